From an optimization exercise on the open Yosys and OpenROAD flow, aimed at a short achievable clock period and few clock cycles; shortcuts taken in it are not production practice. Only simulation tests tie the RTL to the original design; equivalence was not proved. The runs stand in the order in which they began. Some may have run side by side, so a run need not build on the results above it, and the first need not be the original design. Not every run is shown, and edits may drop behaviour that the tests do not exercise. Power and IR drop assume default switching activity.

<file path="run.sh">
#!/bin/bash
# synth_recipe.tcl (not shown) runs the flow's synth.tcl, then flattens the netlist and writes it again
# the make line also repeats each setting of config.mk as NAME=value (left out here)
make -C /OpenROAD-flow-scripts/flow DESIGN_CONFIG=/design/flow/config.mk WORK_HOME=/design/flow/orfs CLKGATE_MAP_FILE= SYNTH_SCRIPT=/design/flow/synth_recipe.tcl finish
</file>
<file path="config.mk">
export PLATFORM = sky130hd
export DESIGN_NAME = cpu_core
export DESIGN_NICKNAME = cpu_core
export VERILOG_FILES = /design/flow/design.v
export SDC_FILE = /design/flow/constraint.sdc
export NUM_CORES = 4
export LEC_CHECK = 0
export CAP_MARGIN = 20
export CORE_MARGIN = 2
export CORE_UTILIZATION = 40
export SLEW_MARGIN = 20
</file>
<file path="constraint.sdc">
create_clock -name core_clock -period 9.0 [get_ports {clk}]
set_input_delay 1.8000 -clock core_clock [delete_from_list [all_inputs] [get_ports {clk}]]
set_output_delay 1.8000 -clock core_clock [all_outputs]
set_load 0.01 [all_outputs]
</file>
<file path="design.v">
`default_nettype none
package cpu_pkg;
    typedef logic [15:0] word_t;      
    typedef logic [31:0] instr_t;     
    typedef logic [3:0]  reg_idx_t;   
    localparam logic [5:0] OP_R_TYPE  = 6'h00;
    localparam logic [5:0] OP_LOAD    = 6'h01;
    localparam logic [5:0] OP_STORE   = 6'h02;
    localparam logic [5:0] OP_J       = 6'h03;
    localparam logic [5:0] OP_JAL     = 6'h04;
    localparam logic [5:0] OP_BEQ     = 6'h05;
    localparam logic [5:0] OP_BNE     = 6'h06;
    localparam logic [5:0] OP_JT      = 6'h07;
    localparam logic [5:0] OP_JF      = 6'h08;
    localparam logic [5:0] OP_LOADLIT = 6'h09;
    localparam logic [5:0] OP_ADDI    = 6'h0a;
    localparam logic [5:0] OP_ANDI    = 6'h0b;
    localparam logic [5:0] OP_ORI     = 6'h0c;
    localparam logic [5:0] OP_SLTI    = 6'h0d;
    localparam logic [5:0] FN_JR  = 6'h08;
    localparam logic [5:0] FN_ADD = 6'h20;
    localparam logic [5:0] FN_SUB = 6'h22;
    localparam logic [5:0] FN_AND = 6'h24;
    localparam logic [5:0] FN_OR  = 6'h25;
    localparam logic [5:0] FN_SLT = 6'h2a;
    typedef struct packed {
        logic add;
        logic sub;
        logic andl;
        logic orl;
        logic slt;
        logic pass;
    } aluop_t;
endpackage
`default_nettype wire
`timescale 1ns/10ps
`default_nettype none
module control_unit (
    input  cpu_pkg::instr_t  instr,
    output cpu_pkg::aluop_t  aluop,
    output logic             use_rs,       
    output logic             use_rt,       
    output logic             b_imm,        
    output logic             b_link,       
    output logic             reg_write,    
    output cpu_pkg::reg_idx_t dst,
    output logic             flag_write,
    output logic             is_load,
    output logic             is_store,
    output logic             is_jimm,      
    output logic             is_jreg,      
    output logic             is_branch,
    output logic             br_true,      
    output logic             br_inv        
);
    logic [5:0] op;
    logic [5:0] fn;
    logic       rtype_alu;
    assign op = instr[31:26];
    assign fn = instr[5:0];
    assign rtype_alu = (op == cpu_pkg::OP_R_TYPE) &&
                       (fn == cpu_pkg::FN_ADD || fn == cpu_pkg::FN_SUB || fn == cpu_pkg::FN_AND ||
                        fn == cpu_pkg::FN_OR  || fn == cpu_pkg::FN_SLT);
    always_comb begin
        aluop = '0;
        if (rtype_alu) begin
            aluop.add  = (fn == cpu_pkg::FN_ADD);
            aluop.sub  = (fn == cpu_pkg::FN_SUB);
            aluop.andl = (fn == cpu_pkg::FN_AND);
            aluop.orl  = (fn == cpu_pkg::FN_OR);
            aluop.slt  = (fn == cpu_pkg::FN_SLT);
        end else begin
            aluop.add  = (op == cpu_pkg::OP_ADDI);
            aluop.andl = (op == cpu_pkg::OP_ANDI);
            aluop.orl  = (op == cpu_pkg::OP_ORI);
            aluop.slt  = (op == cpu_pkg::OP_SLTI);
            aluop.pass = (op == cpu_pkg::OP_LOADLIT) || (op == cpu_pkg::OP_JAL);
        end
    end
    assign is_load   = (op == cpu_pkg::OP_LOAD);
    assign is_store  = (op == cpu_pkg::OP_STORE);
    assign is_jimm   = (op == cpu_pkg::OP_J);
    assign is_jreg   = (op == cpu_pkg::OP_JAL) || ((op == cpu_pkg::OP_R_TYPE) && (fn == cpu_pkg::FN_JR));
    assign is_branch = (op == cpu_pkg::OP_BEQ) || (op == cpu_pkg::OP_BNE) ||
                       (op == cpu_pkg::OP_JT)  || (op == cpu_pkg::OP_JF);
    assign br_true   = (op == cpu_pkg::OP_JT) || (op == cpu_pkg::OP_JF);
    assign br_inv    = (op == cpu_pkg::OP_BNE) || (op == cpu_pkg::OP_JF);
    assign use_rs = rtype_alu || is_load || is_store || is_jreg ||
                    (op >= cpu_pkg::OP_ADDI && op <= cpu_pkg::OP_SLTI);
    assign use_rt = rtype_alu || is_store;
    assign b_imm  = (op >= cpu_pkg::OP_LOADLIT && op <= cpu_pkg::OP_SLTI);
    assign b_link = (op == cpu_pkg::OP_JAL);
    assign reg_write  = rtype_alu || (op >= cpu_pkg::OP_LOADLIT && op <= cpu_pkg::OP_SLTI) ||
                        (op == cpu_pkg::OP_JAL);
    assign flag_write = rtype_alu || (op >= cpu_pkg::OP_ADDI && op <= cpu_pkg::OP_SLTI);
    always_comb begin
        if (rtype_alu)                   dst = instr[15:12];
        else if (op == cpu_pkg::OP_JAL)  dst = 4'd15;
        else                             dst = instr[21:18];
    end
endmodule
`default_nettype wire
`timescale 1ns/10ps
`default_nettype none
module cycle_fsm (
    input  logic  clk,
    input  logic  arst_n,
    input  logic  fetch_valid,        
    input  logic  redirect,           
    input  logic  load_hazard,        
    output logic  accept,             
    output logic  ex_valid,           
    output logic  ex_wait,            
    output logic  ex_fire             
);
    assign accept  = fetch_valid && !redirect && !ex_wait;
    assign ex_fire = ex_valid && !ex_wait;
    always_ff @(posedge clk or negedge arst_n) begin
        if (!arst_n) begin
            ex_valid <= 1'b0;
            ex_wait  <= 1'b0;
        end else begin
            ex_valid <= accept || ex_wait;
            ex_wait  <= accept && load_hazard;
        end
    end
endmodule
`default_nettype wire
`timescale 1ns/10ps
`default_nettype none
module program_counter (
    input  logic  clk,
    input  logic  arst_n,
    input  logic  redirect,           
    input  cpu_pkg::word_t target,
    input  logic  refetch,            
    output cpu_pkg::word_t pc,        
    output cpu_pkg::word_t pc_inc,    
    output logic  pc_valid,           
    output cpu_pkg::word_t fetch_addr
);
    always_comb begin
        if (redirect)     fetch_addr = target;
        else if (refetch) fetch_addr = pc;
        else              fetch_addr = pc_inc;
    end
    always_ff @(posedge clk or negedge arst_n) begin
        if (!arst_n) begin
            pc       <= '0;
            pc_inc   <= '0;
            pc_valid <= 1'b0;
        end else begin
            pc       <= fetch_addr;
            pc_inc   <= fetch_addr + cpu_pkg::word_t'(1);
            pc_valid <= 1'b1;
        end
    end
endmodule
`default_nettype wire
`timescale 1ns/10ps
`default_nettype none
module register_file (
    input  logic     clk,
    input  logic     arst_n,
    input  cpu_pkg::reg_idx_t rs_idx,
    input  cpu_pkg::reg_idx_t rt_idx,
    input  logic     we_a,
    input  cpu_pkg::reg_idx_t wr_a,
    input  cpu_pkg::word_t    wd_a,
    input  logic     we_b,
    input  cpu_pkg::reg_idx_t wr_b,
    input  cpu_pkg::word_t    wd_b,
    output cpu_pkg::word_t    rs_data,
    output cpu_pkg::word_t    rt_data
);
    cpu_pkg::word_t regs [16];
    always_ff @(posedge clk or negedge arst_n) begin
        if (!arst_n) begin
            for (int i = 0; i < 16; i++) begin
                regs[i] <= '0;
            end
        end else begin
            for (int i = 0; i < 16; i++) begin
                if (we_a && wr_a == cpu_pkg::reg_idx_t'(i)) begin
                    regs[i] <= wd_a;
                end else if (we_b && wr_b == cpu_pkg::reg_idx_t'(i)) begin
                    regs[i] <= wd_b;
                end
            end
        end
    end
    assign rs_data = regs[rs_idx];
    assign rt_data = regs[rt_idx];
endmodule
`default_nettype wire
`timescale 1ns/10ps
`default_nettype none
module alu_flags (
    input  logic  clk,
    input  logic  arst_n,
    input  cpu_pkg::aluop_t op,
    input  logic  flag_en,
    input  cpu_pkg::word_t a,
    input  cpu_pkg::word_t b,
    output cpu_pkg::word_t result,
    output logic  zero_flag,
    output logic  true_flag
);
    cpu_pkg::word_t sum;
    cpu_pkg::word_t diff;
    logic  lt;
    assign sum  = a + b;
    assign diff = a - b;
    assign lt   = (a[15] ^ b[15]) ? a[15] : diff[15];
    always_comb begin
        result = '0;
        if (op.add)  result = result | sum;
        if (op.sub)  result = result | diff;
        if (op.andl) result = result | (a & b);
        if (op.orl)  result = result | (a | b);
        if (op.slt)  result = result | {15'd0, lt};
        if (op.pass) result = result | b;
    end
    always_ff @(posedge clk or negedge arst_n) begin
        if (!arst_n) begin
            zero_flag <= 1'b0;
            true_flag <= 1'b0;
        end else if (flag_en) begin
            zero_flag <= (result == '0);
            true_flag <= result[0];
        end
    end
endmodule
`default_nettype wire
`timescale 1ns/10ps
`default_nettype none
module cpu_core #(
    parameter cpu_pkg::word_t RESET_PC = '0
) (
    input  logic   clk,
    input  logic   arst_n,
    output cpu_pkg::word_t  imem_addr,         
    input  cpu_pkg::instr_t imem_rdata,
    output cpu_pkg::word_t  dmem_addr,
    output cpu_pkg::word_t  dmem_wdata,
    output logic   dmem_we,           
    output logic   dmem_re,           
    input  cpu_pkg::word_t  dmem_rdata
);
    cpu_pkg::word_t    pc1, pc1_inc;
    logic              v1;
    cpu_pkg::reg_idx_t rs1, rt1;
    cpu_pkg::word_t    imm1;
    cpu_pkg::aluop_t   aluop1;
    logic              use_rs1, use_rt1, b_imm1, b_link1, reg_write1, flag_write1;
    logic              is_load1, is_store1, is_jimm1, is_jreg1, is_branch1, br_true1, br_inv1;
    cpu_pkg::reg_idx_t dst1;
    cpu_pkg::word_t    rf_rs, rf_rt;
    cpu_pkg::word_t    opa1, opb1;
    logic              hazard_a1, hazard_b1, load_hazard;
    logic              accept, v2, w2, fire2;
    cpu_pkg::word_t    opa2, opb2, imm2, tgt2;
    cpu_pkg::aluop_t   aluop2;
    logic              reg_write2, flag_write2, is_load2, is_store2;
    logic              is_jimm2, is_jreg2, is_branch2, br_true2, br_inv2;
    logic              fwd_a2, fwd_b2;
    cpu_pkg::reg_idx_t dst2;
    cpu_pkg::word_t    res2;
    logic              zf, tf;
    logic              redirect;
    cpu_pkg::word_t    target;
    logic              ldp;               
    cpu_pkg::reg_idx_t ld_dst;
    assign rs1  = imem_rdata[25:22];
    assign rt1  = imem_rdata[21:18];
    assign imm1 = imem_rdata[15:0];
    program_counter i_program_counter (
        .clk, .arst_n,
        .redirect, .target, .refetch(w2),
        .pc(pc1), .pc_inc(pc1_inc), .pc_valid(v1), .fetch_addr(imem_addr)
    );
    control_unit i_control_unit (
        .instr      (imem_rdata),
        .aluop      (aluop1),
        .use_rs     (use_rs1),
        .use_rt     (use_rt1),
        .b_imm      (b_imm1),
        .b_link     (b_link1),
        .reg_write  (reg_write1),
        .dst        (dst1),
        .flag_write (flag_write1),
        .is_load    (is_load1),
        .is_store   (is_store1),
        .is_jimm    (is_jimm1),
        .is_jreg    (is_jreg1),
        .is_branch  (is_branch1),
        .br_true    (br_true1),
        .br_inv     (br_inv1)
    );
    register_file i_register_file (
        .clk, .arst_n,
        .rs_idx (rs1),
        .rt_idx (rt1),
        .we_a   (fire2 && reg_write2),
        .wr_a   (dst2),
        .wd_a   (res2),
        .we_b   (ldp),
        .wr_b   (ld_dst),
        .wd_b   (dmem_rdata),
        .rs_data(rf_rs),
        .rt_data(rf_rt)
    );
    always_comb begin
        if (fire2 && reg_write2 && dst2 == rs1) opa1 = res2;
        else if (ldp && ld_dst == rs1)          opa1 = dmem_rdata;
        else                                    opa1 = rf_rs;
        if (fire2 && reg_write2 && dst2 == rt1) opb1 = res2;
        else if (ldp && ld_dst == rt1)          opb1 = dmem_rdata;
        else                                    opb1 = rf_rt;
    end
    assign hazard_a1   = fire2 && is_load2 && use_rs1 && dst2 == rs1;
    assign hazard_b1   = fire2 && is_load2 && use_rt1 && dst2 == rt1;
    assign load_hazard = hazard_a1 || hazard_b1;
    cycle_fsm i_cycle_fsm (
        .clk, .arst_n,
        .fetch_valid (v1),
        .redirect,
        .load_hazard,
        .accept,
        .ex_valid    (v2),
        .ex_wait     (w2),
        .ex_fire     (fire2)
    );
    always_ff @(posedge clk) begin
        if (accept) begin
            opa2        <= opa1;
            opb2        <= b_link1 ? pc1_inc : (b_imm1 ? imm1 : opb1);
            imm2        <= imm1;
            tgt2        <= is_jimm1 ? imm1 : pc1_inc + imm1;
            aluop2      <= aluop1;
            reg_write2  <= reg_write1;
            flag_write2 <= flag_write1;
            is_load2    <= is_load1;
            is_store2   <= is_store1;
            is_jimm2    <= is_jimm1;
            is_jreg2    <= is_jreg1;
            is_branch2  <= is_branch1;
            br_true2    <= br_true1;
            br_inv2     <= br_inv1;
            dst2        <= dst1;
            fwd_a2      <= hazard_a1;
            fwd_b2      <= hazard_b1;
        end else if (w2) begin
            if (fwd_a2) opa2 <= dmem_rdata;
            if (fwd_b2) opb2 <= dmem_rdata;
        end
    end
    alu_flags i_alu_flags (
        .clk, .arst_n,
        .op        (aluop2),
        .flag_en   (fire2 && flag_write2),
        .a         (opa2),
        .b         (opb2),
        .result    (res2),
        .zero_flag (zf),
        .true_flag (tf)
    );
    assign redirect = fire2 && (is_jimm2 || is_jreg2 ||
                                (is_branch2 && ((br_true2 ? tf : zf) ^ br_inv2)));
    assign target   = is_jreg2 ? opa2 : tgt2;
    always_ff @(posedge clk or negedge arst_n) begin
        if (!arst_n) begin
            ldp <= 1'b0;
        end else begin
            ldp <= fire2 && is_load2;
        end
    end
    always_ff @(posedge clk) begin
        ld_dst <= dst2;
    end
    assign dmem_addr  = opa2 + imm2;
    assign dmem_wdata = opb2;
    assign dmem_we    = fire2 && is_store2;
    assign dmem_re    = fire2 && is_load2;
endmodule
`default_nettype wire
</file>
==> results.toml, run 1 <==
[sta]
finalMaxSlewViolations = 0
min_period_over_period_pct = 64.6
worstMarginPinSlew_ns = 1.08
final-setup-viol-count = 0
hold_viol = 0
rsz0062_at_grt = "no"
final.setup_skew_ns = 0.0458
final.setup.tns_ns = 0
max_slew_margin_pct = 27.7
finalCriticalPeriod_ns = 5.81
max_freq_mhz = 172

[die]
boundaryPins = 100
core-area_um2 = 62700
die_h_um = 255
die_area_um2 = 65200
start_util_pct = 40.3
die_w_um = 255
rows = 92

[worst_setup_path]
path_class = "reg -> reg"
worstPathMaxFanout = 19
r2r_start = "opa2[1]$_DFFE_PP_"
startpoint = "opa2[1]$_DFFE_PP_"
path_common_cell = "nor2_1"
cp-start-kind = "flop"
max_stage_delay_ns = 0.75
critPathArrivalTime_ns = 6.31
reg2reg_slack_ns = 3.19
end_kind = "flop"
crit_required_ns = 9.50
path_cells = "inv_1 > ha_1 > o21bai_1 > nor4b_2 > or3_1 > a21oi_1 > a31o_2 > nor2_1 > nor2_1 > nor2_1 > nor2_1 > fa_1 > o22ai_1 > nand3b_1 > a2111oi_0 > nand3_1 > or4_1 > or4_1 > o21ai_1"
crit_slowest_cell = "nand3_1"

[clock_network]
htree_levels = 2
cts.hold.buffers_added = 0
cts.sinks = 383
cts-root-buf = "clkbuf_16"
cts_made_buffers = 46
clk_latency_ns = 0.60
cts_resized = 0
cts_tree = "built"
clk_pin_slew_ns = 0.06
cts_buffer_depth = 3
postCtsSetupBuffers = 0

[detailed_routing]
vias = 23800
firstDrtPassIters = 9
wl_per_cell_um = 27.9
initialDrtViolationCount = 3394
drt_wl_total_mm = 104
postRouteAntennaNets = 0
drc_errors = 0
via_per_inst = 6.39

[placed_design]
port_buffers = 97
place_area_um2 = 27400
gp_congestion = 0.968
dp_hpwl_mm = 67.1
dp_cells = 3631

[yosys]
synth_top_flop_cell = "dfrtp_1"
synth_top_area_share_pct = 29.1
ys_seq_elements = 383
yosysTopAreaCell = "dfrtp_1"
synth-seq-area-share_pct = 39.5
syn_nets = 2965
yosysWarnings = 7
synth_area_leaders = "dfrtp_1 (29%), edfxtp_1 (10%), mux2i_1 (9.7%)"
synth_edf_count = 85
syn_area_um2 = 25300
synthCells = 2826
synth_area_per_cell_um2 = 8.95
async_flop_share_pct = 76.8
ys_types = 81

[layout]
areaGrowthSynthToFinish_pct = 14.7
stdcell_area_um2 = 29000
seq_area_um2 = 9990
final_layout_size_suffix_gt1_share_pct = 10.2
final_util_pct = 46.2
instances_no_fill = 3716
fillers = 5943
diodes = 0
nNetsFinal = 2973
largest_reg_flops = 256
regMostFlops = "i_register_file.regs"
multiInputGateArea_um2 = 14400

[run]
max_cap_viol_count = 0

[global_route]
grt_pass1_wl_mm = 152
grt_overflow_total = 0
antenna_found_initial = 4
grt_pass1_vias = 23100
grt_usage_pct = 30.9
grt_max_degree = 182

[outcome]
outcome = "finished clean"

[power]
p_per_area_nw_per_um2 = 232
vdd_drop_max_mv = 0.172
leakagePower_nw = 11.3

[min_path]
min_from = "i_alu_flags.true_flag$_DFFE_PN0P_"
hp-class = "reg -> reg"
==> final timing paths <==
path	depth (start not counted)	endpoint
worst max register to register	19	i_alu_flags.zero_flag$_DFFE_PN0P_
min in group asynchronous	1	i_register_file.regs[3][1]$_DFFE_PN0P_
worst min-delay path	1	i_alu_flags.true_flag$_DFFE_PN0P_
worst min register to register	1	i_alu_flags.true_flag$_DFFE_PN0P_
max in group asynchronous	3	i_register_file.regs[0][12]$_DFFE_PN0P_
worst max-delay path	19	i_alu_flags.zero_flag$_DFFE_PN0P_
==> Yosys cell counts (all sizes together), types with 31 or more instances <==
| library cell | instances |
|---|---|
| a22oi | 154 |
| ha | 84 |
| clkbuf | 214 |
| nand4 | 38 |
| o21ai | 221 |
| nor3 | 39 |
| mux2 | 52 |
| dfrtp | 294 |
| nand3 | 44 |
| nor2b | 38 |
| a22o | 31 |
| edfxtp | 85 |
| xnor2 | 54 |
| mux2i | 246 |
| a211oi | 36 |
| nor2 | 257 |
| nand2 | 245 |
| inv | 74 |
| a21oi | 254 |
==> area by class of cell <==
type	count	area share (%)
clock buffer	59	4.38
timing repair buffer	193	5.89
clock inverter	25	1.12
tap	846	3.65
sequential	383	34.4
multi-input combinational	2134	49.5
inverter	76	0.983
==> cells by family after synthesis <==
logic type,Yosys count,synth area share [%]
compound gates,879,22.0
mux,298,12.1
buf+inv,309,4.64
xor+xnor,71,2.46
simple gates,796,14.7
flops,383,39.5
other cells,1,0.0148
fa+ha+maj,89,4.55
==> cell usage in the layout, fill, tap and decap left out, types with 54 or more instances in the layout <==
master           synthesis  layout
a21oi_1                254     253
buf_4                    0      94
inv_1                   72      72
a22oi_1                154     154
dfrtp_1                294     294
nand2_1                245     242
mux2i_1                246     246
edfxtp_1                85      85
clkdlybuf4s50_1          0      92
xnor2_1                 54      54
ha_1                    84      84
o21ai_0                208     208
nor2_1                 257     242
==> critical path: cells and delay by family (launching register included) <==
family / cells / cell delay, ns
AO/OA/AOI/OAI: 6 / 1.14
adder cells (fa/ha/maj): 2 / 0.77
buffers and inverters: 1 / 0.19
flip-flops: 1 / 0.51
AND/OR/NAND/NOR: 10 / 3.12
==> stage by stage <==
stage | setup slack (ns) | power [mW] | hold WS (ns)
after CTS | 3.15 | 6.69 | 0.521
after global routing | 2.70 | 7.07 | 0.550
after global placement | 3.24 | 4.62 | 0.504
final | 3.19 | 6.73 | 0.518
after floorplan | 4.59 | 3.93 | 0.428
after detailed placement | 3.21 | 4.70 | 0.508
==> layer usage <==
layer  up-vias  global-route usage (%)  routed length [µm]
li1      10400                       -                   -
met1     11400                    39.9               40200
met2      1513                    46.8               44900
met3       418                    8.06               11600
met4         2                    17.9                6980
met5         -                   0.292                  12
==> report_power, final <==
group	switching [mW]	internal, mW	leakage, nW	total, mW
combinational	1.13	0.860	6.45	1.99
sequential	0.468	2.29	4.03	2.76
clock	0.792	1.20	0.796	1.99
Testbench counts, summed over its fixed seeds: cycles 10,224.
==> run 2: changes to the inputs <==
--- a/design.v
+++ b/design.v
@@ -134,25 +134,49 @@
     input  logic  redirect,           
     input  cpu_pkg::word_t target,
     input  logic  refetch,            
+    input  logic  install,            
+    input  cpu_pkg::word_t install_key,   
+    input  cpu_pkg::word_t install_tgt,
     output cpu_pkg::word_t pc,        
     output cpu_pkg::word_t pc_inc,    
     output logic  pc_valid,           
+    output logic  predicted,          
     output cpu_pkg::word_t fetch_addr
 );
+    logic           btb_valid;
+    cpu_pkg::word_t btb_key;
+    cpu_pkg::word_t btb_tgt;
+    cpu_pkg::word_t pred_tgt;         
+    cpu_pkg::word_t next_inc;
     always_comb begin
-        if (redirect)     fetch_addr = target;
-        else if (refetch) fetch_addr = pc;
-        else              fetch_addr = pc_inc;
+        if (redirect)       fetch_addr = target;
+        else if (refetch)   fetch_addr = pc;
+        else if (predicted) fetch_addr = pred_tgt;
+        else                fetch_addr = pc_inc;
     end
+    assign next_inc = fetch_addr + cpu_pkg::word_t'(1);
     always_ff @(posedge clk or negedge arst_n) begin
         if (!arst_n) begin
-            pc       <= '0;
-            pc_inc   <= '0;
-            pc_valid <= 1'b0;
+            pc        <= '0;
+            pc_inc    <= '0;
+            pc_valid  <= 1'b0;
+            predicted <= 1'b0;
+            btb_valid <= 1'b0;
         end else begin
-            pc       <= fetch_addr;
-            pc_inc   <= fetch_addr + cpu_pkg::word_t'(1);
-            pc_valid <= 1'b1;
+            pc        <= fetch_addr;
+            pc_inc    <= next_inc;
+            pc_valid  <= 1'b1;
+            predicted <= btb_valid && (btb_key == next_inc);
+            if (install) begin
+                btb_valid <= 1'b1;
+            end
+        end
+    end
+    always_ff @(posedge clk) begin
+        pred_tgt <= btb_tgt;
+        if (install) begin
+            btb_key <= install_key;
+            btb_tgt <= install_tgt;
         end
     end
 endmodule
@@ -209,6 +233,10 @@
     cpu_pkg::word_t sum;
     cpu_pkg::word_t diff;
     logic  lt;
+    cpu_pkg::word_t carry_z;            
+    logic  zero_add;
+    logic  zero_next;
+    logic  true_next;
     assign sum  = a + b;
     assign diff = a - b;
     assign lt   = (a[15] ^ b[15]) ? a[15] : diff[15];
@@ -221,13 +249,39 @@
         if (op.slt)  result = result | {15'd0, lt};
         if (op.pass) result = result | b;
     end
+    assign carry_z  = {a[14:0] | b[14:0], 1'b0};
+    assign zero_add = ((a ^ b) == carry_z);
+    always_comb begin
+        zero_next = 1'b0;
+        true_next = 1'b0;
+        if (op.add) begin
+            zero_next = zero_add;
+            true_next = a[0] ^ b[0];
+        end
+        if (op.sub) begin
+            zero_next = (a == b);
+            true_next = a[0] ^ b[0];
+        end
+        if (op.andl) begin
+            zero_next = ((a & b) == '0);
+            true_next = a[0] & b[0];
+        end
+        if (op.orl) begin
+            zero_next = ((a | b) == '0);
+            true_next = a[0] | b[0];
+        end
+        if (op.slt) begin
+            zero_next = !lt;
+            true_next = lt;
+        end
+    end
     always_ff @(posedge clk or negedge arst_n) begin
         if (!arst_n) begin
             zero_flag <= 1'b0;
             true_flag <= 1'b0;
         end else if (flag_en) begin
-            zero_flag <= (result == '0);
-            true_flag <= result[0];
+            zero_flag <= zero_next;
+            true_flag <= true_next;
         end
     end
 endmodule
@@ -249,6 +303,7 @@
 );
     cpu_pkg::word_t    pc1, pc1_inc;
     logic              v1;
+    logic              pred1;
     cpu_pkg::reg_idx_t rs1, rt1;
     cpu_pkg::word_t    imm1;
     cpu_pkg::aluop_t   aluop1;
@@ -264,6 +319,10 @@
     logic              reg_write2, flag_write2, is_load2, is_store2;
     logic              is_jimm2, is_jreg2, is_branch2, br_true2, br_inv2;
     logic              fwd_a2, fwd_b2;
+    logic              pred2;             
+    cpu_pkg::word_t    pc2_inc;
+    logic              taken2;
+    logic              install;
     cpu_pkg::reg_idx_t dst2;
     cpu_pkg::word_t    res2;
     logic              zf, tf;
@@ -277,7 +336,9 @@
     program_counter i_program_counter (
         .clk, .arst_n,
         .redirect, .target, .refetch(w2),
-        .pc(pc1), .pc_inc(pc1_inc), .pc_valid(v1), .fetch_addr(imem_addr)
+        .install, .install_key(pc2_inc), .install_tgt(tgt2),
+        .pc(pc1), .pc_inc(pc1_inc), .pc_valid(v1), .predicted(pred1),
+        .fetch_addr(imem_addr)
     );
     control_unit i_control_unit (
         .instr      (imem_rdata),
@@ -350,6 +411,8 @@
             dst2        <= dst1;
             fwd_a2      <= hazard_a1;
             fwd_b2      <= hazard_b1;
+            pred2       <= pred1;
+            pc2_inc     <= pc1_inc;
         end else if (w2) begin
             if (fwd_a2) opa2 <= dmem_rdata;
             if (fwd_b2) opb2 <= dmem_rdata;
@@ -365,9 +428,10 @@
         .zero_flag (zf),
         .true_flag (tf)
     );
-    assign redirect = fire2 && (is_jimm2 || is_jreg2 ||
-                                (is_branch2 && ((br_true2 ? tf : zf) ^ br_inv2)));
-    assign target   = is_jreg2 ? opa2 : tgt2;
+    assign taken2   = is_jimm2 || is_jreg2 || (is_branch2 && ((br_true2 ? tf : zf) ^ br_inv2));
+    assign redirect = fire2 && (taken2 != pred2);
+    assign target   = pred2 ? pc2_inc : (is_jreg2 ? opa2 : tgt2);
+    assign install  = fire2 && taken2 && !pred2 && (is_jimm2 || is_branch2);
     always_ff @(posedge clk or negedge arst_n) begin
         if (!arst_n) begin
             ldp <= 1'b0;
--- a/config.mk
+++ b/config.mk
@@ -8,4 +8,6 @@
 export CAP_MARGIN = 20
 export CORE_MARGIN = 2
 export CORE_UTILIZATION = 40
+export SETUP_SLACK_MARGIN = 5
 export SLEW_MARGIN = 20
+export TNS_END_PERCENT = 100
==> results.toml, run 2 <==
[detailed_routing]
wl_per_cell_um = 29.9
initialDrtViolationCount = 4471
drc_errors = 0
postRouteAntennaNets = 0
firstDrtPassIters = 10
drt_wl_total_mm = 126
via_per_inst = 6.64
vias = 28000

[yosys]
synth_area_per_cell_um2 = 9.26
syn_nets = 3155
ys_types = 90
synth-seq-area-share_pct = 42.3
synthCells = 3021
ys_seq_elements = 450
yosysTopAreaCell = "dfrtp_1"
synth_top_area_share_pct = 26.5
syn_area_um2 = 28000
yosysWarnings = 7
synthTopCellsByCount = "dfrtp_1 (296), nand2_1 (294), o21ai_0 (251)"
async_flop_share_pct = 65.8
synth_edf_count = 134
synth_most_common_cell = "dfrtp_1"
synth_top_flop_cell = "dfrtp_1"
synth_area_leaders = "dfrtp_1 (26%), edfxtp_1 (14%), mux2i_1 (6.9%)"

[worst_setup_path]
reg2reg_slack_ns = 4.83
critPathArrivalTime_ns = 3.44
rr_endpoint = "i_program_counter.predicted$_DFF_PN0_"
end_kind = "primary output"
worstPathMaxFanout = 3
crit_required_ns = 7.20
path_class = "reg -> out"
r2r_start = "br_true2$_DFFE_PP_"
reg2reg_depth = 16
cp-start-kind = "flop"

[global_route]
grt_pass1_wl_mm = 175
busiest_layer = "met2"
met3_usage_pct = 9.63
grt_max_degree = 98
grt_overflow_total = 0
grt_pass1_vias = 26100
antenna_found_initial = 5
grt_usage_pct = 32.9
use_met2_pct = 50.2
grt_use_met1_pct = 42.6

[run]
max_cap_viol_count = 0

[sta]
worstMarginPinSlew_ns = 1.10
final.setup.tns_ns = 0
final.setup_skew_ns = 0.0412
finalCriticalPeriod_ns = 5.24
max_freq_mhz = 191
rsz0062_at_grt = "yes"
hold_viol = 0
min_period_over_period_pct = 58.2
final-setup-viol-count = 0
max_slew_margin_pct = 26.4
finalMaxSlewViolations = 0
hold_slack_ns = 0.340

[layout]
final_layout_size_suffix_gt1_share_pct = 24.7
final_util_pct = 51.9
areaGrowthSynthToFinish_pct = 27.8
largest_reg_flops = 256
nNetsFinal = 3371
mostFrequentLayoutCell = "dfrtp_1"
final_cell_mix = "dfrtp_1 (295), nand2_1 (265), buf_4 (224)"
regMostFlops = "i_register_file.regs"

[placed_design]
port_buffers = 97
dp_hpwl_mm = 77.4
gp_congestion = 0.963

[min_path]
min_to = "i_program_counter.pred_tgt[4]$_DFF_P_"
hp-class = "reg -> reg"
hold_depth = 0
min_from = "i_program_counter.btb_tgt[4]$_DFFE_PP_"

[clock_network]
cts.hold.buffers_added = 0
clk_latency_ns = 0.64
cts_tree = "built"
cts-root-buf = "clkbuf_16"
cts.sinks = 450
cts_made_buffers = 52
cts_buffer_depth = 3
htree_levels = 2
clk_pin_slew_ns = 0.06

[die]
die_h_um = 268
boundaryPins = 100
die_w_um = 268
die_area_um2 = 72100
rows = 96
start_util_pct = 40.6
core-area_um2 = 68900

[power]
leakagePower_nw = 13.8
p_per_area_nw_per_um2 = 239
vdd_drop_max_mv = 0.166

[outcome]
outcome = "finished clean"
## run 2: cell types whose count changed in the layout (fill, tap and decap cells not counted), moves of 24 or more
cell	change
buf_6	+66
mux2_2	+31
a21oi_1	-45
edfxtp_1	+49
a22oi_1	+29
buf_4	+130
a21oi_2	+24
clkdlybuf4s50_1	-44
mux2i_1	-54
nor2_1	-70
## run 2: through the flow
stage | worst slack, ns | instance area [µm²] | instances | total power, mW
after CTS | 3.89 | 33800 | 4103 | 8.13
final | 3.76 | 35800 | 4213 | 8.53
after global routing | 3.65 | 35800 | 4212 | 8.87
after global placement | 3.51 | 30400 | 3898 | 5.57
after detailed placement | 3.42 | 30400 | 3898 | 5.66
after floorplan | 4.86 | 28200 | 3021 | 4.67
## run 2: layout make-up
type	instances	area, µm²
sequential	450	11800
fill	6166	33200
clock buffer	70	1420
antenna	2	5.00
multi-input combinational	2244	16800
inverter	81	317
tap	931	1160
clock inverter	27	324
timing repair buffer	408	3850
## run 2: repair_timing
action                     4_1_cts  5_1_grt
cloned                           4        3
setup endpoints to repair      190      122
setup buffers                  104      105
pin swaps                       63      102
gates resized for setup        341      266
## run 2: critical path, cell delays in order (launching register included)
cell and delay [ns]:
edfxtp_1 0.48, ha_2 0.24, buf_6 0.11, a21o_1 0.18
a21oi_2 0.14, o21ai_1 0.09, a21oi_2 0.15, o21a_1 0.22
o21ai_4 0.09, o41ai_4 0.41, o2111ai_2 0.17, a21oi_2 0.19
xnor2_2 0.17, buf_2 0.18
## run 2: how the worst max path moves through the flow
stage / from / end / slack (ns) / cells after the start
floorplan: opa2[1]$_DFFE_PP_ / dmem_addr[15] / 4.86 / 11
global placement: imem_rdata[23] / opa2[2]$_DFFE_PP_ / 3.51 / 10
detailed placement: imem_rdata[23] / opa2[0]$_DFFE_PP_ / 3.42 / 10
CTS: opa2[0]$_DFFE_PP_ / dmem_addr[14] / 3.89 / 14
global route: opa2[0]$_DFFE_PP_ / dmem_addr[14] / 3.65 / 14
finish: opa2[0]$_DFFE_PP_ / dmem_addr[15] / 3.76 / 13
## run 2: logic make-up (layout without fill, tap and decap cells)
| kind of cell | count (synthesis) | count (layout) | share of synthesized area, % |
|---|---|---|---|
| buf+inv | 328 | 586 | 4.47 |
| flops | 450 | 450 | 42.3 |
| fa+ha+maj | 84 | 84 | 3.89 |
| compound gates | 964 | 964 | 22.0 |
| xor+xnor | 80 | 80 | 2.76 |
| mux | 279 | 279 | 10.4 |
| other cells | 1 | 3 | 0.0134 |
| simple gates | 835 | 836 | 14.2 |
## run 2: routing by layer
metal	routed length, µm	vias up
met4	8460	10
met3	15500	643
met2	54400	2157
met1	47200	13500
met5	159	-
li1	-	11600
## run 2: where the power goes
part,internal [mW],switching (mW),leakage [nW]
registers,2.73,0.642,4.71
clock network,1.30,0.927,0.847
logic,1.32,1.61,8.29
total,5.35,3.18,13.8
Testbench counts for the RTL of run 2, summed over its fixed seeds: cycles 9,902.
==> run 3: changes to the inputs <==
--- a/config.mk
+++ b/config.mk
@@ -7,7 +7,8 @@
 export LEC_CHECK = 0
 export CAP_MARGIN = 20
 export CORE_MARGIN = 2
-export CORE_UTILIZATION = 40
+export CORE_UTILIZATION = 60
+export PLACE_DENSITY = 0.7
 export SETUP_SLACK_MARGIN = 5
 export SLEW_MARGIN = 20
 export TNS_END_PERCENT = 100
==> results.toml, run 3 <==
[outcome]
outcome = "finished clean"

[global_route]
grt_usage_pct = 48.3
grt_use_met1_pct = 59.5
use_met2_pct = 71.0
grt_overflow_total = 0
grt_pass1_wl_mm = 171
grt_pass1_vias = 26500
grt_max_degree = 121
met3_usage_pct = 16.1
antenna_found_initial = 11
busiest_layer = "met2"

[layout]
final_layout_size_suffix_gt1_share_pct = 23.7
stdcell_area_um2 = 35200
areaGrowthSynthToFinish_pct = 25.7
final_cell_mix = "dfrtp_1 (295), nand2_1 (277), a21oi_1 (217)"
regMostFlops = "i_register_file.regs"
nNetsFinal = 3364
final_util_pct = 76.0
mostFrequentLayoutCell = "dfrtp_1"
instances_no_fill = 3883
seq_area_um2 = 11800
fillers = 3073
largest_reg_flops = 256
multiInputGateArea_um2 = 16600

[worst_setup_path]
worstPathMaxFanout = 2
end_kind = "primary output"
critPathArrivalTime_ns = 3.50
cp-start-kind = "flop"
crit_required_ns = 7.20
crit_slowest_cell = "edfxtp_1"
reg2reg_depth = 16
path_class = "reg -> out"
path_cells = "ha_2 > inv_2 > fa_2 > nor2b_4 > o21ai_2 > a21boi_2 > o21ai_2 > a21oi_2 > o21ai_2 > a21o_1 > a31oi_4 > buf_6 > nand4_1 > o311ai_2 > buf_2"
r2r_start = "br_true2$_DFFE_PP_"
max_stage_delay_ns = 0.44
rr_endpoint = "i_program_counter.predicted$_DFF_PN0_"
path_common_cell = "o21ai_2"
reg2reg_slack_ns = 4.31

[sta]
hold_viol = 0
final.setup_skew_ns = 0.0437
finalMaxSlewViolations = 0
finalCriticalPeriod_ns = 5.30
min_period_over_period_pct = 58.9
worstMarginPinSlew_ns = 1.16
final-setup-viol-count = 0
final.setup.tns_ns = 0
max_slew_margin_pct = 22.2
rsz0062_at_grt = "yes"
max_freq_mhz = 189

[yosys]
synthCells = 3021
syn_nets = 3155
syn_area_um2 = 28000
yosysTopAreaCell = "dfrtp_1"
async_flop_share_pct = 65.8
synth_top_flop_cell = "dfrtp_1"
synth-seq-area-share_pct = 42.3
synth_most_common_cell = "dfrtp_1"
yosysWarnings = 7
synthTopCellsByCount = "dfrtp_1 (296), nand2_1 (294), o21ai_0 (251)"
synth_edf_count = 134
ys_seq_elements = 450
synth_area_per_cell_um2 = 9.26
synth_area_leaders = "dfrtp_1 (26%), edfxtp_1 (14%), mux2i_1 (6.9%)"
synth_top_area_share_pct = 26.5
ys_types = 90

[die]
start_util_pct = 60.5
die_h_um = 220
die_w_um = 220
die_area_um2 = 48400
core-area_um2 = 46300
rows = 79
boundaryPins = 100

[detailed_routing]
firstDrtPassIters = 10
initialDrtViolationCount = 4869
wl_per_cell_um = 32.6
vias = 29000
via_per_inst = 7.48
drc_errors = 0
drt_wl_total_mm = 127
postRouteAntennaNets = 0

[power]
p_per_area_nw_per_um2 = 246
vdd_drop_max_mv = 0.271
p_total_mw = 8.64
leakagePower_nw = 13.8

[placed_design]
place_area_um2 = 29900
gp_congestion = 1.01
dp_hpwl_mm = 72.7
dp_cells = 3566
port_buffers = 97

[clock_network]
cts.hold.buffers_added = 0
cts.sinks = 450
clk_latency_ns = 0.65
cts_made_buffers = 49
cts_tree = "built"
cts-root-buf = "clkbuf_16"
clk_pin_slew_ns = 0.07
cts_buffer_depth = 3
htree_levels = 2

[min_path]
min_from = "i_program_counter.btb_tgt[9]$_DFFE_PP_"
hp-class = "reg -> reg"
min_to = "i_program_counter.pred_tgt[9]$_DFF_P_"
hold_depth = 0

[run]
max_cap_viol_count = 0
run 3: cell counts after synthesis:
No cell type changed its count.
run 3: worst max-delay path by stage:
stage                      start            endpoint  slack (ns)
2_1_floorplan  opa2[1]$_DFFE_PP_       dmem_addr[15]        4.86
3_3_place_gp      imem_rdata[18]  opb2[14]$_DFFE_PP_        3.43
3_5_place_dp      imem_rdata[18]  opb2[14]$_DFFE_PP_        3.45
4_1_cts        opa2[0]$_DFFE_PP_       dmem_addr[14]        3.92
5_1_grt        opa2[0]$_DFFE_PP_       dmem_addr[14]        3.62
6_report       opa2[0]$_DFFE_PP_       dmem_addr[14]        3.70
run 3: logic make-up after synthesis:
family | after synthesis | share of synthesized area (%)
AOI/OAI and AO/OA | 964 | 22.0
adders and majority gates | 84 | 3.89
and+or+nand+nor | 835 | 14.2
buffers and inverters | 328 | 4.47
xor gates and xnor gates | 80 | 2.76
other | 1 | 0.0134
DFF | 450 | 42.3
muxes | 279 | 10.4
run 3: through the flow:
stage | setup slack, ns | hold slack [ns]
2_1_floorplan | 4.86 | 0.323
3_5_place_dp | 3.45 | 0.328
6_report | 3.70 | 0.328
4_1_cts | 3.92 | 0.343
3_3_place_gp | 3.43 | 0.326
5_1_grt | 3.62 | 0.347
run 3: area by class of cell:
type	instances	share of cell area, %
Clock inverter	25	1.09
Multi-Input combinational cell	2244	47.2
Timing Repair Buffer	404	11.1
Clock buffer	67	3.85
Tap cell	607	2.16
Inverter	81	0.911
Antenna cell	5	0.0356
Sequential cell	450	33.7
run 3: layer usage:
metal  share of wire, %  wire [µm]  vias to the layer above
li1                   -          -                    11700
met1                 34      42400                    13700
met2                 41      52200                     2740
met3                 15      19300                      974
met4                9.9      12500                       16
met5               0.12        154                        -
run 3: power breakdown:
part / internal, mW / leakage, nW / switching, mW
clock: 1.32 / 0.854 / 0.929
combinational: 1.33 / 8.21 / 1.66
sequential: 2.73 / 4.71 / 0.665
total: 5.38 / 13.8 / 3.26
run 3: what timing repair did:
| item | 4_1_cts | 5_1_grt |
|---|---|---|
| gates resized for setup | 346 | 200 |
| endpoints found under the setup margin | 185 | 121 |
| cloned | 3 | 4 |
| pin swaps | 68 | 78 |
| setup buffers | 146 | 65 |
run 3: worst max-delay path, delay by kind of cell, from the launching register on:
| family | cells | cell delay [ns] |
|---|---|---|
| adder cells (fa/ha/maj) | 2 | 0.63 |
| buffers and inverters | 3 | 0.37 |
| AO/OA/AOI/OAI | 8 | 1.23 |
| flip-flops | 1 | 0.44 |
| AND/OR/NAND/NOR | 2 | 0.21 |
==> run 4: changes to the inputs <==
--- a/design.v
+++ b/design.v
@@ -105,25 +105,36 @@
 module cycle_fsm (
     input  logic  clk,
     input  logic  arst_n,
-    input  logic  fetch_valid,        
-    input  logic  redirect,           
-    input  logic  load_hazard,        
-    output logic  accept,             
-    output logic  ex_valid,           
-    output logic  ex_wait,            
-    output logic  ex_fire             
+    input  logic  issue_load,
+    input  logic  issue_store,
+    input  cpu_pkg::word_t    addr,
+    input  cpu_pkg::word_t    wdata,
+    input  cpu_pkg::reg_idx_t load_dst,
+    output cpu_pkg::word_t    dmem_addr,
+    output cpu_pkg::word_t    dmem_wdata,
+    output logic  dmem_we,
+    output logic  dmem_re,            
+    output cpu_pkg::reg_idx_t req_dst,    
+    output logic  data_valid,         
+    output cpu_pkg::reg_idx_t data_dst
 );
-    assign accept  = fetch_valid && !redirect && !ex_wait;
-    assign ex_fire = ex_valid && !ex_wait;
     always_ff @(posedge clk or negedge arst_n) begin
         if (!arst_n) begin
-            ex_valid <= 1'b0;
-            ex_wait  <= 1'b0;
+            dmem_we    <= 1'b0;
+            dmem_re    <= 1'b0;
+            data_valid <= 1'b0;
         end else begin
-            ex_valid <= accept || ex_wait;
-            ex_wait  <= accept && load_hazard;
+            dmem_we    <= issue_store;
+            dmem_re    <= issue_load;
+            data_valid <= dmem_re;
         end
     end
+    always_ff @(posedge clk) begin
+        dmem_addr  <= addr;
+        dmem_wdata <= wdata;
+        req_dst    <= load_dst;
+        data_dst   <= req_dst;
+    end
 endmodule
 `default_nettype wire
 `timescale 1ns/10ps
@@ -131,52 +142,62 @@
 module program_counter (
     input  logic  clk,
     input  logic  arst_n,
+    input  logic  refetch,            
     input  logic  redirect,           
     input  cpu_pkg::word_t target,
-    input  logic  refetch,            
     input  logic  install,            
-    input  cpu_pkg::word_t install_key,   
-    input  cpu_pkg::word_t install_tgt,
-    output cpu_pkg::word_t pc,        
+    output cpu_pkg::word_t fetch_addr,
+    output cpu_pkg::word_t pc,
     output cpu_pkg::word_t pc_inc,    
     output logic  pc_valid,           
-    output logic  predicted,          
-    output cpu_pkg::word_t fetch_addr
+    output logic  predicted           
 );
     logic           btb_valid;
     cpu_pkg::word_t btb_key;
     cpu_pkg::word_t btb_tgt;
-    cpu_pkg::word_t pred_tgt;         
-    cpu_pkg::word_t next_inc;
-    always_comb begin
-        if (redirect)       fetch_addr = target;
-        else if (refetch)   fetch_addr = pc;
-        else if (predicted) fetch_addr = pred_tgt;
-        else                fetch_addr = pc_inc;
-    end
-    assign next_inc = fetch_addr + cpu_pkg::word_t'(1);
+    cpu_pkg::word_t fetch_inc;
+    logic           hit;
+    cpu_pkg::word_t early_addr;
+    cpu_pkg::word_t redirect_addr;
+    cpu_pkg::word_t next_addr;
+    logic           ins_pending;
+    cpu_pkg::word_t ins_key;
+    cpu_pkg::word_t ins_tgt;
+    assign fetch_inc = fetch_addr + cpu_pkg::word_t'(1);
+    assign hit       = btb_valid && (btb_key == fetch_addr);
+    assign early_addr    = refetch ? pc : (hit ? btb_tgt : fetch_inc);
+    assign redirect_addr = predicted ? pc_inc : target;
+    assign next_addr     = redirect ? redirect_addr : early_addr;
     always_ff @(posedge clk or negedge arst_n) begin
         if (!arst_n) begin
-            pc        <= '0;
-            pc_inc    <= '0;
-            pc_valid  <= 1'b0;
-            predicted <= 1'b0;
-            btb_valid <= 1'b0;
+            fetch_addr <= '0;
+            pc_valid   <= 1'b0;
+            predicted  <= 1'b0;
+            btb_valid  <= 1'b0;
         end else begin
-            pc        <= fetch_addr;
-            pc_inc    <= next_inc;
-            pc_valid  <= 1'b1;
-            predicted <= btb_valid && (btb_key == next_inc);
-            if (install) begin
+            fetch_addr <= next_addr;
+            pc_valid   <= !(redirect || refetch);
+            predicted  <= !(redirect || refetch) && hit;
+            if (ins_pending) begin
                 btb_valid <= 1'b1;
             end
         end
     end
+    always_ff @(posedge clk or negedge arst_n) begin
+        if (!arst_n) begin
+            ins_pending <= 1'b0;
+        end else begin
+            ins_pending <= install;
+        end
+    end
     always_ff @(posedge clk) begin
-        pred_tgt <= btb_tgt;
-        if (install) begin
-            btb_key <= install_key;
-            btb_tgt <= install_tgt;
+        pc      <= fetch_addr;
+        pc_inc  <= fetch_inc;
+        ins_key <= pc;
+        ins_tgt <= target;
+        if (ins_pending) begin
+            btb_key <= ins_key;
+            btb_tgt <= ins_tgt;
         end
     end
 endmodule
@@ -188,6 +209,7 @@
     input  logic     arst_n,
     input  cpu_pkg::reg_idx_t rs_idx,
     input  cpu_pkg::reg_idx_t rt_idx,
+    input  cpu_pkg::word_t    imm,
     input  logic     we_a,
     input  cpu_pkg::reg_idx_t wr_a,
     input  cpu_pkg::word_t    wd_a,
@@ -195,9 +217,11 @@
     input  cpu_pkg::reg_idx_t wr_b,
     input  cpu_pkg::word_t    wd_b,
     output cpu_pkg::word_t    rs_data,
-    output cpu_pkg::word_t    rt_data
+    output cpu_pkg::word_t    rt_data,
+    output cpu_pkg::word_t    rs_plus_imm
 );
     cpu_pkg::word_t regs [16];
+    cpu_pkg::word_t sums [16];
     always_ff @(posedge clk or negedge arst_n) begin
         if (!arst_n) begin
             for (int i = 0; i < 16; i++) begin
@@ -213,8 +237,15 @@
             end
         end
     end
-    assign rs_data = regs[rs_idx];
-    assign rt_data = regs[rt_idx];
+    always_comb begin
+        rs_plus_imm = '0;
+        for (int i = 0; i < 16; i++) begin
+            sums[i] = regs[i] + imm;
+            rs_plus_imm = rs_plus_imm | ({16{rs_idx == cpu_pkg::reg_idx_t'(i)}} & sums[i]);
+        end
+    end
+    assign rs_data     = regs[rs_idx];
+    assign rt_data     = regs[rt_idx];
 endmodule
 `default_nettype wire
 `timescale 1ns/10ps
@@ -223,20 +254,22 @@
     input  logic  clk,
     input  logic  arst_n,
     input  cpu_pkg::aluop_t op,
-    input  logic  flag_en,
+    input  logic  flag_en,            
     input  cpu_pkg::word_t a,
     input  cpu_pkg::word_t b,
     output cpu_pkg::word_t result,
-    output logic  zero_flag,
-    output logic  true_flag
+    output logic  zero_now,           
+    output logic  true_now
 );
     cpu_pkg::word_t sum;
     cpu_pkg::word_t diff;
     logic  lt;
-    cpu_pkg::word_t carry_z;            
+    cpu_pkg::word_t carry_z;           
     logic  zero_add;
     logic  zero_next;
     logic  true_next;
+    logic  zero_flag;
+    logic  true_flag;
     assign sum  = a + b;
     assign diff = a - b;
     assign lt   = (a[15] ^ b[15]) ? a[15] : diff[15];
@@ -284,6 +317,8 @@
             true_flag <= true_next;
         end
     end
+    assign zero_now = flag_en ? zero_next : zero_flag;
+    assign true_now = flag_en ? true_next : true_flag;
 endmodule
 `default_nettype wire
 `timescale 1ns/10ps
@@ -302,44 +337,35 @@
     input  cpu_pkg::word_t  dmem_rdata
 );
     cpu_pkg::word_t    pc1, pc1_inc;
-    logic              v1;
-    logic              pred1;
+    logic              v1, pred1;
     cpu_pkg::reg_idx_t rs1, rt1;
     cpu_pkg::word_t    imm1;
     cpu_pkg::aluop_t   aluop1;
     logic              use_rs1, use_rt1, b_imm1, b_link1, reg_write1, flag_write1;
     logic              is_load1, is_store1, is_jimm1, is_jreg1, is_branch1, br_true1, br_inv1;
     cpu_pkg::reg_idx_t dst1;
-    cpu_pkg::word_t    rf_rs, rf_rt;
-    cpu_pkg::word_t    opa1, opb1;
-    logic              hazard_a1, hazard_b1, load_hazard;
-    logic              accept, v2, w2, fire2;
-    cpu_pkg::word_t    opa2, opb2, imm2, tgt2;
+    cpu_pkg::word_t    rf_rs, rf_rt, rf_rs_imm;
+    logic              fwd_ex_a, fwd_ex_b, fwd_ld_a, fwd_ld_b;
+    cpu_pkg::word_t    opa1, opb1, addr1, addr_ex, addr_ld, rs_jump;
+    logic              pass2, fwd_pass_a;
+    logic              stall, go;
+    logic              cond, taken;
+    cpu_pkg::word_t    target;
+    logic              redirect, install;
+    logic              v2;
+    cpu_pkg::word_t    opa2, opb2;
     cpu_pkg::aluop_t   aluop2;
-    logic              reg_write2, flag_write2, is_load2, is_store2;
-    logic              is_jimm2, is_jreg2, is_branch2, br_true2, br_inv2;
-    logic              fwd_a2, fwd_b2;
-    logic              pred2;             
-    cpu_pkg::word_t    pc2_inc;
-    logic              taken2;
-    logic              install;
+    logic              reg_write2, flag_write2;
     cpu_pkg::reg_idx_t dst2;
     cpu_pkg::word_t    res2;
-    logic              zf, tf;
-    logic              redirect;
-    cpu_pkg::word_t    target;
-    logic              ldp;               
+    logic              zero_now, true_now;
+    logic              req_load;          
+    cpu_pkg::reg_idx_t req_dst;
+    logic              ld_valid;          
     cpu_pkg::reg_idx_t ld_dst;
     assign rs1  = imem_rdata[25:22];
     assign rt1  = imem_rdata[21:18];
     assign imm1 = imem_rdata[15:0];
-    program_counter i_program_counter (
-        .clk, .arst_n,
-        .redirect, .target, .refetch(w2),
-        .install, .install_key(pc2_inc), .install_tgt(tgt2),
-        .pc(pc1), .pc_inc(pc1_inc), .pc_valid(v1), .predicted(pred1),
-        .fetch_addr(imem_addr)
-    );
     control_unit i_control_unit (
         .instr      (imem_rdata),
         .aluop      (aluop1),
@@ -360,91 +386,102 @@
     );
     register_file i_register_file (
         .clk, .arst_n,
-        .rs_idx (rs1),
-        .rt_idx (rt1),
-        .we_a   (fire2 && reg_write2),
-        .wr_a   (dst2),
-        .wd_a   (res2),
-        .we_b   (ldp),
-        .wr_b   (ld_dst),
-        .wd_b   (dmem_rdata),
-        .rs_data(rf_rs),
-        .rt_data(rf_rt)
+        .rs_idx      (rs1),
+        .rt_idx      (rt1),
+        .imm         (imm1),
+        .we_a        (v2 && reg_write2),
+        .wr_a        (dst2),
+        .wd_a        (res2),
+        .we_b        (ld_valid),
+        .wr_b        (ld_dst),
+        .wd_b        (dmem_rdata),
+        .rs_data     (rf_rs),
+        .rt_data     (rf_rt),
+        .rs_plus_imm (rf_rs_imm)
     );
+    assign fwd_ex_a = v2 && reg_write2 && dst2 == rs1;
+    assign fwd_ex_b = v2 && reg_write2 && dst2 == rt1;
+    assign fwd_ld_a = ld_valid && ld_dst == rs1;
+    assign fwd_ld_b = ld_valid && ld_dst == rt1;
     always_comb begin
-        if (fire2 && reg_write2 && dst2 == rs1) opa1 = res2;
-        else if (ldp && ld_dst == rs1)          opa1 = dmem_rdata;
-        else                                    opa1 = rf_rs;
-        if (fire2 && reg_write2 && dst2 == rt1) opb1 = res2;
-        else if (ldp && ld_dst == rt1)          opb1 = dmem_rdata;
-        else                                    opb1 = rf_rt;
-    end
-    assign hazard_a1   = fire2 && is_load2 && use_rs1 && dst2 == rs1;
-    assign hazard_b1   = fire2 && is_load2 && use_rt1 && dst2 == rt1;
-    assign load_hazard = hazard_a1 || hazard_b1;
-    cycle_fsm i_cycle_fsm (
+        if (fwd_ex_a)      opa1 = res2;
+        else if (fwd_ld_a) opa1 = dmem_rdata;
+        else               opa1 = rf_rs;
+        if (fwd_ex_b)      opb1 = res2;
+        else if (fwd_ld_b) opb1 = dmem_rdata;
+        else               opb1 = rf_rt;
+    end
+    assign pass2     = aluop2.pass;
+    assign fwd_pass_a = fwd_ex_a && pass2;
+    assign addr_ex   = opb2 + imm1;
+    assign addr_ld   = dmem_rdata + imm1;
+    assign addr1     = ({16{fwd_pass_a}} & addr_ex) |
+                       ({16{!fwd_ex_a && fwd_ld_a}} & addr_ld) |
+                       ({16{!fwd_ex_a && !fwd_ld_a}} & rf_rs_imm);
+    assign rs_jump   = ({16{fwd_pass_a}} & opb2) |
+                       ({16{!fwd_ex_a && fwd_ld_a}} & dmem_rdata) |
+                       ({16{!fwd_ex_a && !fwd_ld_a}} & rf_rs);
+    assign stall = v1 && ((req_load &&
+                           ((use_rs1 && req_dst == rs1) || (use_rt1 && req_dst == rt1))) ||
+                          (fwd_ex_a && !pass2 && (is_load1 || is_store1 || is_jreg1)));
+    assign go    = v1 && !stall;
+    assign cond   = (br_true1 ? true_now : zero_now) ^ br_inv1;
+    assign taken  = is_jimm1 || is_jreg1 || (is_branch1 && cond);
+    assign target = is_jreg1 ? rs_jump : (is_jimm1 ? imm1 : pc1_inc + imm1);
+    assign redirect     = go && (taken ^ pred1);
+    assign install      = go && taken && !pred1 && (is_jimm1 || is_branch1);
+    program_counter i_program_counter (
         .clk, .arst_n,
-        .fetch_valid (v1),
+        .refetch      (stall),
         .redirect,
-        .load_hazard,
-        .accept,
-        .ex_valid    (v2),
-        .ex_wait     (w2),
-        .ex_fire     (fire2)
+        .target,
+        .install,
+        .fetch_addr   (imem_addr),
+        .pc           (pc1),
+        .pc_inc       (pc1_inc),
+        .pc_valid     (v1),
+        .predicted    (pred1)
     );
-    always_ff @(posedge clk) begin
-        if (accept) begin
-            opa2        <= opa1;
-            opb2        <= b_link1 ? pc1_inc : (b_imm1 ? imm1 : opb1);
-            imm2        <= imm1;
-            tgt2        <= is_jimm1 ? imm1 : pc1_inc + imm1;
-            aluop2      <= aluop1;
-            reg_write2  <= reg_write1;
-            flag_write2 <= flag_write1;
-            is_load2    <= is_load1;
-            is_store2   <= is_store1;
-            is_jimm2    <= is_jimm1;
-            is_jreg2    <= is_jreg1;
-            is_branch2  <= is_branch1;
-            br_true2    <= br_true1;
-            br_inv2     <= br_inv1;
-            dst2        <= dst1;
-            fwd_a2      <= hazard_a1;
-            fwd_b2      <= hazard_b1;
-            pred2       <= pred1;
-            pc2_inc     <= pc1_inc;
-        end else if (w2) begin
-            if (fwd_a2) opa2 <= dmem_rdata;
-            if (fwd_b2) opb2 <= dmem_rdata;
-        end
-    end
-    alu_flags i_alu_flags (
+    cycle_fsm i_cycle_fsm (
         .clk, .arst_n,
-        .op        (aluop2),
-        .flag_en   (fire2 && flag_write2),
-        .a         (opa2),
-        .b         (opb2),
-        .result    (res2),
-        .zero_flag (zf),
-        .true_flag (tf)
+        .issue_load  (go && is_load1),
+        .issue_store (go && is_store1),
+        .addr        (addr1),
+        .wdata       (opb1),
+        .load_dst    (rt1),
+        .dmem_addr,
+        .dmem_wdata,
+        .dmem_we,
+        .dmem_re     (req_load),
+        .req_dst,
+        .data_valid  (ld_valid),
+        .data_dst    (ld_dst)
     );
-    assign taken2   = is_jimm2 || is_jreg2 || (is_branch2 && ((br_true2 ? tf : zf) ^ br_inv2));
-    assign redirect = fire2 && (taken2 != pred2);
-    assign target   = pred2 ? pc2_inc : (is_jreg2 ? opa2 : tgt2);
-    assign install  = fire2 && taken2 && !pred2 && (is_jimm2 || is_branch2);
+    assign dmem_re = req_load;
     always_ff @(posedge clk or negedge arst_n) begin
         if (!arst_n) begin
-            ldp <= 1'b0;
+            v2 <= 1'b0;
         end else begin
-            ldp <= fire2 && is_load2;
+            v2 <= go && (reg_write1 || flag_write1);
         end
     end
     always_ff @(posedge clk) begin
-        ld_dst <= dst2;
+        opa2        <= opa1;
+        opb2        <= b_link1 ? pc1_inc : (b_imm1 ? imm1 : opb1);
+        aluop2      <= aluop1;
+        reg_write2  <= reg_write1;
+        flag_write2 <= flag_write1;
+        dst2        <= dst1;
     end
-    assign dmem_addr  = opa2 + imm2;
-    assign dmem_wdata = opb2;
-    assign dmem_we    = fire2 && is_store2;
-    assign dmem_re    = fire2 && is_load2;
+    alu_flags i_alu_flags (
+        .clk, .arst_n,
+        .op        (aluop2),
+        .flag_en   (v2 && flag_write2),
+        .a         (opa2),
+        .b         (opb2),
+        .result    (res2),
+        .zero_now,
+        .true_now
+    );
 endmodule
 `default_nettype wire
--- a/config.mk
+++ b/config.mk
@@ -7,8 +7,7 @@
 export LEC_CHECK = 0
 export CAP_MARGIN = 20
 export CORE_MARGIN = 2
-export CORE_UTILIZATION = 60
-export PLACE_DENSITY = 0.7
+export CORE_UTILIZATION = 40
 export SETUP_SLACK_MARGIN = 5
 export SLEW_MARGIN = 20
 export TNS_END_PERCENT = 100
==> results.toml, run 4 <==
[sta]
finalMaxSlewViolations = 0
finalCriticalPeriod_ns = 4.57
max_freq_mhz = 219
final-setup-viol-count = 0
final.setup_skew_ns = 0.0450
worstMarginPinSlew_ns = 1.12
max_slew_margin_pct = 25.5
hold_viol = 0
final.setup.tns_ns = 0
min_period_over_period_pct = 50.7
rsz0062_at_grt = "yes"
hold_slack_ns = 0.354

[detailed_routing]
via_per_inst = 6.91
route.met3.wl_mm = 37.2
routed.top_layer = "met5"
firstDrtPassIters = 10
wl_met1_mm = 87.1
drt_wl_total_mm = 227
wl_per_cell_um = 35.2
vias = 44600
drc_errors = 0
initialDrtViolationCount = 7027
postRouteAntennaNets = 0
wl_met2_mm = 86.8

[yosys]
synth_edf_count = 32
async_flop_share_pct = 61.0
synthCells = 4920
synth_area_per_cell_um2 = 8.28
synth_top_flop_cell = "dfrtp_1"
synth_comb_area_leader = "compound AO/OA/AOI/OAI gates"
synth_top_area_share_pct = 17.3
synth-seq-area-share_pct = 27.0
ys_seq_elements = 462
syn_nets = 5326
yosysWarnings = 8
synth_fa_ha_area_share_pct = 11.3
yosysTopAreaCell = "dfrtp_1"
synth_compound_area_share_pct = 28.2
syn_area_um2 = 40700
ys_types = 100
synthSimpleGateAreaFrac_pct = 16.8
synthXorXnorAreaFrac_pct = 6.09
synthTopCellsByCount = "a21oi_1 (412), nand2_1 (393), o21ai_0 (349)"
synth_area_leaders = "dfrtp_1 (17%), ha_1 (10%), dfxtp_1 (7.3%)"
synth_most_common_cell = "a21oi_1"
synth.mux.area_fraction_pct = 6.43

[clock_network]
cts_made_buffers = 54
htree_levels = 2
cts.sinks = 462
cts_tree = "built"
cts.hold.buffers_added = 0
cts_buffer_depth = 3
cts-root-buf = "clkbuf_16"
clk_latency_ns = 0.66
clk_pin_slew_ns = 0.06

[placed_design]
gp_congestion = 1.08
place_area_um2 = 43900
dp_hpwl_mm = 161
port_buffers = 97

[run]
max_cap_viol_count = 0

[die]
core-area_um2 = 101000
die_area_um2 = 104000
start_util_pct = 40.1
die_h_um = 323
die_w_um = 323
rows = 117
boundaryPins = 100

[layout]
seq_area_um2 = 11000
final_cell_mix = "nand2_1 (389), a21oi_1 (377), nor2_1 (298)"
multiInputGateArea_um2 = 30900
final_util_pct = 49.1
nNetsFinal = 5426
fillers = 9583
final_layout_size_suffix_gt1_share_pct = 18.0
regMostFlops = "i_register_file.regs"
largest_reg_flops = 256
areaGrowthSynthToFinish_pct = 22.4
mostFrequentLayoutCell = "nand2_1"
stdcell_area_um2 = 49800

[global_route]
grt_overflow_total = 0
grt_pass1_wl_mm = 307
grt_usage_pct = 41.7
grt_pass1_vias = 40200
antenna_found_initial = 22
grt_max_degree = 135

[min_path]
hp-class = "reg -> reg"
min_from = "i_program_counter.pc[15]$_DFF_P_"

[power]
vdd_drop_max_mv = 0.175
leakagePower_nw = 19.7
p_per_area_nw_per_um2 = 178

[worst_setup_path]
max_stage_delay_ns = 0.43
path_class = "in -> reg"
cp_top_family = "compound AO/OA/AOI/OAI gates"
end_kind = "flop"
startpoint = "imem_rdata[0]"
r2r_start = "opb2[1]$_DFF_P_"
crit_slowest_cell = "o41ai_4"
worstPathMaxFanout = 11
path_cells = "buf_16 > buf_12 > ha_4 > fa_2 > a21oi_2 > o21ai_2 > o41a_1 > a41o_1 > o41ai_4 > buf_4 > buf_4 > xnor2_4 > a21oi_4 > o2111ai_2 > nor2_4 > nor2_2"
crit_required_ns = 9.51
cp-start-kind = "input port"
path_common_cell = "buf_4"
critPathArrivalTime_ns = 5.08
cp_num_buf_inv = 4

[outcome]
outcome = "finished clean"
[run 4: cell types whose count changed after synthesis, sizes merged, moves of 102 or more]
cell    before  now
o21ai      257  365
xor2        22  135
dfxtp       20  148
a21oi      238  414
ha          79  334
edfxtp     134   32
nor2       217  332
[run 4: layout make-up]
| cell class | instances | area share (%) |
|---|---|---|
| clock inverter | 25 | 0.457 |
| timing repair buffer | 362 | 7.74 |
| sequential | 462 | 22.1 |
| tap | 1368 | 3.43 |
| inverter | 106 | 0.823 |
| multi-input combinational | 4034 | 62.1 |
| antenna | 16 | 0.0803 |
| clock buffer | 76 | 3.27 |
[run 4: cell families after synthesis]
kind of cell / after synthesis
compound gates: 1754
xor+xnor: 283
fa+ha+maj: 356
buf+inv: 427
flops: 462
mux: 256
simple gates: 1382
[run 4: through the flow]
| step | cells | total power, mW | setup WS, ns |
|---|---|---|---|
| 4_1_cts | 6386 | 8.54 | 4.45 |
| 6_report | 6449 | 8.89 | 4.43 |
| 3_5_place_dp | 6196 | 5.97 | 2.06 |
| 2_1_floorplan | 4920 | 4.70 | 4.69 |
| 3_3_place_gp | 6196 | 5.95 | 2.08 |
| 5_1_grt | 6437 | 9.18 | 4.47 |
[run 4: what timing repair did]
action | 4_1_cts | 5_1_grt
pin swaps | 117 | 112
endpoints found under the setup margin | 138 | 66
resized for setup | 482 | 227
gates cloned | 14 | 4
endpoints found under the hold margin | 0 | 0
setup buffers | 75 | 42
[run 4: report_power, final]
group,internal (mW),switching (mW),total (mW)
Sequential,2.43,0.539,2.97
Clock,1.35,0.979,2.33
Combinational,1.47,2.13,3.60
Total,5.25,3.65,8.89
[run 4: final timing paths]
check,endpoint,slack [ns],cells after the start
worst max-delay path,i_cycle_fsm.dmem_addr[12]$_DFF_P_,4.43,16
worst min-delay path,i_program_counter.ins_key[15]$_DFF_P_,0.35,0
worst max register to register,i_program_counter.fetch_addr[4]$_DFF_PN0_,4.56,23
worst min register to register,i_program_counter.ins_key[15]$_DFF_P_,0.35,0
max in group asynchronous,i_program_counter.fetch_addr[14]$_DFF_PN0_,6.33,2
min in group asynchronous,i_register_file.regs[8][14]$_DFFE_PN0P_,1.19,1
[run 4: metal layers]
metal	vias to the layer above	global-route usage, %
met4	24	22.9
li1	18800	-
met3	772	19.8
met2	3502	56.0
met5	-	1.25
met1	21500	54.3
Testbench counts for the RTL of run 4, summed over its fixed seeds: cycles 10,003.
==> run 5: changes to the inputs <==
--- a/design.v
+++ b/design.v
@@ -142,59 +142,61 @@
 module program_counter (
     input  logic  clk,
     input  logic  arst_n,
-    input  logic  refetch,            
-    input  logic  redirect,           
-    input  cpu_pkg::word_t target,
+    input  logic  redirect_f0,        
+    input  logic  redirect_f1,        
+    input  logic  flag,               
+    input  cpu_pkg::word_t redirect_addr,
+    input  logic  hold,               
     input  logic  install,            
+    input  cpu_pkg::word_t install_key,
+    input  cpu_pkg::word_t install_tgt,
     output cpu_pkg::word_t fetch_addr,
-    output cpu_pkg::word_t pc,
-    output cpu_pkg::word_t pc_inc,    
-    output logic  pc_valid,           
-    output logic  predicted           
+    output cpu_pkg::word_t arr_pc,    
+    output logic  arr_valid,          
+    output logic  arr_pred            
 );
     logic           btb_valid;
     cpu_pkg::word_t btb_key;
     cpu_pkg::word_t btb_tgt;
+    logic           ins_pending;
+    cpu_pkg::word_t ins_key;
+    cpu_pkg::word_t ins_tgt;
     cpu_pkg::word_t fetch_inc;
     logic           hit;
+    logic           refetch;
     cpu_pkg::word_t early_addr;
-    cpu_pkg::word_t redirect_addr;
     cpu_pkg::word_t next_addr;
-    logic           ins_pending;
-    cpu_pkg::word_t ins_key;
-    cpu_pkg::word_t ins_tgt;
-    assign fetch_inc = fetch_addr + cpu_pkg::word_t'(1);
-    assign hit       = btb_valid && (btb_key == fetch_addr);
-    assign early_addr    = refetch ? pc : (hit ? btb_tgt : fetch_inc);
-    assign redirect_addr = predicted ? pc_inc : target;
-    assign next_addr     = redirect ? redirect_addr : early_addr;
+    logic           next_valid;
+    logic           redirect;
+    assign fetch_inc  = fetch_addr + cpu_pkg::word_t'(1);
+    assign hit        = btb_valid && (btb_key == fetch_addr);
+    assign refetch    = hold && arr_valid;
+    assign early_addr = refetch ? arr_pc : (hit ? btb_tgt : fetch_inc);
+    assign next_addr  = flag ? (redirect_f1 ? redirect_addr : early_addr)
+                             : (redirect_f0 ? redirect_addr : early_addr);
+    assign redirect   = flag ? redirect_f1 : redirect_f0;
+    assign next_valid = !redirect && !refetch;
     always_ff @(posedge clk or negedge arst_n) begin
         if (!arst_n) begin
-            fetch_addr <= '0;
-            pc_valid   <= 1'b0;
-            predicted  <= 1'b0;
-            btb_valid  <= 1'b0;
+            fetch_addr  <= '0;
+            arr_valid   <= 1'b0;
+            arr_pred    <= 1'b0;
+            btb_valid   <= 1'b0;
+            ins_pending <= 1'b0;
         end else begin
-            fetch_addr <= next_addr;
-            pc_valid   <= !(redirect || refetch);
-            predicted  <= !(redirect || refetch) && hit;
+            fetch_addr  <= next_addr;
+            arr_valid   <= next_valid;
+            arr_pred    <= next_valid && hit;
+            ins_pending <= install;
             if (ins_pending) begin
                 btb_valid <= 1'b1;
             end
         end
     end
-    always_ff @(posedge clk or negedge arst_n) begin
-        if (!arst_n) begin
-            ins_pending <= 1'b0;
-        end else begin
-            ins_pending <= install;
-        end
-    end
     always_ff @(posedge clk) begin
-        pc      <= fetch_addr;
-        pc_inc  <= fetch_inc;
-        ins_key <= pc;
-        ins_tgt <= target;
+        arr_pc  <= fetch_addr;
+        ins_key <= install_key;
+        ins_tgt <= install_tgt;
         if (ins_pending) begin
             btb_key <= ins_key;
             btb_tgt <= ins_tgt;
@@ -207,8 +209,8 @@
 module register_file (
     input  logic     clk,
     input  logic     arst_n,
-    input  cpu_pkg::reg_idx_t rs_idx,
-    input  cpu_pkg::reg_idx_t rt_idx,
+    input  logic [15:0]       rs_sel,     
+    input  logic [15:0]       rt_sel,     
     input  cpu_pkg::word_t    imm,
     input  logic     we_a,
     input  cpu_pkg::reg_idx_t wr_a,
@@ -238,14 +240,16 @@
         end
     end
     always_comb begin
+        rs_data     = '0;
+        rt_data     = '0;
         rs_plus_imm = '0;
         for (int i = 0; i < 16; i++) begin
-            sums[i] = regs[i] + imm;
-            rs_plus_imm = rs_plus_imm | ({16{rs_idx == cpu_pkg::reg_idx_t'(i)}} & sums[i]);
+            sums[i]     = regs[i] + imm;
+            rs_data     = rs_data     | ({16{rs_sel[i]}} & regs[i]);
+            rt_data     = rt_data     | ({16{rt_sel[i]}} & regs[i]);
+            rs_plus_imm = rs_plus_imm | ({16{rs_sel[i]}} & sums[i]);
         end
     end
-    assign rs_data     = regs[rs_idx];
-    assign rt_data     = regs[rt_idx];
 endmodule
 `default_nettype wire
 `timescale 1ns/10ps
@@ -261,22 +265,61 @@
     output logic  zero_now,           
     output logic  true_now
 );
-    cpu_pkg::word_t sum;
-    cpu_pkg::word_t diff;
+    cpu_pkg::word_t bx;                 
+    cpu_pkg::word_t g [5];              
+    cpu_pkg::word_t p [5];              
+    cpu_pkg::word_t carry;              
+    cpu_pkg::word_t sum;                
+    cpu_pkg::word_t lt_t [5];           
+    cpu_pkg::word_t eq_t [5];           
     logic  lt;
-    cpu_pkg::word_t carry_z;           
+    cpu_pkg::word_t carry_z;            
     logic  zero_add;
     logic  zero_next;
     logic  true_next;
     logic  zero_flag;
     logic  true_flag;
-    assign sum  = a + b;
-    assign diff = a - b;
-    assign lt   = (a[15] ^ b[15]) ? a[15] : diff[15];
+    assign bx = op.sub ? ~b : b;
+    always_comb begin
+        g[0] = a & bx;
+        p[0] = a ^ bx;
+        for (int l = 0; l < 4; l++) begin
+            for (int i = 0; i < 16; i++) begin
+                if (((i >> l) & 1) == 1) begin
+                    g[l+1][i] = g[l][i] | (p[l][i] & g[l][((i >> l) << l) - 1]);
+                    p[l+1][i] = p[l][i] & p[l][((i >> l) << l) - 1];
+                end else begin
+                    g[l+1][i] = g[l][i];
+                    p[l+1][i] = p[l][i];
+                end
+            end
+        end
+        carry[0] = op.sub;
+        for (int i = 1; i < 16; i++) begin
+            carry[i] = g[4][i-1] | (p[4][i-1] & op.sub);
+        end
+    end
+    assign sum = p[0] ^ carry;
+    always_comb begin
+        lt_t[0] = ~a & b;
+        lt_t[0][15] = a[15] & ~b[15];
+        eq_t[0] = ~(a ^ b);
+        for (int l = 0; l < 4; l++) begin
+            for (int i = 0; i < 16; i++) begin
+                if (((i >> l) & 1) == 1) begin
+                    lt_t[l+1][i] = lt_t[l][i] | (eq_t[l][i] & lt_t[l][((i >> l) << l) - 1]);
+                    eq_t[l+1][i] = eq_t[l][i] & eq_t[l][((i >> l) << l) - 1];
+                end else begin
+                    lt_t[l+1][i] = lt_t[l][i];
+                    eq_t[l+1][i] = eq_t[l][i];
+                end
+            end
+        end
+    end
+    assign lt = lt_t[4][15];
     always_comb begin
         result = '0;
-        if (op.add)  result = result | sum;
-        if (op.sub)  result = result | diff;
+        if (op.add || op.sub) result = result | sum;
         if (op.andl) result = result | (a & b);
         if (op.orl)  result = result | (a | b);
         if (op.slt)  result = result | {15'd0, lt};
@@ -336,62 +379,113 @@
     output logic   dmem_re,           
     input  cpu_pkg::word_t  dmem_rdata
 );
-    cpu_pkg::word_t    pc1, pc1_inc;
-    logic              v1, pred1;
-    cpu_pkg::reg_idx_t rs1, rt1;
-    cpu_pkg::word_t    imm1;
-    cpu_pkg::aluop_t   aluop1;
-    logic              use_rs1, use_rt1, b_imm1, b_link1, reg_write1, flag_write1;
-    logic              is_load1, is_store1, is_jimm1, is_jreg1, is_branch1, br_true1, br_inv1;
-    cpu_pkg::reg_idx_t dst1;
+    cpu_pkg::word_t    arr_pc;
+    logic              arr_valid, arr_pred;
+    cpu_pkg::aluop_t   aluop0;
+    logic              use_rs0, use_rt0, b_imm0, b_link0, reg_write0, flag_write0;
+    logic              is_load0, is_store0, is_jimm0, is_jreg0, is_branch0, br_true0, br_inv0;
+    cpu_pkg::reg_idx_t dst0;
+    logic              r_v, r_pred;
+    cpu_pkg::word_t    r_pc, r_pcinc, r_imm;
+    cpu_pkg::reg_idx_t r_rs, r_rt, r_dst;
+    logic [15:0]       r_rs_sel, r_rt_sel;
+    cpu_pkg::aluop_t   r_aluop;
+    logic              r_use_rs, r_use_rt, r_b_imm, r_b_link, r_reg_write, r_flag_write;
+    logic              r_is_load, r_is_store, r_is_jimm, r_is_jreg, r_is_branch, r_br_true, r_br_inv;
     cpu_pkg::word_t    rf_rs, rf_rt, rf_rs_imm;
     logic              fwd_ex_a, fwd_ex_b, fwd_ld_a, fwd_ld_b;
-    cpu_pkg::word_t    opa1, opb1, addr1, addr_ex, addr_ld, rs_jump;
-    logic              pass2, fwd_pass_a;
-    logic              stall, go;
-    logic              cond, taken;
-    cpu_pkg::word_t    target;
+    cpu_pkg::word_t    opa, opb, addr, rs_jump, addr_ex;
+    logic              uses_addr, stall_load, stall_addr, stall, go;
+    logic              flag, taken_f0, taken_f1, taken;
+    logic              redirect_f0, redirect_f1;
+    cpu_pkg::word_t    target, redirect_addr;
     logic              redirect, install;
-    logic              v2;
-    cpu_pkg::word_t    opa2, opb2;
-    cpu_pkg::aluop_t   aluop2;
-    logic              reg_write2, flag_write2;
-    cpu_pkg::reg_idx_t dst2;
-    cpu_pkg::word_t    res2;
+    logic              e_v;
+    cpu_pkg::word_t    e_opa, e_opb;
+    cpu_pkg::aluop_t   e_aluop;
+    logic              e_reg_write, e_flag_write;
+    cpu_pkg::reg_idx_t e_dst;
+    cpu_pkg::word_t    e_res;
     logic              zero_now, true_now;
     logic              req_load;          
     cpu_pkg::reg_idx_t req_dst;
     logic              ld_valid;          
     cpu_pkg::reg_idx_t ld_dst;
-    assign rs1  = imem_rdata[25:22];
-    assign rt1  = imem_rdata[21:18];
-    assign imm1 = imem_rdata[15:0];
+    program_counter i_program_counter (
+        .clk, .arst_n,
+        .redirect_f0,
+        .redirect_f1,
+        .flag,
+        .redirect_addr,
+        .hold        (stall),
+        .install,
+        .install_key (r_pc),
+        .install_tgt (target),
+        .fetch_addr  (imem_addr),
+        .arr_pc,
+        .arr_valid,
+        .arr_pred
+    );
     control_unit i_control_unit (
         .instr      (imem_rdata),
-        .aluop      (aluop1),
-        .use_rs     (use_rs1),
-        .use_rt     (use_rt1),
-        .b_imm      (b_imm1),
-        .b_link     (b_link1),
-        .reg_write  (reg_write1),
-        .dst        (dst1),
-        .flag_write (flag_write1),
-        .is_load    (is_load1),
-        .is_store   (is_store1),
-        .is_jimm    (is_jimm1),
-        .is_jreg    (is_jreg1),
-        .is_branch  (is_branch1),
-        .br_true    (br_true1),
-        .br_inv     (br_inv1)
+        .aluop      (aluop0),
+        .use_rs     (use_rs0),
+        .use_rt     (use_rt0),
+        .b_imm      (b_imm0),
+        .b_link     (b_link0),
+        .reg_write  (reg_write0),
+        .dst        (dst0),
+        .flag_write (flag_write0),
+        .is_load    (is_load0),
+        .is_store   (is_store0),
+        .is_jimm    (is_jimm0),
+        .is_jreg    (is_jreg0),
+        .is_branch  (is_branch0),
+        .br_true    (br_true0),
+        .br_inv     (br_inv0)
     );
+    always_ff @(posedge clk or negedge arst_n) begin
+        if (!arst_n) begin
+            r_v <= 1'b0;
+        end else if (!stall) begin
+            r_v <= arr_valid && !redirect;
+        end
+    end
+    always_ff @(posedge clk) begin
+        if (!stall) begin
+            r_pred       <= arr_pred;
+            r_pc         <= arr_pc;
+            r_pcinc      <= arr_pc + cpu_pkg::word_t'(1);
+            r_imm        <= imem_rdata[15:0];
+            r_rs         <= imem_rdata[25:22];
+            r_rt         <= imem_rdata[21:18];
+            r_rs_sel     <= 16'd1 << imem_rdata[25:22];
+            r_rt_sel     <= 16'd1 << imem_rdata[21:18];
+            r_dst        <= dst0;
+            r_aluop      <= aluop0;
+            r_use_rs     <= use_rs0;
+            r_use_rt     <= use_rt0;
+            r_b_imm      <= b_imm0;
+            r_b_link     <= b_link0;
+            r_reg_write  <= reg_write0;
+            r_flag_write <= flag_write0;
+            r_is_load    <= is_load0;
+            r_is_store   <= is_store0;
+            r_is_jimm    <= is_jimm0;
+            r_is_jreg    <= is_jreg0;
+            r_is_branch  <= is_branch0;
+            r_br_true    <= br_true0;
+            r_br_inv     <= br_inv0;
+        end
+    end
     register_file i_register_file (
         .clk, .arst_n,
-        .rs_idx      (rs1),
-        .rt_idx      (rt1),
-        .imm         (imm1),
-        .we_a        (v2 && reg_write2),
-        .wr_a        (dst2),
-        .wd_a        (res2),
+        .rs_sel      (r_rs_sel),
+        .rt_sel      (r_rt_sel),
+        .imm         (r_imm),
+        .we_a        (e_v && e_reg_write),
+        .wr_a        (e_dst),
+        .wd_a        (e_res),
         .we_b        (ld_valid),
         .wr_b        (ld_dst),
         .wd_b        (dmem_rdata),
@@ -399,56 +493,44 @@
         .rt_data     (rf_rt),
         .rs_plus_imm (rf_rs_imm)
     );
-    assign fwd_ex_a = v2 && reg_write2 && dst2 == rs1;
-    assign fwd_ex_b = v2 && reg_write2 && dst2 == rt1;
-    assign fwd_ld_a = ld_valid && ld_dst == rs1;
-    assign fwd_ld_b = ld_valid && ld_dst == rt1;
+    assign fwd_ex_a = e_v && e_reg_write && e_dst == r_rs;
+    assign fwd_ex_b = e_v && e_reg_write && e_dst == r_rt;
+    assign fwd_ld_a = ld_valid && ld_dst == r_rs;
+    assign fwd_ld_b = ld_valid && ld_dst == r_rt;
     always_comb begin
-        if (fwd_ex_a)      opa1 = res2;
-        else if (fwd_ld_a) opa1 = dmem_rdata;
-        else               opa1 = rf_rs;
-        if (fwd_ex_b)      opb1 = res2;
-        else if (fwd_ld_b) opb1 = dmem_rdata;
-        else               opb1 = rf_rt;
-    end
-    assign pass2     = aluop2.pass;
-    assign fwd_pass_a = fwd_ex_a && pass2;
-    assign addr_ex   = opb2 + imm1;
-    assign addr_ld   = dmem_rdata + imm1;
-    assign addr1     = ({16{fwd_pass_a}} & addr_ex) |
-                       ({16{!fwd_ex_a && fwd_ld_a}} & addr_ld) |
-                       ({16{!fwd_ex_a && !fwd_ld_a}} & rf_rs_imm);
-    assign rs_jump   = ({16{fwd_pass_a}} & opb2) |
-                       ({16{!fwd_ex_a && fwd_ld_a}} & dmem_rdata) |
-                       ({16{!fwd_ex_a && !fwd_ld_a}} & rf_rs);
-    assign stall = v1 && ((req_load &&
-                           ((use_rs1 && req_dst == rs1) || (use_rt1 && req_dst == rt1))) ||
-                          (fwd_ex_a && !pass2 && (is_load1 || is_store1 || is_jreg1)));
-    assign go    = v1 && !stall;
-    assign cond   = (br_true1 ? true_now : zero_now) ^ br_inv1;
-    assign taken  = is_jimm1 || is_jreg1 || (is_branch1 && cond);
-    assign target = is_jreg1 ? rs_jump : (is_jimm1 ? imm1 : pc1_inc + imm1);
-    assign redirect     = go && (taken ^ pred1);
-    assign install      = go && taken && !pred1 && (is_jimm1 || is_branch1);
-    program_counter i_program_counter (
-        .clk, .arst_n,
-        .refetch      (stall),
-        .redirect,
-        .target,
-        .install,
-        .fetch_addr   (imem_addr),
-        .pc           (pc1),
-        .pc_inc       (pc1_inc),
-        .pc_valid     (v1),
-        .predicted    (pred1)
-    );
+        if (fwd_ex_a)      opa = e_res;
+        else if (fwd_ld_a) opa = dmem_rdata;
+        else               opa = rf_rs;
+        if (fwd_ex_b)      opb = e_res;
+        else if (fwd_ld_b) opb = dmem_rdata;
+        else               opb = rf_rt;
+    end
+    assign addr_ex = e_opb + r_imm;
+    assign addr    = fwd_ex_a ? addr_ex : rf_rs_imm;
+    assign rs_jump = fwd_ex_a ? e_opb : rf_rs;
+    assign uses_addr  = r_is_load || r_is_store || r_is_jreg;
+    assign stall_addr = uses_addr && (fwd_ex_a ? !e_aluop.pass : fwd_ld_a);
+    assign stall_load = req_load && ((r_use_rs && req_dst == r_rs) ||
+                                     (r_use_rt && req_dst == r_rt));
+    assign stall = r_v && (stall_addr || stall_load);
+    assign go    = r_v && !stall;
+    assign flag     = r_br_true ? true_now : zero_now;
+    assign taken_f0 = r_is_jimm || r_is_jreg || (r_is_branch && r_br_inv);
+    assign taken_f1 = r_is_jimm || r_is_jreg || (r_is_branch && !r_br_inv);
+    assign taken    = flag ? taken_f1 : taken_f0;
+    assign target = r_is_jreg ? rs_jump : (r_is_jimm ? r_imm : r_pcinc + r_imm);
+    assign redirect_f0   = go && (taken_f0 ^ r_pred);
+    assign redirect_f1   = go && (taken_f1 ^ r_pred);
+    assign redirect      = flag ? redirect_f1 : redirect_f0;
+    assign redirect_addr = r_pred ? r_pcinc : target;
+    assign install       = go && taken && !r_pred && (r_is_jimm || r_is_branch);
     cycle_fsm i_cycle_fsm (
         .clk, .arst_n,
-        .issue_load  (go && is_load1),
-        .issue_store (go && is_store1),
-        .addr        (addr1),
-        .wdata       (opb1),
-        .load_dst    (rt1),
+        .issue_load  (go && r_is_load),
+        .issue_store (go && r_is_store),
+        .addr        (addr),
+        .wdata       (opb),
+        .load_dst    (r_rt),
         .dmem_addr,
         .dmem_wdata,
         .dmem_we,
@@ -460,26 +542,26 @@
     assign dmem_re = req_load;
     always_ff @(posedge clk or negedge arst_n) begin
         if (!arst_n) begin
-            v2 <= 1'b0;
+            e_v <= 1'b0;
         end else begin
-            v2 <= go && (reg_write1 || flag_write1);
+            e_v <= go && (r_reg_write || r_flag_write);
         end
     end
     always_ff @(posedge clk) begin
-        opa2        <= opa1;
-        opb2        <= b_link1 ? pc1_inc : (b_imm1 ? imm1 : opb1);
-        aluop2      <= aluop1;
-        reg_write2  <= reg_write1;
-        flag_write2 <= flag_write1;
-        dst2        <= dst1;
+        e_opa        <= opa;
+        e_opb        <= r_b_link ? r_pcinc : (r_b_imm ? r_imm : opb);
+        e_aluop      <= r_aluop;
+        e_reg_write  <= r_reg_write;
+        e_flag_write <= r_flag_write;
+        e_dst        <= r_dst;
     end
     alu_flags i_alu_flags (
         .clk, .arst_n,
-        .op        (aluop2),
-        .flag_en   (v2 && flag_write2),
-        .a         (opa2),
-        .b         (opb2),
-        .result    (res2),
+        .op        (e_aluop),
+        .flag_en   (e_v && e_flag_write),
+        .a         (e_opa),
+        .b         (e_opb),
+        .result    (e_res),
         .zero_now,
         .true_now
     );
==> results.toml, run 5 <==
[clock_network]
cts.sinks = 559
cts_tree = "built"
cts-root-buf = "clkbuf_16"
cts_buffer_depth = 3
cts_made_buffers = 68
htree_levels = 3
clk_latency_ns = 0.68
clk_pin_slew_ns = 0.06
cts.hold.buffers_added = 0

[die]
die_area_um2 = 108000
core-area_um2 = 104000
rows = 118
boundaryPins = 100
die_h_um = 328
die_w_um = 328
start_util_pct = 40.4

[worst_setup_path]
worstPathMaxFanout = 20
end_kind = "flop"
path_class = "reg -> reg"
cp_num_buf_inv = 1
crit_slowest_cell = "a222oi_1"
cp_top_family = "compound AO/OA/AOI/OAI gates"
reg2reg_slack_ns = 4.88
reg2reg_depth = 12
crit_required_ns = 9.47
r2r_start = "r_imm[0]$_DFFE_PN_"
cp-start-kind = "flop"
rr_endpoint = "i_cycle_fsm.dmem_addr[14]$_DFF_P_"
critPathArrivalTime_ns = 4.59
max_stage_delay_ns = 0.67
path_cells = "buf_8 > ha_1 > fa_2 > a21oi_4 > o2111ai_1 > a31o_2 > a21oi_2 > nor2b_1 > o31ai_4 > o21ai_1 > a222oi_1 > a32oi_4"

[global_route]
grt_pass1_wl_mm = 291
grt_usage_pct = 38.3
grt_pass1_vias = 37800
antenna_found_initial = 7
grt_overflow_total = 0
grt_max_degree = 95

[yosys]
synth_fa_ha_area_share_pct = 10.8
synth_compound_area_share_pct = 22.7
synthSimpleGateAreaFrac_pct = 15.5
ys_types = 88
syn_nets = 5159
async_flop_share_pct = 50.6
synth_top_flop_cell = "dfrtp_1"
ys_seq_elements = 559
synth_top_area_share_pct = 16.9
synthCells = 4756
synthXorXnorAreaFrac_pct = 6.49
synth_comb_area_leader = "compound AO/OA/AOI/OAI gates"
synth.mux.area_fraction_pct = 7.63
yosysTopAreaCell = "dfrtp_1"
syn_area_um2 = 42000
synth_most_common_cell = "nand2_1"
yosysWarnings = 12
synth_area_leaders = "dfrtp_1 (17%), edfxtp_1 (10%), ha_1 (10%)"
synth-seq-area-share_pct = 33.5
synth_area_per_cell_um2 = 8.82
synthTopCellsByCount = "nand2_1 (487), o21ai_0 (422), ha_1 (335)"
synth_edf_count = 144

[min_path]
min_to = "i_program_counter.ins_key[6]$_DFF_P_"
hp-class = "reg -> reg"
hold_depth = 0
min_from = "r_pc[6]$_DFFE_PN_"

[detailed_routing]
postRouteAntennaNets = 0
via_per_inst = 6.61
firstDrtPassIters = 7
drc_errors = 0
drt_wl_total_mm = 212
initialDrtViolationCount = 5544
wl_per_cell_um = 34.0
vias = 41200

[sta]
worstMarginPinSlew_ns = 1.26
min_period_over_period_pct = 45.8
final-setup-viol-count = 0
fin_ws_ns = 4.88
final.setup_skew_ns = 0.0382
hold_viol = 0
finalCriticalPeriod_ns = 4.12
rsz0062_at_grt = "yes"
max_freq_mhz = 242
max_slew_margin_pct = 16.0
final.setup.tns_ns = 0
finalMaxSlewViolations = 0

[layout]
areaGrowthSynthToFinish_pct = 14.4
mostFrequentLayoutCell = "nand2_1"
regMostFlops = "i_register_file.regs"
final_util_pct = 46.3
nNetsFinal = 5203
final_cell_mix = "nand2_1 (486), o21ai_0 (409), ha_1 (329)"
largest_reg_flops = 256
final_layout_size_suffix_gt1_share_pct = 8.53

[placed_design]
place_ws_ns = 4.03
gp_congestion = 1.06
port_buffers = 97
dp_hpwl_mm = 148

[power]
p_per_area_nw_per_um2 = 205
leakagePower_nw = 18.4
vdd_drop_max_mv = 0.225

[outcome]
outcome = "finished clean"

[run]
max_cap_viol_count = 0
run 5: cell types whose count changed after synthesis, sizes merged, moves of 34 or more:
cell,before,now
mux2i,211,306
buf,90,35
mux2,45,11
o21ai,365,452
edfxtp,32,144
nand2,394,487
o22ai,75,9
a21oi,414,254
a211oi,128,74
nor2b,102,51
run 5: kinds of logic after synthesis:
family / count (synthesis)
and+or+nand+nor: 1392
xor gates and xnor gates: 311
DFF: 559
AOI/OAI and AO/OA: 1456
muxes: 317
adders and majority gates: 353
buffers and inverters: 368
run 5: worst max path at each step:
stage | cells after the start | slack [ns] | from | end
final | 12 | 4.88 | r_imm[0]$_DFFE_PN_ | i_cycle_fsm.dmem_addr[14]$_DFF_P_
after global routing | 13 | 4.87 | r_imm[0]$_DFFE_PN_ | i_cycle_fsm.dmem_addr[14]$_DFF_P_
after CTS | 14 | 4.83 | r_imm[0]$_DFFE_PN_ | i_cycle_fsm.dmem_addr[14]$_DFF_P_
after detailed placement | 13 | 4.03 | r_imm[0]$_DFFE_PN_ | i_cycle_fsm.dmem_addr[14]$_DFF_P_
after global placement | 13 | 4.06 | r_imm[0]$_DFFE_PN_ | i_cycle_fsm.dmem_addr[14]$_DFF_P_
after floorplan | 14 | 5.17 | e_aluop[4]$_DFF_P_ | i_register_file.regs[11][12]$_DFFE_PN0P_
run 5: area by class of cell:
cell class                      count  area (µm²)
Antenna cell                        3        7.51
Clock buffer                       94        1890
Clock inverter                     30         480
Fill cell                        9977       55800
Inverter                          102         387
Multi-Input combinational cell   3829       27400
Sequential cell                   559       14000
Tap cell                         1380        1730
Timing Repair Buffer              240        2120
run 5: what timing repair did:
action,in CTS,in global routing
endpoints found under the hold margin,0,0
setup buffers,6,11
setup endpoints to repair,31,44
gates resized for setup,68,75
pin swaps,9,24
run 5: stage by stage:
step                      hold WS (ns)  power [mW]  instances  instance area [µm²]
after CTS                        0.339        9.63       6221                47500
after global placement           0.323        6.58       6091                44700
after detailed placement         0.327        6.61       6091                44700
after floorplan                  0.323        5.33       4756                42000
after global routing             0.343        10.2       6234                48000
final                            0.339        9.82       6237                48000
run 5: layer usage:
metal | up-vias | track usage (%) | wire, µm
met5 | - | 0 | 63
met3 | 698 | 14.9 | 28400
li1 | 17800 | - | -
met4 | 6 | 22.6 | 15800
met1 | 19900 | 49.9 | 84300
met2 | 2772 | 53.1 | 83400
run 5: where the power goes:
part / switching (mW) / leakage [nW] / internal (mW)
registers: 0.512 / 5.41 / 3.03
clock network: 1.24 / 1.14 / 1.73
logic: 2.01 / 11.9 / 1.30
Testbench counts for the RTL of run 5, summed over its fixed seeds: cycles 10,965.
==> run 6: changes to the inputs <==
--- a/design.v
+++ b/design.v
@@ -55,48 +55,61 @@
 );
     logic [5:0] op;
     logic [5:0] fn;
-    logic       rtype_alu;
+    logic       o_r, o_ld, o_st, o_j, o_jal, o_beq, o_bne, o_jt, o_jf;
+    logic       o_lit, o_addi, o_andi, o_ori, o_slti;
+    logic       f_jr, f_add, f_sub, f_and, f_or, f_slt;
+    logic       r_add, r_sub, r_and, r_or, r_slt, r_alu;
     assign op = instr[31:26];
     assign fn = instr[5:0];
-    assign rtype_alu = (op == cpu_pkg::OP_R_TYPE) &&
-                       (fn == cpu_pkg::FN_ADD || fn == cpu_pkg::FN_SUB || fn == cpu_pkg::FN_AND ||
-                        fn == cpu_pkg::FN_OR  || fn == cpu_pkg::FN_SLT);
+    assign o_r    = (op == cpu_pkg::OP_R_TYPE);
+    assign o_ld   = (op == cpu_pkg::OP_LOAD);
+    assign o_st   = (op == cpu_pkg::OP_STORE);
+    assign o_j    = (op == cpu_pkg::OP_J);
+    assign o_jal  = (op == cpu_pkg::OP_JAL);
+    assign o_beq  = (op == cpu_pkg::OP_BEQ);
+    assign o_bne  = (op == cpu_pkg::OP_BNE);
+    assign o_jt   = (op == cpu_pkg::OP_JT);
+    assign o_jf   = (op == cpu_pkg::OP_JF);
+    assign o_lit  = (op == cpu_pkg::OP_LOADLIT);
+    assign o_addi = (op == cpu_pkg::OP_ADDI);
+    assign o_andi = (op == cpu_pkg::OP_ANDI);
+    assign o_ori  = (op == cpu_pkg::OP_ORI);
+    assign o_slti = (op == cpu_pkg::OP_SLTI);
+    assign f_jr  = (fn == cpu_pkg::FN_JR);
+    assign f_add = (fn == cpu_pkg::FN_ADD);
+    assign f_sub = (fn == cpu_pkg::FN_SUB);
+    assign f_and = (fn == cpu_pkg::FN_AND);
+    assign f_or  = (fn == cpu_pkg::FN_OR);
+    assign f_slt = (fn == cpu_pkg::FN_SLT);
+    assign r_add = o_r && f_add;
+    assign r_sub = o_r && f_sub;
+    assign r_and = o_r && f_and;
+    assign r_or  = o_r && f_or;
+    assign r_slt = o_r && f_slt;
+    assign r_alu = r_add || r_sub || r_and || r_or || r_slt;
+    assign aluop.add  = r_add || o_addi || o_ld || o_st;
+    assign aluop.sub  = r_sub;
+    assign aluop.andl = r_and || o_andi;
+    assign aluop.orl  = r_or  || o_ori;
+    assign aluop.slt  = r_slt || o_slti;
+    assign aluop.pass = o_lit || o_jal;
+    assign is_load   = o_ld;
+    assign is_store  = o_st;
+    assign is_jimm   = o_j;
+    assign is_jreg   = o_jal || (o_r && f_jr);
+    assign is_branch = o_beq || o_bne || o_jt || o_jf;
+    assign br_true   = o_jt || o_jf;
+    assign br_inv    = o_bne || o_jf;
+    assign use_rs = r_alu || o_ld || o_st || is_jreg || o_addi || o_andi || o_ori || o_slti;
+    assign use_rt = r_alu || o_st;
+    assign b_imm  = o_lit || o_addi || o_andi || o_ori || o_slti || o_ld || o_st;
+    assign b_link = o_jal;
+    assign reg_write  = r_alu || o_lit || o_addi || o_andi || o_ori || o_slti || o_jal;
+    assign flag_write = r_alu || o_addi || o_andi || o_ori || o_slti;
     always_comb begin
-        aluop = '0;
-        if (rtype_alu) begin
-            aluop.add  = (fn == cpu_pkg::FN_ADD);
-            aluop.sub  = (fn == cpu_pkg::FN_SUB);
-            aluop.andl = (fn == cpu_pkg::FN_AND);
-            aluop.orl  = (fn == cpu_pkg::FN_OR);
-            aluop.slt  = (fn == cpu_pkg::FN_SLT);
-        end else begin
-            aluop.add  = (op == cpu_pkg::OP_ADDI);
-            aluop.andl = (op == cpu_pkg::OP_ANDI);
-            aluop.orl  = (op == cpu_pkg::OP_ORI);
-            aluop.slt  = (op == cpu_pkg::OP_SLTI);
-            aluop.pass = (op == cpu_pkg::OP_LOADLIT) || (op == cpu_pkg::OP_JAL);
-        end
-    end
-    assign is_load   = (op == cpu_pkg::OP_LOAD);
-    assign is_store  = (op == cpu_pkg::OP_STORE);
-    assign is_jimm   = (op == cpu_pkg::OP_J);
-    assign is_jreg   = (op == cpu_pkg::OP_JAL) || ((op == cpu_pkg::OP_R_TYPE) && (fn == cpu_pkg::FN_JR));
-    assign is_branch = (op == cpu_pkg::OP_BEQ) || (op == cpu_pkg::OP_BNE) ||
-                       (op == cpu_pkg::OP_JT)  || (op == cpu_pkg::OP_JF);
-    assign br_true   = (op == cpu_pkg::OP_JT) || (op == cpu_pkg::OP_JF);
-    assign br_inv    = (op == cpu_pkg::OP_BNE) || (op == cpu_pkg::OP_JF);
-    assign use_rs = rtype_alu || is_load || is_store || is_jreg ||
-                    (op >= cpu_pkg::OP_ADDI && op <= cpu_pkg::OP_SLTI);
-    assign use_rt = rtype_alu || is_store;
-    assign b_imm  = (op >= cpu_pkg::OP_LOADLIT && op <= cpu_pkg::OP_SLTI);
-    assign b_link = (op == cpu_pkg::OP_JAL);
-    assign reg_write  = rtype_alu || (op >= cpu_pkg::OP_LOADLIT && op <= cpu_pkg::OP_SLTI) ||
-                        (op == cpu_pkg::OP_JAL);
-    assign flag_write = rtype_alu || (op >= cpu_pkg::OP_ADDI && op <= cpu_pkg::OP_SLTI);
-    always_comb begin
-        if (rtype_alu)                   dst = instr[15:12];
-        else if (op == cpu_pkg::OP_JAL)  dst = 4'd15;
-        else                             dst = instr[21:18];
+        if (r_alu)      dst = instr[15:12];
+        else if (o_jal) dst = 4'd15;
+        else            dst = instr[21:18];
     end
 endmodule
 `default_nettype wire
@@ -110,6 +123,7 @@
     input  cpu_pkg::word_t    addr,
     input  cpu_pkg::word_t    wdata,
     input  cpu_pkg::reg_idx_t load_dst,
+    input  logic  cancel,             
     output cpu_pkg::word_t    dmem_addr,
     output cpu_pkg::word_t    dmem_wdata,
     output logic  dmem_we,
@@ -126,7 +140,7 @@
         end else begin
             dmem_we    <= issue_store;
             dmem_re    <= issue_load;
-            data_valid <= dmem_re;
+            data_valid <= dmem_re && !cancel;
         end
     end
     always_ff @(posedge clk) begin
@@ -211,7 +225,6 @@
     input  logic     arst_n,
     input  logic [15:0]       rs_sel,     
     input  logic [15:0]       rt_sel,     
-    input  cpu_pkg::word_t    imm,
     input  logic     we_a,
     input  cpu_pkg::reg_idx_t wr_a,
     input  cpu_pkg::word_t    wd_a,
@@ -219,11 +232,9 @@
     input  cpu_pkg::reg_idx_t wr_b,
     input  cpu_pkg::word_t    wd_b,
     output cpu_pkg::word_t    rs_data,
-    output cpu_pkg::word_t    rt_data,
-    output cpu_pkg::word_t    rs_plus_imm
+    output cpu_pkg::word_t    rt_data
 );
     cpu_pkg::word_t regs [16];
-    cpu_pkg::word_t sums [16];
     always_ff @(posedge clk or negedge arst_n) begin
         if (!arst_n) begin
             for (int i = 0; i < 16; i++) begin
@@ -240,14 +251,11 @@
         end
     end
     always_comb begin
-        rs_data     = '0;
-        rt_data     = '0;
-        rs_plus_imm = '0;
+        rs_data = '0;
+        rt_data = '0;
         for (int i = 0; i < 16; i++) begin
-            sums[i]     = regs[i] + imm;
-            rs_data     = rs_data     | ({16{rs_sel[i]}} & regs[i]);
-            rt_data     = rt_data     | ({16{rt_sel[i]}} & regs[i]);
-            rs_plus_imm = rs_plus_imm | ({16{rs_sel[i]}} & sums[i]);
+            rs_data = rs_data | ({16{rs_sel[i]}} & regs[i]);
+            rt_data = rt_data | ({16{rt_sel[i]}} & regs[i]);
         end
     end
 endmodule
@@ -392,10 +400,10 @@
     cpu_pkg::aluop_t   r_aluop;
     logic              r_use_rs, r_use_rt, r_b_imm, r_b_link, r_reg_write, r_flag_write;
     logic              r_is_load, r_is_store, r_is_jimm, r_is_jreg, r_is_branch, r_br_true, r_br_inv;
-    cpu_pkg::word_t    rf_rs, rf_rt, rf_rs_imm;
+    cpu_pkg::word_t    rf_rs, rf_rt;
     logic              fwd_ex_a, fwd_ex_b, fwd_ld_a, fwd_ld_b;
-    cpu_pkg::word_t    opa, opb, addr, rs_jump, addr_ex;
-    logic              uses_addr, stall_load, stall_addr, stall, go;
+    cpu_pkg::word_t    opa, opb, rs_jump;
+    logic              stall_load, stall_jump, stall, go;
     logic              flag, taken_f0, taken_f1, taken;
     logic              redirect_f0, redirect_f1;
     cpu_pkg::word_t    target, redirect_addr;
@@ -403,7 +411,8 @@
     logic              e_v;
     cpu_pkg::word_t    e_opa, e_opb;
     cpu_pkg::aluop_t   e_aluop;
-    logic              e_reg_write, e_flag_write;
+    logic              e_reg_write, e_flag_write, e_load, e_store;
+    cpu_pkg::word_t    e_wd;
     cpu_pkg::reg_idx_t e_dst;
     cpu_pkg::word_t    e_res;
     logic              zero_now, true_now;
@@ -482,7 +491,6 @@
         .clk, .arst_n,
         .rs_sel      (r_rs_sel),
         .rt_sel      (r_rt_sel),
-        .imm         (r_imm),
         .we_a        (e_v && e_reg_write),
         .wr_a        (e_dst),
         .wd_a        (e_res),
@@ -490,8 +498,7 @@
         .wr_b        (ld_dst),
         .wd_b        (dmem_rdata),
         .rs_data     (rf_rs),
-        .rt_data     (rf_rt),
-        .rs_plus_imm (rf_rs_imm)
+        .rt_data     (rf_rt)
     );
     assign fwd_ex_a = e_v && e_reg_write && e_dst == r_rs;
     assign fwd_ex_b = e_v && e_reg_write && e_dst == r_rt;
@@ -505,14 +512,13 @@
         else if (fwd_ld_b) opb = dmem_rdata;
         else               opb = rf_rt;
     end
-    assign addr_ex = e_opb + r_imm;
-    assign addr    = fwd_ex_a ? addr_ex : rf_rs_imm;
-    assign rs_jump = fwd_ex_a ? e_opb : rf_rs;
-    assign uses_addr  = r_is_load || r_is_store || r_is_jreg;
-    assign stall_addr = uses_addr && (fwd_ex_a ? !e_aluop.pass : fwd_ld_a);
-    assign stall_load = req_load && ((r_use_rs && req_dst == r_rs) ||
-                                     (r_use_rt && req_dst == r_rt));
-    assign stall = r_v && (stall_addr || stall_load);
+    assign rs_jump    = fwd_ex_a ? e_opb : rf_rs;
+    assign stall_jump = r_is_jreg && (fwd_ex_a ? !e_aluop.pass : fwd_ld_a);
+    assign stall_load = (e_v && e_load &&
+                         ((r_use_rs && e_dst == r_rs) || (r_use_rt && e_dst == r_rt))) ||
+                        (req_load &&
+                         ((r_use_rs && req_dst == r_rs) || (r_use_rt && req_dst == r_rt)));
+    assign stall = r_v && (stall_jump || stall_load);
     assign go    = r_v && !stall;
     assign flag     = r_br_true ? true_now : zero_now;
     assign taken_f0 = r_is_jimm || r_is_jreg || (r_is_branch && r_br_inv);
@@ -524,13 +530,15 @@
     assign redirect      = flag ? redirect_f1 : redirect_f0;
     assign redirect_addr = r_pred ? r_pcinc : target;
     assign install       = go && taken && !r_pred && (r_is_jimm || r_is_branch);
+    assign dmem_re = req_load;
     cycle_fsm i_cycle_fsm (
         .clk, .arst_n,
-        .issue_load  (go && r_is_load),
-        .issue_store (go && r_is_store),
-        .addr        (addr),
-        .wdata       (opb),
-        .load_dst    (r_rt),
+        .issue_load  (e_v && e_load),
+        .issue_store (e_v && e_store),
+        .addr        (e_res),
+        .wdata       (e_wd),
+        .load_dst    (e_dst),
+        .cancel      (e_v && e_reg_write && e_dst == req_dst),
         .dmem_addr,
         .dmem_wdata,
         .dmem_we,
@@ -539,12 +547,11 @@
         .data_valid  (ld_valid),
         .data_dst    (ld_dst)
     );
-    assign dmem_re = req_load;
     always_ff @(posedge clk or negedge arst_n) begin
         if (!arst_n) begin
             e_v <= 1'b0;
         end else begin
-            e_v <= go && (r_reg_write || r_flag_write);
+            e_v <= go && (r_reg_write || r_flag_write || r_is_load || r_is_store);
         end
     end
     always_ff @(posedge clk) begin
@@ -554,6 +561,9 @@
         e_reg_write  <= r_reg_write;
         e_flag_write <= r_flag_write;
         e_dst        <= r_dst;
+        e_load       <= r_is_load;
+        e_store      <= r_is_store;
+        e_wd         <= opb;
     end
     alu_flags i_alu_flags (
         .clk, .arst_n,
==> flow/run.sh (new file) <==
#!/bin/bash
# Standard ORFS layout (standard.sh: standard synthesis, floorplan,
# placement, CTS, routing, finish), with repair aiming further below the
# clock period and sized port buffers. All tool output is in make.log here
# and in ORFS's own logs under orfs/logs.
set -euo pipefail
bash standard.sh \
  SETUP_SLACK_MARGIN=6.5 \
  TNS_END_PERCENT=100 \
  MATCH_CELL_FOOTPRINT=0 \
  "BUFFER_PORTS_ARGS=-buffer_cell sky130_fd_sc_hd__buf_4" \
  finish > make.log 2>&1
==> standard.sh (new file) <==
#!/bin/bash
# synth_recipe.tcl (not shown) runs the flow's synth.tcl, then flattens the netlist and writes it again
# the make line also repeats each setting of config.mk as NAME=value (left out here)
make -C /OpenROAD-flow-scripts/flow DESIGN_CONFIG=/design/flow/config.mk WORK_HOME=/design/flow/orfs CLKGATE_MAP_FILE= SYNTH_SCRIPT=/design/flow/synth_recipe.tcl "${@:-finish}"
--- a/config.mk
+++ b/config.mk
@@ -8,6 +8,4 @@
 export CAP_MARGIN = 20
 export CORE_MARGIN = 2
 export CORE_UTILIZATION = 40
-export SETUP_SLACK_MARGIN = 5
 export SLEW_MARGIN = 20
-export TNS_END_PERCENT = 100
removed: run.sh
==> results.toml, run 6 <==
[sta]
rsz0062_at_grt = "yes"
worstMarginPinSlew_ns = 1.08
final.setup_skew_ns = 0.0242
hold_slack_ns = 0.309
max_freq_mhz = 302
min_period_over_period_pct = 36.8
max_slew_margin_pct = 28.0
finalCriticalPeriod_ns = 3.31
finalMaxSlewViolations = 0
fin_ws_ns = 5.69
final-setup-viol-count = 0
final.setup.tns_ns = 0
hold_viol = 0

[layout]
final_util_pct = 53.0
final_layout_size_suffix_gt1_share_pct = 31.2
nNetsFinal = 3365
fillers = 6342
final_cell_mix = "dfrtp_1 (268), mux2i_1 (252), nand2_1 (208)"
regMostFlops = "i_register_file.regs"
areaGrowthSynthToFinish_pct = 32.0
largest_reg_flops = 256
mostFrequentLayoutCell = "dfrtp_1"

[worst_setup_path]
path_cells = "inv_4 > ha_4 > nor4_4 > nand4_1 > nor3_2 > nor3_2 > o311ai_4 > buf_6 > a211oi_4 > nor4b_4 > mux2i_4 > buf_12 > mux2_4"
path_common_cell = "nor3_2"
cp_top_family = "simple AND/OR/NAND/NOR gates"
critPathArrivalTime_ns = 3.81
cp-start-kind = "flop"
path_class = "reg -> reg"
max_stage_delay_ns = 0.38
end_kind = "flop"
cp_num_buf_inv = 3
crit_required_ns = 9.50
worstPathMaxFanout = 7
crit_slowest_cell = "dfxtp_4"

[clock_network]
cts_made_buffers = 66
clk_pin_slew_ns = 0.07
cts.hold.buffers_added = 0
cts_buffer_depth = 3
cts-root-buf = "clkbuf_16"
cts.sinks = 577
htree_levels = 3
cts_tree = "built"
clk_latency_ns = 0.63

[global_route]
grt_use_met1_pct = 38.3
grt_pass1_wl_mm = 173
busiest_layer = "met2"
grt_overflow_total = 0
met3_usage_pct = 8.13
grt_usage_pct = 30.4
use_met2_pct = 47.2
grt_pass1_vias = 25900
grt_max_degree = 103
antenna_found_initial = 7

[yosys]
synthTopCellsByCount = "nand2_1 (308), dfrtp_1 (283), o21ai_0 (280)"
syn_area_um2 = 29800
ys_seq_elements = 577
synth_area_leaders = "dfrtp_1 (24%), edfxtp_1 (15%), dfxtp_1 (10%)"
synth_top_flop_cell = "dfrtp_1"
ys_types = 75
syn_nets = 3154
async_flop_share_pct = 49.0
yosysTopAreaCell = "dfrtp_1"
synth_edf_count = 144
synthCells = 3022
synth_top_area_share_pct = 23.8
synth_area_per_cell_um2 = 9.85
synth_most_common_cell = "nand2_1"
yosysWarnings = 11
synth-seq-area-share_pct = 48.4

[power]
p_per_area_nw_per_um2 = 221
leakagePower_nw = 16.0
vdd_drop_max_mv = 0.144

[die]
start_util_pct = 40.2
core-area_um2 = 74100
die_area_um2 = 76600
boundaryPins = 100
rows = 100
die_h_um = 277
die_w_um = 277

[detailed_routing]
postRouteAntennaNets = 0
drc_errors = 0
via_per_inst = 6.26
drt_wl_total_mm = 123
wl_per_cell_um = 28.8
firstDrtPassIters = 7
initialDrtViolationCount = 3270
vias = 26600

[outcome]
outcome = "finished clean"

[run]
max_cap_viol_count = 0

[placed_design]
gp_congestion = 0.912
dp_hpwl_mm = 68.9
port_buffers = 97
place_ws_ns = 4.42

[min_path]
hp-class = "reg -> reg"
==> run 6: changes by cell type after synthesis, sizes merged, moves of 49 or more <==
cell and delta:
ha -254, a21o -49, xnor2 -133, xor2 -60, nor3 -82, a21oi -111
nand2 -179, mux2i -51, o21ai -165, nor2 -137
==> run 6: path summary, 6_finish.rpt <==
kind | from | end | slack, ns | cells past startpoint
max | e_opb[15]$_DFF_P_ | i_program_counter.fetch_addr[6]$_DFF_PN0_ | 5.69 | 13
min | e_wd[6]$_DFF_P_ | i_cycle_fsm.dmem_wdata[6]$_DFF_P_ | 0.31 | 0
max reg2reg | e_opb[15]$_DFF_P_ | i_program_counter.fetch_addr[6]$_DFF_PN0_ | 5.69 | 13
min reg2reg | e_wd[6]$_DFF_P_ | i_cycle_fsm.dmem_wdata[6]$_DFF_P_ | 0.31 | 0
max in group asynchronous | arst_n | i_register_file.regs[11][12]$_DFFE_PN0P_ | 6.72 | 2
min in group asynchronous | arst_n | i_register_file.regs[0][9]$_DFFE_PN0P_ | 1.15 | 1
==> run 6: worst reg2reg max path: stages (launching register included) <==
cell and delay (ns):
dfxtp_4 0.38, inv_4 0.05, ha_4 0.26, nor4_4 0.38, nand4_1 0.23, nor3_2 0.20, nor3_2 0.08, o311ai_4 0.23
buf_6 0.17, a211oi_4 0.07, nor4b_4 0.37, mux2i_4 0.31, buf_12 0.16, mux2_4 0.30
==> run 6: cell families (layout without fill, tap and decap cells) <==
kind of cell	after synthesis	in the layout	share of synthesized area (%)
XOR/XNOR	118	118	3.47
multiplexers	286	286	9.82
AO/OA/AOI/OAI	840	840	18.2
adder cells (fa/ha/maj)	82	82	3.47
other	0	2	0
buffers and inverters	313	570	4.02
AND/OR/NAND/NOR	806	814	12.5
flip-flops	577	577	48.4
==> run 6: area by class of cell <==
| cell class | count | area, µm² | area share [%] |
|---|---|---|---|
| diodes | 2 | 5.00 | 0.0127 |
| clock buffers | 89 | 1890 | 4.81 |
| clock inverters | 33 | 468 | 1.19 |
| inverters | 63 | 258 | 0.656 |
| multi-input cells | 2140 | 16600 | 42.1 |
| flip-flops and latches | 577 | 14600 | 37.1 |
| well taps | 969 | 1210 | 3.09 |
| repair buffers | 385 | 4340 | 11.0 |
==> run 6: power by group <==
part / leakage (nW) / switching, mW / total [mW] / internal (mW)
clock network: 1.16 / 1.17 / 2.95 / 1.78
logic: 9.14 / 1.17 / 2.23 / 1.05
registers: 5.74 / 0.348 / 3.49 / 3.14
==> run 6: repair_timing <==
action	4_1_cts	5_1_grt
gates cloned	32	16
setup buffers	122	48
resized for setup	373	378
pin swaps	61	62
endpoints found under the setup margin	692	615
==> run 6: layer usage <==
metal / up-vias / routed length (µm)
met5: - / 149
met4: 10 / 8500
met3: 537 / 13100
met2: 1658 / 54400
met1: 13000 / 46400
li1: 11400 / -
==> run 6: through the flow <==
step	instances	power [mW]	instance area, µm²
2_1_floorplan	3022	4.52	30500
3_3_place_gp	3912	5.05	31900
3_5_place_dp	3914	5.12	31900
4_1_cts	4190	8.42	37200
5_1_grt	4258	9.01	39300
6_report	4258	8.66	39300
Testbench counts for the RTL of run 6, summed over its fixed seeds: cycles 10,981.
==> run 7: changes to the inputs <==
--- a/design.v
+++ b/design.v
@@ -161,6 +161,8 @@
     input  logic  flag,               
     input  cpu_pkg::word_t redirect_addr,
     input  logic  hold,               
+    input  logic  early_jump,         
+    input  cpu_pkg::word_t early_target,
     input  logic  install,            
     input  cpu_pkg::word_t install_key,
     input  cpu_pkg::word_t install_tgt,
@@ -175,6 +177,8 @@
     logic           ins_pending;
     cpu_pkg::word_t ins_key;
     cpu_pkg::word_t ins_tgt;
+    cpu_pkg::word_t fetch_reg;
+    cpu_pkg::word_t jump_reg;
     cpu_pkg::word_t fetch_inc;
     logic           hit;
     logic           refetch;
@@ -182,23 +186,26 @@
     cpu_pkg::word_t next_addr;
     logic           next_valid;
     logic           redirect;
+    assign fetch_addr = jump_reg | fetch_reg;
     assign fetch_inc  = fetch_addr + cpu_pkg::word_t'(1);
     assign hit        = btb_valid && (btb_key == fetch_addr);
     assign refetch    = hold && arr_valid;
     assign early_addr = refetch ? arr_pc : (hit ? btb_tgt : fetch_inc);
+    assign redirect   = flag ? redirect_f1 : redirect_f0;
     assign next_addr  = flag ? (redirect_f1 ? redirect_addr : early_addr)
                              : (redirect_f0 ? redirect_addr : early_addr);
-    assign redirect   = flag ? redirect_f1 : redirect_f0;
-    assign next_valid = !redirect && !refetch;
+    assign next_valid = !redirect && !refetch && !early_jump;
     always_ff @(posedge clk or negedge arst_n) begin
         if (!arst_n) begin
-            fetch_addr  <= '0;
+            fetch_reg   <= '0;
+            jump_reg    <= '0;
             arr_valid   <= 1'b0;
             arr_pred    <= 1'b0;
             btb_valid   <= 1'b0;
             ins_pending <= 1'b0;
         end else begin
-            fetch_addr  <= next_addr;
+            fetch_reg   <= next_addr & {16{!early_jump}};
+            jump_reg    <= early_target & {16{early_jump}};
             arr_valid   <= next_valid;
             arr_pred    <= next_valid && hit;
             ins_pending <= install;
@@ -208,9 +215,9 @@
         end
     end
     always_ff @(posedge clk) begin
-        arr_pc  <= fetch_addr;
-        ins_key <= install_key;
-        ins_tgt <= install_tgt;
+        arr_pc   <= fetch_addr;
+        ins_key  <= install_key;
+        ins_tgt  <= install_tgt;
         if (ins_pending) begin
             btb_key <= ins_key;
             btb_tgt <= ins_tgt;
@@ -232,7 +239,8 @@
     input  cpu_pkg::reg_idx_t wr_b,
     input  cpu_pkg::word_t    wd_b,
     output cpu_pkg::word_t    rs_data,
-    output cpu_pkg::word_t    rt_data
+    output cpu_pkg::word_t    rt_data,
+    output cpu_pkg::word_t    r15_data    
 );
     cpu_pkg::word_t regs [16];
     always_ff @(posedge clk or negedge arst_n) begin
@@ -250,6 +258,7 @@
             end
         end
     end
+    assign r15_data = regs[15];
     always_comb begin
         rs_data = '0;
         rt_data = '0;
@@ -267,11 +276,11 @@
     input  logic  arst_n,
     input  cpu_pkg::aluop_t op,
     input  logic  flag_en,            
+    input  logic  test_true,          
     input  cpu_pkg::word_t a,
     input  cpu_pkg::word_t b,
     output cpu_pkg::word_t result,
-    output logic  zero_now,           
-    output logic  true_now
+    output logic  flag_now            
 );
     cpu_pkg::word_t bx;                 
     cpu_pkg::word_t g [5];              
@@ -335,30 +344,15 @@
     end
     assign carry_z  = {a[14:0] | b[14:0], 1'b0};
     assign zero_add = ((a ^ b) == carry_z);
-    always_comb begin
-        zero_next = 1'b0;
-        true_next = 1'b0;
-        if (op.add) begin
-            zero_next = zero_add;
-            true_next = a[0] ^ b[0];
-        end
-        if (op.sub) begin
-            zero_next = (a == b);
-            true_next = a[0] ^ b[0];
-        end
-        if (op.andl) begin
-            zero_next = ((a & b) == '0);
-            true_next = a[0] & b[0];
-        end
-        if (op.orl) begin
-            zero_next = ((a | b) == '0);
-            true_next = a[0] | b[0];
-        end
-        if (op.slt) begin
-            zero_next = !lt;
-            true_next = lt;
-        end
-    end
+    assign zero_next = (op.add  && zero_add) ||
+                       (op.sub  && (a == b)) ||
+                       (op.andl && ((a & b) == '0)) ||
+                       (op.orl  && ((a | b) == '0)) ||
+                       (op.slt  && !lt);
+    assign true_next = ((op.add || op.sub) && (a[0] ^ b[0])) ||
+                       (op.andl && a[0] && b[0]) ||
+                       (op.orl  && (a[0] || b[0])) ||
+                       (op.slt  && lt);
     always_ff @(posedge clk or negedge arst_n) begin
         if (!arst_n) begin
             zero_flag <= 1'b0;
@@ -368,8 +362,10 @@
             true_flag <= true_next;
         end
     end
-    assign zero_now = flag_en ? zero_next : zero_flag;
-    assign true_now = flag_en ? true_next : true_flag;
+    assign flag_now = (flag_en && !test_true && zero_next) ||
+                      (flag_en &&  test_true && true_next) ||
+                      (!flag_en && !test_true && zero_flag) ||
+                      (!flag_en &&  test_true && true_flag);
 endmodule
 `default_nettype wire
 `timescale 1ns/10ps
@@ -393,6 +389,9 @@
     logic              use_rs0, use_rt0, b_imm0, b_link0, reg_write0, flag_write0;
     logic              is_load0, is_store0, is_jimm0, is_jreg0, is_branch0, br_true0, br_inv0;
     cpu_pkg::reg_idx_t dst0;
+    cpu_pkg::reg_idx_t rs0;
+    logic              lit_hit, r15_ok, r_safe, early_jump;
+    cpu_pkg::word_t    early_target, rf_r15;
     logic              r_v, r_pred;
     cpu_pkg::word_t    r_pc, r_pcinc, r_imm;
     cpu_pkg::reg_idx_t r_rs, r_rt, r_dst;
@@ -415,7 +414,6 @@
     cpu_pkg::word_t    e_wd;
     cpu_pkg::reg_idx_t e_dst;
     cpu_pkg::word_t    e_res;
-    logic              zero_now, true_now;
     logic              req_load;          
     cpu_pkg::reg_idx_t req_dst;
     logic              ld_valid;          
@@ -427,6 +425,8 @@
         .flag,
         .redirect_addr,
         .hold        (stall),
+        .early_jump,
+        .early_target,
         .install,
         .install_key (r_pc),
         .install_tgt (target),
@@ -462,7 +462,7 @@
     end
     always_ff @(posedge clk) begin
         if (!stall) begin
-            r_pred       <= arr_pred;
+            r_pred       <= arr_pred || early_jump;
             r_pc         <= arr_pc;
             r_pcinc      <= arr_pc + cpu_pkg::word_t'(1);
             r_imm        <= imem_rdata[15:0];
@@ -487,6 +487,17 @@
             r_br_inv     <= br_inv0;
         end
     end
+    assign rs0     = imem_rdata[25:22];
+    assign lit_hit = r_v && r_aluop.pass && !r_b_link && r_dst == rs0;
+    assign r15_ok  = rs0 == 4'd15 &&
+                     !(r_v && (r_reg_write || r_is_load) && r_dst == 4'd15) &&
+                     !(e_v && (e_reg_write || e_load) && e_dst == 4'd15) &&
+                     !(req_load && req_dst == 4'd15) &&
+                     !(ld_valid && ld_dst == 4'd15);
+    assign r_safe = !(r_v && (r_is_branch || ((r_is_jimm || r_is_jreg) && !r_pred)));
+    assign early_jump = arr_valid && !arr_pred && !stall && r_safe &&
+                        (is_jimm0 || (is_jreg0 && (lit_hit || r15_ok)));
+    assign early_target = is_jimm0 ? imem_rdata[15:0] : (lit_hit ? r_imm : rf_r15);
     register_file i_register_file (
         .clk, .arst_n,
         .rs_sel      (r_rs_sel),
@@ -498,7 +509,8 @@
         .wr_b        (ld_dst),
         .wd_b        (dmem_rdata),
         .rs_data     (rf_rs),
-        .rt_data     (rf_rt)
+        .rt_data     (rf_rt),
+        .r15_data    (rf_r15)
     );
     assign fwd_ex_a = e_v && e_reg_write && e_dst == r_rs;
     assign fwd_ex_b = e_v && e_reg_write && e_dst == r_rt;
@@ -520,7 +532,6 @@
                          ((r_use_rs && req_dst == r_rs) || (r_use_rt && req_dst == r_rt)));
     assign stall = r_v && (stall_jump || stall_load);
     assign go    = r_v && !stall;
-    assign flag     = r_br_true ? true_now : zero_now;
     assign taken_f0 = r_is_jimm || r_is_jreg || (r_is_branch && r_br_inv);
     assign taken_f1 = r_is_jimm || r_is_jreg || (r_is_branch && !r_br_inv);
     assign taken    = flag ? taken_f1 : taken_f0;
@@ -572,8 +583,8 @@
         .a         (e_opa),
         .b         (e_opb),
         .result    (e_res),
-        .zero_now,
-        .true_now
+        .test_true (r_br_true),
+        .flag_now  (flag)
     );
 endmodule
 `default_nettype wire
==> results.toml, run 7 <==
[sta]
final.setup.tns_ns = 0
rsz0062_at_grt = "yes"
finalMaxSlewViolations = 0
final.setup_skew_ns = 0.0420
finalCriticalPeriod_ns = 3.42
worstMarginPinSlew_ns = 1.39
max_freq_mhz = 292
final-setup-viol-count = 0
max_slew_margin_pct = 7.51
min_period_over_period_pct = 38.0
hold_viol = 0

[yosys]
synth_top_area_share_pct = 24.3
synth_edf_count = 144
synth_fa_ha_area_share_pct = 3.36
synthSimpleGateAreaFrac_pct = 12.5
synth_area_per_cell_um2 = 9.74
synth.mux.area_fraction_pct = 10.5
synth_most_common_cell = "nand2_1"
ys_seq_elements = 593
synthTopCellsByCount = "nand2_1 (394), o21ai_0 (351), mux2i_1 (316)"
synthXorXnorAreaFrac_pct = 3.87
synth-seq-area-share_pct = 48.1
synth_area_leaders = "dfrtp_1 (24%), edfxtp_1 (14%), mux2i_1 (10%)"
synthCells = 3161
async_flop_share_pct = 50.4
synth_compound_area_share_pct = 17.7
synth_top_flop_cell = "dfrtp_1"
synth_comb_area_leader = "compound AO/OA/AOI/OAI gates"
syn_area_um2 = 30800
syn_nets = 3293
yosysTopAreaCell = "dfrtp_1"
ys_types = 77
yosysWarnings = 11

[clock_network]
clk_pin_slew_ns = 0.06
cts_tree = "built"
clk_latency_ns = 0.64
cts.hold.buffers_added = 0
cts_buffer_depth = 3
cts.sinks = 593
cts_made_buffers = 67
cts-root-buf = "clkbuf_16"
htree_levels = 3

[layout]
final_util_pct = 53.8
nNetsFinal = 3541
areaGrowthSynthToFinish_pct = 32.9
largest_reg_flops = 256
mostFrequentLayoutCell = "mux2i_1"
final_layout_size_suffix_gt1_share_pct = 32.4
stdcell_area_um2 = 40900
final_cell_mix = "mux2i_1 (315), dfrtp_1 (299), buf_4 (235)"
fillers = 6645
regMostFlops = "i_register_file.regs"

[detailed_routing]
drc_errors = 0
postRouteAntennaNets = 0
drt_wl_total_mm = 128
via_per_inst = 6.21
initialDrtViolationCount = 3710
vias = 27900
wl_per_cell_um = 28.4
firstDrtPassIters = 7

[global_route]
grt_pass1_vias = 25900
grt_max_degree = 104
grt_overflow_total = 0
grt_pass1_wl_mm = 177
antenna_found_initial = 6
grt_usage_pct = 30.6

[placed_design]
dp_hpwl_mm = 72.9
port_buffers = 97
place_area_um2 = 32800
gp_congestion = 0.914

[worst_setup_path]
path_cells = "inv_2 > ha_4 > nor4_4 > nand4b_1 > a21oi_2 > o41ai_4 > a31oi_4 > buf_6 > a311oi_2 > buf_4 > and3_4 > nor2_4 > mux2_4"
crit_required_ns = 9.50
path_class = "reg -> reg"
worstPathMaxFanout = 7
critPathArrivalTime_ns = 3.92
reg2reg_slack_ns = 5.58
max_stage_delay_ns = 0.36
crit_slowest_cell = "dfxtp_2"
cp-start-kind = "flop"
end_kind = "flop"

[min_path]
hp-class = "reg -> reg"

[power]
vdd_drop_max_mv = 0.235
power.clock.fraction_pct = 31.4
pwr-share-comb_pct = 29.6
p_int_mw = 6.18
power_frac_seq_pct = 39.1
swShare_pct = 32.6
p_switching_mw = 2.99
leakagePower_nw = 17.0
p_per_area_nw_per_um2 = 224

[die]
die_area_um2 = 79200
die_h_um = 281
rows = 101
die_w_um = 281
start_util_pct = 40.5
boundaryPins = 100
core-area_um2 = 76100

[outcome]
outcome = "finished clean"

[run]
max_cap_viol_count = 0
[run 7: cell count changes in the layout (fill, tap and decap cells not counted), sizes merged, moves of 16 or more]
cell	previous run	this run
mux2i	255	316
nor2b	54	13
a22oi	147	125
mux2	31	5
xnor2	44	84
a21oi	143	86
dfrtp	283	299
o21ai	287	361
buf	359	405
xor2	74	52
nand2	311	396
nand3	85	60
a211oi	56	38
[run 7: worst paths after layout]
path | startpoint | end | cells past startpoint
hold reg to reg | r_pc[7]$_DFFE_PN_ | i_program_counter.ins_key[7]$_DFF_P_ | 0
max in group asynchronous | arst_n | i_register_file.regs[6][3]$_DFFE_PN0P_ | 3
setup reg to reg | e_opa[14]$_DFF_P_ | i_program_counter.fetch_reg[2]$_DFF_PN0_ | 13
min in group asynchronous | arst_n | i_register_file.regs[8][14]$_DFFE_PN0P_ | 1
setup / recovery | e_opa[14]$_DFF_P_ | i_program_counter.fetch_reg[2]$_DFF_PN0_ | 13
hold / removal | r_pc[7]$_DFFE_PN_ | i_program_counter.ins_key[7]$_DFF_P_ | 0
[run 7: power by group through the flow]
stage	clock network, mW	registers (mW)	logic (mW)
floorplan	0	3.46	1.30
finish	2.88	3.58	2.71
CTS	2.89	3.56	2.32
global route	3.00	3.62	2.89
global placement	0	3.59	1.82
detailed placement	0	3.59	1.83
[run 7: critical path: cells and delay by family (launching register included)]
kind	cells	cell delay [ns]
buffers and inverters	3	0.39
adders and majority gates	1	0.26
AOI/OAI and AO/OA	4	0.85
muxes	1	0.33
DFF	1	0.36
and+or+nand+nor	4	1.10
[run 7: metal layers]
layer | global-route usage, % | wire length [µm]
met5 | 0.366 | 68
met4 | 14.9 | 7800
met3 | 9.70 | 15900
met2 | 44.3 | 54000
met1 | 41.2 | 50200
[run 7: kinds of logic (layout without fill, tap and decap cells)]
kind of cell               after synthesis  after routing
AOI/OAI and AO/OA                      840            844
xor gates and xnor gates               136            136
adders and majority gates               82             82
buffers and inverters                  328            625
DFF                                    593            593
muxes                                  321            321
other                                    0              3
and+or+nand+nor                        861            863
[run 7: what timing repair did]
action,in CTS,in global routing
pin swaps,86,92
setup buffers,133,79
gates resized for setup,430,522
gates cloned,20,27
setup endpoints to repair,684,620
[run 7: final cells by class]
cell class / count / area [µm²] / area share (%)
diodes: 3 / 7.51 / 0.0183
inverters: 70 / 270 / 0.661
repair buffers: 430 / 4590 / 11.2
flip-flops and latches: 593 / 14900 / 36.5
multi-input cells: 2246 / 17500 / 42.8
clock buffers: 92 / 1920 / 4.70
well taps: 1030 / 1290 / 3.15
repair inverters: 1 / 7.51 / 0.0183
clock inverters: 32 / 368 / 0.899
[run 7: stage by stage]
step	setup WS [ns]	hold slack, ns	power, mW	cells
finish	5.58	0.327	9.17	4497
global route	5.55	0.324	9.51	4494
CTS	5.66	0.316	8.78	4387
detailed placement	4.43	0.313	5.43	4110
global placement	4.42	0.312	5.41	4109
floorplan	5.08	0.310	4.76	3161
Testbench counts for the RTL of run 7, summed over its fixed seeds: cycles 10,491.
==> run 8: changes to the inputs <==
--- a/design.v
+++ b/design.v
@@ -123,7 +123,6 @@
     input  cpu_pkg::word_t    addr,
     input  cpu_pkg::word_t    wdata,
     input  cpu_pkg::reg_idx_t load_dst,
-    input  logic  cancel,             
     output cpu_pkg::word_t    dmem_addr,
     output cpu_pkg::word_t    dmem_wdata,
     output logic  dmem_we,
@@ -140,7 +139,7 @@
         end else begin
             dmem_we    <= issue_store;
             dmem_re    <= issue_load;
-            data_valid <= dmem_re && !cancel;
+            data_valid <= dmem_re;
         end
     end
     always_ff @(posedge clk) begin
@@ -286,7 +285,11 @@
     cpu_pkg::word_t g [5];              
     cpu_pkg::word_t p [5];              
     cpu_pkg::word_t carry;              
+    cpu_pkg::word_t gs [5];             
+    cpu_pkg::word_t ps [5];
+    cpu_pkg::word_t borrow;             
     cpu_pkg::word_t sum;                
+    cpu_pkg::word_t diff;               
     cpu_pkg::word_t lt_t [5];           
     cpu_pkg::word_t eq_t [5];           
     logic  lt;
@@ -296,10 +299,10 @@
     logic  true_next;
     logic  zero_flag;
     logic  true_flag;
-    assign bx = op.sub ? ~b : b;
+    assign bx = ~b;
     always_comb begin
-        g[0] = a & bx;
-        p[0] = a ^ bx;
+        g[0] = a & b;
+        p[0] = a ^ b;
         for (int l = 0; l < 4; l++) begin
             for (int i = 0; i < 16; i++) begin
                 if (((i >> l) & 1) == 1) begin
@@ -311,12 +314,30 @@
                 end
             end
         end
-        carry[0] = op.sub;
+        carry[0] = 1'b0;
         for (int i = 1; i < 16; i++) begin
-            carry[i] = g[4][i-1] | (p[4][i-1] & op.sub);
+            carry[i] = g[4][i-1];
+        end
+        gs[0] = a & bx;
+        ps[0] = a ^ bx;
+        for (int l = 0; l < 4; l++) begin
+            for (int i = 0; i < 16; i++) begin
+                if (((i >> l) & 1) == 1) begin
+                    gs[l+1][i] = gs[l][i] | (ps[l][i] & gs[l][((i >> l) << l) - 1]);
+                    ps[l+1][i] = ps[l][i] & ps[l][((i >> l) << l) - 1];
+                end else begin
+                    gs[l+1][i] = gs[l][i];
+                    ps[l+1][i] = ps[l][i];
+                end
+            end
+        end
+        borrow[0] = 1'b1;
+        for (int i = 1; i < 16; i++) begin
+            borrow[i] = gs[4][i-1] | ps[4][i-1];
         end
     end
-    assign sum = p[0] ^ carry;
+    assign sum  = p[0] ^ carry;
+    assign diff = ps[0] ^ borrow;
     always_comb begin
         lt_t[0] = ~a & b;
         lt_t[0][15] = a[15] & ~b[15];
@@ -336,7 +357,8 @@
     assign lt = lt_t[4][15];
     always_comb begin
         result = '0;
-        if (op.add || op.sub) result = result | sum;
+        if (op.add)  result = result | sum;
+        if (op.sub)  result = result | diff;
         if (op.andl) result = result | (a & b);
         if (op.orl)  result = result | (a | b);
         if (op.slt)  result = result | {15'd0, lt};
@@ -400,7 +422,7 @@
     logic              r_use_rs, r_use_rt, r_b_imm, r_b_link, r_reg_write, r_flag_write;
     logic              r_is_load, r_is_store, r_is_jimm, r_is_jreg, r_is_branch, r_br_true, r_br_inv;
     cpu_pkg::word_t    rf_rs, rf_rt;
-    logic              fwd_ex_a, fwd_ex_b, fwd_ld_a, fwd_ld_b;
+    logic              fwd_ex_a, fwd_ex_b, fwd_wb_a, fwd_wb_b, fwd_ld_a, fwd_ld_b;
     cpu_pkg::word_t    opa, opb, rs_jump;
     logic              stall_load, stall_jump, stall, go;
     logic              flag, taken_f0, taken_f1, taken;
@@ -414,6 +436,9 @@
     cpu_pkg::word_t    e_wd;
     cpu_pkg::reg_idx_t e_dst;
     cpu_pkg::word_t    e_res;
+    logic              w_v;               
+    cpu_pkg::reg_idx_t w_dst;
+    cpu_pkg::word_t    w_res;
     logic              req_load;          
     cpu_pkg::reg_idx_t req_dst;
     logic              ld_valid;          
@@ -492,6 +517,7 @@
     assign r15_ok  = rs0 == 4'd15 &&
                      !(r_v && (r_reg_write || r_is_load) && r_dst == 4'd15) &&
                      !(e_v && (e_reg_write || e_load) && e_dst == 4'd15) &&
+                     !(w_v && w_dst == 4'd15) &&
                      !(req_load && req_dst == 4'd15) &&
                      !(ld_valid && ld_dst == 4'd15);
     assign r_safe = !(r_v && (r_is_branch || ((r_is_jimm || r_is_jreg) && !r_pred)));
@@ -502,9 +528,9 @@
         .clk, .arst_n,
         .rs_sel      (r_rs_sel),
         .rt_sel      (r_rt_sel),
-        .we_a        (e_v && e_reg_write),
-        .wr_a        (e_dst),
-        .wd_a        (e_res),
+        .we_a        (w_v),
+        .wr_a        (w_dst),
+        .wd_a        (w_res),
         .we_b        (ld_valid),
         .wr_b        (ld_dst),
         .wd_b        (dmem_rdata),
@@ -514,18 +540,22 @@
     );
     assign fwd_ex_a = e_v && e_reg_write && e_dst == r_rs;
     assign fwd_ex_b = e_v && e_reg_write && e_dst == r_rt;
+    assign fwd_wb_a = w_v && w_dst == r_rs;
+    assign fwd_wb_b = w_v && w_dst == r_rt;
     assign fwd_ld_a = ld_valid && ld_dst == r_rs;
     assign fwd_ld_b = ld_valid && ld_dst == r_rt;
     always_comb begin
         if (fwd_ex_a)      opa = e_res;
+        else if (fwd_wb_a) opa = w_res;
         else if (fwd_ld_a) opa = dmem_rdata;
         else               opa = rf_rs;
         if (fwd_ex_b)      opb = e_res;
+        else if (fwd_wb_b) opb = w_res;
         else if (fwd_ld_b) opb = dmem_rdata;
         else               opb = rf_rt;
     end
-    assign rs_jump    = fwd_ex_a ? e_opb : rf_rs;
-    assign stall_jump = r_is_jreg && (fwd_ex_a ? !e_aluop.pass : fwd_ld_a);
+    assign rs_jump    = fwd_ex_a ? e_opb : (fwd_wb_a ? w_res : rf_rs);
+    assign stall_jump = r_is_jreg && (fwd_ex_a ? !e_aluop.pass : (!fwd_wb_a && fwd_ld_a));
     assign stall_load = (e_v && e_load &&
                          ((r_use_rs && e_dst == r_rs) || (r_use_rt && e_dst == r_rt))) ||
                         (req_load &&
@@ -549,7 +579,6 @@
         .addr        (e_res),
         .wdata       (e_wd),
         .load_dst    (e_dst),
-        .cancel      (e_v && e_reg_write && e_dst == req_dst),
         .dmem_addr,
         .dmem_wdata,
         .dmem_we,
@@ -576,6 +605,17 @@
         e_store      <= r_is_store;
         e_wd         <= opb;
     end
+    always_ff @(posedge clk or negedge arst_n) begin
+        if (!arst_n) begin
+            w_v <= 1'b0;
+        end else begin
+            w_v <= e_v && e_reg_write;
+        end
+    end
+    always_ff @(posedge clk) begin
+        w_dst <= e_dst;
+        w_res <= e_res;
+    end
     alu_flags i_alu_flags (
         .clk, .arst_n,
         .op        (e_aluop),
==> results.toml, run 8 <==
[clock_network]
cts-root-buf = "clkbuf_16"
cts_buffer_depth = 3
cts_tree = "built"
cts_made_buffers = 69
cts.sinks = 594
clk_latency_ns = 0.65
cts.hold.buffers_added = 0
htree_levels = 3
clk_pin_slew_ns = 0.06

[global_route]
grt_pass1_vias = 27000
antenna_found_initial = 6
grt_pass1_wl_mm = 190
grt_overflow_total = 0
grt_max_degree = 91
grt_usage_pct = 31.6

[power]
power.clock.fraction_pct = 31.7
leakagePower_nw = 16.6
p_per_area_nw_per_um2 = 233
p_switching_mw = 3.23
p_int_mw = 6.32
p_total_mw = 9.55
pwr-share-comb_pct = 30.6
vdd_drop_max_mv = 0.132
power_frac_seq_pct = 37.7
swShare_pct = 33.8

[sta]
final.setup_skew_ns = 0.0349
max_slew_margin_pct = 26.6
hold_viol = 0
max_freq_mhz = 300
final.setup.tns_ns = 0
rsz0062_at_grt = "yes"
hold_slack_ns = 0.317
finalMaxSlewViolations = 0
final-setup-viol-count = 0
min_period_over_period_pct = 37.0
finalCriticalPeriod_ns = 3.33
worstMarginPinSlew_ns = 1.10

[min_path]
min_from = "e_wd[4]$_DFF_P_"
hp-class = "reg -> reg"
hold_depth = 0
min_to = "i_cycle_fsm.dmem_wdata[4]$_DFF_P_"

[worst_setup_path]
rr_endpoint = "i_program_counter.fetch_reg[15]$_DFF_PN0_"
crit_required_ns = 9.50
path_class = "in -> reg"
critPathArrivalTime_ns = 3.83
reg2reg_slack_ns = 5.70
end_kind = "flop"
reg2reg_depth = 11
worstPathMaxFanout = 16
cp-start-kind = "input port"
r2r_start = "e_opb[9]$_DFF_P_"

[yosys]
async_flop_share_pct = 50.5
synth_area_per_cell_um2 = 9.74
synthTopCellsByCount = "mux2i_1 (317), nor2_1 (313), dfrtp_1 (300)"
syn_nets = 3399
synth_most_common_cell = "mux2i_1"
yosysTopAreaCell = "dfrtp_1"
ys_types = 79
synth_top_area_share_pct = 23.6
synth_top_flop_cell = "dfrtp_1"
synth_area_leaders = "dfrtp_1 (24%), edfxtp_1 (14%), mux2i_1 (10%)"
synth_edf_count = 144
synth-seq-area-share_pct = 46.7
syn_area_um2 = 31800
synthCells = 3263
ys_seq_elements = 594
yosysWarnings = 13

[detailed_routing]
postRouteAntennaNets = 0
wl_per_cell_um = 29.3
drt_wl_total_mm = 134
drc_errors = 0
initialDrtViolationCount = 3588
firstDrtPassIters = 7
via_per_inst = 6.30
vias = 28800

[placed_design]
gp_congestion = 0.968
dp_hpwl_mm = 79.5
dp_cells = 4199
port_buffers = 97

[die]
start_util_pct = 40.3
core-area_um2 = 78900
die_h_um = 286
die_w_um = 286
rows = 103
die_area_um2 = 81700
boundaryPins = 100

[layout]
final_cell_mix = "mux2i_1 (311), dfrtp_1 (289), nor2_1 (279)"
final_util_pct = 52.0
areaGrowthSynthToFinish_pct = 29.0
final_layout_size_suffix_gt1_share_pct = 27.8
fillers = 6955
seq_area_um2 = 15000
mostFrequentLayoutCell = "mux2i_1"
multiInputGateArea_um2 = 17600
nNetsFinal = 3602
regMostFlops = "i_register_file.regs"
instances_no_fill = 4576
largest_reg_flops = 256

[outcome]
outcome = "finished clean"

[run]
max_cap_viol_count = 0
## run 8: changes by cell type after synthesis, moves of 16 or more
cell      before  now
a21oi_1       85  254
xnor2_1       84   56
nor2_1       201  313
nand2_1      394  222
inv_1         70  105
o21ai_0      351  172
nand3_1       60   38
a31oi_1        5   21
mux2_2         5   23
a22o_1        69  102
a22oi_1      125   68
a221oi_1      71  107
and3_1         9   40
clkbuf_1     216  252
## run 8: power by group through the flow
stage,combinational [mW],clock [mW],sequential [mW]
floorplan,1.47,0,3.45
global placement,1.99,0,3.69
detailed placement,2.01,0,3.69
CTS,2.64,3.04,3.58
global route,3.09,3.16,3.64
finish,2.92,3.03,3.60
## run 8: final cells by class
cell class                 instances  area share, %
inverter                         105           1.03
clock inverter                    41           1.19
tap                             1050           3.20
multi-input combinational       2276           42.8
antenna                            3         0.0183
timing repair buffer             420           10.4
sequential                       594           36.5
clock buffer                      87           4.75
## run 8: kinds of logic after synthesis
logic type | synth area share, %
AO/OA/AOI/OAI | 19.2
AND/OR/NAND/NOR | 12.1
flip-flops | 46.7
buffers and inverters | 4.80
multiplexers | 10.8
XOR/XNOR | 2.92
adder cells (fa/ha/maj) | 3.53
## run 8: routing by layer
| metal | routed length (µm) | part of all wire (%) | track usage (%) | vias up |
|---|---|---|---|---|
| li1 | - | - | - | 12300 |
| met1 | 51300 | 38 | 40.1 | 14000 |
| met2 | 58200 | 43 | 48.1 | 1918 |
| met3 | 15200 | 11 | 9.19 | 566 |
| met4 | 9340 | 7.0 | 17.7 | 6 |
| met5 | 46 | 0.034 | 0.233 | - |
## run 8: worst max-delay path, stage by stage
cell       delay, ns
buf_6           0.09
or2_4           0.25
or3_4           0.38
nor4_4          0.17
a31o_2          0.24
nand2_4         0.10
a211o_4         0.41
buf_12          0.17
o2111ai_1       0.10
mux2i_1         0.09
## run 8: metrics by stage
| step | area (µm²) | setup WS [ns] |
|---|---|---|
| finish | 41000 | 5.67 |
| global route | 41000 | 5.60 |
| CTS | 39800 | 5.68 |
| detailed placement | 33800 | 4.39 |
| global placement | 33800 | 4.44 |
| floorplan | 32400 | 5.18 |
## run 8: how the worst max path moves through the flow
stage                                               from                                        end  slack (ns)  depth (start not counted)
final                                     imem_rdata[30]  i_program_counter.fetch_reg[14]$_DFF_PN0_        5.67                         10
after global placement    i_cycle_fsm.req_dst[1]$_DFF_P_  i_program_counter.fetch_reg[12]$_DFF_PN0_        4.44                         10
after floorplan                           imem_rdata[31]  i_program_counter.fetch_reg[11]$_DFF_PN0_        5.18                         10
after global routing                      imem_rdata[30]   i_program_counter.fetch_reg[0]$_DFF_PN0_        5.60                         10
after detailed placement  i_cycle_fsm.req_dst[1]$_DFF_P_  i_program_counter.fetch_reg[12]$_DFF_PN0_        4.39                         10
after CTS                                 imem_rdata[30]   i_program_counter.fetch_reg[2]$_DFF_PN0_        5.68                         10
## run 8: timing repair
item	CTS	global route
endpoints found under the setup margin	440	354
resized for setup	446	144
pin swaps	117	88
setup buffers	176	43
cloned	20	7
Testbench counts for the RTL of run 8, summed over its fixed seeds: cycles 10,525.
==> run 9: changes to the inputs <==
--- a/config.mk
+++ b/config.mk
@@ -7,5 +7,6 @@
 export LEC_CHECK = 0
 export CAP_MARGIN = 20
 export CORE_MARGIN = 2
-export CORE_UTILIZATION = 40
+export CORE_UTILIZATION = 55
+export PLACE_DENSITY = 0.7
 export SLEW_MARGIN = 20
==> results.toml, run 9 <==
[sta]
worstMarginPinSlew_ns = 1.07
finalCriticalPeriod_ns = 3.47
rsz0062_at_grt = "yes"
final-setup-viol-count = 0
final.setup.tns_ns = 0
max_freq_mhz = 288
finalMaxSlewViolations = 0
hold_viol = 0
final.setup_skew_ns = 0.0273
hold_slack_ns = 0.325
max_slew_margin_pct = 28.7
min_period_over_period_pct = 38.5

[worst_setup_path]
max_stage_delay_ns = 0.46
cp_num_buf_inv = 3
worstPathMaxFanout = 17
crit_required_ns = 9.49
path_common_cell = "buf_4"
crit_slowest_cell = "a211o_4"
path_class = "in -> reg"
cp-start-kind = "input port"
end_kind = "flop"
critPathArrivalTime_ns = 3.96
path_cells = "buf_4 > xor2_1 > nor3_1 > nand4_1 > buf_4 > o41ai_4 > nand2_8 > a211o_4 > clkbuf_16 > o211ai_1 > mux2i_1"
cp_top_family = "compound AO/OA/AOI/OAI gates"

[yosys]
syn_nets = 3399
synth_top_flop_cell = "dfrtp_1"
synthCells = 3263
syn_area_um2 = 31800
synthTopCellsByCount = "mux2i_1 (317), nor2_1 (313), dfrtp_1 (300)"
synth_edf_count = 144
async_flop_share_pct = 50.5
yosysWarnings = 13
synth-seq-area-share_pct = 46.7
synth_top_area_share_pct = 23.6
ys_types = 79
synth_area_per_cell_um2 = 9.74
synth_area_leaders = "dfrtp_1 (24%), edfxtp_1 (14%), mux2i_1 (10%)"
synth_most_common_cell = "mux2i_1"
yosysTopAreaCell = "dfrtp_1"
ys_seq_elements = 594

[power]
p_per_area_nw_per_um2 = 235
pwr-share-comb_pct = 32.4
leakagePower_nw = 16.5
power_frac_seq_pct = 37.9
p_total_mw = 9.51
vdd_drop_max_mv = 0.236
p_int_mw = 6.27
swShare_pct = 34.1
power.clock.fraction_pct = 29.7
p_switching_mw = 3.25

[clock_network]
clk_pin_slew_ns = 0.06
cts_buffer_depth = 3
htree_levels = 3
cts_made_buffers = 67
cts-root-buf = "clkbuf_16"
cts.hold.buffers_added = 0
cts.sinks = 594
clk_latency_ns = 0.64
cts_tree = "built"

[global_route]
grt_usage_pct = 42.9
grt_pass1_vias = 28600
grt_pass1_wl_mm = 188
grt_max_degree = 132
grt_overflow_total = 0
antenna_found_initial = 2

[run]
max_cap_viol_count = 0

[die]
die_w_um = 244
rows = 88
start_util_pct = 55.4
core-area_um2 = 57400
die_area_um2 = 59700
boundaryPins = 100
die_h_um = 244

[layout]
areaGrowthSynthToFinish_pct = 27.4
final_util_pct = 70.6
fillers = 4011
final_cell_mix = "mux2i_1 (313), dfrtp_1 (293), buf_4 (291)"
regMostFlops = "i_register_file.regs"
largest_reg_flops = 256
seq_area_um2 = 15000
final_layout_size_suffix_gt1_share_pct = 27.6
nNetsFinal = 3629
multiInputGateArea_um2 = 17500
mostFrequentLayoutCell = "mux2i_1"

[detailed_routing]
drc_errors = 0
wl_per_cell_um = 31.2
postRouteAntennaNets = 0
vias = 30200
via_per_inst = 7.01
initialDrtViolationCount = 4901
drt_wl_total_mm = 135
firstDrtPassIters = 8

[outcome]
outcome = "finished clean"

[placed_design]
gp_congestion = 0.990
dp_hpwl_mm = 76.1
port_buffers = 97

[min_path]
hp-class = "reg -> reg"
==> run 9: kinds of logic (layout without fill, tap and decap cells) <==
logic type                 count (synthesis)  count (layout)  synth area share [%]
AOI/OAI and AO/OA                        909             909                  19.2
other                                      0               2                     0
muxes                                    340             340                  10.8
xor gates and xnor gates                 106             106                  2.92
DFF                                      594             594                  46.7
buffers and inverters                    396             676                  4.80
and+or+nand+nor                          832             834                  12.1
adders and majority gates                 86              86                  3.53
==> run 9: final timing paths <==
check	startpoint	endpoint	slack [ns]	depth (start not counted)
setup / recovery	imem_rdata[22]	i_program_counter.fetch_reg[5]$_DFF_PN0_	5.53	11
hold / removal	e_wd[0]$_DFF_P_	i_cycle_fsm.dmem_wdata[0]$_DFF_P_	0.32	0
setup reg to reg	e_aluop[4]$_DFF_P_	i_program_counter.fetch_reg[5]$_DFF_PN0_	5.56	11
hold reg to reg	e_wd[0]$_DFF_P_	i_cycle_fsm.dmem_wdata[0]$_DFF_P_	0.32	0
max in group asynchronous	arst_n	i_program_counter.jump_reg[2]$_DFF_PN0_	7.10	2
min in group asynchronous	arst_n	i_register_file.regs[3][5]$_DFFE_PN0P_	1.04	1
==> run 9: layer usage <==
layer  vias to the layer above  track usage (%)  share of wire (%)
met5                         -             1.06               0.12
met4                         4             29.7                8.8
met3                       846             14.1                 13
met2                      2487             63.8                 43
met1                     14500             52.6                 35
li1                      12400                -                  -
==> run 9: worst reg2reg max path, stage by stage (launching register included) <==
cell and delay [ns]:
dfxtp_2 0.49, clkinvlp_4 0.44, nor4_1 0.10, and4_1 0.22, or4_4 0.53, o21a_4 0.25
a221oi_4 0.27, buf_6 0.19, and4bb_4 0.30, or2_4 0.17, buf_8 0.15, mux2i_1 0.25
==> run 9: cell type report <==
class                   instances  area share (%)
repair inverters                5          0.0927
inverters                     105            1.02
diodes                          2          0.0124
flip-flops and latches        594            37.0
well taps                     765            2.36
clock buffers                  88            4.67
repair buffers                445            10.7
clock inverters                33           0.835
multi-input cells            2275            43.3
==> run 9: stage by stage <==
| step | setup slack (ns) | instance area, µm² | std cells |
|---|---|---|---|
| after floorplan | 5.18 | 32400 | 3263 |
| after detailed placement | 3.94 | 33400 | 3903 |
| final | 5.53 | 40500 | 4312 |
| after global routing | 5.53 | 40500 | 4310 |
| after global placement | 3.63 | 33400 | 3902 |
| after CTS | 5.60 | 39000 | 4234 |
==> run 9: timing repair <==
action | in CTS | in global routing
gates resized for setup | 416 | 163
hold endpoints to repair | 0 | 0
setup buffers | 189 | 69
cloned | 21 | 6
endpoints found under the setup margin | 454 | 294
pin swaps | 123 | 116
==> run 9: power groups by stage <==
stage	sequential, mW	combinational [mW]	clock, mW
after floorplan	3.45	1.47	0
after global placement	3.66	1.93	0
after detailed placement	3.68	1.97	0
after CTS	3.58	2.63	2.81
after global routing	3.63	3.22	2.93
final	3.60	3.08	2.83
==> run 10: changes to the inputs <==
--- a/design.v
+++ b/design.v
@@ -423,6 +423,8 @@
     logic              r_is_load, r_is_store, r_is_jimm, r_is_jreg, r_is_branch, r_br_true, r_br_inv;
     cpu_pkg::word_t    rf_rs, rf_rt;
     logic              fwd_ex_a, fwd_ex_b, fwd_wb_a, fwd_wb_b, fwd_ld_a, fwd_ld_b;
+    logic              m_e_a, m_e_b, m_q_a, m_q_b, m_l_a, m_l_b;
+    cpu_pkg::reg_idx_t n_rs, n_rt;
     cpu_pkg::word_t    opa, opb, rs_jump;
     logic              stall_load, stall_jump, stall, go;
     logic              flag, taken_f0, taken_f1, taken;
@@ -538,12 +540,22 @@
         .rt_data     (rf_rt),
         .r15_data    (rf_r15)
     );
-    assign fwd_ex_a = e_v && e_reg_write && e_dst == r_rs;
-    assign fwd_ex_b = e_v && e_reg_write && e_dst == r_rt;
-    assign fwd_wb_a = w_v && w_dst == r_rs;
-    assign fwd_wb_b = w_v && w_dst == r_rt;
-    assign fwd_ld_a = ld_valid && ld_dst == r_rs;
-    assign fwd_ld_b = ld_valid && ld_dst == r_rt;
+    assign n_rs = stall ? r_rs : imem_rdata[25:22];
+    assign n_rt = stall ? r_rt : imem_rdata[21:18];
+    always_ff @(posedge clk) begin
+        m_e_a <= n_rs == r_dst;
+        m_e_b <= n_rt == r_dst;
+        m_q_a <= n_rs == e_dst;
+        m_q_b <= n_rt == e_dst;
+        m_l_a <= n_rs == req_dst;
+        m_l_b <= n_rt == req_dst;
+    end
+    assign fwd_ex_a = e_v && e_reg_write && m_e_a;
+    assign fwd_ex_b = e_v && e_reg_write && m_e_b;
+    assign fwd_wb_a = w_v && m_q_a;
+    assign fwd_wb_b = w_v && m_q_b;
+    assign fwd_ld_a = ld_valid && m_l_a;
+    assign fwd_ld_b = ld_valid && m_l_b;
     always_comb begin
         if (fwd_ex_a)      opa = e_res;
         else if (fwd_wb_a) opa = w_res;
@@ -557,9 +569,9 @@
     assign rs_jump    = fwd_ex_a ? e_opb : (fwd_wb_a ? w_res : rf_rs);
     assign stall_jump = r_is_jreg && (fwd_ex_a ? !e_aluop.pass : (!fwd_wb_a && fwd_ld_a));
     assign stall_load = (e_v && e_load &&
-                         ((r_use_rs && e_dst == r_rs) || (r_use_rt && e_dst == r_rt))) ||
+                         ((r_use_rs && m_e_a) || (r_use_rt && m_e_b))) ||
                         (req_load &&
-                         ((r_use_rs && req_dst == r_rs) || (r_use_rt && req_dst == r_rt)));
+                         ((r_use_rs && m_q_a) || (r_use_rt && m_q_b)));
     assign stall = r_v && (stall_jump || stall_load);
     assign go    = r_v && !stall;
     assign taken_f0 = r_is_jimm || r_is_jreg || (r_is_branch && r_br_inv);
--- a/config.mk
+++ b/config.mk
@@ -7,6 +7,5 @@
 export LEC_CHECK = 0
 export CAP_MARGIN = 20
 export CORE_MARGIN = 2
-export CORE_UTILIZATION = 55
-export PLACE_DENSITY = 0.7
+export CORE_UTILIZATION = 40
 export SLEW_MARGIN = 20
==> results.toml, run 10 <==
[power]
vdd_drop_max_mv = 0.157
swShare_pct = 33.1
p_per_area_nw_per_um2 = 232
pwr-share-comb_pct = 31.1
p_switching_mw = 3.17
power_frac_seq_pct = 37.7
power.clock.fraction_pct = 31.2
leakagePower_nw = 16.5
p_int_mw = 6.40

[worst_setup_path]
path_class = "in -> reg"
crit_required_ns = 9.50
critPathArrivalTime_ns = 4.07
end_kind = "flop"
cp-start-kind = "input port"
worstPathMaxFanout = 3

[die]
rows = 103
die_area_um2 = 82200
die_w_um = 287
start_util_pct = 40.4
die_h_um = 287
core-area_um2 = 79100
boundaryPins = 100

[detailed_routing]
vias = 29300
firstDrtPassIters = 7
postRouteAntennaNets = 0
drt_wl_total_mm = 131
via_per_inst = 6.21
wl_per_cell_um = 27.8
initialDrtViolationCount = 3742
drc_errors = 0

[run]
max_cap_viol_count = 0

[placed_design]
gp_congestion = 0.945
place_area_um2 = 34100
dp_hpwl_mm = 81.8
port_buffers = 97

[layout]
final_cell_mix = "buf_4 (308), nor2_1 (303), mux2i_1 (293), dfrtp_1 (293), nand2_1 (277)"
fillers = 7089
areaGrowthSynthToFinish_pct = 28.9
regMostFlops = "i_register_file.regs"
largest_reg_flops = 256
final_layout_size_suffix_gt1_share_pct = 26.7
stdcell_area_um2 = 41200
mostFrequentLayoutCell = "buf_4"
nNetsFinal = 3737

[clock_network]
cts_tree = "built"
htree_levels = 3
clk_pin_slew_ns = 0.06
cts.hold.buffers_added = 0
clk_latency_ns = 0.63
cts-root-buf = "clkbuf_16"
cts.sinks = 600
cts_made_buffers = 70
cts_buffer_depth = 3

[sta]
final.setup.tns_ns = 0
max_slew_margin_pct = 21.5
max_freq_mhz = 281
hold_viol = 0
rsz0062_at_grt = "yes"
final.setup_skew_ns = 0.0205
finalMaxSlewViolations = 0
final-setup-viol-count = 0
worstMarginPinSlew_ns = 1.18
finalCriticalPeriod_ns = 3.56
min_period_over_period_pct = 39.6

[yosys]
syn_nets = 3500
synth_area_per_cell_um2 = 9.51
ys_seq_elements = 600
async_flop_share_pct = 50.0
synth_area_leaders = "dfrtp_1 (23%), edfxtp_1 (13%), dfxtp_1 (10%)"
synth_most_common_cell = "nor2_1"
syn_area_um2 = 32000
ys_types = 84
synth_top_area_share_pct = 23.5
synth_top_flop_cell = "dfrtp_1"
yosysTopAreaCell = "dfrtp_1"
synth_edf_count = 136
yosysWarnings = 13
synthTopCellsByCount = "nor2_1 (339), mux2i_1 (303), dfrtp_1 (300)"
synth-seq-area-share_pct = 46.5
synthCells = 3364

[global_route]
grt_usage_pct = 30.7
grt_max_degree = 142
antenna_found_initial = 6
grt_pass1_wl_mm = 186
grt_pass1_vias = 27500
grt_overflow_total = 0

[min_path]
hp-class = "reg -> reg"

[outcome]
outcome = "finished clean"
==> run 10: path summary, 6_finish.rpt <==
path                                   from                                         to  slack (ns)  cells after the start
setup reg to reg           e_opa[9]$_DFF_P_  i_program_counter.fetch_reg[15]$_DFF_PN0_        5.58                     14
min in group asynchronous            arst_n     i_register_file.regs[2][4]$_DFFE_PN0P_        1.19                      1
hold / removal              e_wd[5]$_DFF_P_          i_cycle_fsm.dmem_wdata[5]$_DFF_P_        0.31                      0
max in group asynchronous            arst_n    i_register_file.regs[15][0]$_DFFE_PN0P_        6.76                      2
hold reg to reg             e_wd[5]$_DFF_P_          i_cycle_fsm.dmem_wdata[5]$_DFF_P_        0.31                      0
setup / recovery             imem_rdata[30]                         r_use_rs$_DFFE_PN_        5.44                     17
==> run 10: cell families (layout without fill, tap and decap cells) <==
kind of cell             count (synthesis)  count (layout)  share of synthesized area, %
AND/OR/NAND/NOR                        921             924                          13.1
XOR/XNOR                               102             102                          2.79
adder cells (fa/ha/maj)                 86              86                          3.50
other                                    0               3                             0
buffers and inverters                  395             686                          4.73
flip-flops                             600             600                          46.5
AO/OA/AOI/OAI                          952             952                          19.7
multiplexers                           308             308                          9.66
==> run 10: repair_timing <==
action	CTS	global route
cloned	10	5
setup buffers	186	80
pin swaps	107	102
setup endpoints to repair	468	462
gates resized for setup	387	201
==> run 10: layout make-up <==
cell class,count,area (µm²),share of cell area [%]
Multi-Input combinational cell,2372,17800,43.1
Sequential cell,600,15000,36.5
Clock buffer,102,2070,5.01
Clock inverter,27,337,0.816
Inverter,103,415,1.01
Timing Repair Buffer,454,4280,10.4
Antenna cell,3,7.51,0.0182
Tap cell,1050,1310,3.19
==> run 10: routing by layer <==
metal | GRT usage (%) | routed length, µm | vias to the layer above
met5 | 0 | 13 | -
li1 | - | - | 12700
met2 | 43.4 | 54700 | 1809
met1 | 42.9 | 53700 | 14300
met4 | 15.7 | 7530 | 2
met3 | 8.50 | 14800 | 469
==> run 10: worst max-delay path: stages <==
cell and delay, ns:
buf_8 0.10, nor4_4 0.33, nand2_2 0.10, buf_4 0.15, buf_6 0.11, buf_6 0.10
buf_4 0.12, buf_4 0.12, buf_4 0.13, buf_6 0.11, buf_6 0.10, buf_6 0.11
buf_6 0.12, nor2b_4 0.22, buf_6 0.14, a31o_4 0.09, or3b_4 0.12
==> run 10: stage by stage <==
stage          hold WS [ns]  worst slack, ns  power (mW)  util, %  instances
4_1_cts               0.318             5.60        9.21     50.2       4623
3_3_place_gp          0.311             4.31        5.65     43.1       4298
3_5_place_dp          0.312             4.29        5.67     43.1       4298
2_1_floorplan         0.310             5.07        4.93        -       3364
6_report              0.314             5.44        9.57     52.1       4711
5_1_grt               0.320             5.38        9.95     52.1       4711
==> run 10: power groups by stage <==
stage                     combinational, mW  clock [mW]  sequential, mW
after floorplan                        1.45           0            3.48
after global placement                 1.95           0            3.70
after detailed placement               1.97           0            3.71
after CTS                              2.60        3.02            3.59
after global routing                   3.17        3.13            3.65
final                                  2.97        2.98            3.61
Testbench counts for the RTL of run 10, summed over its fixed seeds: cycles 10,525.
==> run 11: changes to the inputs <==
--- a/flow/run.sh
+++ b/flow/run.sh
@@ -5,7 +5,7 @@
 # and in ORFS's own logs under orfs/logs.
 set -euo pipefail
 bash standard.sh \
-  SETUP_SLACK_MARGIN=6.5 \
+  SETUP_SLACK_MARGIN=6 \
   TNS_END_PERCENT=100 \
   MATCH_CELL_FOOTPRINT=0 \
   "BUFFER_PORTS_ARGS=-buffer_cell sky130_fd_sc_hd__buf_4" \
==> results.toml, run 11 <==
[outcome]
outcome = "finished clean"

[layout]
largest_reg_flops = 256
nNetsFinal = 3615
final_cell_mix = "nor2_1 (311), mux2i_1 (292), dfrtp_1 (290)"
regMostFlops = "i_register_file.regs"
mostFrequentLayoutCell = "nor2_1"
final_util_pct = 49.0
areaGrowthSynthToFinish_pct = 21.2
final_layout_size_suffix_gt1_share_pct = 20.5
stdcell_area_um2 = 38800

[yosys]
synth_fa_ha_area_share_pct = 3.50
synthSimpleGateAreaFrac_pct = 13.1
yosysTopAreaCell = "dfrtp_1"
synthCells = 3364
ys_seq_elements = 600
synth.mux.area_fraction_pct = 9.66
synth_compound_area_share_pct = 19.7
ys_types = 84
synth_most_common_cell = "nor2_1"
synth_top_area_share_pct = 23.5
async_flop_share_pct = 50.0
yosysWarnings = 13
synth_top_flop_cell = "dfrtp_1"
syn_nets = 3500
synthTopCellsByCount = "nor2_1 (339), mux2i_1 (303), dfrtp_1 (300)"
synth_area_per_cell_um2 = 9.51
synth-seq-area-share_pct = 46.5
synthXorXnorAreaFrac_pct = 2.79
synth_edf_count = 136
syn_area_um2 = 32000
synth_comb_area_leader = "compound AO/OA/AOI/OAI gates"
synth_area_leaders = "dfrtp_1 (23%), edfxtp_1 (13%), dfxtp_1 (10%)"

[die]
rows = 103
boundaryPins = 100
start_util_pct = 40.4
die_h_um = 287
die_w_um = 287
core-area_um2 = 79100
die_area_um2 = 82200

[clock_network]
cts_made_buffers = 68
htree_levels = 3
cts_buffer_depth = 3
cts_tree = "built"
clk_latency_ns = 0.63
cts.sinks = 600
clk_pin_slew_ns = 0.06
cts-root-buf = "clkbuf_16"

[worst_setup_path]
crit_required_ns = 9.51
worstPathMaxFanout = 7
reg2reg_depth = 13
crit_slowest_cell = "or3_4"
rr_endpoint = "i_program_counter.fetch_reg[4]$_DFF_PN0_"
max_stage_delay_ns = 0.36
critPathArrivalTime_ns = 3.97
cp_num_buf_inv = 2
path_class = "in -> reg"
r2r_start = "e_opa[0]$_DFF_P_"
cp-start-kind = "input port"
cp_top_family = "simple AND/OR/NAND/NOR gates"
end_kind = "flop"
reg2reg_slack_ns = 5.56
path_cells = "buf_8 > nor4_4 > nand2_1 > or3_4 > o41ai_4 > o21ai_2 > a221oi_2 > buf_6 > a211oi_2 > mux2_4"

[power]
swShare_pct = 33.3
vdd_drop_max_mv = 0.132
p_total_mw = 9.13
p_switching_mw = 3.04
leakagePower_nw = 15.4
pwr-share-comb_pct = 28.8
p_per_area_nw_per_um2 = 235
power.clock.fraction_pct = 31.6
p_int_mw = 6.09
power_frac_seq_pct = 39.5

[sta]
hold_viol = 0
final-setup-viol-count = 0
finalCriticalPeriod_ns = 3.46
final.setup.tns_ns = 0
rsz0062_at_grt = "yes"
finalMaxSlewViolations = 0
max_freq_mhz = 289
min_period_over_period_pct = 38.5
final.setup_skew_ns = 0.0205
max_slew_margin_pct = 19.2
worstMarginPinSlew_ns = 1.21

[detailed_routing]
postRouteAntennaNets = 0
via_per_inst = 6.27
initialDrtViolationCount = 3678
wl_per_cell_um = 28.6
firstDrtPassIters = 6
vias = 28700
drc_errors = 0
drt_wl_total_mm = 131

[min_path]
min_to = "i_cycle_fsm.dmem_wdata[8]$_DFF_P_"
hold_depth = 0
min_from = "e_wd[8]$_DFF_P_"
hp-class = "reg -> reg"

[global_route]
antenna_found_initial = 5
grt_overflow_total = 0
grt_pass1_wl_mm = 187
grt_usage_pct = 30.9
grt_pass1_vias = 27000
grt_max_degree = 163

[placed_design]
gp_congestion = 0.970
dp_hpwl_mm = 83.9
port_buffers = 97
place_area_um2 = 33800

[run]
max_cap_viol_count = 0
==> run 11: cell count changes in the layout (fill, tap and decap cells not counted), moves of 9 or more <==
| cell | delta |
|---|---|
| a311oi_1 | +9 |
| a311oi_2 | -9 |
| clkbuf_16 | -13 |
| o21ai_0 | +33 |
| buf_6 | -71 |
| o21ai_1 | -22 |
| dfxtp_1 | +23 |
| buf_4 | -30 |
| dfxtp_2 | -16 |
| nor3_1 | +11 |
| nor3_2 | -9 |
| o21ai_2 | -9 |
==> run 11: power by group through the flow <==
stage	clock network (mW)	logic, mW	registers (mW)
2_1_floorplan	0	1.38	3.47
3_3_place_gp	0	1.91	3.67
3_5_place_dp	0	1.92	3.68
4_1_cts	2.92	2.37	3.60
5_1_grt	3.02	2.82	3.64
6_report	2.89	2.63	3.61
==> run 11: area by class of cell <==
cell class / instances / area [µm²]
repair buffers: 334 / 2820
clock buffers: 97 / 1910
multi-input cells: 2372 / 17000
well taps: 1050 / 1310
clock inverters: 25 / 367
flip-flops and latches: 600 / 15000
diodes: 1 / 2.50
fillers: 7309 / 40400
inverters: 103 / 392
==> run 11: worst register-to-register path, stage by stage (launching register included) <==
cell     delay (ns)
dfxtp_4        0.38
inv_4          0.05
buf_4          0.13
ha_2           0.22
nand4_1        0.10
nor4_1         0.06
a41o_1         0.24
or4_4          0.53
a21oi_2        0.14
buf_6          0.14
mux2_4         0.34
or4_4          0.61
a221o_1        0.38
o21ai_1        0.07
==> run 11: cells by family after synthesis <==
logic type,Yosys count
xor gates and xnor gates,102
adders and majority gates,86
muxes,308
and+or+nand+nor,921
buffers and inverters,395
AOI/OAI and AO/OA,952
DFF,600
==> run 11: worst max-delay path by stage <==
stage / from / endpoint / slack, ns / depth (start not counted)
global route: imem_rdata[30] / i_program_counter.jump_reg[7]$_DFF_PN0_ / 5.45 / 9
finish: imem_rdata[30] / i_program_counter.fetch_reg[6]$_DFF_PN0_ / 5.54 / 10
global placement: imem_rdata[29] / i_program_counter.fetch_reg[1]$_DFF_PN0_ / 4.44 / 10
floorplan: imem_rdata[29] / i_program_counter.fetch_reg[15]$_DFF_PN0_ / 5.07 / 9
CTS: e_opa[0]$_DFF_P_ / i_program_counter.fetch_reg[4]$_DFF_PN0_ / 5.60 / 13
detailed placement: imem_rdata[29] / i_program_counter.fetch_reg[3]$_DFF_PN0_ / 4.41 / 10
==> run 11: routing by layer <==
metal | up-vias | track usage [%] | wire [µm]
met1 | 13900 | 41.6 | 51200
met2 | 1833 | 45.5 | 55700
met5 | - | 0.640 | 109
met3 | 518 | 8.27 | 15700
li1 | 12500 | - | -
met4 | 8 | 16.3 | 8270
==> run 11: metrics by stage <==
stage	setup WS (ns)	hold WS [ns]	cells
after detailed placement	4.41	0.312	4308
final	5.54	0.325	4582
after global routing	5.45	0.331	4581
after CTS	5.60	0.327	4541
after floorplan	5.07	0.310	3364
after global placement	4.44	0.312	4308
==> run 11: what timing repair did <==
item,4_1_cts,5_1_grt
pin swaps,63,67
gates cloned,2,1
hold buffers,0,0
setup buffers,109,39
setup endpoints to repair,184,154
gates resized for setup,282,120
==> run 12: changes to the inputs <==
--- a/config.mk
+++ b/config.mk
@@ -8,4 +8,5 @@
 export CAP_MARGIN = 20
 export CORE_MARGIN = 2
 export CORE_UTILIZATION = 40
+export GPL_ROUTABILITY_DRIVEN = 0
 export SLEW_MARGIN = 20
==> results.toml, run 12 <==
[sta]
finalMaxSlewViolations = 0
hold_viol = 0
max_freq_mhz = 282
finalCriticalPeriod_ns = 3.55
min_period_over_period_pct = 39.4
hold_slack_ns = 0.323
max_slew_margin_pct = 17.8
final-setup-viol-count = 0
final.setup.tns_ns = 0
rsz0062_at_grt = "yes"
final.setup_skew_ns = 0.0346
worstMarginPinSlew_ns = 1.22

[outcome]
outcome = "finished clean"

[worst_setup_path]
end_kind = "flop"
worstPathMaxFanout = 5
path_class = "in -> reg"
critPathArrivalTime_ns = 4.06
reg2reg_slack_ns = 5.58
crit_required_ns = 9.52
cp-start-kind = "input port"

[detailed_routing]
firstDrtPassIters = 7
wl_met2_mm = 55.2
via_per_inst = 6.27
drc_errors = 0
vias = 28700
wl_met1_mm = 51.1
initialDrtViolationCount = 3992
drt_wl_total_mm = 130
wl_per_cell_um = 28.4
route.met3.wl_mm = 15.5
postRouteAntennaNets = 0
routed.top_layer = "met5"

[global_route]
grt_overflow_total = 0
grt_usage_pct = 30.9
grt_pass1_vias = 26900
grt_pass1_wl_mm = 187
grt_max_degree = 115
antenna_found_initial = 8

[placed_design]
dp_hpwl_mm = 84.5
port_buffers = 97

[clock_network]
cts_buffer_depth = 3
htree_levels = 3
cts_made_buffers = 70
cts_tree = "built"
clk_latency_ns = 0.65
cts-root-buf = "clkbuf_16"
clk_pin_slew_ns = 0.06
cts.hold.buffers_added = 0
cts.sinks = 600

[yosys]
synth_most_common_cell = "nor2_1"
synth_top_flop_cell = "dfrtp_1"
synth_top_area_share_pct = 23.5
async_flop_share_pct = 50.0
syn_area_um2 = 32000
synth_area_per_cell_um2 = 9.51
syn_nets = 3500
synthTopCellsByCount = "nor2_1 (339), mux2i_1 (303), dfrtp_1 (300)"
ys_types = 84
yosysTopAreaCell = "dfrtp_1"
synthCells = 3364
synth_area_leaders = "dfrtp_1 (23%), edfxtp_1 (13%), dfxtp_1 (10%)"
yosysWarnings = 13
ys_seq_elements = 600
synth_edf_count = 136
synth-seq-area-share_pct = 46.5

[power]
power.clock.fraction_pct = 32.2
power_frac_seq_pct = 39.4
vdd_drop_max_mv = 0.130
pwr-share-comb_pct = 28.4
swShare_pct = 33.4
p_int_mw = 6.11
p_per_area_nw_per_um2 = 236
leakagePower_nw = 15.5
p_switching_mw = 3.06

[die]
start_util_pct = 40.4
core-area_um2 = 79100
die_area_um2 = 82200
boundaryPins = 100
rows = 103
die_h_um = 287
die_w_um = 287

[layout]
largest_reg_flops = 256
nNetsFinal = 3612
areaGrowthSynthToFinish_pct = 21.5
mostFrequentLayoutCell = "nor2_1"
final_cell_mix = "nor2_1 (312), mux2i_1 (293), dfrtp_1 (289)"
final_layout_size_suffix_gt1_share_pct = 20.7
regMostFlops = "i_register_file.regs"

[run]
max_cap_viol_count = 0

[min_path]
hp-class = "reg -> reg"
==> run 12: changes by cell type in the layout (fill, tap and decap cells not counted), moves of 3 or more <==
cell,before,now
clkbuf_1,20,17
a311oi_2,5,10
mux2i_4,4,7
clkinv_2,4,10
clkbuf_16,69,73
nor2b_4,3,0
inv_4,2,6
mux2i_2,7,3
inv_1,68,65
buf_4,278,273
a311oi_1,11,6
clkbuf_8,8,13
dfxtp_1,124,121
a21oi_2,12,9
==> run 12: what timing repair did <==
action                                 CTS  global route
gates resized for setup                308           110
gates cloned                             3             0
setup buffers                           96            43
setup endpoints to repair              206           177
pin swaps                               64            73
endpoints found under the hold margin    0             0
==> run 12: worst max-delay path: stages <==
cell      delay, ns
buf_8          0.10
nor4_4         0.28
nand2_1        0.12
or3_4          0.36
o41ai_4        0.31
o21ai_2        0.15
a221oi_4       0.34
buf_4          0.17
buf_12         0.12
a211oi_1       0.04
mux2_2         0.26
==> run 12: kinds of logic (layout without fill, tap and decap cells) <==
kind of cell             count (synthesis)  after routing  synth area share (%)
XOR/XNOR                               102            102                  2.79
flip-flops                             600            600                  46.5
buffers and inverters                  395            562                  4.73
AO/OA/AOI/OAI                          952            952                  19.7
adder cells (fa/ha/maj)                 86             86                  3.50
other                                    0              3                     0
AND/OR/NAND/NOR                        921            923                  13.1
multiplexers                           308            308                  9.66
==> run 12: final timing paths <==
kind / from / end / cells past startpoint
worst max-delay path: imem_rdata[30] / i_program_counter.fetch_reg[6]$_DFF_PN0_ / 11
worst max register to register: r_rs_sel[4]$_SDFFCE_PP0N_ / i_program_counter.fetch_reg[15]$_DFF_PN0_ / 10
worst min-delay path: e_wd[14]$_DFF_P_ / i_cycle_fsm.dmem_wdata[14]$_DFF_P_ / 0
max in group asynchronous: arst_n / i_register_file.regs[0][5]$_DFFE_PN0P_ / 3
min in group asynchronous: arst_n / i_register_file.regs[4][6]$_DFFE_PN0P_ / 1
worst min register to register: e_wd[14]$_DFF_P_ / i_cycle_fsm.dmem_wdata[14]$_DFF_P_ / 0
==> run 12: power groups by stage <==
stage | Clock, mW | Combinational, mW | Sequential (mW)
after floorplan | 0 | 1.38 | 3.47
after global placement | 0 | 1.90 | 3.68
after detailed placement | 0 | 1.92 | 3.68
after CTS | 2.98 | 2.36 | 3.60
after global routing | 3.08 | 2.79 | 3.65
final | 2.95 | 2.60 | 3.61
==> run 12: area by class of cell <==
type / count / area (µm²)
Antenna cell: 3 / 7.51
Clock buffer: 102 / 2040
Clock inverter: 27 / 320
Fill cell: 7237 / 40200
Inverter: 103 / 399
Multi-Input combinational cell: 2371 / 17000
Sequential cell: 600 / 15000
Tap cell: 1050 / 1310
Timing Repair Buffer: 330 / 2810
==> run 12: layer usage <==
layer,vias up,GRT usage (%)
met5,-,0.465
met4,8,17.3
met3,519,9.05
met2,1936,45.1
met1,13800,41.0
li1,12500,-
==> run 12: per-stage QoR <==
| step | cells | instance area, µm² | total power [mW] | worst slack [ns] | utilization, % |
|---|---|---|---|---|---|
| after detailed placement | 4310 | 33800 | 5.60 | 4.06 | 42.7 |
| after CTS | 4538 | 38100 | 8.94 | 5.53 | 48.1 |
| after global routing | 4585 | 38900 | 9.52 | 5.34 | 49.1 |
| after floorplan | 3364 | 32100 | 4.85 | 5.07 | - |
| final | 4586 | 38900 | 9.17 | 5.45 | 49.1 |
| after global placement | 4310 | 33800 | 5.57 | 4.09 | 42.7 |
==> run 13: changes to the inputs <==
--- a/design.v
+++ b/design.v
@@ -407,15 +407,13 @@
 );
     cpu_pkg::word_t    arr_pc;
     logic              arr_valid, arr_pred;
-    cpu_pkg::aluop_t   aluop0;
-    logic              use_rs0, use_rt0, b_imm0, b_link0, reg_write0, flag_write0;
-    logic              is_load0, is_store0, is_jimm0, is_jreg0, is_branch0, br_true0, br_inv0;
-    cpu_pkg::reg_idx_t dst0;
+    logic              is_jimm0, is_jreg0;
     cpu_pkg::reg_idx_t rs0;
     logic              lit_hit, r15_ok, r_safe, early_jump;
     cpu_pkg::word_t    early_target, rf_r15;
     logic              r_v, r_pred;
     cpu_pkg::word_t    r_pc, r_pcinc, r_imm;
+    cpu_pkg::instr_t   r_ir;
     cpu_pkg::reg_idx_t r_rs, r_rt, r_dst;
     logic [15:0]       r_rs_sel, r_rt_sel;
     cpu_pkg::aluop_t   r_aluop;
@@ -462,24 +460,30 @@
         .arr_valid,
         .arr_pred
     );
+    assign r_imm = r_ir[15:0];
+    assign r_rs  = r_ir[25:22];
+    assign r_rt  = r_ir[21:18];
     control_unit i_control_unit (
-        .instr      (imem_rdata),
-        .aluop      (aluop0),
-        .use_rs     (use_rs0),
-        .use_rt     (use_rt0),
-        .b_imm      (b_imm0),
-        .b_link     (b_link0),
-        .reg_write  (reg_write0),
-        .dst        (dst0),
-        .flag_write (flag_write0),
-        .is_load    (is_load0),
-        .is_store   (is_store0),
-        .is_jimm    (is_jimm0),
-        .is_jreg    (is_jreg0),
-        .is_branch  (is_branch0),
-        .br_true    (br_true0),
-        .br_inv     (br_inv0)
+        .instr      (r_ir),
+        .aluop      (r_aluop),
+        .use_rs     (r_use_rs),
+        .use_rt     (r_use_rt),
+        .b_imm      (r_b_imm),
+        .b_link     (r_b_link),
+        .reg_write  (r_reg_write),
+        .dst        (r_dst),
+        .flag_write (r_flag_write),
+        .is_load    (r_is_load),
+        .is_store   (r_is_store),
+        .is_jimm    (r_is_jimm),
+        .is_jreg    (r_is_jreg),
+        .is_branch  (r_is_branch),
+        .br_true    (r_br_true),
+        .br_inv     (r_br_inv)
     );
+    assign is_jimm0 = imem_rdata[31:26] == cpu_pkg::OP_J;
+    assign is_jreg0 = imem_rdata[31:26] == cpu_pkg::OP_JAL ||
+                      (imem_rdata[31:26] == cpu_pkg::OP_R_TYPE && imem_rdata[5:0] == cpu_pkg::FN_JR);
     always_ff @(posedge clk or negedge arst_n) begin
         if (!arst_n) begin
             r_v <= 1'b0;
@@ -492,26 +496,9 @@
             r_pred       <= arr_pred || early_jump;
             r_pc         <= arr_pc;
             r_pcinc      <= arr_pc + cpu_pkg::word_t'(1);
-            r_imm        <= imem_rdata[15:0];
-            r_rs         <= imem_rdata[25:22];
-            r_rt         <= imem_rdata[21:18];
+            r_ir         <= imem_rdata;
             r_rs_sel     <= 16'd1 << imem_rdata[25:22];
             r_rt_sel     <= 16'd1 << imem_rdata[21:18];
-            r_dst        <= dst0;
-            r_aluop      <= aluop0;
-            r_use_rs     <= use_rs0;
-            r_use_rt     <= use_rt0;
-            r_b_imm      <= b_imm0;
-            r_b_link     <= b_link0;
-            r_reg_write  <= reg_write0;
-            r_flag_write <= flag_write0;
-            r_is_load    <= is_load0;
-            r_is_store   <= is_store0;
-            r_is_jimm    <= is_jimm0;
-            r_is_jreg    <= is_jreg0;
-            r_is_branch  <= is_branch0;
-            r_br_true    <= br_true0;
-            r_br_inv     <= br_inv0;
         end
     end
     assign rs0     = imem_rdata[25:22];
--- a/config.mk
+++ b/config.mk
@@ -8,5 +8,4 @@
 export CAP_MARGIN = 20
 export CORE_MARGIN = 2
 export CORE_UTILIZATION = 40
-export GPL_ROUTABILITY_DRIVEN = 0
 export SLEW_MARGIN = 20
==> results.toml, run 13 <==
[worst_setup_path]
worstPathMaxFanout = 5
path_class = "reg -> reg"
critPathArrivalTime_ns = 4.22
end_kind = "flop"
r2r_start = "e_opa[13]$_DFF_P_"
startpoint = "e_opa[13]$_DFF_P_"
cp-start-kind = "flop"
crit_required_ns = 9.52

[global_route]
grt_overflow_total = 0
grt_usage_pct = 31.5
grt_max_degree = 168
grt_pass1_vias = 27000
antenna_found_initial = 6
grt_pass1_wl_mm = 188

[clock_network]
cts_made_buffers = 67
cts_tree = "built"
clk_latency_ns = 0.64
cts.sinks = 583
clk_pin_slew_ns = 0.06
htree_levels = 3
cts.hold.buffers_added = 0
cts_buffer_depth = 3
cts-root-buf = "clkbuf_16"

[yosys]
syn_nets = 3444
synth_edf_count = 127
yosysWarnings = 13
ys_seq_elements = 583
synth_top_area_share_pct = 23.8
synth_most_common_cell = "nor2_1"
synthCells = 3307
synth-seq-area-share_pct = 45.8
synthTopCellsByCount = "nor2_1 (316), mux2i_1 (310), dfrtp_1 (300)"
synth_top_flop_cell = "dfrtp_1"
syn_area_um2 = 31500
synth_area_leaders = "dfrtp_1 (24%), edfxtp_1 (12%), dfxtp_1 (9.9%)"
ys_types = 87
async_flop_share_pct = 51.5
synth_area_per_cell_um2 = 9.53
yosysTopAreaCell = "dfrtp_1"

[sta]
finalMaxSlewViolations = 0
hold_viol = 0
final-setup-viol-count = 0
max_freq_mhz = 271
max_slew_margin_pct = 19.0
finalCriticalPeriod_ns = 3.70
final.setup.tns_ns = 0
hold_slack_ns = 0.316
min_period_over_period_pct = 41.1
rsz0062_at_grt = "yes"
worstMarginPinSlew_ns = 1.21
final.setup_skew_ns = 0.0357

[die]
die_area_um2 = 81100
die_w_um = 285
core-area_um2 = 77700
boundaryPins = 100
start_util_pct = 40.6
die_h_um = 285
rows = 102

[power]
power.clock.fraction_pct = 32.1
p_switching_mw = 2.88
p_int_mw = 5.86
power_frac_seq_pct = 39.5
p_total_mw = 8.74
vdd_drop_max_mv = 0.136
leakagePower_nw = 15.4
p_per_area_nw_per_um2 = 227
pwr-share-comb_pct = 28.4
swShare_pct = 33.0

[placed_design]
port_buffers = 97
dp_cells = 4244
dp_hpwl_mm = 83.1
place_area_um2 = 33400
gp_congestion = 1.01

[outcome]
outcome = "finished clean"

[layout]
areaGrowthSynthToFinish_pct = 22.0
largestRegisters = "i_register_file.regs: 256 flops, r_ir: 30 flops"
stdcell_area_um2 = 38500
final_cell_mix = "buf_4 (303), dfrtp_1 (295), nor2_1 (289)"
largest_reg_flops = 256
mostFrequentLayoutCell = "buf_4"
nNetsFinal = 3586
final_layout_size_suffix_gt1_share_pct = 21.1
regMostFlops = "i_register_file.regs"
instances_no_fill = 4546

[detailed_routing]
drt_wl_total_mm = 131
initialDrtViolationCount = 3969
drc_errors = 0
wl_per_cell_um = 28.8
vias = 28600
firstDrtPassIters = 9
via_per_inst = 6.29
postRouteAntennaNets = 0

[min_path]
min_from = "r_pc[10]$_DFFE_PN_"
hp-class = "reg -> reg"

[run]
max_cap_viol_count = 0
run 13: per-stage QoR:
step           worst slack [ns]  utilization [%]
6_report                   5.30             49.5
5_1_grt                    5.22             49.5
4_1_cts                    5.34             48.7
3_5_place_dp               3.44             43.0
3_3_place_gp               3.49             43.0
2_1_floorplan              5.44                -
run 13: cells by family (layout without fill, tap and decap cells):
logic type	Yosys count	after routing	share of synthesized area, %
AO/OA/AOI/OAI	942	942	20.0
XOR/XNOR	114	114	3.17
adder cells (fa/ha/maj)	87	87	3.57
buffers and inverters	377	571	4.58
flip-flops	583	583	45.8
multiplexers	319	319	10.2
other	0	3	0
AND/OR/NAND/NOR	885	887	12.7
run 13: layer usage:
metal	track usage, %	share of wire [%]
met2	44.7	41
met4	17.4	6.1
met3	10.8	12
met5	0.291	0.080
met1	41.9	40
run 13: area by class of cell:
type | instances | area, µm²
Fill cell | 7059 | 39300
Multi-Input combinational cell | 2349 | 17000
Sequential cell | 583 | 14500
Timing Repair Buffer | 356 | 3060
Clock buffer | 104 | 2050
Tap cell | 1040 | 1300
Inverter | 92 | 348
Clock inverter | 19 | 191
Antenna cell | 3 | 7.51
run 13: power groups by stage:
stage          Clock [mW]  Sequential [mW]  Combinational [mW]
5_1_grt              2.93             3.49                2.65
2_1_floorplan           0             3.34                1.33
3_3_place_gp            0             3.53                1.86
6_report             2.81             3.45                2.48
3_5_place_dp            0             3.53                1.87
4_1_cts              2.83             3.45                2.29
run 13: repair_timing:
action,in CTS,in global routing
cloned,9,2
endpoints found under the hold margin,0,0
endpoints found under the setup margin,218,123
gates resized for setup,274,72
setup buffers,131,32
pin swaps,51,45
run 13: final timing paths:
| check | end | slack, ns | cells past startpoint |
|---|---|---|---|
| min | i_program_counter.ins_key[10]$_DFF_P_ | 0.32 | 0 |
| max reg2reg | i_program_counter.fetch_reg[14]$_DFF_PN0_ | 5.30 | 13 |
| min in group asynchronous | i_register_file.regs[1][11]$_DFFE_PN0P_ | 1.16 | 1 |
| max in group asynchronous | i_program_counter.jump_reg[9]$_DFF_PN0_ | 6.41 | 2 |
| min reg2reg | i_program_counter.ins_key[10]$_DFF_P_ | 0.32 | 0 |
| max | i_program_counter.fetch_reg[14]$_DFF_PN0_ | 5.30 | 13 |
run 13: worst max-delay path, cell delays in order (launching register included):
cell and delay, ns:
dfxtp_1 0.38, inv_1 0.10, ha_4 0.28, or3_4 0.41
or3_4 0.42, a211oi_4 0.28, buf_4 0.17, nor4_4 0.05
a31o_1 0.22, a211o_4 0.30, or4_4 0.55, nand2_8 0.13
buf_6 0.11, mux2i_2 0.20
Testbench counts for the RTL of run 13, summed over its fixed seeds: cycles 10,525.
==> run 14: changes to the inputs <==
--- a/flow/run.sh
+++ b/flow/run.sh
@@ -5,7 +5,7 @@
 # and in ORFS's own logs under orfs/logs.
 set -euo pipefail
 bash standard.sh \
-  SETUP_SLACK_MARGIN=6 \
+  SETUP_SLACK_MARGIN=6.5 \
   TNS_END_PERCENT=100 \
   MATCH_CELL_FOOTPRINT=0 \
   "BUFFER_PORTS_ARGS=-buffer_cell sky130_fd_sc_hd__buf_4" \
==> results.toml, run 14 <==
[worst_setup_path]
startpoint = "e_opb[10]$_DFF_P_"
reg2reg_slack_ns = 5.34
path_class = "reg -> reg"
r2r_start = "e_opb[10]$_DFF_P_"
cp-start-kind = "flop"
crit_required_ns = 9.50
critPathArrivalTime_ns = 4.16
reg2reg_depth = 12
rr_endpoint = "i_program_counter.fetch_reg[6]$_DFF_PN0_"
endpoint = "i_program_counter.fetch_reg[6]$_DFF_PN0_"
worstPathMaxFanout = 8
end_kind = "flop"

[yosys]
synth_edf_count = 127
synth_top_area_share_pct = 23.8
yosysWarnings = 13
yosysTopAreaCell = "dfrtp_1"
ys_types = 87
synthTopCellsByCount = "nor2_1 (316), mux2i_1 (310), dfrtp_1 (300)"
synth_most_common_cell = "nor2_1"
synth_area_per_cell_um2 = 9.53
synth-seq-area-share_pct = 45.8
syn_area_um2 = 31500
synth_top_flop_cell = "dfrtp_1"
async_flop_share_pct = 51.5
syn_nets = 3444
ys_seq_elements = 583
synth_area_leaders = "dfrtp_1 (24%), edfxtp_1 (12%), dfxtp_1 (9.9%)"
synthCells = 3307

[global_route]
antenna_found_initial = 5
grt_usage_pct = 32.0
grt_pass1_wl_mm = 191
grt_pass1_vias = 27100
grt_overflow_total = 0
grt_max_degree = 85

[die]
boundaryPins = 100
die_area_um2 = 81100
core-area_um2 = 77700
rows = 102
die_h_um = 285
start_util_pct = 40.6
die_w_um = 285

[clock_network]
cts_made_buffers = 69
clk_pin_slew_ns = 0.06
cts-root-buf = "clkbuf_16"
cts_buffer_depth = 3
clk_latency_ns = 0.65
cts_tree = "built"
htree_levels = 3
cts.sinks = 583

[detailed_routing]
vias = 29100
postRouteAntennaNets = 0
firstDrtPassIters = 8
initialDrtViolationCount = 4149
wl_per_cell_um = 29.3
drc_errors = 0
via_per_inst = 6.32
drt_wl_total_mm = 135

[layout]
final_cell_mix = "dfrtp_1 (292), mux2i_1 (285), nor2_1 (284)"
areaGrowthSynthToFinish_pct = 26.1
stdcell_area_um2 = 39700
final_util_pct = 51.1
mostFrequentLayoutCell = "dfrtp_1"
nNetsFinal = 3636
final_layout_size_suffix_gt1_share_pct = 24.5
largestRegisters = "i_register_file.regs: 256 flops, r_ir: 30 flops"
largest_reg_flops = 256
fillers = 6891
regMostFlops = "i_register_file.regs"

[sta]
final.setup_skew_ns = 0.0320
rsz0062_at_grt = "yes"
max_slew_margin_pct = 29.4
min_period_over_period_pct = 40.7
finalCriticalPeriod_ns = 3.66
finalMaxSlewViolations = 0
worstMarginPinSlew_ns = 1.06
final.setup.tns_ns = 0
max_freq_mhz = 273
hold_viol = 0
final-setup-viol-count = 0

[placed_design]
dp_hpwl_mm = 83.4
port_buffers = 97
gp_congestion = 0.968
place_area_um2 = 33500

[power]
leakagePower_nw = 15.9
p_per_area_nw_per_um2 = 224
p_total_mw = 8.89
vdd_drop_max_mv = 0.135

[min_path]
hp-class = "reg -> reg"

[run]
max_cap_viol_count = 0

[outcome]
outcome = "finished clean"
## run 14: cells by family (layout without fill, tap and decap cells)
kind of cell | Yosys count | in the layout | share of synthesized area [%]
AOI/OAI and AO/OA | 942 | 943 | 20.0
xor gates and xnor gates | 114 | 114 | 3.17
adders and majority gates | 87 | 87 | 3.57
buffers and inverters | 377 | 619 | 4.58
DFF | 583 | 583 | 45.8
muxes | 319 | 319 | 10.2
other | 0 | 5 | 0
and+or+nand+nor | 885 | 890 | 12.7
## run 14: repair_timing
item,4_1_cts,5_1_grt
endpoints found under the setup margin,487,387
endpoints found under the hold margin,0,0
hold buffers,0,0
pin swaps,82,82
setup buffers,143,56
gates cloned,13,9
resized for setup,413,123
## run 14: through the flow
| stage | instances | worst slack [ns] | hold WS, ns |
|---|---|---|---|
| after CTS | 4530 | 5.28 | 0.326 |
| after global routing | 4598 | 5.29 | 0.329 |
| after global placement | 4247 | 3.70 | 0.311 |
| after floorplan | 3307 | 5.44 | 0.310 |
| after detailed placement | 4247 | 3.63 | 0.312 |
| final | 4600 | 5.34 | 0.324 |
## run 14: routing by layer
| layer | routed length [µm] | vias up | GRT usage (%) |
|---|---|---|---|
| met5 | 220 | - | 1.51 |
| met4 | 7800 | 8 | 16.1 |
| met3 | 17200 | 441 | 9.44 |
| met2 | 54800 | 2037 | 44.8 |
| met1 | 54600 | 14100 | 44.6 |
| li1 | - | 12500 | - |
## run 14: critical path, stage by stage, from the launching register on
cell      delay (ns)
dfxtp_4         0.38
inv_4           0.05
ha_4            0.22
or4_4           0.53
or3_4           0.40
a211oi_4        0.18
buf_6           0.15
o41ai_4         0.07
a21oi_4         0.26
mux2_4          0.39
or4_4           0.61
nand2_4         0.21
a211oi_1        0.09
## run 14: layout make-up
type / instances / area [µm²] / area share (%)
Clock buffer: 102 / 2030 / 5.10
Multi-Input combinational cell: 2353 / 17500 / 44.0
Antenna cell: 5 / 12.5 / 0.0315
Tap cell: 1040 / 1300 / 3.27
Sequential cell: 583 / 14600 / 36.7
Clock inverter: 25 / 171 / 0.431
Inverter: 92 / 353 / 0.888
Timing Repair Buffer: 400 / 3790 / 9.54
## run 14: power by group
| part | total [mW] | switching, mW | internal, mW | leakage [nW] |
|---|---|---|---|---|
| Combinational | 2.64 | 1.44 | 1.20 | 9.28 |
| Clock | 2.78 | 1.21 | 1.57 | 1.08 |
| Sequential | 3.47 | 0.344 | 3.12 | 5.51 |
| Total | 8.89 | 3.00 | 5.89 | 15.9 |
## run 14: worst min path at each step
stage,start,endpoint,slack (ns),cells past startpoint
after floorplan,e_wd[0]$_DFF_P_,i_cycle_fsm.dmem_wdata[0]$_DFF_P_,0.31,0
after global placement,e_wd[3]$_DFF_P_,i_cycle_fsm.dmem_wdata[3]$_DFF_P_,0.31,0
after detailed placement,e_wd[0]$_DFF_P_,i_cycle_fsm.dmem_wdata[0]$_DFF_P_,0.31,0
after CTS,e_wd[0]$_DFF_P_,i_cycle_fsm.dmem_wdata[0]$_DFF_P_,0.33,0
after global routing,e_wd[14]$_DFF_P_,i_cycle_fsm.dmem_wdata[14]$_DFF_P_,0.33,0
final,e_wd[11]$_DFF_P_,i_cycle_fsm.dmem_wdata[11]$_DFF_P_,0.32,0
==> run 15: changes to the inputs <==
==> design.v: back to that of run 8 <==
--- a/flow/run.sh
+++ b/flow/run.sh
@@ -5,7 +5,7 @@
 # and in ORFS's own logs under orfs/logs.
 set -euo pipefail
 bash standard.sh \
-  SETUP_SLACK_MARGIN=6.5 \
+  SETUP_SLACK_MARGIN=6 \
   TNS_END_PERCENT=100 \
   MATCH_CELL_FOOTPRINT=0 \
   "BUFFER_PORTS_ARGS=-buffer_cell sky130_fd_sc_hd__buf_4" \
==> results.toml, run 15 <==
[sta]
min_period_over_period_pct = 37.3
final.setup.tns_ns = 0
final.setup_skew_ns = 0.0376
max_freq_mhz = 298
hold_viol = 0
finalMaxSlewViolations = 0
finalCriticalPeriod_ns = 3.36
worstMarginPinSlew_ns = 0.985
final-setup-viol-count = 0
fin_ws_ns = 5.64
max_slew_margin_pct = 34.1
rsz0062_at_grt = "yes"

[yosys]
ys_types = 79
synth_top_area_share_pct = 23.6
synth_area_per_cell_um2 = 9.74
synth-seq-area-share_pct = 46.7
syn_area_um2 = 31800
ys_seq_elements = 594
synthCells = 3263
synth_area_leaders = "dfrtp_1 (24%), edfxtp_1 (14%), mux2i_1 (10%)"
synth_edf_count = 144
synthTopCellsByCount = "mux2i_1 (317), nor2_1 (313), dfrtp_1 (300)"
syn_nets = 3399
synth_most_common_cell = "mux2i_1"
yosysTopAreaCell = "dfrtp_1"
yosysWarnings = 13
synth_top_flop_cell = "dfrtp_1"
async_flop_share_pct = 50.5

[run]
max_cap_viol_count = 0

[layout]
final_util_pct = 49.9
areaGrowthSynthToFinish_pct = 23.8
final_layout_size_suffix_gt1_share_pct = 23.4
regMostFlops = "i_register_file.regs"
multiInputGateArea_um2 = 16900
mostFrequentLayoutCell = "mux2i_1"
final_cell_mix = "mux2i_1 (316), buf_4 (306), dfrtp_1 (296)"
stdcell_area_um2 = 39400
fillers = 7223
largest_reg_flops = 256
nNetsFinal = 3563
seq_area_um2 = 14900

[placed_design]
port_buffers = 97
gp_congestion = 0.965
dp_hpwl_mm = 77.2
place_ws_ns = 3.67
place_area_um2 = 33500

[global_route]
grt_usage_pct = 30.7
grt_max_degree = 79
antenna_found_initial = 2
grt_pass1_wl_mm = 185
grt_pass1_vias = 26700
grt_overflow_total = 0

[power]
leakagePower_nw = 16.0
p_total_mw = 9.18
vdd_drop_max_mv = 0.152
p_per_area_nw_per_um2 = 233

[die]
die_h_um = 286
start_util_pct = 40.3
core-area_um2 = 78900
rows = 103
die_area_um2 = 81700
die_w_um = 286
boundaryPins = 100

[clock_network]
htree_levels = 3
cts-root-buf = "clkbuf_16"
clk_pin_slew_ns = 0.06
clk_latency_ns = 0.63
cts_made_buffers = 68
cts_buffer_depth = 3
cts_tree = "built"
cts.sinks = 594

[outcome]
outcome = "finished clean"

[detailed_routing]
firstDrtPassIters = 7
postRouteAntennaNets = 0
drc_errors = 0
vias = 28000
wl_per_cell_um = 28.5
initialDrtViolationCount = 3202
drt_wl_total_mm = 129
via_per_inst = 6.18

[worst_setup_path]
critPathArrivalTime_ns = 3.86
end_kind = "flop"
startpoint = "imem_rdata[30]"
crit_required_ns = 9.50
cp-start-kind = "input port"
r2r_start = "e_opa[0]$_DFF_P_"
path_class = "in -> reg"
worstPathMaxFanout = 6

[min_path]
hp-class = "reg -> reg"
min_from = "e_wd[15]$_DFF_P_"
-- run 15: timing repair --
item | CTS | global route
gates cloned | 17 | 8
endpoints found under the hold margin | 0 | 0
hold buffers | 0 | 0
setup endpoints to repair | 258 | 202
setup buffers | 129 | 55
gates resized for setup | 297 | 148
pin swaps | 65 | 81
-- run 15: kinds of logic (layout without fill, tap and decap cells) --
kind of cell	Yosys count	count (layout)	share of synthesized area [%]
adder cells (fa/ha/maj)	86	86	3.53
multiplexers	340	340	10.8
AND/OR/NAND/NOR	832	834	12.1
XOR/XNOR	106	106	2.92
AO/OA/AOI/OAI	909	909	19.2
buffers and inverters	396	614	4.80
flip-flops	594	594	46.7
other	0	2	0
-- run 15: critical path, cell delays in order --
cell and delay [ns]:
buf_6 0.09, or2_4 0.25, or3_4 0.35, nor4_4 0.17, a31o_2 0.24, nand2_4 0.08
a211o_4 0.44, clkbuf_16 0.20, a31o_4 0.22
-- run 15: layout make-up --
cell class,count,share of cell area (%)
antenna,2,0.0127
clock buffer,102,5.22
clock inverter,24,0.661
inverter,105,1.07
multi-input combinational,2275,42.9
sequential,594,38.0
tap,1050,3.34
timing repair buffer,380,8.79
timing repair inverter,3,0.0572
-- run 15: report_power, final --
group / internal (mW) / switching [mW] / total [mW]
clock: 1.71 / 1.20 / 2.90
combinational: 1.24 / 1.47 / 2.71
sequential: 3.22 / 0.346 / 3.57
-- run 15: worst paths after layout --
path	endpoint	slack [ns]	cells past startpoint
min in group asynchronous	i_register_file.regs[13][9]$_DFFE_PN0P_	1.16	1
setup reg to reg	i_program_counter.fetch_reg[3]$_DFF_PN0_	5.67	13
setup / recovery	i_program_counter.fetch_reg[13]$_DFF_PN0_	5.64	9
max in group asynchronous	i_cycle_fsm.dmem_re$_DFF_PN0_	6.42	2
hold reg to reg	i_cycle_fsm.dmem_wdata[15]$_DFF_P_	0.32	0
hold / removal	i_cycle_fsm.dmem_wdata[15]$_DFF_P_	0.32	0
-- run 15: metrics by stage --
step	hold slack (ns)	cells
floorplan	0.310	3263
global placement	0.312	4198
detailed placement	0.312	4198
CTS	0.322	4470
global route	0.327	4534
finish	0.322	4535
-- run 15: metal layers --
layer / vias up / routed length, µm / track usage (%)
met5: - / 14 / 0
met4: 2 / 7920 / 15.6
met3: 486 / 12700 / 6.97
met2: 1707 / 57900 / 48.4
met1: 13600 / 50400 / 39.6
li1: 12300 / - / -
Testbench counts for the RTL of run 15, summed over its fixed seeds: cycles 10,525.
==> run 16: changes to the inputs <==
--- a/design.v
+++ b/design.v
@@ -275,11 +275,11 @@
     input  logic  arst_n,
     input  cpu_pkg::aluop_t op,
     input  logic  flag_en,            
-    input  logic  test_true,          
     input  cpu_pkg::word_t a,
     input  cpu_pkg::word_t b,
     output cpu_pkg::word_t result,
-    output logic  flag_now            
+    output logic  zero_flag,          
+    output logic  true_flag
 );
     cpu_pkg::word_t bx;                 
     cpu_pkg::word_t g [5];              
@@ -297,8 +297,6 @@
     logic  zero_add;
     logic  zero_next;
     logic  true_next;
-    logic  zero_flag;
-    logic  true_flag;
     assign bx = ~b;
     always_comb begin
         g[0] = a & b;
@@ -384,10 +382,6 @@
             true_flag <= true_next;
         end
     end
-    assign flag_now = (flag_en && !test_true && zero_next) ||
-                      (flag_en &&  test_true && true_next) ||
-                      (!flag_en && !test_true && zero_flag) ||
-                      (!flag_en &&  test_true && true_flag);
 endmodule
 `default_nettype wire
 `timescale 1ns/10ps
@@ -425,8 +419,9 @@
     logic              fwd_ex_a, fwd_ex_b, fwd_wb_a, fwd_wb_b, fwd_ld_a, fwd_ld_b;
     cpu_pkg::word_t    opa, opb, rs_jump;
     logic              stall_load, stall_jump, stall, go;
-    logic              flag, taken_f0, taken_f1, taken;
-    logic              redirect_f0, redirect_f1;
+    logic              zero_flag, true_flag, defer, taken, redirect_r, install_r;
+    logic              c_v, c_br_true, c_br_inv, c_pred, c_taken, kill;
+    cpu_pkg::word_t    c_pc, c_pcinc, c_target;
     cpu_pkg::word_t    target, redirect_addr;
     logic              redirect, install;
     logic              e_v;
@@ -445,16 +440,16 @@
     cpu_pkg::reg_idx_t ld_dst;
     program_counter i_program_counter (
         .clk, .arst_n,
-        .redirect_f0,
-        .redirect_f1,
-        .flag,
+        .redirect_f0 (redirect),
+        .redirect_f1 (redirect),
+        .flag        (1'b1),
         .redirect_addr,
         .hold        (stall),
         .early_jump,
         .early_target,
         .install,
-        .install_key (r_pc),
-        .install_tgt (target),
+        .install_key (kill ? c_pc : r_pc),
+        .install_tgt (kill ? c_target : target),
         .fetch_addr  (imem_addr),
         .arr_pc,
         .arr_valid,
@@ -481,6 +476,8 @@
     always_ff @(posedge clk or negedge arst_n) begin
         if (!arst_n) begin
             r_v <= 1'b0;
+        end else if (kill) begin
+            r_v <= 1'b0;
         end else if (!stall) begin
             r_v <= arr_valid && !redirect;
         end
@@ -520,7 +517,7 @@
                      !(w_v && w_dst == 4'd15) &&
                      !(req_load && req_dst == 4'd15) &&
                      !(ld_valid && ld_dst == 4'd15);
-    assign r_safe = !(r_v && (r_is_branch || ((r_is_jimm || r_is_jreg) && !r_pred)));
+    assign r_safe = !(r_v && (r_is_branch || ((r_is_jimm || r_is_jreg) && !r_pred))) && !c_v;
     assign early_jump = arr_valid && !arr_pred && !stall && r_safe &&
                         (is_jimm0 || (is_jreg0 && (lit_hit || r15_ok)));
     assign early_target = is_jimm0 ? imem_rdata[15:0] : (lit_hit ? r_imm : rf_r15);
@@ -561,16 +558,34 @@
                         (req_load &&
                          ((r_use_rs && req_dst == r_rs) || (r_use_rt && req_dst == r_rt)));
     assign stall = r_v && (stall_jump || stall_load);
-    assign go    = r_v && !stall;
-    assign taken_f0 = r_is_jimm || r_is_jreg || (r_is_branch && r_br_inv);
-    assign taken_f1 = r_is_jimm || r_is_jreg || (r_is_branch && !r_br_inv);
-    assign taken    = flag ? taken_f1 : taken_f0;
+    assign go    = r_v && !stall && !kill;
+    assign defer  = r_is_branch && e_v && e_flag_write;
+    assign taken  = r_is_jimm || r_is_jreg ||
+                    (r_is_branch && ((r_br_true ? true_flag : zero_flag) ^ r_br_inv));
     assign target = r_is_jreg ? rs_jump : (r_is_jimm ? r_imm : r_pcinc + r_imm);
-    assign redirect_f0   = go && (taken_f0 ^ r_pred);
-    assign redirect_f1   = go && (taken_f1 ^ r_pred);
-    assign redirect      = flag ? redirect_f1 : redirect_f0;
-    assign redirect_addr = r_pred ? r_pcinc : target;
-    assign install       = go && taken && !r_pred && (r_is_jimm || r_is_branch);
+    assign redirect_r = go && !defer && (taken ^ r_pred);
+    assign install_r  = go && !defer && taken && !r_pred && (r_is_jimm || r_is_branch);
+    always_ff @(posedge clk or negedge arst_n) begin
+        if (!arst_n) begin
+            c_v <= 1'b0;
+        end else begin
+            c_v <= go && defer;
+        end
+    end
+    always_ff @(posedge clk) begin
+        c_br_true <= r_br_true;
+        c_br_inv  <= r_br_inv;
+        c_pred    <= r_pred;
+        c_pc      <= r_pc;
+        c_pcinc   <= r_pcinc;
+        c_target  <= r_pcinc + r_imm;
+    end
+    assign c_taken = (c_br_true ? true_flag : zero_flag) ^ c_br_inv;
+    assign kill    = c_v && (c_taken ^ c_pred);
+    assign redirect      = kill || redirect_r;
+    assign redirect_addr = kill ? (c_pred ? c_pcinc : c_target)
+                                : (r_pred ? r_pcinc : target);
+    assign install       = (kill && c_taken) || install_r;
     assign dmem_re = req_load;
     cycle_fsm i_cycle_fsm (
         .clk, .arst_n,
@@ -623,8 +638,8 @@
         .a         (e_opa),
         .b         (e_opb),
         .result    (e_res),
-        .test_true (r_br_true),
-        .flag_now  (flag)
+        .zero_flag,
+        .true_flag
     );
 endmodule
 `default_nettype wire
--- a/flow/run.sh
+++ b/flow/run.sh
@@ -5,7 +5,7 @@
 # and in ORFS's own logs under orfs/logs.
 set -euo pipefail
 bash standard.sh \
-  SETUP_SLACK_MARGIN=6 \
+  SETUP_SLACK_MARGIN=6.5 \
   TNS_END_PERCENT=100 \
   MATCH_CELL_FOOTPRINT=0 \
   "BUFFER_PORTS_ARGS=-buffer_cell sky130_fd_sc_hd__buf_4" \
==> results.toml, run 16 <==
[placed_design]
gp_congestion = 0.942
dp_hpwl_mm = 81.7
dp_cells = 4404
port_buffers = 97
place_ws_ns = 4.60
place_area_um2 = 35200

[min_path]
min_from = "e_wd[1]$_DFF_P_"
hp-class = "reg -> reg"

[detailed_routing]
firstDrtPassIters = 6
via_per_inst = 6.29
vias = 30100
initialDrtViolationCount = 3911
drc_errors = 0
wl_per_cell_um = 29.3
postRouteAntennaNets = 0
drt_wl_total_mm = 140

[layout]
regMostFlops = "i_register_file.regs"
mostFrequentLayoutCell = "mux2i_1"
final_util_pct = 50.5
stdcell_area_um2 = 42100
fillers = 7502
final_layout_size_suffix_gt1_share_pct = 25.7
areaGrowthSynthToFinish_pct = 25.5
nNetsFinal = 3777
instances_no_fill = 4781
diodes = 0
largest_reg_flops = 256
final_cell_mix = "mux2i_1 (326), nor2_1 (301), dfrtp_1 (294)"

[worst_setup_path]
startpoint = "i_program_counter.jump_reg[0]$_DFF_PN0_"
worstPathMaxFanout = 2
reg2reg_slack_ns = 5.97
path_class = "reg -> out"
critPathArrivalTime_ns = 1.61
cp-start-kind = "flop"
end_kind = "primary output"
crit_required_ns = 7.20
r2r_start = "e_opb[0]$_DFF_P_"

[die]
die_w_um = 294
boundaryPins = 100
core-area_um2 = 83300
rows = 106
start_util_pct = 40.3
die_area_um2 = 86200
die_h_um = 294

[clock_network]
cts_buffer_depth = 3
clk_latency_ns = 0.65
clk_pin_slew_ns = 0.06
cts.sinks = 646
htree_levels = 3
cts_made_buffers = 73
cts-root-buf = "clkbuf_16"
cts_tree = "built"
cts.hold.buffers_added = 0

[yosys]
syn_nets = 3596
yosysTopAreaCell = "dfrtp_1"
synth_area_per_cell_um2 = 9.69
synth_edf_count = 144
synth_area_leaders = "dfrtp_1 (22%), edfxtp_1 (13%), dfxtp_1 (12%)"
async_flop_share_pct = 46.6
synthCells = 3460
synth_top_flop_cell = "dfrtp_1"
synth_most_common_cell = "nor2_1"
ys_types = 83
synth-seq-area-share_pct = 47.4
yosysWarnings = 13
synth_top_area_share_pct = 22.5
syn_area_um2 = 33500
ys_seq_elements = 646
synthTopCellsByCount = "nor2_1 (341), mux2i_1 (328), dfrtp_1 (301)"

[sta]
rsz0062_at_grt = "yes"
max_freq_mhz = 293
hold_viol = 0
hold_slack_ns = 0.315
finalMaxSlewViolations = 0
final.setup.tns_ns = 0
worstMarginPinSlew_ns = 1.22
fin_ws_ns = 5.59
max_slew_margin_pct = 18.9
final.setup_skew_ns = 0.0305
finalCriticalPeriod_ns = 3.41
final-setup-viol-count = 0
min_period_over_period_pct = 37.9

[outcome]
outcome = "finished clean"

[power]
p_per_area_nw_per_um2 = 243
leakagePower_nw = 16.9
p_total_mw = 10.2
vdd_drop_max_mv = 0.161

[global_route]
grt_pass1_wl_mm = 200
grt_pass1_vias = 28500
antenna_found_initial = 7
grt_overflow_total = 0
grt_usage_pct = 31.8
grt_max_degree = 91

[run]
max_cap_viol_count = 0
## run 16: cells by family (layout without fill, tap and decap cells)
logic type	after synthesis	after routing	synth area share, %
and+or+nand+nor	899	909	12.0
adders and majority gates	86	86	3.34
muxes	361	361	10.9
AOI/OAI and AO/OA	959	960	18.9
DFF	646	646	47.4
buffers and inverters	405	635	4.69
xor gates and xnor gates	104	104	2.74
## run 16: worst paths after layout
path / cells after the start / to
setup / recovery: 3 / imem_addr[0]
hold / removal: 0 / i_cycle_fsm.dmem_wdata[1]$_DFF_P_
setup reg to reg: 13 / e_opb[9]$_DFF_P_
hold reg to reg: 0 / i_cycle_fsm.dmem_wdata[1]$_DFF_P_
max in group asynchronous: 2 / r_v$_DFFE_PN0P_
min in group asynchronous: 1 / i_register_file.regs[9][5]$_DFFE_PN0P_
## run 16: report_power, final
| part | switching, mW | internal (mW) |
|---|---|---|
| clock | 1.32 | 1.74 |
| sequential | 0.447 | 3.57 |
| combinational | 1.71 | 1.45 |
| total | 3.48 | 6.75 |
## run 16: critical path, cell delays in order (launching register included)
cell and delay (ns):
dfrtp_1 0.41, nor2_4 0.17, clkinvlp_4 0.22, buf_6 0.17
## run 16: final cells by class
cell class / count / area [µm²] / share of cell area (%)
Multi-Input combinational cell: 2420 / 18100 / 43.0
Timing Repair Buffer: 395 / 3710 / 8.83
Clock inverter: 26 / 262 / 0.622
Tap cell: 1080 / 1350 / 3.21
Inverter: 105 / 442 / 1.05
Clock buffer: 109 / 2190 / 5.22
Sequential cell: 646 / 16000 / 38.1
## run 16: timing repair
item                                    4_1_cts  5_1_grt
setup buffers                               183       41
gates cloned                                 17        0
resized for setup                           454      146
endpoints found under the setup margin      430      319
pin swaps                                   110       95
## run 16: metal layers
| metal | up-vias | track usage [%] | routed length, µm |
|---|---|---|---|
| met4 | 12 | 16.9 | 9130 |
| met3 | 569 | 8.64 | 15700 |
| met1 | 14500 | 41.2 | 53800 |
| li1 | 12900 | - | - |
| met5 | - | 0 | 89 |
| met2 | 2054 | 48.4 | 61200 |
Testbench counts for the RTL of run 16, summed over its fixed seeds: cycles 10,905.
==> run 17: changes to the inputs <==
--- a/flow/run.sh
+++ b/flow/run.sh
@@ -5,7 +5,7 @@
 # and in ORFS's own logs under orfs/logs.
 set -euo pipefail
 bash standard.sh \
-  SETUP_SLACK_MARGIN=6.5 \
+  SETUP_SLACK_MARGIN=6 \
   TNS_END_PERCENT=100 \
   MATCH_CELL_FOOTPRINT=0 \
   "BUFFER_PORTS_ARGS=-buffer_cell sky130_fd_sc_hd__buf_4" \
==> results.toml, run 17 <==
[outcome]
outcome = "finished clean"

[worst_setup_path]
end_kind = "primary output"
crit_required_ns = 7.20
cp_num_buf_inv = 2
cp_top_family = "flip-flops"
critPathArrivalTime_ns = 1.48
path_cells = "nor2_4 > inv_2 > buf_6"
worstPathMaxFanout = 2
crit_slowest_cell = "dfrtp_2"
path_class = "reg -> out"
max_stage_delay_ns = 0.45
cp-start-kind = "flop"

[layout]
nNetsFinal = 3685
final_layout_size_suffix_gt1_share_pct = 19.8
areaGrowthSynthToFinish_pct = 19.3
mostFrequentLayoutCell = "mux2i_1"
fillers = 7727
final_util_pct = 48.0
largest_reg_flops = 256
instances_no_fill = 4688
final_cell_mix = "mux2i_1 (326), nor2_1 (311), dfrtp_1 (286)"
regMostFlops = "i_register_file.regs"

[die]
start_util_pct = 40.3
core-area_um2 = 83300
die_w_um = 294
die_area_um2 = 86200
boundaryPins = 100
rows = 106
die_h_um = 294

[detailed_routing]
vias = 29300
postRouteAntennaNets = 0
wl_per_cell_um = 29.0
drt_wl_total_mm = 136
firstDrtPassIters = 8
via_per_inst = 6.24
drc_errors = 0
initialDrtViolationCount = 3785

[sta]
worstMarginPinSlew_ns = 1.12
max_slew_margin_pct = 25.1
max_freq_mhz = 305
min_period_over_period_pct = 36.4
final-setup-viol-count = 0
final.setup_skew_ns = 0.0192
hold_viol = 0
final.setup.tns_ns = 0
finalMaxSlewViolations = 0
fin_ws_ns = 5.72
rsz0062_at_grt = "yes"
finalCriticalPeriod_ns = 3.28

[global_route]
grt_pass1_wl_mm = 193
grt_pass1_vias = 27700
antenna_found_initial = 4
grt_max_degree = 110
grt_overflow_total = 0
grt_usage_pct = 30.7

[power]
p_total_mw = 9.73
p_per_area_nw_per_um2 = 243
leakagePower_nw = 16.2
swShare_pct = 33.7
pwr-share-comb_pct = 28.2
power.clock.fraction_pct = 30.7
p_switching_mw = 3.28
p_int_mw = 6.45
vdd_drop_max_mv = 0.165
power_frac_seq_pct = 41.1

[yosys]
yosysTopAreaCell = "dfrtp_1"
synthTopCellsByCount = "nor2_1 (341), mux2i_1 (328), dfrtp_1 (301)"
async_flop_share_pct = 46.6
synth_most_common_cell = "nor2_1"
yosysWarnings = 13
synthCells = 3460
synth_top_area_share_pct = 22.5
syn_nets = 3596
synth_area_leaders = "dfrtp_1 (22%), edfxtp_1 (13%), dfxtp_1 (12%)"
synth_edf_count = 144
syn_area_um2 = 33500
synth-seq-area-share_pct = 47.4
synth_top_flop_cell = "dfrtp_1"
ys_types = 83
synth_area_per_cell_um2 = 9.69
ys_seq_elements = 646

[placed_design]
place_ws_ns = 4.27
dp_cells = 4408
gp_congestion = 0.960
port_buffers = 97
dp_hpwl_mm = 82.2

[clock_network]
htree_levels = 3
cts_buffer_depth = 3
cts.hold.buffers_added = 0
clk_pin_slew_ns = 0.06
clk_latency_ns = 0.65
cts_tree = "built"
cts.sinks = 646
cts_made_buffers = 73
cts-root-buf = "clkbuf_16"

[min_path]
hp-class = "reg -> reg"

[run]
max_cap_viol_count = 0
-- run 17: cell counts after synthesis --
No cell type changed its count.
-- run 17: final timing paths --
| path | endpoint | cells after the start | slack, ns | start |
|---|---|---|---|---|
| max | imem_addr[0] | 3 | 5.72 | i_program_counter.jump_reg[0]$_DFF_PN0_ |
| min | i_cycle_fsm.dmem_wdata[14]$_DFF_P_ | 0 | 0.32 | e_wd[14]$_DFF_P_ |
| max reg2reg | i_program_counter.arr_pred$_DFF_PN0_ | 8 | 5.87 | r_rt[1]$_DFFE_PN_ |
| min reg2reg | i_cycle_fsm.dmem_wdata[14]$_DFF_P_ | 0 | 0.32 | e_wd[14]$_DFF_P_ |
| max in group asynchronous | i_register_file.regs[11][13]$_DFFE_PN0P_ | 2 | 6.41 | arst_n |
| min in group asynchronous | i_register_file.regs[1][7]$_DFFE_PN0P_ | 1 | 1.25 | arst_n |
-- run 17: layout make-up --
type                    count  area (µm²)  share of cell area, %
diodes                      1        2.50                0.00626
clock buffers              99        2050                   5.14
clock inverters            34         314                  0.785
inverters                 105         404                   1.01
multi-input cells        2412       17100                   42.8
flip-flops and latches    646       16000                   40.0
well taps                1080        1350                   3.38
repair buffers            311        2750                   6.87
-- run 17: metrics by stage --
step	instance area [µm²]	hold WS, ns
final	40000	0.324
after global routing	40000	0.329
after CTS	39100	0.324
after detailed placement	35100	0.312
after global placement	35100	0.311
after floorplan	33600	0.310
-- run 17: cells by family after synthesis --
| kind of cell | count (synthesis) | synth area share, % |
|---|---|---|
| XOR/XNOR | 104 | 2.74 |
| buffers and inverters | 405 | 4.69 |
| adder cells (fa/ha/maj) | 86 | 3.34 |
| AO/OA/AOI/OAI | 959 | 18.9 |
| multiplexers | 361 | 10.9 |
| AND/OR/NAND/NOR | 899 | 12.0 |
| flip-flops | 646 | 47.4 |
-- run 17: power by group through the flow --
| stage | Sequential, mW | Combinational (mW) | Clock, mW |
|---|---|---|---|
| 2_1_floorplan | 3.84 | 1.52 | 0 |
| 3_3_place_gp | 4.10 | 2.07 | 0 |
| 3_5_place_dp | 4.11 | 2.09 | 0 |
| 4_1_cts | 3.99 | 2.50 | 3.01 |
| 5_1_grt | 4.04 | 2.95 | 3.13 |
| 6_report | 4.00 | 2.75 | 2.99 |
-- run 17: metal layers --
metal / GRT usage [%] / up-vias / part of all wire, %
met4: 16.8 / 12 / 6.7
met1: 39.3 / 14100 / 38
met5: 1.99 / - / 0.20
met2: 45.8 / 1893 / 43
met3: 9.83 / 553 / 12
li1: - / 12700 / -
-- run 17: timing repair --
| action | 4_1_cts | 5_1_grt |
|---|---|---|
| endpoints found under the hold margin | 0 | 0 |
| setup endpoints to repair | 250 | 240 |
| setup buffers | 101 | 36 |
| cloned | 6 | 2 |
| pin swaps | 34 | 50 |
| resized for setup | 218 | 117 |
-- run 17: worst reg2reg max path: stages, from the launching register on --
cell,delay (ns)
edfxtp_1,0.46
xor2_1,0.18
nor4_1,0.72
a22o_1,0.25
a22oi_2,0.19
buf_4,0.19
a31oi_2,0.57
and3_4,0.32
and4bb_1,0.19
==> run 18: changes to the inputs <==
==> design.v: back to that of run 8 <==
--- a/flow/run.sh
+++ b/flow/run.sh
@@ -5,7 +5,7 @@
 # and in ORFS's own logs under orfs/logs.
 set -euo pipefail
 bash standard.sh \
-  SETUP_SLACK_MARGIN=6 \
+  SETUP_SLACK_MARGIN=7 \
   TNS_END_PERCENT=100 \
   MATCH_CELL_FOOTPRINT=0 \
   "BUFFER_PORTS_ARGS=-buffer_cell sky130_fd_sc_hd__buf_4" \
==> results.toml, run 18 <==
[outcome]
outcome = "finished clean"

[worst_setup_path]
worstPathMaxFanout = 5
end_kind = "flop"
path_cells = "buf_6 > or2_4 > or3_4 > nor4_4 > a31o_2 > nand2_2 > buf_6 > buf_6 > a211oi_4 > buf_6 > nor4_4 > a31o_2"
path_class = "in -> reg"
path_common_cell = "buf_6"
crit_required_ns = 9.50
cp-start-kind = "input port"
reg2reg_slack_ns = 5.65
max_stage_delay_ns = 0.36
cp_num_buf_inv = 4
cp_top_family = "simple AND/OR/NAND/NOR gates"
crit_slowest_cell = "or3_4"
critPathArrivalTime_ns = 3.93

[detailed_routing]
initialDrtViolationCount = 3337
postRouteAntennaNets = 0
drt_wl_total_mm = 140
via_per_inst = 6.33
firstDrtPassIters = 6
vias = 29200
wl_per_cell_um = 30.2
drc_errors = 0

[sta]
rsz0062_at_grt = "yes"
finalCriticalPeriod_ns = 3.43
max_slew_margin_pct = 38.0
final.setup.tns_ns = 0
hold_viol = 0
final-setup-viol-count = 0
final.setup_skew_ns = 0.0228
min_period_over_period_pct = 38.1
finalMaxSlewViolations = 0
worstMarginPinSlew_ns = 0.927
max_freq_mhz = 291

[global_route]
grt_usage_pct = 32.4
grt_pass1_vias = 27800
use_met2_pct = 48.8
grt_overflow_total = 0
antenna_found_initial = 10
grt_use_met1_pct = 40.6
grt_max_degree = 81
busiest_layer = "met2"
met3_usage_pct = 9.63
grt_pass1_wl_mm = 194

[yosys]
syn_nets = 3399
syn_area_um2 = 31800
synth-seq-area-share_pct = 46.7
async_flop_share_pct = 50.5
ys_types = 79
synthTopCellsByCount = "mux2i_1 (317), nor2_1 (313), dfrtp_1 (300)"
synth_edf_count = 144
synth_top_flop_cell = "dfrtp_1"
yosysTopAreaCell = "dfrtp_1"
synth_top_area_share_pct = 23.6
yosysWarnings = 13
ys_seq_elements = 594
synthCells = 3263
synth_area_leaders = "dfrtp_1 (24%), edfxtp_1 (14%), mux2i_1 (10%)"
synth_area_per_cell_um2 = 9.74
synth_most_common_cell = "mux2i_1"

[die]
die_area_um2 = 81700
die_h_um = 286
boundaryPins = 100
die_w_um = 286
core-area_um2 = 78900
rows = 103
start_util_pct = 40.3

[layout]
nNetsFinal = 3651
mostFrequentLayoutCell = "mux2i_1"
regMostFlops = "i_register_file.regs"
fillers = 6906
final_cell_mix = "mux2i_1 (313), dfrtp_1 (289), nor2_1 (278)"
final_layout_size_suffix_gt1_share_pct = 30.7
areaGrowthSynthToFinish_pct = 31.9
final_util_pct = 53.1
largest_reg_flops = 256

[placed_design]
port_buffers = 97
gp_congestion = 0.953
dp_hpwl_mm = 79.6

[run]
max_cap_viol_count = 0

[clock_network]
cts_buffer_depth = 3
clk_latency_ns = 0.63
cts.hold.buffers_added = 0
clk_pin_slew_ns = 0.06
htree_levels = 3
cts.sinks = 594
cts_tree = "built"
cts-root-buf = "clkbuf_16"
cts_made_buffers = 69

[power]
leakagePower_nw = 17.0
p_total_mw = 9.43
vdd_drop_max_mv = 0.123
p_per_area_nw_per_um2 = 225

[min_path]
hp-class = "reg -> reg"
==> run 18: cell count changes after synthesis, moves of 10 or more <==
cell     delta
xnor2_1    -12
o21ai_0    -20
a21oi_1    -29
a22oi_1    -23
and3_1     +13
dfxtp_1    -51
mux2i_1    -11
nor2_1     -28
nand2_1    -69
mux2_2     -10
nor4_1     +10
xor2_1     +15
==> run 18: per-layer routing <==
layer | wire length [µm] | share of wire [%]
met2 | 60100 | 43
met5 | 115 | 0.082
met3 | 16400 | 12
met4 | 11100 | 8.0
met1 | 51800 | 37
==> run 18: logic make-up after synthesis <==
group,Yosys count,synth area share (%)
fa+ha+maj,86,3.53
mux,340,10.8
compound gates,909,19.2
buf+inv,396,4.80
flops,594,46.7
simple gates,832,12.1
xor+xnor,106,2.92
==> run 18: repair_timing <==
action / in CTS / in global routing
gates resized for setup: 447 / 172
setup buffers: 201 / 61
pin swaps: 121 / 98
gates cloned: 18 / 17
setup endpoints to repair: 715 / 553
==> run 18: worst paths after layout <==
path / startpoint / endpoint / depth (start not counted)
worst max register to register: e_opb[3]$_DFF_P_ / i_program_counter.fetch_reg[13]$_DFF_PN0_ / 11
max in group asynchronous: arst_n / i_register_file.regs[11][13]$_DFFE_PN0P_ / 2
min in group asynchronous: arst_n / i_register_file.regs[6][10]$_DFFE_PN0P_ / 1
worst min-delay path: e_wd[7]$_DFF_P_ / i_cycle_fsm.dmem_wdata[7]$_DFF_P_ / 0
worst min register to register: e_wd[7]$_DFF_P_ / i_cycle_fsm.dmem_wdata[7]$_DFF_P_ / 0
worst max-delay path: imem_rdata[30] / i_program_counter.fetch_reg[13]$_DFF_PN0_ / 12
==> run 18: final cells by class <==
cell class / instances / area (µm²) / area share (%)
diodes: 2 / 5.00 / 0.0119
inverters: 105 / 423 / 1.01
flip-flops and latches: 594 / 15000 / 35.8
well taps: 1050 / 1310 / 3.13
clock inverters: 23 / 238 / 0.567
repair buffers: 466 / 4820 / 11.5
multi-input cells: 2279 / 18000 / 43.1
clock buffers: 103 / 2070 / 4.94
==> run 18: per-stage QoR <==
stage	instance area [µm²]	setup WS [ns]	instances	hold WS [ns]
after CTS	40400	5.56	4542	0.326
after detailed placement	34300	4.34	4197	0.312
after global routing	41900	5.49	4620	0.326
after floorplan	33200	5.18	3263	0.310
final	41900	5.57	4622	0.324
after global placement	34300	4.36	4196	0.310
==> run 18: power by group <==
group          switching (mW)  internal, mW
combinational            1.61          1.35
clock                    1.19          1.69
sequential              0.366          3.22
total                    3.17          6.26
Testbench counts for the RTL of run 18, summed over its fixed seeds: cycles 10,525.
==> run 19: changes to the inputs <==
--- a/design.v
+++ b/design.v
@@ -275,11 +275,11 @@
     input  logic  arst_n,
     input  cpu_pkg::aluop_t op,
     input  logic  flag_en,            
-    input  logic  test_true,          
     input  cpu_pkg::word_t a,
     input  cpu_pkg::word_t b,
     output cpu_pkg::word_t result,
-    output logic  flag_now            
+    output logic  zero_flag,          
+    output logic  true_flag
 );
     cpu_pkg::word_t bx;                 
     cpu_pkg::word_t g [5];              
@@ -297,8 +297,6 @@
     logic  zero_add;
     logic  zero_next;
     logic  true_next;
-    logic  zero_flag;
-    logic  true_flag;
     assign bx = ~b;
     always_comb begin
         g[0] = a & b;
@@ -384,10 +382,6 @@
             true_flag <= true_next;
         end
     end
-    assign flag_now = (flag_en && !test_true && zero_next) ||
-                      (flag_en &&  test_true && true_next) ||
-                      (!flag_en && !test_true && zero_flag) ||
-                      (!flag_en &&  test_true && true_flag);
 endmodule
 `default_nettype wire
 `timescale 1ns/10ps
@@ -425,8 +419,10 @@
     logic              fwd_ex_a, fwd_ex_b, fwd_wb_a, fwd_wb_b, fwd_ld_a, fwd_ld_b;
     cpu_pkg::word_t    opa, opb, rs_jump;
     logic              stall_load, stall_jump, stall, go;
-    logic              flag, taken_f0, taken_f1, taken;
-    logic              redirect_f0, redirect_f1;
+    logic              zero_flag, true_flag, defer, taken, redirect_r, install_r;
+    logic              c_v, c_br_true, c_br_inv, c_pred, c_bp, c_taken, kill, install_c;
+    logic              defer_back;
+    cpu_pkg::word_t    c_pc, c_pcinc, c_target;
     cpu_pkg::word_t    target, redirect_addr;
     logic              redirect, install;
     logic              e_v;
@@ -445,16 +441,16 @@
     cpu_pkg::reg_idx_t ld_dst;
     program_counter i_program_counter (
         .clk, .arst_n,
-        .redirect_f0,
-        .redirect_f1,
-        .flag,
+        .redirect_f0 (redirect),
+        .redirect_f1 (redirect),
+        .flag        (1'b1),
         .redirect_addr,
         .hold        (stall),
         .early_jump,
         .early_target,
         .install,
-        .install_key (r_pc),
-        .install_tgt (target),
+        .install_key (install_c ? c_pc : r_pc),
+        .install_tgt (install_c ? c_target : target),
         .fetch_addr  (imem_addr),
         .arr_pc,
         .arr_valid,
@@ -481,6 +477,8 @@
     always_ff @(posedge clk or negedge arst_n) begin
         if (!arst_n) begin
             r_v <= 1'b0;
+        end else if (kill) begin
+            r_v <= 1'b0;
         end else if (!stall) begin
             r_v <= arr_valid && !redirect;
         end
@@ -520,7 +518,7 @@
                      !(w_v && w_dst == 4'd15) &&
                      !(req_load && req_dst == 4'd15) &&
                      !(ld_valid && ld_dst == 4'd15);
-    assign r_safe = !(r_v && (r_is_branch || ((r_is_jimm || r_is_jreg) && !r_pred)));
+    assign r_safe = !(r_v && (r_is_branch || ((r_is_jimm || r_is_jreg) && !r_pred))) && !c_v;
     assign early_jump = arr_valid && !arr_pred && !stall && r_safe &&
                         (is_jimm0 || (is_jreg0 && (lit_hit || r15_ok)));
     assign early_target = is_jimm0 ? imem_rdata[15:0] : (lit_hit ? r_imm : rf_r15);
@@ -561,16 +559,37 @@
                         (req_load &&
                          ((r_use_rs && req_dst == r_rs) || (r_use_rt && req_dst == r_rt)));
     assign stall = r_v && (stall_jump || stall_load);
-    assign go    = r_v && !stall;
-    assign taken_f0 = r_is_jimm || r_is_jreg || (r_is_branch && r_br_inv);
-    assign taken_f1 = r_is_jimm || r_is_jreg || (r_is_branch && !r_br_inv);
-    assign taken    = flag ? taken_f1 : taken_f0;
+    assign go    = r_v && !stall && !kill;
+    assign defer  = r_is_branch && e_v && e_flag_write;
+    assign taken  = r_is_jimm || r_is_jreg ||
+                    (r_is_branch && ((r_br_true ? true_flag : zero_flag) ^ r_br_inv));
     assign target = r_is_jreg ? rs_jump : (r_is_jimm ? r_imm : r_pcinc + r_imm);
-    assign redirect_f0   = go && (taken_f0 ^ r_pred);
-    assign redirect_f1   = go && (taken_f1 ^ r_pred);
-    assign redirect      = flag ? redirect_f1 : redirect_f0;
-    assign redirect_addr = r_pred ? r_pcinc : target;
-    assign install       = go && taken && !r_pred && (r_is_jimm || r_is_branch);
+    assign defer_back = defer && !r_pred && r_imm[15];
+    assign redirect_r = go && (defer ? defer_back : (taken ^ r_pred));
+    assign install_r  = go && !defer && taken && !r_pred && (r_is_jimm || r_is_branch);
+    always_ff @(posedge clk or negedge arst_n) begin
+        if (!arst_n) begin
+            c_v <= 1'b0;
+        end else begin
+            c_v <= go && defer;
+        end
+    end
+    always_ff @(posedge clk) begin
+        c_br_true <= r_br_true;
+        c_br_inv  <= r_br_inv;
+        c_pred    <= r_pred || r_imm[15];
+        c_bp      <= r_pred;
+        c_pc      <= r_pc;
+        c_pcinc   <= r_pcinc;
+        c_target  <= r_pcinc + r_imm;
+    end
+    assign c_taken = (c_br_true ? true_flag : zero_flag) ^ c_br_inv;
+    assign kill    = c_v && (c_taken ^ c_pred);
+    assign redirect      = kill || redirect_r;
+    assign redirect_addr = kill ? (c_pred ? c_pcinc : c_target)
+                                : (r_pred ? r_pcinc : target);
+    assign install_c     = c_v && c_taken && !c_bp;
+    assign install       = install_c || install_r;
     assign dmem_re = req_load;
     cycle_fsm i_cycle_fsm (
         .clk, .arst_n,
@@ -623,8 +642,8 @@
         .a         (e_opa),
         .b         (e_opb),
         .result    (e_res),
-        .test_true (r_br_true),
-        .flag_now  (flag)
+        .zero_flag,
+        .true_flag
     );
 endmodule
 `default_nettype wire
--- a/flow/run.sh
+++ b/flow/run.sh
@@ -5,7 +5,7 @@
 # and in ORFS's own logs under orfs/logs.
 set -euo pipefail
 bash standard.sh \
-  SETUP_SLACK_MARGIN=7 \
+  SETUP_SLACK_MARGIN=6 \
   TNS_END_PERCENT=100 \
   MATCH_CELL_FOOTPRINT=0 \
   "BUFFER_PORTS_ARGS=-buffer_cell sky130_fd_sc_hd__buf_4" \
==> results.toml, run 19 <==
[worst_setup_path]
crit_slowest_cell = "or3b_4"
path_common_cell = "or2_4"
max_stage_delay_ns = 0.44
cp-start-kind = "input port"
end_kind = "flop"
path_class = "in -> reg"
worstPathMaxFanout = 8
path_cells = "buf_6 > or2_4 > or3_4 > or2_4 > inv_4 > a21oi_4 > or3b_4 > buf_12 > and3_4 > and4bb_1"
reg2reg_slack_ns = 5.81
crit_required_ns = 9.52
critPathArrivalTime_ns = 3.86

[sta]
worstMarginPinSlew_ns = 1.09
fin_ws_ns = 5.66
final-setup-viol-count = 0
hold_slack_ns = 0.326
final.setup.tns_ns = 0
rsz0062_at_grt = "yes"
finalCriticalPeriod_ns = 3.34
hold_viol = 0
max_slew_margin_pct = 27.4
finalMaxSlewViolations = 0
min_period_over_period_pct = 37.1
max_freq_mhz = 300
final.setup_skew_ns = 0.0424

[clock_network]
cts.hold.buffers_added = 0
cts-root-buf = "clkbuf_16"
htree_levels = 3
cts_buffer_depth = 3
clk_pin_slew_ns = 0.06
cts.sinks = 647
cts_made_buffers = 72
cts_tree = "built"
clk_latency_ns = 0.65

[yosys]
async_flop_share_pct = 46.5
ys_types = 91
synth_edf_count = 144
syn_area_um2 = 33800
ys_seq_elements = 647
synthTopCellsByCount = "nor2_1 (331), mux2i_1 (324), dfrtp_1 (301)"
yosysWarnings = 13
synth_area_per_cell_um2 = 9.73
synth_most_common_cell = "nor2_1"
synth-seq-area-share_pct = 47.0
synth_area_leaders = "dfrtp_1 (22%), edfxtp_1 (13%), dfxtp_1 (12%)"
synth_top_flop_cell = "dfrtp_1"
synthCells = 3476
syn_nets = 3612
yosysTopAreaCell = "dfrtp_1"
synth_top_area_share_pct = 22.3

[global_route]
antenna_found_initial = 3
grt_max_degree = 144
grt_usage_pct = 30.5
grt_pass1_wl_mm = 193
grt_pass1_vias = 27700
grt_overflow_total = 0

[layout]
nNetsFinal = 3670
final_util_pct = 47.6
final_cell_mix = "mux2i_1 (323), nor2_1 (299), dfrtp_1 (289)"
instances_no_fill = 4729
seq_area_um2 = 16000
regMostFlops = "i_register_file.regs"
final_layout_size_suffix_gt1_share_pct = 18.6
areaGrowthSynthToFinish_pct = 17.7
fillers = 7732
largest_reg_flops = 256
mostFrequentLayoutCell = "mux2i_1"
multiInputGateArea_um2 = 17100

[die]
boundaryPins = 100
rows = 106
die_h_um = 295
die_area_um2 = 86900
die_w_um = 295
start_util_pct = 40.4
core-area_um2 = 83700

[run]
max_cap_viol_count = 0

[detailed_routing]
via_per_inst = 6.14
wl_per_cell_um = 28.5
firstDrtPassIters = 8
initialDrtViolationCount = 3542
vias = 29000
postRouteAntennaNets = 0
drc_errors = 0
drt_wl_total_mm = 135

[placed_design]
dp_cells = 4488
place_ws_ns = 3.62
dp_hpwl_mm = 83.9
gp_congestion = 0.970
port_buffers = 97

[power]
vdd_drop_max_mv = 0.166
p_per_area_nw_per_um2 = 245
leakagePower_nw = 16.1

[outcome]
outcome = "finished clean"

[min_path]
hp-class = "reg -> reg"
==> run 19: cell count changes in the layout (fill, tap and decap cells not counted), moves of 24 or more <==
| cell | delta |
|---|---|
| a21oi_1 | +50 |
| a21oi_2 | -24 |
| a22oi_1 | +57 |
| buf_4 | -35 |
| buf_6 | -104 |
| dfxtp_1 | +92 |
| dfxtp_2 | -29 |
| inv_1 | +36 |
| inv_2 | -24 |
| nand2_1 | +70 |
| nor3_1 | +25 |
| o21ai_0 | +130 |
| o21ai_1 | -115 |
| xnor2_1 | +24 |
==> run 19: critical path: cells and delay by family <==
kind,cells,cell delay (ns)
buffers and inverters,3,0.31
and+or+nand+nor,6,1.69
AOI/OAI and AO/OA,1,0.04
==> run 19: layer usage <==
metal / GRT usage (%) / vias up / routed length [µm]
met4: 14.0 / 0 / 7170
met3: 8.72 / 433 / 15200
li1: - / 12800 / -
met1: 39.6 / 14100 / 52900
met2: 46.8 / 1733 / 59200
met5: 0 / - / 0
==> run 19: report_power, final <==
group / leakage [nW] / internal, mW / switching [mW]
registers: 6.15 / 3.58 / 0.445
clock network: 1.19 / 1.72 / 1.29
logic: 8.76 / 1.19 / 1.51
==> run 19: layout make-up <==
cell class	instances	share of cell area [%]
flip-flops and latches	647	40.2
well taps	1134	3.57
clock buffers	104	5.23
diodes	1	0.00629
inverters	110	1.05
clock inverters	30	0.821
multi-input cells	2422	43.0
repair buffers	281	6.12
==> run 19: worst paths after layout <==
path	start	to	cells after the start
min	e_wd[7]$_DFF_P_	i_cycle_fsm.dmem_wdata[7]$_DFF_P_	0
max in group asynchronous	arst_n	i_program_counter.jump_reg[9]$_DFF_PN0_	2
max	imem_rdata[31]	i_program_counter.arr_pred$_DFF_PN0_	10
min in group asynchronous	arst_n	i_program_counter.jump_reg[4]$_DFF_PN0_	1
min reg2reg	e_wd[7]$_DFF_P_	i_cycle_fsm.dmem_wdata[7]$_DFF_P_	0
max reg2reg	r_is_jreg$_DFFE_PN_	i_program_counter.fetch_reg[14]$_DFF_PN0_	8
==> run 19: cell families after synthesis <==
| family | after synthesis | synth area share (%) |
|---|---|---|
| AO/OA/AOI/OAI | 951 | 19.0 |
| multiplexers | 362 | 10.9 |
| flip-flops | 647 | 47.0 |
| adder cells (fa/ha/maj) | 86 | 3.32 |
| XOR/XNOR | 104 | 2.69 |
| AND/OR/NAND/NOR | 917 | 12.4 |
| buffers and inverters | 409 | 4.67 |
==> run 19: metrics by stage <==
stage	total power [mW]	area, µm²
finish	9.75	39800
global route	10.2	39800
CTS	9.62	39400
detailed placement	6.30	35500
global placement	6.28	35500
floorplan	5.43	33900
==> run 19: timing repair <==
| action | 4_1_cts | 5_1_grt |
|---|---|---|
| gates resized for setup | 196 | 69 |
| pin swaps | 32 | 32 |
| endpoints found under the hold margin | 0 | 0 |
| gates cloned | 6 | 1 |
| setup endpoints to repair | 255 | 201 |
| setup buffers | 82 | 16 |
Testbench counts for the RTL of run 19, summed over its fixed seeds: cycles 10,809.
==> run 20: changes to the inputs <==
--- a/flow/run.sh
+++ b/flow/run.sh
@@ -5,7 +5,7 @@
 # and in ORFS's own logs under orfs/logs.
 set -euo pipefail
 bash standard.sh \
-  SETUP_SLACK_MARGIN=6 \
+  SETUP_SLACK_MARGIN=6.5 \
   TNS_END_PERCENT=100 \
   MATCH_CELL_FOOTPRINT=0 \
   "BUFFER_PORTS_ARGS=-buffer_cell sky130_fd_sc_hd__buf_4" \
==> results.toml, run 20 <==
[global_route]
grt_max_degree = 88
grt_overflow_total = 0
antenna_found_initial = 4
grt_pass1_wl_mm = 200
grt_usage_pct = 31.7
grt_pass1_vias = 28600

[layout]
nNetsFinal = 3820
largest_reg_flops = 256
seq_area_um2 = 16000
fillers = 7289
regMostFlops = "i_register_file.regs"
instances_no_fill = 4880
mostFrequentLayoutCell = "mux2i_1"
multiInputGateArea_um2 = 18600
stdcell_area_um2 = 43300
final_util_pct = 51.7
final_layout_size_suffix_gt1_share_pct = 27.7
final_cell_mix = "mux2i_1 (322), nor2_1 (291), dfrtp_1 (287)"
areaGrowthSynthToFinish_pct = 28.0

[detailed_routing]
drc_errors = 0
wl_per_cell_um = 28.9
firstDrtPassIters = 6
postRouteAntennaNets = 0
vias = 30200
initialDrtViolationCount = 3747
via_per_inst = 6.19
drt_wl_total_mm = 141

[yosys]
synth-seq-area-share_pct = 47.0
async_flop_share_pct = 46.5
synth_most_common_cell = "nor2_1"
synth_area_leaders = "dfrtp_1 (22%), edfxtp_1 (13%), dfxtp_1 (12%)"
yosysTopAreaCell = "dfrtp_1"
syn_nets = 3612
synth_top_flop_cell = "dfrtp_1"
synth_top_area_share_pct = 22.3
ys_seq_elements = 647
ys_types = 91
synth_area_per_cell_um2 = 9.73
synthTopCellsByCount = "nor2_1 (331), mux2i_1 (324), dfrtp_1 (301)"
synthCells = 3476
yosysWarnings = 13
synth_edf_count = 144
syn_area_um2 = 33800

[clock_network]
cts.hold.buffers_added = 0
cts_tree = "built"
cts_buffer_depth = 3
clk_pin_slew_ns = 0.06
clk_latency_ns = 0.65
cts-root-buf = "clkbuf_16"
cts_made_buffers = 73
htree_levels = 3
cts.sinks = 647

[die]
rows = 106
die_h_um = 295
boundaryPins = 100
die_area_um2 = 86900
start_util_pct = 40.4
die_w_um = 295
core-area_um2 = 83700

[placed_design]
place_ws_ns = 3.85
dp_cells = 4491
place_area_um2 = 35700
port_buffers = 97
dp_hpwl_mm = 83.7
gp_congestion = 0.960

[power]
p_total_mw = 10.5
vdd_drop_max_mv = 0.187
p_per_area_nw_per_um2 = 242
leakagePower_nw = 17.5

[worst_setup_path]
crit_slowest_cell = "or3b_4"
critPathArrivalTime_ns = 3.95
max_stage_delay_ns = 0.47
crit_required_ns = 9.54
end_kind = "flop"
path_cells = "buf_6 > or2_4 > or3_4 > or2_4 > buf_12 > clkinv_4 > a21oi_2 > or3b_4 > buf_12 > and3_4 > and4bb_1"
worstPathMaxFanout = 5
cp_top_family = "simple AND/OR/NAND/NOR gates"
cp-start-kind = "input port"
path_class = "in -> reg"
cp_num_buf_inv = 4

[sta]
max_freq_mhz = 293
final.setup_skew_ns = 0.0242
min_period_over_period_pct = 37.9
finalCriticalPeriod_ns = 3.41
hold_slack_ns = 0.325
finalMaxSlewViolations = 0
rsz0062_at_grt = "yes"
hold_viol = 0
fin_ws_ns = 5.59
max_slew_margin_pct = 19.2
final.setup.tns_ns = 0
worstMarginPinSlew_ns = 1.21
final-setup-viol-count = 0

[outcome]
outcome = "finished clean"

[min_path]
hp-class = "reg -> reg"

[run]
max_cap_viol_count = 0
run 20: cell counts after synthesis:
Identical to the previous run, type by type.
run 20: path summary, 6_finish.rpt:
kind,startpoint,to,slack (ns),depth (start not counted)
setup reg to reg,r_rs[0]$_DFFE_PN_,i_program_counter.fetch_reg[12]$_DFF_PN0_,5.81,10
setup / recovery,imem_rdata[31],i_program_counter.arr_pred$_DFF_PN0_,5.59,11
min in group asynchronous,arst_n,i_register_file.regs[11][5]$_DFFE_PN0P_,1.21,1
hold reg to reg,e_wd[6]$_DFF_P_,i_cycle_fsm.dmem_wdata[6]$_DFF_P_,0.33,0
max in group asynchronous,arst_n,i_register_file.regs[14][3]$_DFFE_PN0P_,6.78,2
hold / removal,e_wd[6]$_DFF_P_,i_cycle_fsm.dmem_wdata[6]$_DFF_P_,0.33,0
run 20: layer usage:
layer  share of wire [%]  routed length (µm)  GRT usage (%)  vias up
met3                  11               15000           8.97      521
met4                 6.5                9160           17.8        8
li1                    -                   -              -    13000
met5                0.13                 188          0.454        -
met2                  43               61000           47.5     1885
met1                  39               55500           40.9    14800
run 20: worst register-to-register path: stages (launching register included):
cell and delay, ns:
edfxtp_1 0.40, buf_6 0.15, xor2_4 0.15, nor4_4 0.38, a211oi_4 0.11, buf_6 0.17
a31o_4 0.28, o211ai_4 0.73, mux2_2 0.44, o211ai_1 0.17, a311oi_1 0.06
run 20: power by group:
group | internal (mW) | switching [mW] | total, mW | leakage (nW)
clock network | 1.82 | 1.33 | 3.16 | 1.24
registers | 3.59 | 0.450 | 4.04 | 6.14
logic | 1.52 | 1.75 | 3.27 | 10.1
total | 6.94 | 3.53 | 10.5 | 17.5
run 20: what timing repair did:
action	4_1_cts	5_1_grt
setup buffers	166	61
pin swaps	126	127
endpoints found under the setup margin	510	362
resized for setup	491	171
cloned	22	3
run 20: final cells by class:
cell class,instances,share of cell area [%]
multi-input cells,2421,42.9
flip-flops and latches,647,37.0
repair buffers,431,10.0
clock buffers,100,4.83
well taps,1134,3.28
inverters,110,0.988
clock inverters,34,0.965
diodes,3,0.0173
run 20: kinds of logic (layout without fill, tap and decap cells):
| logic type | count (synthesis) | after routing | share of synthesized area [%] |
|---|---|---|---|
| buffers and inverters | 409 | 675 | 4.67 |
| adder cells (fa/ha/maj) | 86 | 86 | 3.32 |
| multiplexers | 362 | 362 | 10.9 |
| flip-flops | 647 | 647 | 47.0 |
| XOR/XNOR | 104 | 104 | 2.69 |
| other | 0 | 3 | 0 |
| AO/OA/AOI/OAI | 951 | 952 | 19.0 |
| AND/OR/NAND/NOR | 917 | 917 | 12.4 |

## static timing again, ports no longer ideal
Ports are ideal in the flow. The routed layouts listed here were re-timed in OpenROAD. Step 1, drivers: a clkbuf_16 drives clk and a buf_2 each remaining input, both assumed. Step 2 times the ports against the registers' clock, not the clock port: input delays grow and output delays shrink by t, the midpoint of the rising clock arrivals with the driver on. a / b / c = ideal / step 1 / step 2; a / b = the first two.
run | shift t [ns] | setup WS [ns] | worst setup path after step 2 | worst slew at a driven data input, ns
run 1 | 0.640 | 3.187 / 3.187 / 3.187 | register to register | 0.08
run 2 | 0.677 | 3.763 / 3.702 / 4.334 | input to register | 0.06
run 3 | 0.685 | 3.703 / 3.642 / 4.302 | input to register | 0.08
run 4 | 0.717 | 4.433 / 4.266 / 3.549 | input to register | 0.34
run 5 | 0.738 | 4.876 / 4.876 / 4.511 | input to register | 0.10
run 6 | 0.676 | 5.688 / 5.688 / 5.394 | input to register | 0.15
run 7 | 0.681 | 5.578 / 5.578 / 4.964 | input to register | 0.13
run 8 | 0.696 | 5.671 / 5.701 / 5.012 | input to register | 0.12
run 9 | 0.697 | 5.531 / 5.563 / 4.880 | input to register | 0.11
run 10 | 0.694 | 5.435 / 5.462 / 4.769 | input to register | 0.11
run 11 | 0.689 | 5.537 / 5.558 / 4.873 | input to register | 0.12
run 12 | 0.699 | 5.454 / 5.483 / 4.784 | input to register | 0.13
run 13 | 0.689 | 5.304 / 5.304 / 5.093 | input to register | 0.13
run 14 | 0.706 | 5.338 / 5.338 / 4.778 | input to register | 0.10
run 15 | 0.678 | 5.640 / 5.667 / 4.995 | input to register | 0.09
run 16 | 0.701 | 5.587 / 5.526 / 5.124 | input to register | 0.11
run 17 | 0.700 | 5.724 / 5.661 / 5.072 | input to register | 0.13
run 18 | 0.677 | 5.568 / 5.598 / 4.921 | input to register | 0.11
run 19 | 0.697 | 5.665 / 5.697 / 5.000 | input to register | 0.13
run 20 | 0.702 | 5.590 / 5.619 / 4.917 | input to register | 0.11
After both steps every run listed still meets setup and hold. For run 4, which loses most, drivers alone change the setup slack by -0.167 ns; drivers and shift together by -0.884 ns.
